From an optimization exercise on the open Yosys and OpenROAD flow, aimed at a short achievable clock period; shortcuts taken in it are not production practice. Where RTL was checked, it was by simulation tests only, not by an equivalence proof against the original. The runs stand in the order in which they began. Some may have run side by side, so a run need not build on the results above it, and the first need not be the original design. Not every run is shown, and edits may drop behaviour that the tests do not exercise. No functional check of the RTL was part of runs 1 to 3 and 6 to 11. Power and IR drop assume default switching activity.

==> flow/design.v <==
`timescale 1ns/100ps
`default_nettype none
package pipe_types_pkg;
    typedef struct packed {
        logic                tag;
        logic [32-1:0] addr;
    } cap_t;
    localparam cap_t CAP_ALMIGHTY = {1'b1, 32'(0)};
    localparam cap_t CAP_NULL = {1'b0, 32'(0)};
    typedef enum logic [2:0] {
        OP_ADDI,
        OP_CINCOFFSET,
        OP_CSUB,
        OP_CMOVE,
        OP_CCLEARTAG,
        OP_CGETTAG,
        OP_ILLEGAL
    } op_e;
    typedef struct packed {
        op_e                  op;
        logic [5-1:0] rd;
        logic [5-1:0] r1;
        logic [5-1:0] r2;
        logic [32-1:0]  imm;    
    } dec_insn_t;
    typedef struct packed {
        op_e                  op;
        logic [5-1:0] rd;
        logic [32-1:0]  imm;
        cap_t                 c1;
        cap_t                 c2;
    } exec_req_t;
    typedef struct packed {
        logic [5-1:0] rd;
        cap_t                 value;
        logic                 exc;    
    } retire_t;
endpackage
`default_nettype wire
`timescale 1ns/100ps
`default_nettype none
module insn_decoder (
    input  wire logic [32-1:0] insn,
    output logic                       is_addi,
    output logic                       is_inc,
    output logic                       is_sub,
    output logic                       is_mov,
    output logic                       is_clr,
    output logic                       is_gt,
    output logic                       legal
);
    logic is_cap;
    logic is_unary;
    assign is_cap   = insn[6:0] == 7'b1011011 && insn[14:12] == 3'b000;
    assign is_unary = is_cap && insn[31:25] == 7'b1111111;
    assign is_addi = insn[6:0] == 7'b0010011 && insn[14:12] == 3'b000;
    assign is_inc  = is_cap && insn[31:25] == 7'b0010001;
    assign is_sub  = is_cap && insn[31:25] == 7'b0010100;
    assign is_mov  = is_unary && insn[24:20] == 5'h0a;
    assign is_clr  = is_unary && insn[24:20] == 5'h0b;
    assign is_gt   = is_unary && insn[24:20] == 5'h04;
    assign legal   = is_addi | is_inc | is_sub | is_mov | is_clr | is_gt;
endmodule
`default_nettype wire
`timescale 1ns/100ps
`default_nettype none
import pipe_types_pkg::*;
module operand_stage (
    input  wire logic                          CLK,
    input  wire logic                          rst_n,
    input  wire logic [32-1:1]          wr_en,      
    input  wire pipe_types_pkg::cap_t          wr_data,
    input  wire logic [5-1:0]          rs1,
    input  wire logic [5-1:0]          rs2,
    output logic [4*(32+1)-1:0]          ga,     
    output logic [4*32-1:0]              gb      
);
    localparam int CAP_W = 32 + 1;
    logic [32*CAP_W-1:0] regs;    
    assign regs[0 +: CAP_W] = CAP_NULL;
    for (genvar i = 1; i < 32; i++) begin : g_reg
        always_ff @(posedge CLK or negedge rst_n) begin
            if (!rst_n) begin
                regs[i*CAP_W +: CAP_W] <= CAP_ALMIGHTY;
            end else if (wr_en[i]) begin
                regs[i*CAP_W +: CAP_W] <= wr_data;
            end
        end
    end
    for (genvar j = 0; j < 4; j++) begin : g_grp
        assign ga[j*CAP_W +: CAP_W]       = regs[{j[1:0], rs1[2:0]}*CAP_W +: CAP_W];
        assign gb[j*32 +: 32] = regs[{j[1:0], rs2[2:0]}*CAP_W +: 32];
    end
endmodule
`default_nettype wire
`timescale 1ns/100ps
`default_nettype none
import pipe_types_pkg::*;
module cap_alu_stage (
    input  wire logic                      CLK,
    input  wire logic                      rst_n,
    input  wire logic                      s1_valid,
    input  wire logic [5-1:0]      s1_rd,
    input  wire logic                      s1_wr,
    input  wire logic                      s1_exc,
    input  wire logic [32-1:1]      s1_we,
    input  wire logic                      xs,       
    input  wire logic                      xsn,      
    input  wire logic                      xs1,      
    input  wire logic                      xa_r,     
    input  wire logic [3:0]                xa_g,     
    input  wire logic                      z_ret,    
    input  wire logic                      z_retn,   
    input  wire logic [3:0]                z_ga,     
    input  wire logic [3:0]                z_gb,     
    input  wire logic [3:0]                z_gbn,    
    input  wire logic [32-1:0]       imm_m,    
    input  wire logic                      e0_ci,
    input  wire logic                      e0_one,
    input  wire logic                      e0_tag,
    input  wire logic                      e1_one,
    input  wire logic                      e1_nci,
    input  wire logic                      t_f,      
    input  wire logic                      t_r,      
    input  wire logic [3:0]                t_g,      
    input  wire logic                      tag_keep,
    input  wire logic [4*(32+1)-1:0] ga,
    input  wire logic [4*32-1:0]     gb,
    output logic                           s2_valid,
    output logic [5-1:0]           s2_rd,
    output logic                           s2_wr,
    output logic [32-1:1]           wr_en,
    output pipe_types_pkg::cap_t           wr_data,
    output logic                           retire_valid,
    output pipe_types_pkg::retire_t        retire
);
    localparam int W     = 32;
    localparam int CAP_W = 32 + 1;
    logic [W-1:0] s2_s;
    logic [W-1:0] s2_c;
    logic         s2_ci;
    logic         s2_tag;
    logic         s2_exc;
    logic [W-1:0] ret;
    assign ret = retire.value.addr;
    logic [W-1:0] x, y, z, m, sum_s, sum_c;
    logic         tag_a, e0, e1;
    always_comb begin
        x = ({W{xs}} & s2_s) | ({W{xsn}} & ~s2_s) | ({W{xs1}} & {s2_s[W-2:0], 1'b0})
          | ({W{xa_r}} & ret);
        y = ({W{xs}} & s2_c) | ({W{xsn}} & ~s2_c) | ({W{xs1}} & {s2_c[W-2:0], 1'b0});
        z = imm_m | ({W{z_ret}} & ret) | ({W{z_retn}} & ~ret) | {{(W-2){1'b0}}, xs1 & s2_ci, 1'b0};
        tag_a = (t_f & s2_tag) | (t_r & retire.value.tag);
        for (int j = 0; j < 4; j++) begin
            x = x | ({W{xa_g[j]}} & ga[j*CAP_W +: W]);
            z = z | ({W{z_ga[j]}} & ga[j*CAP_W +: W])
                  | ({W{z_gb[j]}} & gb[j*W +: W])
                  | ({W{z_gbn[j]}} & ~gb[j*W +: W]);
            tag_a = tag_a | (t_g[j] & ga[j*CAP_W + W]);
        end
        sum_s = x ^ y ^ z;
        m     = (x & y) | (x & z) | (y & z);
        e0    = (e0_ci & s2_ci) | e0_one | (e0_tag & tag_a);
        e1    = e1_one | (e1_nci & ~s2_ci);
        sum_c = {m[W-2:0], e0};
    end
    always_ff @(posedge CLK or negedge rst_n) begin
        if (!rst_n) begin
            s2_valid     <= 1'b0;
            wr_en        <= '0;
            retire_valid <= 1'b0;
        end else begin
            s2_valid     <= s1_valid;
            wr_en        <= s1_valid ? s1_we : '0;
            retire_valid <= s2_valid;
        end
    end
    always_ff @(posedge CLK) begin
        s2_rd  <= s1_rd;
        s2_wr  <= s1_wr;
        s2_exc <= s1_exc;
        s2_s   <= sum_s;
        s2_c   <= sum_c;
        s2_ci  <= e1;
        s2_tag <= tag_keep & tag_a;
    end
    assign wr_data.tag  = s2_tag;
    assign wr_data.addr = s2_s + s2_c + {{(W-1){1'b0}}, s2_ci};
    always_ff @(posedge CLK) begin
        retire.rd    <= s2_rd;
        retire.value <= wr_data;
        retire.exc   <= s2_exc;
    end
endmodule
`default_nettype wire
`timescale 1ns/100ps
`default_nettype none
import pipe_types_pkg::*;
module cap_pipe_top (
    input  wire logic                CLK,
    input  wire logic                rst_n,
    input  wire logic                insn_valid,
    input  wire logic [31:0]         insn,
    output logic                     retire_valid,
    output logic [38:0]              retire    
);
    localparam int W     = 32;
    localparam int CAP_W = 32 + 1;
    logic is_addi, is_inc, is_sub, is_mov, is_clr, is_gt, legal;
    insn_decoder decoder_i (
        .insn    (insn),
        .is_addi (is_addi),
        .is_inc  (is_inc),
        .is_sub  (is_sub),
        .is_mov  (is_mov),
        .is_clr  (is_clr),
        .is_gt   (is_gt),
        .legal   (legal)
    );
    logic [5-1:0] rd, rs1, rs2;
    assign rd  = insn[11:7];
    assign rs1 = insn[19:15];
    assign rs2 = insn[24:20];
    logic                 s1_valid, s1_wr;
    logic [5-1:0] s1_rd;
    logic                 s2_valid, s2_wr;
    logic [5-1:0] s2_rd;
    logic a_f, a_r, a_g, b_f, b_r, b_g;
    logic use_b;
    logic fa, fb;
    assign use_b = is_inc | is_sub;
    assign a_f   = s1_valid & s1_wr & (s1_rd == rs1);
    assign a_r   = ~a_f & s2_valid & s2_wr & (s2_rd == rs1);
    assign a_g   = ~a_f & ~(s2_valid & s2_wr & (s2_rd == rs1));
    assign b_f   = s1_valid & s1_wr & (s1_rd == rs2);
    assign b_r   = ~b_f & s2_valid & s2_wr & (s2_rd == rs2);
    assign b_g   = ~b_f & ~(s2_valid & s2_wr & (s2_rd == rs2));
    assign fa    = a_f;
    assign fb    = b_f & use_b;
    logic [3:0] grp1, grp2;
    assign grp1 = 4'b0001 << rs1[4:3];
    assign grp2 = 4'b0001 << rs2[4:3];
    logic n_xs, n_xsn, n_xs1, n_xa, n_zb, n_zbn, n_za;
    always_comb begin
        n_xs  = ((is_addi | is_mov | is_clr) & fa) | (is_inc & (fa ^ fb)) | (is_sub & fa & ~fb);
        n_xsn = is_sub & ~fa & fb;
        n_xs1 = is_inc & fa & fb;
        n_xa  = ~fa & ((is_addi | is_mov | is_clr) | ((is_inc | is_sub) & ~fb));
        n_zb  = is_inc & ~fb;
        n_zbn = is_sub & ~fb;
        n_za  = (is_inc | is_sub) & ~fa & fb;
    end
    logic [32-1:1]   wr_en;
    pipe_types_pkg::cap_t   wr_data;
    logic [4*CAP_W-1:0]     ga_n;
    logic [4*W-1:0]         gb_n;
    operand_stage operand_i (
        .CLK     (CLK),
        .rst_n   (rst_n),
        .wr_en   (wr_en),
        .wr_data (wr_data),
        .rs1     (rs1),
        .rs2     (rs2),
        .ga      (ga_n),
        .gb      (gb_n)
    );
    logic                 s1_exc;
    logic [32-1:1] s1_we;
    logic                 xs, xsn, xs1, xa_r, z_ret, z_retn;
    logic [3:0]           xa_g, z_ga, z_gb, z_gbn, t_g;
    logic                 e0_ci, e0_one, e0_tag, e1_one, e1_nci, t_f, t_r, tag_keep;
    logic [W-1:0]         imm_m;
    logic [4*CAP_W-1:0]   ga;
    logic [4*W-1:0]       gb;
    always_ff @(posedge CLK or negedge rst_n) begin
        if (!rst_n) begin
            s1_valid <= 1'b0;
        end else begin
            s1_valid <= insn_valid;
        end
    end
    always_ff @(posedge CLK) begin
        s1_rd    <= rd;
        s1_wr    <= legal & (rd != '0);
        s1_exc   <= ~legal;
        for (int i = 1; i < 32; i++) begin
            s1_we[i] <= legal & (rd == i);
        end
        xs       <= n_xs;
        xsn      <= n_xsn;
        xs1      <= n_xs1;
        xa_r     <= n_xa & a_r;
        xa_g     <= {4{n_xa & a_g}} & grp1;
        z_ret    <= (n_zb & b_r) | (n_za & a_r);
        z_retn   <= n_zbn & b_r;
        z_ga     <= {4{n_za & a_g}} & grp1;
        z_gb     <= {4{n_zb & b_g}} & grp2;
        z_gbn    <= {4{n_zbn & b_g}} & grp2;
        imm_m    <= {{(W-12){insn[31]}}, insn[31:20]} & {W{is_addi}};
        e0_ci    <= n_xs;
        e0_one   <= is_sub & ~fa;
        e0_tag   <= is_gt;
        e1_one   <= is_sub & fa & ~fb;
        e1_nci   <= n_xsn;
        t_f      <= a_f;
        t_r      <= a_r;
        t_g      <= {4{a_g}} & grp1;
        tag_keep <= is_inc | is_mov;
        ga       <= ga_n;
        gb       <= gb_n;
    end
    pipe_types_pkg::retire_t retire_s;
    assign retire = retire_s;
    cap_alu_stage alu_i (
        .CLK          (CLK),
        .rst_n        (rst_n),
        .s1_valid     (s1_valid),
        .s1_rd        (s1_rd),
        .s1_wr        (s1_wr),
        .s1_exc       (s1_exc),
        .s1_we        (s1_we),
        .xs           (xs),
        .xsn          (xsn),
        .xs1          (xs1),
        .xa_r         (xa_r),
        .xa_g         (xa_g),
        .z_ret        (z_ret),
        .z_retn       (z_retn),
        .z_ga         (z_ga),
        .z_gb         (z_gb),
        .z_gbn        (z_gbn),
        .imm_m        (imm_m),
        .e0_ci        (e0_ci),
        .e0_one       (e0_one),
        .e0_tag       (e0_tag),
        .e1_one       (e1_one),
        .e1_nci       (e1_nci),
        .t_f          (t_f),
        .t_r          (t_r),
        .t_g          (t_g),
        .tag_keep     (tag_keep),
        .ga           (ga),
        .gb           (gb),
        .s2_valid     (s2_valid),
        .s2_rd        (s2_rd),
        .s2_wr        (s2_wr),
        .wr_en        (wr_en),
        .wr_data      (wr_data),
        .retire_valid (retire_valid),
        .retire       (retire_s)
    );
endmodule
`default_nettype wire
==> flow/run.sh <==
#!/bin/bash
# synth_recipe.tcl (not shown) runs the flow's synth.tcl, then flattens the netlist and writes it again
# the make line also repeats each setting of config.mk as NAME=value (left out here)
make -C /OpenROAD-flow-scripts/flow DESIGN_CONFIG=/design/flow/config.mk WORK_HOME=/design/flow/orfs CLKGATE_MAP_FILE= SYNTH_SCRIPT=/design/flow/synth_recipe.tcl finish
==> flow/config.mk <==
export PLATFORM = sky130hd
export DESIGN_NAME = cap_pipe_top
export DESIGN_NICKNAME = cap_pipe_top
export VERILOG_FILES = /design/flow/design.v
export SDC_FILE = /design/flow/constraint.sdc
export NUM_CORES = 4
export LEC_CHECK = 0
export CAP_MARGIN = 20
export CORE_MARGIN = 2
export CORE_UTILIZATION = 40
export SLEW_MARGIN = 20
==> flow/constraint.sdc <==
create_clock -name core_clock -period 6.0 [get_ports {CLK}]
set_input_delay 1.2000 -clock core_clock [delete_from_list [all_inputs] [get_ports {CLK}]]
set_output_delay 1.2000 -clock core_clock [all_outputs]
set_load 0.01 [all_outputs]
==> results of run 1 <==
## routing by layer
| layer | vias to the layer above | track usage, % |
|---|---|---|
| met2 | 2568 | 41.2 |
| met4 | 2 | 13.2 |
| met5 | - | 0 |
| met1 | 27000 | 34.7 |
| li1 | 21500 | - |
| met3 | 646 | 6.37 |
## where the power goes
part	total (mW)	switching, mW	internal, mW
clock	10.5	4.35	6.19
sequential	10.2	0.00805	10.2
combinational	0.698	0.485	0.213
total	21.4	4.84	16.6
## cell usage after synthesis, drive strengths merged (5+ instances only)
library cell,n,area share [%]
dfrtp,1026,35
mux2,905,14
clkbuf,467,2.4
mux4,455,14
dfxtp,454,12
nor2,271,1.4
nand2,269,1.4
mux2i,185,2.5
a21oi,167,1.1
nand3,166,1.1
a22oi,162,1.6
buf,144,0.86
o31ai,127,1.3
inv,117,0.59
o21ai,95,0.64
o2111ai,93,1.1
nand4,80,0.70
o221ai,63,0.99
and2,47,0.40
a221oi,41,0.52
nand2b,38,0.32
a31oi,36,0.30
nor2b,36,0.30
and4,33,0.39
fa,33,0.89
a222oi,32,0.43
a221o,31,0.42
a22o,31,0.37
dfstp,31,1.1
ha,30,0.51
xnor2,26,0.32
xor2,19,0.22
a21o,14,0.14
nor3,11,0.074
o211ai,8,0.081
o21a,8,0.081
a2bb2oi,7,0.083
nor4,7,0.059
or3,7,0.059
nand3b,5,0.051
o21bai,5,0.051
or2,5,0.046
## stage by stage
| stage | area, um2 | hold slack, ns | std cells |
|---|---|---|---|
| floorplan | 74000 | 0.310 | 5824 |
| global placement | 77000 | 0.319 | 7891 |
| detailed placement | 77100 | 0.325 | 7891 |
| CTS | 82600 | 0.350 | 8189 |
| global route | 82600 | 0.359 | 8189 |
| finish | 82700 | 0.341 | 8192 |
## state kept, by name (all words and copies together) (netlist names), 5 cells and up
name and count:
s1_rd 5, imm_m 12, operand_i.regs 1023, s1_we 31, alu_i.s2_c 32, alu_i.retire 39
alu_i.s2_rd 5, ga 132, alu_i.wr_en 31, alu_i.s2_s 32, gb 128
## cell type report
| class | count | share of cell area (%) |
|---|---|---|
| timing repair buffer | 214 | 2.48 |
| multi-input combinational | 3584 | 43.4 |
| clock inverter | 68 | 1.08 |
| sequential | 1511 | 43.1 |
| antenna | 3 | 0.00908 |
| tap | 2464 | 3.73 |
| clock buffer | 230 | 5.66 |
| inverter | 118 | 0.536 |
## kinds of logic (layout without fill, tap and decap cells)
family	count (synthesis)	count (layout)	synth area share, %
buf+inv	729	630	3.83
other cells	0	3	0
fa+ha+maj	63	63	1.40
xor+xnor	45	45	0.543
simple gates	992	992	6.45
flops	1511	1511	48.1
compound gates	939	939	9.53
mux	1545	1545	30.1
## critical path, cell delays in order (launching register included)
cell and delay, ns:
dfxtp_1 0.36, inv_1 0.09, fa_1 0.49, nand2b_1 0.21
a21oi_2 0.41, o22ai_1 0.34, o211ai_1 0.68, buf_4 0.49
buf_4 0.63, a21oi_1 0.16, xnor2_1 0.16
## worst paths after layout
path	startpoint	end	slack [ns]
setup / recovery	alu_i.s2_ci	alu_i.retire[28]	1.79
max in group asynchronous	rst_n	alu_i.wr_en[31]	4.24
min in group asynchronous	rst_n	operand_i.regs[178]	0.47
setup reg to reg	alu_i.s2_ci	alu_i.retire[28]	1.79
hold reg to reg	alu_i.s2_exc	alu_i.retire[0]	0.34
hold / removal	alu_i.s2_exc	alu_i.retire[0]	0.34
==> flow_summary_export.csv, run 1 <==
group,metric,value,unit
sta,clock_skew,0.0220,ns
sta,period_minus_slack,4.21,ns
route,via_count,51700,
run,maxCapViolations,0,
cells_and_area,final_common_cell,"dfrtp_1",
cells_and_area,final_cell_mix,"995 x dfrtp_1, 876 x mux2_2, 455 x mux4_2, 431 x dfxtp_1, 270 x nor2_1",
synth,syn-instance-count,5824,
synth,synth_seq_cells,1511,
sta,worst_slack,1.79,ns
clock_tree,clkLatencyLatePin,0.83,ns
critical_path,reg2regPathDepth,10,
route,first_iter_violations,5662,
sta,max-slew-margin-rel,19.5,%
critical_path,worst_setup_path_end_kind,"flip-flop",
synth,synth.distinct_cells,80,
grt,grt_pass1_vias,52300,
cells_and_area,utilization,45.1,%
placement,place_congestion,0.938,
clock_tree,cts.path.max_buffers,3,
route,dr_wl_met3,23300,um
power,p_leak,34.6,nW
cells_and_area,area_growth,11.8,%
route,routedWlPerCell,30.7,um
floorplanning,ios,75,
synth,seq_area_frac_synth,48.1,%
route,wl_met1,99900,um
floorplanning,start_util,40.3,%
route,vias_per_cell,6.32,
cells_and_area,nFillCells,16600,
clock_tree,hold_buffers,0,
cells_and_area,drive_above_1_share,33.6,%
sta,final_hold_viol_count,0,
floorplanning,die_area,188000,um2
clock_tree,postCtsSetupBuffers,0,
clock_tree,path_clk_slew,0.06,ns
synth,synth_area,74000,um2
cells_and_area,multiInputGateArea,35900,um2
placement,dp_slack,1.84,ns
synth,synth_nets,5922,
floorplanning,core,183000,um2
grt,antenna_found_initial,7,
sta,final-max-slew-violation-count,0,
synth,syn_area_per_cell,12.7,um2
clock_tree,cts-root-buf,"clkbuf_16",
clock_tree,cts_made_buffers,158,
route,wl_met2,115000,um
sta,fmax,238,MHz
power,ir_drop,0.357,mV
critical_path,path_max_fanout,57,
critical_path,cp.required,6.67,ns
sta,worst_pin_slew,1.21,ns
synth,synth_edf_count,0,
clock_tree,htree_levels,4,
sta,timing.final.crit_share,70.1,%
clock_tree,cts_tree,"done",
critical_path,critPathArrivalTime,4.88,ns
route,drc_errors,0,
synth,synthArstFlopShare,70.0,%
worst_hold_path,hold_depth,0,
sta,setup_tns,0,ns
grt,grt_start_max_net_pins,139,
critical_path,criticalPathCategory,"reg2reg",
placement,hpwl,146000,um
cells_and_area,regArea,35600,um2
clock_tree,ctsResizeCount,0,
sta,rsz0062_at_grt,"no",
status,run_status,"timing/DRC/antenna clean",
power,powerDensity,259,nW/um2
power,power.total,21.4,mW
grt,globalRouteOverflowTotal,0,
route,ant_nets,0,
sta,setup_viol,0,
critical_path,cp-start-kind,"flip-flop",
synth,ys.flop_type,"dfrtp_1",
synth,ys.warnings.count,3,
grt,grt_pass1_wl,366000,um
floorplanning,die_y,434,um
route,top_layer,"met5",
floorplanning,rows,157,
placement,port_buffers,74,
cells_and_area,finish.net_count,5685,
route,first_pass_iters,7,
route,totalWireLength,251000,um
clock_tree,clkSinkCount,1511,
worst_hold_path,hp-class,"reg2reg",
floorplanning,die_w,434,um
grt,gr-usage-all-layers,26.6,%
==> inputs of run 2 (changes only) <==
--- a/flow/config.mk
+++ b/flow/config.mk
@@ -6,6 +6,9 @@
 export NUM_CORES = 4
 export LEC_CHECK = 0
+export ABC_CLOCK_PERIOD_IN_PS = 2000
 export CAP_MARGIN = 20
 export CORE_MARGIN = 2
 export CORE_UTILIZATION = 40
+export SETUP_SLACK_MARGIN = 3.5
 export SLEW_MARGIN = 20
+export TNS_END_PERCENT = 100
==> flow_summary_export.csv, run 2 <==
group,metric,value,unit
route,vias_per_cell,6.52,
power,p_clk_share,49.4,%
floorplanning,ios,75,
route,ant_nets,0,
power,powerDensity,231,nW/um2
clock_tree,cts_made_buffers,162,
grt,grt_start_max_net_pins,167,
floorplanning,die_area,188000,um2
synth,synth_area_leader_cell,"dfrtp_1",
cells_and_area,top_register,"operand_i.regs",
clock_tree,cts_tree,"done",
critical_path,critPathArrivalTime,3.78,ns
cells_and_area,nFillCells,15200,
run,maxCapViolations,0,
route,via_count,55400,
floorplanning,die_y,434,um
grt,grt_pass1_wl,396000,um
critical_path,critical_path.max_stage_delay,0.54,ns
critical_path,criticalPathCategory,"reg2reg",
route,first_iter_violations,7199,
clock_tree,htree_levels,4,
grt,globalRouteOverflowTotal,0,
route,first_pass_iters,7,
sta,fin_hold_ws,0.329,ns
placement,placed_cells,7894,
sta,rsz0062_at_grt,"yes",
synth,netlist.area_leader.share,34.7,%
synth,synthArstFlopShare,70.0,%
clock_tree,clkSinkCount,1511,
clock_tree,path_clk_slew,0.06,ns
cells_and_area,final_common_cell,"dfrtp_1",
critical_path,path_cells,"inv_2 -> fa_2 -> inv_2 -> fa_2 -> a21o_1 -> a221oi_4 -> buf_12 -> buf_6 -> nor4_4 -> or4_4 -> o211a_2 -> mux2_2",
sta,worst_pin_slew,1.20,ns
sta,max-slew-margin-rel,19.9,%
synth,syn-instance-count,5824,
status,run_status,"timing/DRC/antenna clean",
placement,place_congestion,0.937,
cells_and_area,largest_reg_flops,1023,
sta,timing.final.crit_share,51.6,%
placement,port_buffers,74,
critical_path,cp.required,6.69,ns
critical_path,cp_num_buf_inv,4,
clock_tree,cts-root-buf,"clkbuf_16",
synth,syn_area_per_cell,12.7,um2
critical_path,worst_setup_path_end_kind,"flip-flop",
synth,synth_area_leaders,"dfrtp_1 35%, mux4_2 14%, mux2_2 13%",
synth,synth_nets,5922,
cells_and_area,final_cells,8491,
critical_path,cp_slowest_cell,"or4_4",
power,ir_drop,0.299,mV
synth,synth_edf_count,0,
power,p_switching,4.91,mW
sta,fmax,323,MHz
clock_tree,clkLatencyLatePin,0.84,ns
floorplanning,start_util,40.3,%
route,routedWlPerCell,32.8,um
placement,hpwl,147000,um
power,seq_power_share,47.3,%
worst_hold_path,hp-class,"reg2reg",
cells_and_area,drive_above_1_share,46.0,%
critical_path,cp-start-kind,"flip-flop",
synth,synth.distinct_cells,80,
floorplanning,die_w,434,um
power,p_sw_share,22.9,%
power,cellInternalPower,16.5,mW
power,p_leak,38.1,nW
grt,grt_pass1_vias,55800,
synth,ys_top_cells_by_count,"1026 x dfrtp_1, 876 x mux2_2, 463 x clkbuf_1, 455 x mux4_2, 454 x dfxtp_1",
synth,ys.warnings.count,3,
clock_tree,cts.path.max_buffers,3,
grt,antenna_found_initial,8,
critical_path,path_max_fanout,8,
floorplanning,core,183000,um2
synth,yosysMostFrequentCell,"dfrtp_1",
sta,clock_skew,0.0394,ns
route,totalWireLength,278000,um
sta,setup_viol,0,
synth,ys.flop_type,"dfrtp_1",
grt,gr-usage-all-layers,28.9,%
sta,final-max-slew-violation-count,0,
floorplanning,rows,157,
critical_path,crit_family,"compound AO/OA/AOI/OAI gates",
cells_and_area,area_growth,25.6,%
cells_and_area,finish.net_count,5982,
synth,synth_seq_cells,1511,
power,power.total,21.5,mW
synth,synth_area,74000,um2
power,combPwrFrac,3.3,%
sta,period_minus_slack,3.09,ns
sta,final_hold_viol_count,0,
sta,setup_tns,0,ns
route,drc_errors,0,
cells_and_area,final_cell_mix,"995 x dfrtp_1, 664 x mux2_2, 455 x mux4_2, 374 x dfxtp_1",
synth,seq_area_frac_synth,48.1,%
cells_and_area,reg.largest.list,"operand_i.regs x1023, ga x132, gb x128",
[run 2: layout make-up]
cell class	instances	area, um2	area share [%]
Clock inverter	57	739	0.796
Tap cell	2464	3080	3.32
Sequential cell	1511	35800	38.6
Clock buffer	247	4840	5.21
Timing Repair Buffer	484	6630	7.13
Inverter	118	447	0.481
Antenna cell	3	7.51	0.00808
Multi-Input combinational cell	3607	41300	44.5
[run 2: power groups by stage]
stage	sequential [mW]	clock, mW	combinational [mW]
4_1_cts	10.1	10.6	0.718
6_report	10.1	10.6	0.718
3_5_place_dp	10.4	0	0.710
5_1_grt	10.1	11.1	0.761
2_1_floorplan	10.4	0	0.410
3_3_place_gp	10.4	0	0.707
[run 2: stage by stage]
| stage | setup WS (ns) | area (um2) | utilization (%) |
|---|---|---|---|
| floorplan | 3.28 | 74900 | - |
| global placement | 1.62 | 77200 | 42.1 |
| detailed placement | 2.00 | 77200 | 42.1 |
| CTS | 2.95 | 89500 | 48.8 |
| global route | 2.85 | 92900 | 50.6 |
| finish | 2.91 | 92900 | 50.6 |
[run 2: worst paths after layout]
check	start	depth (start not counted)	slack, ns	to
max in group asynchronous	rst_n	2	4.16	operand_i.regs[135]
worst max register to register	alu_i.s2_s[0]	12	2.91	operand_i.regs[158]
worst min-delay path	alu_i.s2_exc	0	0.33	alu_i.retire[0]
worst min register to register	alu_i.s2_exc	0	0.33	alu_i.retire[0]
min in group asynchronous	rst_n	1	0.39	operand_i.regs[607]
worst max-delay path	alu_i.s2_s[0]	12	2.91	operand_i.regs[158]
[run 2: logic make-up after synthesis]
group           count (synthesis)  share of synthesized area [%]
fa+ha+maj                      63                           1.40
xor+xnor                       45                          0.543
simple gates                  992                           6.45
buf+inv                       729                           3.83
compound gates                939                           9.53
flops                        1511                           48.1
mux                          1545                           30.1
[run 2: worst register-to-register path, stage by stage, from the launching register on]
cell and delay [ns]:
dfxtp_2 0.32, inv_2 0.05, fa_2 0.25, inv_2 0.05, fa_2 0.36, a21o_1 0.22, a221oi_4 0.27, buf_12 0.17
buf_6 0.10, nor4_4 0.06, or4_4 0.54, o211a_2 0.27, mux2_2 0.29
[run 2: routing by layer]
| metal | global-route usage [%] | routed length [um] | vias up |
|---|---|---|---|
| met5 | 0 | 16 | - |
| met4 | 15.6 | 17800 | 2 |
| met3 | 9.17 | 30800 | 885 |
| met2 | 43.1 | 122000 | 3364 |
| met1 | 37.3 | 107000 | 28900 |
| li1 | - | - | 22200 |
[run 2: timing repair]
item | 4_1_cts | 5_1_grt
resized for setup | 978 | 460
setup endpoints to repair | 930 | 907
pin swaps | 211 | 130
setup buffers | 163 | 36
gates cloned | 74 | 16
hold buffers | 0 | 0
==> inputs of run 3 (changes only) <==
--- a/flow/design.v
+++ b/flow/design.v
@@ -143,5 +143,7 @@
     logic         s2_exc;
     logic [W-1:0] ret;
-    assign ret = retire.value.addr;
+    logic         ret_tag;
+    logic [W-1:0] ret_q;        
+    logic         ret_tag_q;
     logic [W-1:0] x, y, z, m, sum_s, sum_c;
     logic         tag_a, e0, e1;
@@ -151,5 +153,5 @@
         y = ({W{xs}} & s2_c) | ({W{xsn}} & ~s2_c) | ({W{xs1}} & {s2_c[W-2:0], 1'b0});
         z = imm_m | ({W{z_ret}} & ret) | ({W{z_retn}} & ~ret) | {{(W-2){1'b0}}, xs1 & s2_ci, 1'b0};
-        tag_a = (t_f & s2_tag) | (t_r & retire.value.tag);
+        tag_a = (t_f & s2_tag) | (t_r & ret_tag);
         for (int j = 0; j < 4; j++) begin
             x = x | ({W{xa_g[j]}} & ga[j*CAP_W +: W]);
@@ -176,4 +178,6 @@
         end
     end
+    assign ret     = ret_q;
+    assign ret_tag = ret_tag_q;
     always_ff @(posedge CLK) begin
         s2_rd  <= s1_rd;
@@ -185,10 +189,28 @@
         s2_tag <= tag_keep & tag_a;
     end
+    logic [W-1:0] kg, kp, hp, carry;
+    always_comb begin
+        hp = s2_s ^ s2_c;
+        kg = s2_s & s2_c;
+        kp = hp;
+        kg[0] = kg[0] | (hp[0] & s2_ci);
+        for (int d = 1; d < W; d = d * 2) begin
+            for (int i = W - 1; i >= d; i--) begin
+                kg[i] = kg[i] | (kp[i] & kg[i-d]);
+                kp[i] = kp[i] & kp[i-d];
+            end
+        end
+        carry = {kg[W-2:0], s2_ci};
+    end
     assign wr_data.tag  = s2_tag;
-    assign wr_data.addr = s2_s + s2_c + {{(W-1){1'b0}}, s2_ci};
+    assign wr_data.addr = hp ^ carry;
     always_ff @(posedge CLK) begin
-        retire.rd    <= s2_rd;
-        retire.value <= wr_data;
-        retire.exc   <= s2_exc;
+        if (s2_valid) begin
+            retire.rd    <= s2_rd;
+            retire.value <= wr_data;
+            retire.exc   <= s2_exc;
+        end
+        ret_q     <= wr_data.addr;
+        ret_tag_q <= wr_data.tag;
     end
 endmodule
==> flow_summary_export.csv, run 3 <==
group,metric,value,unit
status,run_status,"timing/DRC/antenna clean",
power,power.total,21.8,mW
power,powerDensity,253,nW/um2
cells_and_area,area_growth,19.2,%
power,p_clk_share,49.0,%
sta,max-slew-margin-rel,3.41,%
grt,globalRouteOverflowTotal,0,
grt,gr-usage-met1,35.8,%
route,totalWireLength,247000,um
synth,synth_seq_cells,1544,
cells_and_area,final_cell_mix,"994 x dfrtp_1, 887 x mux2_2, 455 x mux4_2, 405 x dfxtp_1, 281 x nor2_1",
power,p_leak,37.0,nW
critical_path,cp.required,6.72,ns
grt,gr-usage-all-layers,25.8,%
placement,placed_cells,7440,
synth,yosysMostFrequentCell,"dfrtp_1",
critical_path,critPathArrivalTime,3.89,ns
critical_path,criticalPathCategory,"reg2reg",
cells_and_area,finish.net_count,5489,
route,ant_nets,0,
clock_tree,clkLatencyLatePin,0.85,ns
sta,setup_tns,0,ns
clock_tree,cts.path.max_buffers,3,
synth,ys.flop_type,"dfrtp_1",
placement,hpwl,127000,um
run,maxCapViolations,0,
sta,rsz0062_at_grt,"yes",
grt,grt-busiest-layer,"met2",
placement,place_congestion,0.898,
sta,worst_pin_slew,1.44,ns
critical_path,worst_setup_path_end_kind,"flip-flop",
cells_and_area,largest_reg_flops,1023,
clock_tree,path_clk_slew,0.06,ns
sta,clock_skew,0.0367,ns
sta,timing.final.crit_share,52.9,%
sta,fmax,315,MHz
floorplanning,die_area,184000,um2
synth,seq_area_frac_synth,50.6,%
cells_and_area,reg.largest.list,"operand_i.regs x1023, ga x132, gb x128",
synth,ys.warnings.count,3,
critical_path,cp-start-kind,"flip-flop",
clock_tree,hold_buffers,0,
synth,syn_area_per_cell,13.5,um2
clock_tree,cts_made_buffers,163,
route,drc_errors,0,
route,vias_per_cell,6.21,
synth,synth.distinct_cells,71,
power,combPwrFrac,3.3,%
route,first_iter_violations,5350,
sta,fin_hold_ws,0.399,ns
sta,worst_slack,2.83,ns
placement,port_buffers,74,
synth,ys_top_cells_by_count,"1026 x dfrtp_1, 945 x mux2_2, 455 x mux4_2, 448 x dfxtp_1, 366 x clkbuf_1",
cells_and_area,drive_above_1_share,43.2,%
grt,grt_util_met3,4.76,%
critical_path,path_max_fanout,8,
grt,grt_start_max_net_pins,130,
power,p_sw_share,22.9,%
cells_and_area,final_common_cell,"dfrtp_1",
synth,synth_area,72300,um2
sta,final_hold_viol_count,0,
synth,synth_area_leaders,"dfrtp_1 35%, mux2_2 15%, mux4_2 14%",
clock_tree,cts_tree,"done",
floorplanning,die_w,429,um
synth,syn-instance-count,5372,
cells_and_area,top_register,"operand_i.regs",
worst_hold_path,hp-class,"reg2reg",
grt,antenna_found_initial,7,
cells_and_area,utilization,47.9,%
floorplanning,rows,156,
grt,use_met2,39.9,%
cells_and_area,design_area,86300,um2
power,seq_power_share,47.7,%
grt,grt_pass1_wl,349000,um
synth,netlist.area_leader.share,35.5,%
floorplanning,die_y,429,um
clock_tree,clkSinkCount,1544,
cells_and_area,final_cells,7906,
synth,synth_area_leader_cell,"dfrtp_1",
power,ir_drop,0.360,mV
floorplanning,core,180000,um2
synth,synth_nets,5470,
route,first_pass_iters,8,
power,cellInternalPower,16.8,mW
sta,period_minus_slack,3.17,ns
floorplanning,start_util,40.2,%
synth,synthArstFlopShare,68.5,%
sta,final-max-slew-violation-count,0,
route,routedWlPerCell,31.2,um
placement,dp_slack,2.10,ns
clock_tree,cts-root-buf,"clkbuf_16",
synth,synth_edf_count,39,
floorplanning,ios,75,
sta,setup_viol,0,
grt,grt_pass1_vias,49000,
placement,placed_cell_area,76300,um2
power,p_switching,5.00,mW
route,via_count,49100,
clock_tree,htree_levels,4,
[run 3: what timing repair did]
item	CTS	global route
cloned	22	41
resized for setup	445	213
endpoints found under the setup margin	1044	1004
pin swaps	60	53
setup buffers	55	37
[run 3: layout make-up]
type	instances	area, um2
inverters	61	239
diodes	2	5.00
fillers	15400	93900
multi-input cells	3278	36000
clock inverters	66	882
flip-flops and latches	1544	36800
well taps	2370	2970
clock buffers	242	4780
repair buffers	343	4630
[run 3: path summary, 6_finish.rpt]
path / start / end / slack [ns] / depth (start not counted)
worst max-delay path: alu_i.s2_s[0] / operand_i.regs[851] / 2.83 / 15
worst min-delay path: s1_exc / alu_i.s2_exc / 0.40 / 0
worst max register to register: alu_i.s2_s[0] / operand_i.regs[851] / 2.83 / 15
worst min register to register: s1_exc / alu_i.s2_exc / 0.40 / 0
max in group asynchronous: rst_n / operand_i.regs[774] / 3.99 / 2
min in group asynchronous: rst_n / operand_i.regs[70] / 0.46 / 1
[run 3: critical path, stage by stage (launching register included)]
cell and delay, ns:
dfxtp_2 0.33, inv_2 0.04, fa_2 0.40, inv_2 0.08
fa_2 0.22, a21oi_2 0.07, o211ai_1 0.23, a211oi_2 0.10
buf_4 0.17, nor3_4 0.34, buf_4 0.19, o211ai_1 0.09
buf_4 0.18, buf_6 0.14, o211a_4 0.19, mux2_4 0.27
[run 3: power groups by stage]
stage	logic [mW]	registers [mW]	clock network [mW]
finish	0.723	10.4	10.7
global route	0.771	10.4	11.2
CTS	0.725	10.4	10.8
detailed placement	0.711	10.6	0
global placement	0.708	10.6	0
floorplan	0.419	10.6	0
[run 3: cells by family after synthesis]
group	after synthesis	share of synthesized area, %
muxes	1608	32.0
xor gates and xnor gates	47	0.569
AOI/OAI and AO/OA	792	7.36
buffers and inverters	555	2.93
adders and majority gates	63	1.43
and+or+nand+nor	763	5.12
DFF	1544	50.6
[run 3: metal layers]
layer,share of wire (%),wire length [um]
met5,0.019,46
met1,42,103000
met2,45,111000
met3,8.4,20600
met4,4.8,11900
==> inputs of run 4 (changes only) <==
--- a/flow/design.v
+++ b/flow/design.v
@@ -144,8 +144,10 @@
     logic [W-1:0] ret;
     logic         ret_tag;
-    logic [W-1:0] ret_q;        
-    logic         ret_tag_q;
+    logic [W-1:0] ret_qn;       
+    logic         ret_tag_qn;
     logic [W-1:0] x, y, z, m, sum_s, sum_c;
     logic         tag_a, e0, e1;
+    logic [W-1:0] n_hp, n_g, n_p;
+    logic [W-1:0] s2_hp, s2_g, s2_p;    
     always_comb begin
         x = ({W{xs}} & s2_s) | ({W{xsn}} & ~s2_s) | ({W{xs1}} & {s2_s[W-2:0], 1'b0})
@@ -166,4 +168,14 @@
         e1    = e1_one | (e1_nci & ~s2_ci);
         sum_c = {m[W-2:0], e0};
+        n_hp = sum_s ^ sum_c;
+        n_g  = sum_s & sum_c;
+        n_p  = n_hp;
+        n_g[0] = n_g[0] | (n_hp[0] & e1);
+        for (int d = 1; d < 4; d = d * 2) begin
+            for (int i = W - 1; i >= d; i--) begin
+                n_g[i] = n_g[i] | (n_p[i] & n_g[i-d]);
+                n_p[i] = n_p[i] & n_p[i-d];
+            end
+        end
     end
     always_ff @(posedge CLK or negedge rst_n) begin
@@ -178,6 +190,6 @@
         end
     end
-    assign ret     = ret_q;
-    assign ret_tag = ret_tag_q;
+    assign ret     = ~ret_qn;
+    assign ret_tag = ~ret_tag_qn;
     always_ff @(posedge CLK) begin
         s2_rd  <= s1_rd;
@@ -187,13 +199,14 @@
         s2_c   <= sum_c;
         s2_ci  <= e1;
+        s2_hp  <= n_hp;
+        s2_g   <= n_g;
+        s2_p   <= n_p;
         s2_tag <= tag_keep & tag_a;
     end
-    logic [W-1:0] kg, kp, hp, carry;
+    logic [W-1:0] kg, kp, carry;
     always_comb begin
-        hp = s2_s ^ s2_c;
-        kg = s2_s & s2_c;
-        kp = hp;
-        kg[0] = kg[0] | (hp[0] & s2_ci);
-        for (int d = 1; d < W; d = d * 2) begin
+        kg = s2_g;
+        kp = s2_p;
+        for (int d = 4; d < W; d = d * 2) begin
             for (int i = W - 1; i >= d; i--) begin
                 kg[i] = kg[i] | (kp[i] & kg[i-d]);
@@ -204,13 +217,11 @@
     end
     assign wr_data.tag  = s2_tag;
-    assign wr_data.addr = hp ^ carry;
+    assign wr_data.addr = s2_hp ^ carry;
     always_ff @(posedge CLK) begin
-        if (s2_valid) begin
-            retire.rd    <= s2_rd;
-            retire.value <= wr_data;
-            retire.exc   <= s2_exc;
-        end
-        ret_q     <= wr_data.addr;
-        ret_tag_q <= wr_data.tag;
+        retire.rd    <= s2_rd;
+        retire.value <= wr_data;
+        retire.exc   <= s2_exc;
+        ret_qn       <= ~wr_data.addr;    
+        ret_tag_qn   <= ~wr_data.tag;
     end
 endmodule
==> flow_summary_export.csv, run 4 <==
group,metric,value,unit
placement,dp_slack,2.28,ns
synth,ys.warnings.count,3,
cells_and_area,utilization,46.2,%
sta,rsz0062_at_grt,"yes",
floorplanning,ios,75,
route,routedWlPerCell,29.4,um
synth,synthAdderAreaFrac,1.25,%
sta,clock_skew,0.0453,ns
synth,synth_area,80900,um2
route,totalWireLength,279000,um
cells_and_area,nFillCells,18000,
sta,fmax,367,MHz
grt,grt_pass1_vias,59200,
synth,syn_area_per_cell,11.8,um2
placement,place_congestion,0.874,
clock_tree,path_clk_slew,0.06,ns
synth,netlist.area_leader.share,31.7,%
synth,ys.flop_type,"dfrtp_1",
route,first_iter_violations,6614,
cells_and_area,top_register,"operand_i.regs",
cells_and_area,area_growth,15.1,%
synth,synth_edf_count,0,
synth,muxShareOfSynthArea,25.6,%
cells_and_area,reg.largest.list,"operand_i.regs x1023, ga x132, gb x128",
power,powerDensity,248,nW/um2
cells_and_area,final_cells,9497,
sta,worst_slack,3.27,ns
placement,placed_cell_area,84000,um2
placement,port_buffers,74,
cells_and_area,drive_above_1_share,32.3,%
sta,max-slew-margin-rel,25.5,%
synth,synth_simple_gate_area_share,11.0,%
cells_and_area,finish.net_count,6763,
clock_tree,cts-root-buf,"clkbuf_16",
sta,setup_tns,0,ns
sta,timing.final.crit_share,45.5,%
synth,synthArstFlopShare,64.7,%
floorplanning,die_y,454,um
worst_hold_path,hold_depth,0,
cells_and_area,design_area,93100,um2
worst_hold_path,hp-class,"reg2reg",
sta,period_minus_slack,2.73,ns
critical_path,crit_family,"adder cells",
clock_tree,cts.path.max_buffers,3,
critical_path,critPathArrivalTime,3.45,ns
route,drc_errors,0,
floorplanning,start_util,40.1,%
critical_path,worst_setup_path_end_kind,"flip-flop",
critical_path,cp_slowest_cell,"fa_1",
cells_and_area,final_cell_mix,"995 x dfrtp_1, 770 x mux2_2, 526 x dfxtp_1, 455 x mux4_2, 276 x nand2_1",
sta,final-max-slew-violation-count,0,
clock_tree,cts_made_buffers,179,
route,ant_nets,0,
clock_tree,clkSinkCount,1634,
critical_path,cp_num_buf_inv,2,
grt,grt_pass1_wl,407000,um
synth,syn-instance-count,6879,
synth,synth_seq_cells,1634,
synth,seq_area_frac_synth,47.0,%
grt,gr-usage-all-layers,26.7,%
critical_path,criticalPathCategory,"reg2reg",
critical_path,cp-start-kind,"flip-flop",
placement,placed_cells,9026,
grt,grt_start_max_net_pins,144,
synth,synth_nets,6976,
floorplanning,rows,165,
cells_and_area,largest_reg_flops,1023,
synth,synth_xor_xnor_area_share,0.667,%
power,ir_drop,0.280,mV
sta,fin_hold_ws,0.327,ns
sta,final_hold_viol_count,0,
floorplanning,die_area,206000,um2
status,run_status,"timing/DRC/antenna clean",
synth,synth_area_leader_cell,"dfrtp_1",
clock_tree,clkLatencyLatePin,0.85,ns
critical_path,reg2regPathDepth,8,
grt,antenna_found_initial,11,
placement,hpwl,151000,um
synth,synth_compound_area_share,9.54,%
route,via_count,59400,
synth,ys_top_cells_by_count,"1026 x dfrtp_1, 772 x mux2_2, 591 x clkbuf_1, 577 x dfxtp_1, 455 x mux4_2",
clock_tree,htree_levels,4,
clock_tree,cts_tree,"done",
power,p_leak,38.7,nW
sta,setup_viol,0,
route,first_pass_iters,8,
floorplanning,core,201000,um2
synth,synth_comb_area_leader,"multiplexers",
run,maxCapViolations,0,
critical_path,path_max_fanout,16,
critical_path,cp.required,6.72,ns
critical_path,cp_num_cells,8,
critical_path,path_cells,"buf_12 -> bufbuf_16 -> mux2_4 -> fa_1 -> ha_1 -> a21o_1 -> a21o_1 -> a31o_2",
power,power.total,23.1,mW
critical_path,path_common_cell,"a21o_1",
synth,synth.distinct_cells,75,
grt,globalRouteOverflowTotal,0,
floorplanning,die_w,454,um
route,vias_per_cell,6.26,
cells_and_area,final_common_cell,"dfrtp_1",
sta,worst_pin_slew,1.12,ns
clock_tree,hold_buffers,0,
critical_path,critical_path.max_stage_delay,0.59,ns
synth,synth_area_leaders,"dfrtp_1 32%, dfxtp_1 14%, mux4_2 13%",
synth,yosysMostFrequentCell,"dfrtp_1",
run 4: cell count changes after synthesis, moves of 129 or more:
cell / previous run / this run
nand2b_1: 9 / 219
inv_1: 60 / 285
nand2_1: 158 / 296
and3_1: 7 / 160
o221ai_1: 0 / 186
clkbuf_1: 366 / 591
nand4_1: 42 / 225
mux2_2: 945 / 772
dfxtp_1: 448 / 577
run 4: final cells by class:
class                           count  area [um2]  area share, %
Clock buffer                      280        5420           5.82
Sequential cell                  1634       38300           41.1
Antenna cell                        3        7.51        0.00806
Timing Repair Buffer              341        4070           4.37
Multi-Input combinational cell   4225       40300           43.3
Tap cell                         2672        3340           3.59
Inverter                          285        1070           1.15
Clock inverter                     57         623          0.669
run 4: logic make-up (layout without fill, tap and decap cells):
| logic type | after synthesis | after routing |
|---|---|---|
| flops | 1634 | 1634 |
| simple gates | 1619 | 1620 |
| mux | 1403 | 1403 |
| compound gates | 1078 | 1080 |
| buf+inv | 1023 | 963 |
| fa+ha+maj | 62 | 62 |
| xor+xnor | 60 | 60 |
| other cells | 0 | 3 |
run 4: worst register-to-register path, cell delays in order, from the launching register on:
cell,delay [ns]
dfxtp_4,0.37
buf_12,0.14
bufbuf_16,0.32
mux2_4,0.33
fa_1,0.59
ha_1,0.25
a21o_1,0.22
a21o_1,0.21
a31o_2,0.22
run 4: timing repair:
action,4_1_cts,5_1_grt
setup buffers,71,47
gates resized for setup,383,165
pin swaps,58,137
cloned,8,5
setup endpoints to repair,547,219
run 4: final timing paths:
path	start	to	slack (ns)
worst max-delay path	e1_nci	alu_i.s2_g[3]	3.27
worst min-delay path	alu_i.s2_exc	alu_i.retire[0]	0.33
worst max register to register	e1_nci	alu_i.s2_g[3]	3.27
worst min register to register	alu_i.s2_exc	alu_i.retire[0]	0.33
max in group asynchronous	rst_n	operand_i.regs[858]	4.04
min in group asynchronous	rst_n	operand_i.regs[435]	0.50
run 4: where the power goes:
group          leakage (nW)  total (mW)  internal, mW  switching [mW]
logic                  16.5       0.729         0.222           0.507
registers              19.3        11.0          11.0          0.0105
clock network          2.97        11.4          6.60            4.76
total                  38.7        23.1          17.8            5.27
run 4: routing by layer:
layer | vias to the layer above | GRT usage [%] | part of all wire (%)
met2 | 2862 | 42.3 | 46
met4 | 8 | 13.2 | 5.7
met3 | 795 | 5.53 | 8.2
met5 | - | 0 | 0.085
li1 | 25000 | - | -
met1 | 30800 | 34.8 | 40
==> inputs of run 5 (changes only) <==
--- a/flow/config.mk
+++ b/flow/config.mk
@@ -9,5 +9,5 @@
 export CAP_MARGIN = 20
 export CORE_MARGIN = 2
-export CORE_UTILIZATION = 40
+export CORE_UTILIZATION = 60
 export SETUP_SLACK_MARGIN = 3.5
 export SLEW_MARGIN = 20
==> flow_summary_export.csv, run 5 <==
group,metric,value,unit
sta,rsz0062_at_grt,"yes",
floorplanning,die_w,371,um
clock_tree,cts_made_buffers,172,
grt,grt_pass1_vias,58500,
synth,synth_seq_cells,1634,
cells_and_area,top_register,"operand_i.regs",
critical_path,r2r_end,"alu_i.s2_g[18]",
synth,synth_area,80900,um2
synth,seq_area_frac_synth,47.0,%
synth,syn_area_per_cell,11.8,um2
route,ant_nets,0,
sta,setup_viol,0,
cells_and_area,area_growth,13.3,%
sta,final-max-slew-violation-count,0,
clock_tree,cts_tree,"done",
synth,synth_area_leaders,"dfrtp_1 32%, dfxtp_1 14%, mux4_2 13%",
sta,final_hold_viol_count,0,
clock_tree,cts-root-buf,"clkbuf_16",
synth,synth_area_leader_cell,"dfrtp_1",
grt,grt_pass1_wl,399000,um
synth,ys.flop_type,"dfrtp_1",
route,first_iter_violations,7360,
synth,synth_nets,6976,
sta,clock_skew,0.0252,ns
route,first_pass_iters,9,
placement,placed_cells,8123,
floorplanning,ios,75,
critical_path,path_max_fanout,6,
critical_path,worst_setup_path_end_kind,"flip-flop",
placement,dp_slack,1.87,ns
cells_and_area,multiInputGateArea,40000,um2
worst_hold_path,min_to,"alu_i.s2_exc",
critical_path,reg2reg_slack,3.31,ns
sta,fmax,372,MHz
power,powerDensity,249,nW/um2
grt,antenna_found_initial,5,
critical_path,criticalPathCategory,"reg2reg",
route,vias_per_cell,6.99,
critical_path,reg2regPathDepth,11,
route,totalWireLength,276000,um
clock_tree,cts.path.max_buffers,3,
critical_path,cp-start-kind,"flip-flop",
critical_path,cp.required,6.67,ns
route,drc_errors,0,
sta,worst_pin_slew,1.15,ns
cells_and_area,finish.net_count,6766,
clock_tree,clkLatencyLatePin,0.80,ns
cells_and_area,final_common_cell,"dfrtp_1",
worst_hold_path,hp-class,"reg2reg",
synth,syn-instance-count,6879,
synth,yosysMostFrequentCell,"dfrtp_1",
cells_and_area,final_cells,8589,
sta,worst_slack,3.31,ns
floorplanning,die_y,371,um
sta,period_minus_slack,2.69,ns
power,ir_drop,0.218,mV
placement,hpwl,144000,um
cells_and_area,final_cell_mix,"994 x dfrtp_1, 771 x mux2_2, 543 x dfxtp_1, 455 x mux4_2, 289 x nand2_1",
floorplanning,die_area,138000,um2
cells_and_area,largest_reg_flops,1023,
route,routedWlPerCell,32.1,um
synth,ys.warnings.count,3,
critical_path,r2r_start,"z_ga[2]",
clock_tree,clkSinkCount,1634,
worst_hold_path,hold_start,"s1_exc",
sta,timing.final.crit_share,44.9,%
run,maxCapViolations,0,
cells_and_area,drive_above_1_share,31.3,%
route,via_count,60000,
grt,globalRouteOverflowTotal,0,
clock_tree,path_clk_slew,0.06,ns
power,p_leak,38.6,nW
floorplanning,rows,134,
cells_and_area,reg.largest.list,"operand_i.regs x1023, ga x132, gb x128",
clock_tree,hold_buffers,0,
sta,fin_hold_ws,0.327,ns
floorplanning,start_util,60.5,%
sta,max-slew-margin-rel,23.6,%
sta,setup_tns,0,ns
status,run_status,"timing/DRC/antenna clean",
cells_and_area,regArea,38300,um2
synth,ys_top_cells_by_count,"1026 x dfrtp_1, 772 x mux2_2, 591 x clkbuf_1, 577 x dfxtp_1, 455 x mux4_2",
synth,synthArstFlopShare,64.7,%
cells_and_area,nFillCells,9641,
synth,synth.distinct_cells,75,
synth,synth_edf_count,0,
synth,netlist.area_leader.share,31.7,%
grt,gr-usage-all-layers,39.6,%
placement,place_congestion,0.892,
floorplanning,core,134000,um2
critical_path,critPathArrivalTime,3.36,ns
placement,port_buffers,74,
worst_hold_path,hold_depth,0,
clock_tree,htree_levels,4,
grt,grt_start_max_net_pins,143,
==> run 5: changes by cell type in the layout (fill, tap and decap cells not counted), sizes merged <==
cell / change
clkbuf: -10
buf: +6
clkinvlp: -6
bufbuf: +3
bufinv: +2
clkdlybuf4s50: -2
diode: +2
dlymetal6s2s: +2
inv: -1
nor2b: +1
o21ai: -1
==> run 5: timing repair <==
action,CTS,global route
resized for setup,371,105
setup buffers,86,27
pin swaps,75,89
cloned,20,7
endpoints found under the setup margin,625,304
==> run 5: how the worst max path moves through the flow <==
stage / startpoint / endpoint / slack, ns / depth (start not counted)
after floorplan: insn[20] / gb[54] / 3.43 / 6
after global placement: insn[21] / xa_r / 1.87 / 7
after detailed placement: insn[21] / xa_r / 1.87 / 7
after CTS: xa_g[2] / alu_i.s2_g[3] / 3.31 / 9
after global routing: xa_r / alu_i.s2_g[6] / 3.25 / 12
final: z_ga[2] / alu_i.s2_g[18] / 3.31 / 11
==> run 5: cell type report <==
type,count,share of cell area [%]
Multi-Input combinational cell,4225,43.7
Sequential cell,1634,41.7
Clock buffer,269,5.77
Timing Repair Buffer,351,4.61
Tap cell,1768,2.41
Inverter,285,1.17
Clock inverter,52,0.633
Antenna cell,5,0.0136
==> run 5: kinds of logic after synthesis <==
family / synth area share, %
mux: 25.6
xor+xnor: 0.667
flops: 47.0
buf+inv: 4.93
fa+ha+maj: 1.25
compound gates: 9.54
simple gates: 11.0
==> run 5: through the flow <==
step,total power [mW],utilization [%],instance area (um2)
floorplan,11.6,-,81400
global placement,11.9,61.9,82700
detailed placement,11.9,61.9,82700
CTS,22.9,68.0,90800
global route,23.4,68.6,91700
finish,22.8,68.6,91700
==> run 5: per-layer routing <==
metal  routed length, um  global-route usage [%]  vias to the layer above
li1                    -                       -                    25000
met1              107000                    52.8                    31000
met2              127000                    61.5                     3168
met3               23700                    7.26                      879
met4               17700                    22.0                        6
met5                  40                       0                        -
==> run 5: power breakdown <==
group	leakage [nW]	switching, mW	internal, mW
clock network	2.92	4.59	6.53
logic	16.4	0.513	0.227
registers	19.3	0.0136	11.0
total	38.6	5.11	17.7
==> run 5: critical path, cell delays in order (launching register included) <==
cell	delay, ns
dfxtp_4	0.52
clkbuf_16	0.24
buf_12	0.12
a21oi_1	0.06
nand3_1	0.08
nor2_2	0.05
fa_1	0.54
inv_2	0.06
ha_4	0.27
a21o_1	0.20
a21o_1	0.20
a21o_1	0.21
==> inputs of run 6 (changes only) <==
--- a/flow/design.v
+++ b/flow/design.v
@@ -77,18 +77,39 @@
 );
     localparam int CAP_W = 32 + 1;
-    logic [32*CAP_W-1:0] regs;    
+    logic [32*CAP_W-1:0] regs;
+    logic [32-1:1]       written;
+    logic [32*CAP_W-1:0] eff;     
     assign regs[0 +: CAP_W] = CAP_NULL;
+    assign eff[0 +: CAP_W]  = CAP_NULL;
     for (genvar i = 1; i < 32; i++) begin : g_reg
         always_ff @(posedge CLK or negedge rst_n) begin
             if (!rst_n) begin
-                regs[i*CAP_W +: CAP_W] <= CAP_ALMIGHTY;
+                written[i] <= 1'b0;
             end else if (wr_en[i]) begin
+                written[i] <= 1'b1;
+            end
+        end
+        always_ff @(posedge CLK) begin
+            if (wr_en[i]) begin
                 regs[i*CAP_W +: CAP_W] <= wr_data;
             end
         end
+        assign eff[i*CAP_W +: 32] = regs[i*CAP_W +: 32] & {32{written[i]}};
+        assign eff[i*CAP_W + 32]  = regs[i*CAP_W + 32] | ~written[i];
     end
-    for (genvar j = 0; j < 4; j++) begin : g_grp
-        assign ga[j*CAP_W +: CAP_W]       = regs[{j[1:0], rs1[2:0]}*CAP_W +: CAP_W];
-        assign gb[j*32 +: 32] = regs[{j[1:0], rs2[2:0]}*CAP_W +: 32];
+    logic [7:0] oh1, oh2;
+    assign oh1 = 8'b1 << rs1[2:0];
+    assign oh2 = 8'b1 << rs2[2:0];
+    always_comb begin
+        ga = '0;
+        gb = '0;
+        for (int j = 0; j < 4; j++) begin
+            for (int k = 0; k < 8; k++) begin
+                ga[j*CAP_W +: CAP_W]       = ga[j*CAP_W +: CAP_W]
+                                           | ({CAP_W{oh1[k]}} & eff[(j*8+k)*CAP_W +: CAP_W]);
+                gb[j*32 +: 32] = gb[j*32 +: 32]
+                                           | ({32{oh2[k]}} & eff[(j*8+k)*CAP_W +: 32]);
+            end
+        end
     end
 endmodule
==> flow_summary_export.csv, run 6 <==
group,metric,value,unit
status,run_status,"timing/DRC/antenna clean",
cells_and_area,design_area,79700,um2
grt,antenna_found_initial,22,
cells_and_area,nFillCells,7429,
sta,timing.final.crit_share,47.5,%
cells_and_area,drive_above_1_share,18.7,%
synth,ys_top_cells_by_count,"1023 x edfxtp_1, 704 x nand2_1, 577 x dfxtp_1, 533 x o22ai_1, 298 x nand3_1",
cells_and_area,final_common_cell,"edfxtp_1",
floorplanning,start_util,60.5,%
power,powerDensity,291,nW/um2
sta,period_minus_slack,2.85,ns
route,routedWlPerCell,40.5,um
floorplanning,core,111000,um2
floorplanning,rows,122,
grt,globalRouteOverflowTotal,0,
floorplanning,die_y,338,um
route,first_pass_iters,12,
critical_path,path_common_cell,"a21o_1",
synth,synth_area,66800,um2
critical_path,cp-start-kind,"flip-flop",
synth,ys.flop_type,"edfxtp_1",
critical_path,criticalPathCategory,"reg2reg",
clock_tree,clkSinkCount,1665,
sta,final_hold_viol_count,0,
grt,grt_pass1_wl,400000,um
synth,syn-instance-count,5514,
grt,grt_pass1_vias,50200,
sta,clock_skew,0.0261,ns
placement,port_buffers,74,
critical_path,cp.required,6.69,ns
synth,yosysMostFrequentCell,"edfxtp_1",
power,ir_drop,0.277,mV
route,via_count,55500,
synth,synth_area_leaders,"edfxtp_1 46%, dfxtp_1 17%, o22ai_1 5.0%",
route,ant_nets,0,
grt,gr-usage-all-layers,51.3,%
cells_and_area,largest_reg_flops,1023,
clock_tree,htree_levels,4,
worst_hold_path,hp-class,"reg2reg",
sta,worst_pin_slew,1.20,ns
critical_path,path_cells,"buf_6 -> buf_4 -> mux2i_2 -> nand3_1 -> nor2_4 -> fa_1 -> inv_2 -> ha_4 -> a21o_1 -> a21o_1 -> a21o_1",
sta,max-slew-margin-rel,20.3,%
sta,rsz0062_at_grt,"yes",
synth,synth_area_leader_cell,"edfxtp_1",
power,power.total,23.2,mW
synth,syn_area_per_cell,12.1,um2
grt,grt_start_max_net_pins,60,
synth,synth.distinct_cells,76,
clock_tree,path_clk_slew,0.07,ns
floorplanning,die_area,114000,um2
route,first_iter_violations,11800,
route,drc_errors,0,
sta,final-max-slew-violation-count,0,
clock_tree,hold_buffers,0,
synth,synth_nets,5611,
clock_tree,cts-root-buf,"clkbuf_16",
critical_path,critical_path.max_stage_delay,0.43,ns
critical_path,worst_setup_path_end_kind,"flip-flop",
placement,place_congestion,1.09,
floorplanning,ios,75,
synth,synth_seq_cells,1665,
cells_and_area,top_register,"operand_i.regs",
sta,setup_viol,0,
critical_path,critPathArrivalTime,3.54,ns
sta,setup_tns,0,ns
critical_path,cp_slowest_cell,"fa_1",
clock_tree,cts_made_buffers,166,
route,vias_per_cell,7.55,
power,p_leak,25.4,nW
clock_tree,cts.path.max_buffers,3,
cells_and_area,reg.largest.list,"operand_i.regs x1023, ga x132, gb x128",
synth,netlist.area_leader.share,46.0,%
synth,synth_edf_count,1023,
cells_and_area,finish.net_count,5801,
placement,placed_cell_area,69700,um2
synth,seq_area_frac_synth,65.7,%
clock_tree,cts_tree,"done",
floorplanning,die_w,338,um
route,totalWireLength,298000,um
critical_path,path_max_fanout,6,
sta,fmax,351,MHz
run,maxCapViolations,0,
placement,hpwl,169000,um
cells_and_area,final_cell_mix,"1023 x edfxtp_1, 687 x nand2_1, 540 x dfxtp_1, 533 x o22ai_1, 294 x nand3_1",
synth,ys.warnings.count,3,
synth,synthArstFlopShare,3.90,%
cells_and_area,area_growth,19.2,%
clock_tree,clkLatencyLatePin,0.81,ns
-- run 6: cell types whose count changed in the layout (fill, tap and decap cells not counted), moves of 101 or more --
cell      delta
a21oi_1    -141
o22ai_1    +533
edfxtp_1  +1023
or4_1      +101
nand2_1    +398
dfrtp_1    -964
nand4_1    -117
mux4_2     -455
inv_1      -174
o221ai_1   -186
nand3_1    +189
mux2_2     -769
nand2b_1   -204
-- run 6: layer usage --
layer  share of wire [%]  global-route usage, %  vias up
met4                 9.7                   36.0       12
met2                  38                   67.8     5907
met1                  33                   63.9    26600
met5                0.14                   2.77        -
li1                    -                      -    21500
met3                  19                   27.1     1489
-- run 6: logic make-up (layout without fill, tap and decap cells) --
logic type	after synthesis	in the layout	share of synthesized area, %
adders and majority gates	62	62	1.51
buffers and inverters	539	857	3.26
muxes	175	175	2.62
xor gates and xnor gates	66	67	0.885
and+or+nand+nor	1709	1723	12.5
DFF	1665	1665	65.7
AOI/OAI and AO/OA	1298	1298	13.6
other	0	18	0
-- run 6: final cells by class --
type,count,area (um2),area share [%]
clock inverters,77,880,1.10
repair buffers,426,4500,5.65
flip-flops and latches,1665,44000,55.3
multi-input cells,3325,23300,29.2
clock buffers,234,4620,5.80
inverters,120,458,0.575
well taps,1488,1860,2.34
diodes,18,45.0,0.0565
-- run 6: power by group --
group / total [mW] / switching, mW / leakage, nW / internal (mW)
Clock: 10.6 / 4.59 / 2.67 / 6.02
Combinational: 0.569 / 0.437 / 10.2 / 0.132
Sequential: 12.0 / 0.0240 / 12.6 / 12.0
Total: 23.2 / 5.05 / 25.4 / 18.2
-- run 6: final timing paths --
| check | start | endpoint | slack, ns | depth (start not counted) |
|---|---|---|---|---|
| hold / removal | alu_i.s2_exc | alu_i.retire[0] | 0.33 | 0 |
| setup / recovery | z_gbn[1] | alu_i.s2_g[17] | 3.15 | 11 |
| min in group asynchronous | rst_n | operand_i.written[2] | 0.44 | 1 |
| setup reg to reg | z_gbn[1] | alu_i.s2_g[17] | 3.15 | 11 |
| max in group asynchronous | rst_n | operand_i.written[31] | 4.44 | 2 |
| hold reg to reg | alu_i.s2_exc | alu_i.retire[0] | 0.33 | 0 |
-- run 6: through the flow --
| step | utilization (%) | worst slack (ns) | hold slack [ns] | instances |
|---|---|---|---|---|
| finish | 72.1 | 3.15 | 0.326 | 7353 |
| detailed placement | 63.1 | 1.54 | 0.312 | 6820 |
| global route | 72.0 | 3.15 | 0.332 | 7335 |
| CTS | 70.7 | 3.30 | 0.326 | 7262 |
| global placement | 63.1 | 1.57 | 0.315 | 6820 |
| floorplan | - | 3.43 | 0.310 | 5514 |
-- run 6: critical path: cells and delay by family (launching register included) --
family	cells	cell delay, ns
AOI/OAI and AO/OA	3	0.50
DFF	1	0.38
buffers and inverters	3	0.42
adders and majority gates	2	0.66
and+or+nand+nor	2	0.42
muxes	1	0.36
-- run 6: timing repair --
| item | CTS | global route |
|---|---|---|
| gates resized for setup | 547 | 173 |
| setup buffers | 102 | 64 |
| cloned | 29 | 9 |
| pin swaps | 85 | 128 |
| endpoints found under the setup margin | 768 | 486 |
==> inputs of run 7 (changes only) <==
--- a/flow/design.v
+++ b/flow/design.v
@@ -118,5 +118,7 @@
 `default_nettype none
 import pipe_types_pkg::*;
-module cap_alu_stage (
+module cap_alu_stage #(
+    parameter int PRE = 0    
+) (
     input  wire logic                      CLK,
     input  wire logic                      rst_n,
@@ -130,7 +132,10 @@
     input  wire logic                      xs1,      
     input  wire logic                      xa_r,     
+    input  wire logic                      xa_w,     
     input  wire logic [3:0]                xa_g,     
     input  wire logic                      z_ret,    
     input  wire logic                      z_retn,   
+    input  wire logic                      z_wb,     
+    input  wire logic                      z_wbn,    
     input  wire logic [3:0]                z_ga,     
     input  wire logic [3:0]                z_gb,     
@@ -144,4 +149,5 @@
     input  wire logic                      t_f,      
     input  wire logic                      t_r,      
+    input  wire logic                      t_w,      
     input  wire logic [3:0]                t_g,      
     input  wire logic                      tag_keep,
@@ -151,4 +157,5 @@
     output logic [5-1:0]           s2_rd,
     output logic                           s2_wr,
+    output logic [5-1:0]           s3_wrd,    
     output logic [32-1:1]           wr_en,
     output pipe_types_pkg::cap_t           wr_data,
@@ -163,18 +170,23 @@
     logic         s2_tag;
     logic         s2_exc;
-    logic [W-1:0] ret;
-    logic         ret_tag;
-    logic [W-1:0] ret_qn;       
-    logic         ret_tag_qn;
+    logic [W-1:0] s2_hp, s2_g, s2_p;
+    logic [W-1:0] ret_qn, wb_qn;
+    logic         ret_tag_qn, wb_tag_qn;
+    logic [W-1:0] ret, wb;
+    logic         ret_tag, wb_tag;
+    assign ret     = ~ret_qn;
+    assign ret_tag = ~ret_tag_qn;
+    assign wb      = ~wb_qn;
+    assign wb_tag  = ~wb_tag_qn;
     logic [W-1:0] x, y, z, m, sum_s, sum_c;
     logic         tag_a, e0, e1;
     logic [W-1:0] n_hp, n_g, n_p;
-    logic [W-1:0] s2_hp, s2_g, s2_p;    
     always_comb begin
         x = ({W{xs}} & s2_s) | ({W{xsn}} & ~s2_s) | ({W{xs1}} & {s2_s[W-2:0], 1'b0})
-          | ({W{xa_r}} & ret);
+          | ({W{xa_r}} & ret) | ({W{xa_w}} & wb);
         y = ({W{xs}} & s2_c) | ({W{xsn}} & ~s2_c) | ({W{xs1}} & {s2_c[W-2:0], 1'b0});
-        z = imm_m | ({W{z_ret}} & ret) | ({W{z_retn}} & ~ret) | {{(W-2){1'b0}}, xs1 & s2_ci, 1'b0};
-        tag_a = (t_f & s2_tag) | (t_r & ret_tag);
+        z = imm_m | ({W{z_ret}} & ret) | ({W{z_retn}} & ~ret) | ({W{z_wb}} & wb) | ({W{z_wbn}} & ~wb)
+          | {{(W-2){1'b0}}, xs1 & s2_ci, 1'b0};
+        tag_a = (t_f & s2_tag) | (t_r & ret_tag) | (t_w & wb_tag);
         for (int j = 0; j < 4; j++) begin
             x = x | ({W{xa_g[j]}} & ga[j*CAP_W +: W]);
@@ -193,5 +205,5 @@
         n_p  = n_hp;
         n_g[0] = n_g[0] | (n_hp[0] & e1);
-        for (int d = 1; d < 4; d = d * 2) begin
+        for (int d = 1; d < (1 << PRE); d = d * 2) begin
             for (int i = W - 1; i >= d; i--) begin
                 n_g[i] = n_g[i] | (n_p[i] & n_g[i-d]);
@@ -200,17 +212,20 @@
         end
     end
+    logic [32-1:1] s2_we;
     always_ff @(posedge CLK or negedge rst_n) begin
         if (!rst_n) begin
             s2_valid     <= 1'b0;
+            s2_we        <= '0;
             wr_en        <= '0;
+            s3_wrd       <= '0;
             retire_valid <= 1'b0;
         end else begin
             s2_valid     <= s1_valid;
-            wr_en        <= s1_valid ? s1_we : '0;
+            s2_we        <= s1_valid ? s1_we : '0;
+            wr_en        <= s2_we;
+            s3_wrd       <= (s2_valid & s2_wr) ? s2_rd : '0;
             retire_valid <= s2_valid;
         end
     end
-    assign ret     = ~ret_qn;
-    assign ret_tag = ~ret_tag_qn;
     always_ff @(posedge CLK) begin
         s2_rd  <= s1_rd;
@@ -220,14 +235,24 @@
         s2_c   <= sum_c;
         s2_ci  <= e1;
-        s2_hp  <= n_hp;
-        s2_g   <= n_g;
-        s2_p   <= n_p;
         s2_tag <= tag_keep & tag_a;
+        if (PRE > 0) begin
+            s2_hp <= n_hp;
+            s2_g  <= n_g;
+            s2_p  <= n_p;
+        end
     end
-    logic [W-1:0] kg, kp, carry;
+    logic [W-1:0] hp, kg, kp, carry, sum;
     always_comb begin
-        kg = s2_g;
-        kp = s2_p;
-        for (int d = 4; d < W; d = d * 2) begin
+        if (PRE > 0) begin
+            hp = s2_hp;
+            kg = s2_g;
+            kp = s2_p;
+        end else begin
+            hp = s2_s ^ s2_c;
+            kg = s2_s & s2_c;
+            kp = hp;
+            kg[0] = kg[0] | (hp[0] & s2_ci);
+        end
+        for (int d = (1 << PRE); d < W; d = d * 2) begin
             for (int i = W - 1; i >= d; i--) begin
                 kg[i] = kg[i] | (kp[i] & kg[i-d]);
@@ -236,14 +261,18 @@
         end
         carry = {kg[W-2:0], s2_ci};
+        sum   = hp ^ carry;
     end
-    assign wr_data.tag  = s2_tag;
-    assign wr_data.addr = s2_hp ^ carry;
     always_ff @(posedge CLK) begin
-        retire.rd    <= s2_rd;
-        retire.value <= wr_data;
-        retire.exc   <= s2_exc;
-        ret_qn       <= ~wr_data.addr;    
-        ret_tag_qn   <= ~wr_data.tag;
+        retire.rd          <= s2_rd;
+        retire.value.tag   <= s2_tag;
+        retire.value.addr  <= sum;
+        retire.exc         <= s2_exc;
+        ret_qn             <= ~sum;
+        ret_tag_qn         <= ~s2_tag;
+        wb_qn              <= ret_qn;
+        wb_tag_qn          <= ret_tag_qn;
     end
+    assign wr_data.tag  = ret_tag;
+    assign wr_data.addr = ret;
 endmodule
 `default_nettype wire
@@ -280,14 +309,24 @@
     logic                 s2_valid, s2_wr;
     logic [5-1:0] s2_rd;
-    logic a_f, a_r, a_g, b_f, b_r, b_g;
+    logic [5-1:0] s3_wrd;
+    logic a_f, a_r, a_w, a_g, b_f, b_r, b_w, b_g;
+    logic m1a, m2a, m3a, m1b, m2b, m3b;
     logic use_b;
     logic fa, fb;
+    assign m1a = s1_valid & s1_wr & (s1_rd == rs1);
+    assign m2a = s2_valid & s2_wr & (s2_rd == rs1);
+    assign m3a = (s3_wrd == rs1) & (rs1 != '0);
+    assign m1b = s1_valid & s1_wr & (s1_rd == rs2);
+    assign m2b = s2_valid & s2_wr & (s2_rd == rs2);
+    assign m3b = (s3_wrd == rs2) & (rs2 != '0);
     assign use_b = is_inc | is_sub;
-    assign a_f   = s1_valid & s1_wr & (s1_rd == rs1);
-    assign a_r   = ~a_f & s2_valid & s2_wr & (s2_rd == rs1);
-    assign a_g   = ~a_f & ~(s2_valid & s2_wr & (s2_rd == rs1));
-    assign b_f   = s1_valid & s1_wr & (s1_rd == rs2);
-    assign b_r   = ~b_f & s2_valid & s2_wr & (s2_rd == rs2);
-    assign b_g   = ~b_f & ~(s2_valid & s2_wr & (s2_rd == rs2));
+    assign a_f   = m1a;
+    assign a_r   = ~m1a & m2a;
+    assign a_w   = ~m1a & ~m2a & m3a;
+    assign a_g   = ~m1a & ~m2a & ~m3a;
+    assign b_f   = m1b;
+    assign b_r   = ~m1b & m2b;
+    assign b_w   = ~m1b & ~m2b & m3b;
+    assign b_g   = ~m1b & ~m2b & ~m3b;
     assign fa    = a_f;
     assign fb    = b_f & use_b;
@@ -321,5 +360,5 @@
     logic                 s1_exc;
     logic [32-1:1] s1_we;
-    logic                 xs, xsn, xs1, xa_r, z_ret, z_retn;
+    logic                 xs, xsn, xs1, xa_r, xa_w, z_ret, z_retn, z_wb, z_wbn, t_w;
     logic [3:0]           xa_g, z_ga, z_gb, z_gbn, t_g;
     logic                 e0_ci, e0_one, e0_tag, e1_one, e1_nci, t_f, t_r, tag_keep;
@@ -345,7 +384,10 @@
         xs1      <= n_xs1;
         xa_r     <= n_xa & a_r;
+        xa_w     <= n_xa & a_w;
         xa_g     <= {4{n_xa & a_g}} & grp1;
         z_ret    <= (n_zb & b_r) | (n_za & a_r);
         z_retn   <= n_zbn & b_r;
+        z_wb     <= (n_zb & b_w) | (n_za & a_w);
+        z_wbn    <= n_zbn & b_w;
         z_ga     <= {4{n_za & a_g}} & grp1;
         z_gb     <= {4{n_zb & b_g}} & grp2;
@@ -359,4 +401,5 @@
         t_f      <= a_f;
         t_r      <= a_r;
+        t_w      <= a_w;
         t_g      <= {4{a_g}} & grp1;
         tag_keep <= is_inc | is_mov;
@@ -366,5 +409,7 @@
     pipe_types_pkg::retire_t retire_s;
     assign retire = retire_s;
-    cap_alu_stage alu_i (
+    cap_alu_stage #(
+        .PRE (0)
+    ) alu_i (
         .CLK          (CLK),
         .rst_n        (rst_n),
@@ -378,7 +423,10 @@
         .xs1          (xs1),
         .xa_r         (xa_r),
+        .xa_w         (xa_w),
         .xa_g         (xa_g),
         .z_ret        (z_ret),
         .z_retn       (z_retn),
+        .z_wb         (z_wb),
+        .z_wbn        (z_wbn),
         .z_ga         (z_ga),
         .z_gb         (z_gb),
@@ -392,4 +440,5 @@
         .t_f          (t_f),
         .t_r          (t_r),
+        .t_w          (t_w),
         .t_g          (t_g),
         .tag_keep     (tag_keep),
@@ -399,4 +448,5 @@
         .s2_rd        (s2_rd),
         .s2_wr        (s2_wr),
+        .s3_wrd       (s3_wrd),
         .wr_en        (wr_en),
         .wr_data      (wr_data),
==> flow_summary_export.csv, run 7 <==
group,metric,value,unit
status,run_status,"timing/DRC/antenna clean",
sta,final_hold_viol_count,0,
grt,antenna_found_initial,26,
synth,ys.warnings.count,3,
route,totalWireLength,290000,um
critical_path,critical_path.max_stage_delay,0.40,ns
critical_path,cp_slowest_cell,"fa_2",
placement,placed_cell_area,69800,um2
synth,synth_area,67300,um2
cells_and_area,final_cell_mix,"1023 x edfxtp_1, 1013 x nand2_1, 818 x o22ai_1, 495 x dfxtp_1, 232 x nand3_1",
route,first_pass_iters,13,
cells_and_area,area_growth,14.6,%
sta,rsz0062_at_grt,"yes",
critical_path,reg2regPathDepth,10,
cells_and_area,top_register,"operand_i.regs",
power,powerDensity,297,nW/um2
sta,fmax,356,MHz
route,drc_errors,0,
synth,synth_area_leaders,"edfxtp_1 46%, dfxtp_1 16%, o22ai_1 7.6%",
synth,ys.flop_type,"edfxtp_1",
sta,worst_pin_slew,1.19,ns
placement,place_congestion,1.07,
power,ir_drop,0.283,mV
critical_path,cp.required,6.66,ns
sta,max-slew-margin-rel,20.5,%
power,seq_power_share,52.0,%
power,cellInternalPower,17.9,mW
sta,worst_slack,3.19,ns
placement,port_buffers,74,
synth,syn-instance-count,5802,
synth,netlist.area_leader.share,45.6,%
critical_path,path_cells,"fa_2 -> inv_2 -> fa_2 -> nor2b_2 -> o2111ai_2 -> nand2_2 -> a311o_2 -> a221o_1 -> o31a_1 -> xor2_2",
synth,synth_nets,5900,
floorplanning,core,111000,um2
critical_path,cp-start-kind,"flip-flop",
route,via_count,55800,
cells_and_area,final_common_cell,"edfxtp_1",
worst_hold_path,hp-class,"reg2reg",
power,p_switching,5.05,mW
critical_path,path_max_fanout,3,
sta,timing.final.crit_share,46.8,%
route,vias_per_cell,7.44,
synth,seq_area_frac_synth,65.0,%
run,maxCapViolations,0,
power,combPwrFrac,2.7,%
synth,synth_area_leader_cell,"edfxtp_1",
synth,ys_top_cells_by_count,"1023 x edfxtp_1, 1023 x nand2_1, 818 x o22ai_1, 524 x dfxtp_1, 386 x clkbuf_1",
floorplanning,rows,122,
clock_tree,clkLatencyLatePin,0.80,ns
grt,grt_pass1_wl,397000,um
worst_hold_path,hold_depth,0,
cells_and_area,largest_reg_flops,1023,
critical_path,critPathArrivalTime,3.47,ns
sta,period_minus_slack,2.81,ns
clock_tree,cts_tree,"done",
cells_and_area,utilization,69.5,%
sta,setup_tns,0,ns
clock_tree,clkSinkCount,1648,
power,power.total,22.9,mW
floorplanning,die_area,115000,um2
route,ant_nets,0,
critical_path,path_common_cell,"fa_2",
sta,setup_viol,0,
placement,dp_slack,1.40,ns
cells_and_area,drive_above_1_share,13.7,%
synth,synthArstFlopShare,6.13,%
synth,synth.distinct_cells,69,
sta,clock_skew,0.0298,ns
floorplanning,die_w,339,um
cells_and_area,reg.largest.list,"operand_i.regs x1023, ga x132, gb x128",
synth,synth_edf_count,1023,
power,p_clk_share,45.3,%
clock_tree,htree_levels,4,
route,routedWlPerCell,38.7,um
power,p_sw_share,22.0,%
floorplanning,die_y,339,um
cells_and_area,finish.net_count,5945,
cells_and_area,design_area,77200,um2
placement,hpwl,167000,um
critical_path,worst_setup_path_end_kind,"flip-flop",
floorplanning,start_util,60.7,%
grt,grt_pass1_vias,50900,
grt,gr-usage-all-layers,49.3,%
clock_tree,cts_made_buffers,166,
grt,grt_start_max_net_pins,71,
synth,synth_seq_cells,1648,
grt,globalRouteOverflowTotal,0,
critical_path,criticalPathCategory,"reg2reg",
clock_tree,cts.path.max_buffers,3,
power,p_leak,26.7,nW
clock_tree,cts-root-buf,"clkbuf_16",
sta,final-max-slew-violation-count,0,
synth,syn_area_per_cell,11.6,um2
route,first_iter_violations,11000,
floorplanning,ios,75,
clock_tree,path_clk_slew,0.06,ns
[run 7: changes by cell type after synthesis, sizes merged, moves of 58 or more]
| cell | before | now |
|---|---|---|
| nand2 | 705 | 1023 |
| o22ai | 533 | 818 |
| clkbuf | 277 | 386 |
| a221oi | 129 | 41 |
| or4 | 103 | 189 |
| a22oi | 81 | 15 |
| buf | 142 | 84 |
| nand3 | 298 | 240 |
[run 7: worst paths after layout]
path,startpoint,end,slack (ns)
min in group asynchronous,rst_n,alu_i.s2_we[25],0.45
setup reg to reg,alu_i.s2_ci,alu_i.retire[25],3.19
hold reg to reg,s1_exc,alu_i.s2_exc,0.33
hold / removal,s1_exc,alu_i.s2_exc,0.33
setup / recovery,alu_i.s2_ci,alu_i.retire[25],3.19
max in group asynchronous,rst_n,operand_i.written[2],4.17
[run 7: per-layer routing]
metal  part of all wire, %  up-vias  track usage (%)
met5                 0.062        -                0
met2                    40     5763             67.4
met4                   9.4       20             34.1
met3                    18     1400             22.3
met1                    32    26400             62.3
li1                      -    22200                -
[run 7: area by class of cell]
cell class	count	area, um2
Clock inverter	73	707
Fill cell	7938	33800
Tap cell	1488	1860
Sequential cell	1648	43900
Antenna cell	13	32.5
Inverter	117	462
Clock buffer	238	4730
Multi-Input combinational cell	3583	22500
Timing Repair Buffer	331	3000
[run 7: timing repair]
action,CTS,global route
setup buffers,56,27
gates resized for setup,345,92
pin swaps,43,36
hold buffers,0,0
cloned,18,2
setup endpoints to repair,412,174
[run 7: worst max-delay path: cells and delay by family, from the launching register on]
kind / cells / cell delay (ns)
fa+ha+maj: 2 / 0.60
compound gates: 4 / 1.30
buf+inv: 1 / 0.07
simple gates: 2 / 0.16
xor+xnor: 1 / 0.19
flops: 1 / 0.36
[run 7: kinds of logic after synthesis]
family	count (synthesis)	share of synthesized area, %
flip-flops	1648	65.0
XOR/XNOR	66	0.859
adder cells (fa/ha/maj)	63	1.54
multiplexers	191	2.84
AND/OR/NAND/NOR	1912	13.4
AO/OA/AOI/OAI	1335	13.1
buffers and inverters	587	3.34
[run 7: stage by stage]
stage | hold slack (ns) | instances
global placement | 0.313 | 7064
floorplan | 0.310 | 5802
CTS | 0.325 | 7449
detailed placement | 0.312 | 7064
global route | 0.346 | 7479
finish | 0.326 | 7491
[run 7: power groups by stage]
stage	registers, mW	logic [mW]	clock network [mW]
finish	11.9	0.625	10.4
global route	11.9	0.600	10.8
CTS	11.9	0.556	10.3
detailed placement	12.2	0.480	0
global placement	12.2	0.477	0
floorplan	12.2	0.265	0
==> inputs of run 8 (changes only) <==
--- a/flow/design.v
+++ b/flow/design.v
@@ -131,4 +131,5 @@
     input  wire logic                      xsn,      
     input  wire logic                      xs1,      
+    input  wire logic                      y1,       
     input  wire logic                      xa_r,     
     input  wire logic                      xa_w,     
@@ -142,9 +143,6 @@
     input  wire logic [3:0]                z_gbn,    
     input  wire logic [32-1:0]       imm_m,    
-    input  wire logic                      e0_ci,
     input  wire logic                      e0_one,
     input  wire logic                      e0_tag,
-    input  wire logic                      e1_one,
-    input  wire logic                      e1_nci,
     input  wire logic                      t_f,      
     input  wire logic                      t_r,      
@@ -167,5 +165,4 @@
     logic [W-1:0] s2_s;
     logic [W-1:0] s2_c;
-    logic         s2_ci;
     logic         s2_tag;
     logic         s2_exc;
@@ -180,12 +177,11 @@
     assign wb_tag  = ~wb_tag_qn;
     logic [W-1:0] x, y, z, m, sum_s, sum_c;
-    logic         tag_a, e0, e1;
+    logic         tag_a, e0;
     logic [W-1:0] n_hp, n_g, n_p;
     always_comb begin
         x = ({W{xs}} & s2_s) | ({W{xsn}} & ~s2_s) | ({W{xs1}} & {s2_s[W-2:0], 1'b0})
           | ({W{xa_r}} & ret) | ({W{xa_w}} & wb);
-        y = ({W{xs}} & s2_c) | ({W{xsn}} & ~s2_c) | ({W{xs1}} & {s2_c[W-2:0], 1'b0});
-        z = imm_m | ({W{z_ret}} & ret) | ({W{z_retn}} & ~ret) | ({W{z_wb}} & wb) | ({W{z_wbn}} & ~wb)
-          | {{(W-2){1'b0}}, xs1 & s2_ci, 1'b0};
+        y = ({W{xs}} & s2_c) | ({W{xsn}} & ~s2_c) | ({W{xs1}} & {s2_c[W-2:0], 1'b0}) | {W{y1}};
+        z = imm_m | ({W{z_ret}} & ret) | ({W{z_retn}} & ~ret) | ({W{z_wb}} & wb) | ({W{z_wbn}} & ~wb);
         tag_a = (t_f & s2_tag) | (t_r & ret_tag) | (t_w & wb_tag);
         for (int j = 0; j < 4; j++) begin
@@ -198,11 +194,10 @@
         sum_s = x ^ y ^ z;
         m     = (x & y) | (x & z) | (y & z);
-        e0    = (e0_ci & s2_ci) | e0_one | (e0_tag & tag_a);
-        e1    = e1_one | (e1_nci & ~s2_ci);
+        e0    = e0_one | (e0_tag & tag_a);
         sum_c = {m[W-2:0], e0};
         n_hp = sum_s ^ sum_c;
         n_g  = sum_s & sum_c;
         n_p  = n_hp;
-        n_g[0] = n_g[0] | (n_hp[0] & e1);
+        n_g[0] = sum_s[0] | sum_c[0];    
         for (int d = 1; d < (1 << PRE); d = d * 2) begin
             for (int i = W - 1; i >= d; i--) begin
@@ -234,5 +229,4 @@
         s2_s   <= sum_s;
         s2_c   <= sum_c;
-        s2_ci  <= e1;
         s2_tag <= tag_keep & tag_a;
         if (PRE > 0) begin
@@ -252,5 +246,5 @@
             kg = s2_s & s2_c;
             kp = hp;
-            kg[0] = kg[0] | (hp[0] & s2_ci);
+            kg[0] = s2_s[0] | s2_c[0];    
         end
         for (int d = (1 << PRE); d < W; d = d * 2) begin
@@ -260,5 +254,5 @@
             end
         end
-        carry = {kg[W-2:0], s2_ci};
+        carry = {kg[W-2:0], 1'b1};
         sum   = hp ^ carry;
     end
@@ -362,5 +356,5 @@
     logic                 xs, xsn, xs1, xa_r, xa_w, z_ret, z_retn, z_wb, z_wbn, t_w;
     logic [3:0]           xa_g, z_ga, z_gb, z_gbn, t_g;
-    logic                 e0_ci, e0_one, e0_tag, e1_one, e1_nci, t_f, t_r, tag_keep;
+    logic                 y1, e0_one, e0_tag, t_f, t_r, tag_keep;
     logic [W-1:0]         imm_m;
     logic [4*CAP_W-1:0]   ga;
@@ -394,9 +388,8 @@
         z_gbn    <= {4{n_zbn & b_g}} & grp2;
         imm_m    <= {{(W-12){insn[31]}}, insn[31:20]} & {W{is_addi}};
-        e0_ci    <= n_xs;
-        e0_one   <= is_sub & ~fa;
+        y1       <= ((is_addi | is_mov | is_clr) & ~fa) | (is_inc & ~fa & ~fb)
+                  | (is_sub & fa & fb) | is_gt | ~legal;
+        e0_one   <= (is_inc & fa & fb) | (is_sub & fa & ~fb);
         e0_tag   <= is_gt;
-        e1_one   <= is_sub & fa & ~fb;
-        e1_nci   <= n_xsn;
         t_f      <= a_f;
         t_r      <= a_r;
@@ -410,5 +403,5 @@
     assign retire = retire_s;
     cap_alu_stage #(
-        .PRE (0)
+        .PRE (1)
     ) alu_i (
         .CLK          (CLK),
@@ -422,4 +415,5 @@
         .xsn          (xsn),
         .xs1          (xs1),
+        .y1           (y1),
         .xa_r         (xa_r),
         .xa_w         (xa_w),
@@ -433,9 +427,6 @@
         .z_gbn        (z_gbn),
         .imm_m        (imm_m),
-        .e0_ci        (e0_ci),
         .e0_one       (e0_one),
         .e0_tag       (e0_tag),
-        .e1_one       (e1_one),
-        .e1_nci       (e1_nci),
         .t_f          (t_f),
         .t_r          (t_r),
--- a/flow/config.mk
+++ b/flow/config.mk
@@ -6,8 +6,7 @@
 export NUM_CORES = 4
 export LEC_CHECK = 0
-export ABC_CLOCK_PERIOD_IN_PS = 2000
 export CAP_MARGIN = 20
 export CORE_MARGIN = 2
-export CORE_UTILIZATION = 60
+export CORE_UTILIZATION = 50
 export SETUP_SLACK_MARGIN = 3.5
 export SLEW_MARGIN = 20
==> flow_summary_export.csv, run 8 <==
group,metric,value,unit
critical_path,reg2reg_slack,3.38,ns
clock_tree,htree_levels,4,
critical_path,cp-start-kind,"input port",
grt,grt_util_met3,19.6,%
synth,seq_area_frac_synth,65.4,%
cells_and_area,design_area,81800,um2
synth,netlist.area_leader.share,44.1,%
sta,setup_viol,0,
grt,grt_pass1_vias,51800,
cells_and_area,finish.net_count,6184,
synth,synthArstFlopShare,5.81,%
sta,rsz0062_at_grt,"yes",
synth,synth_area,69700,um2
grt,grt-busiest-layer,"met2",
floorplanning,rows,136,
synth,synth.distinct_cells,71,
grt,antenna_found_initial,20,
clock_tree,hold_buffers,0,
sta,setup_tns,0,ns
cells_and_area,area_growth,17.4,%
synth,synth_nets,6058,
floorplanning,die_y,377,um
cells_and_area,utilization,59.3,%
floorplanning,die_w,377,um
run,maxCapViolations,0,
floorplanning,start_util,50.6,%
sta,final_hold_viol_count,0,
synth,synth_seq_cells,1739,
floorplanning,die_area,142000,um2
sta,fmax,377,MHz
synth,yosysMostFrequentCell,"edfxtp_1",
sta,worst_pin_slew,1.43,ns
grt,grt_start_max_net_pins,65,
status,run_status,"timing/DRC/antenna clean",
cells_and_area,reg.largest.list,"operand_i.regs x1023, ga x132, gb x128",
power,ir_drop,0.269,mV
critical_path,path_max_fanout,22,
placement,port_buffers,74,
synth,ys.warnings.count,3,
route,ant_nets,0,
floorplanning,ios,75,
synth,ys.flop_type,"edfxtp_1",
route,via_count,57600,
critical_path,critPathArrivalTime,3.35,ns
route,first_iter_violations,11500,
sta,final-max-slew-violation-count,0,
clock_tree,clkSinkCount,1739,
placement,placed_cell_area,72700,um2
placement,place_congestion,1.01,
grt,use_met2,57.2,%
floorplanning,core,138000,um2
clock_tree,path_clk_slew,0.06,ns
critical_path,worst_setup_path_end_kind,"flip-flop",
clock_tree,cts-root-buf,"clkbuf_16",
synth,synth_area_leader_cell,"edfxtp_1",
grt,gr-usage-all-layers,42.6,%
sta,timing.final.crit_share,44.2,%
cells_and_area,largest_reg_flops,1023,
cells_and_area,drive_above_1_share,15.9,%
grt,globalRouteOverflowTotal,0,
route,routedWlPerCell,38.9,um
critical_path,reg2regPathDepth,9,
critical_path,r2r_start,"z_gb[3]",
synth,syn-instance-count,5961,
synth,synth_area_leaders,"edfxtp_1 44%, dfxtp_1 18%, o22ai_1 7.1%",
power,p_leak,31.0,nW
grt,gr-usage-met1,55.4,%
power,powerDensity,296,nW/um2
placement,hpwl,172000,um
synth,synth_edf_count,1023,
sta,period_minus_slack,2.65,ns
critical_path,criticalPathCategory,"in2reg",
synth,syn_area_per_cell,11.7,um2
clock_tree,cts.path.max_buffers,3,
power,power.total,24.2,mW
worst_hold_path,hold_depth,0,
clock_tree,cts_made_buffers,176,
critical_path,cp.required,6.69,ns
cells_and_area,top_register,"operand_i.regs",
synth,ys_top_cells_by_count,"1023 x edfxtp_1, 947 x nand2_1, 791 x o22ai_1, 615 x dfxtp_1, 374 x clkbuf_1",
route,drc_errors,0,
worst_hold_path,hold_start,"alu_i.s2_exc",
route,first_pass_iters,13,
critical_path,r2r_end,"alu_i.s2_g[27]",
cells_and_area,final_cell_mix,"1023 x edfxtp_1, 939 x nand2_1, 787 x o22ai_1, 584 x dfxtp_1, 211 x buf_4",
sta,clock_skew,0.0356,ns
worst_hold_path,hp-class,"reg2reg",
worst_hold_path,min_to,"alu_i.retire[0]",
cells_and_area,final_common_cell,"edfxtp_1",
sta,max-slew-margin-rel,4.60,%
route,vias_per_cell,7.15,
grt,grt_pass1_wl,419000,um
clock_tree,clkLatencyLatePin,0.84,ns
route,totalWireLength,313000,um
clock_tree,cts_tree,"done",
[run 8: changes by cell type after synthesis, moves of 16 or more]
cell	delta
nand3_1	-28
and2_1	+23
dfxtp_1	+91
nand2_1	-76
mux2i_1	-16
a21o_1	+18
and3_1	+32
o22ai_1	-27
o211ai_1	-31
mux2_2	+23
inv_1	+53
a211oi_1	+42
nor2_1	+52
[run 8: cell type report]
cell class / count / area [um2]
Antenna cell: 21 / 52.6
Clock buffer: 264 / 5030
Clock inverter: 68 / 567
Fill cell: 11000 / 56000
Inverter: 173 / 713
Multi-Input combinational cell: 3602 / 23200
Sequential cell: 1739 / 45700
Tap cell: 1794 / 2240
Timing Repair Buffer: 395 / 4310
[run 8: worst max-delay path, stage by stage]
cell and delay (ns):
buf_4 0.46, nor2_4 0.25, nand2_8 0.34, buf_4 0.32, o22ai_1 0.11, or4_1 0.53
[run 8: worst max-delay path by stage]
stage / start / to / slack [ns] / cells past startpoint
after floorplan: insn[16] / xa_g[0] / 3.23 / 7
after global placement: insn[16] / ga[90] / 1.54 / 5
after detailed placement: insn[16] / ga[84] / 1.49 / 5
after CTS: insn[17] / ga[77] / 3.40 / 6
after global routing: z_ga[0] / alu_i.s2_g[24] / 3.31 / 9
final: insn[15] / ga[77] / 3.35 / 6
[run 8: logic make-up (layout without fill, tap and decap cells)]
| group | count (synthesis) | count (layout) | share of synthesized area [%] |
|---|---|---|---|
| simple gates | 1916 | 1933 | 13.1 |
| fa+ha+maj | 62 | 62 | 1.45 |
| compound gates | 1339 | 1339 | 12.7 |
| mux | 198 | 198 | 2.89 |
| buf+inv | 637 | 900 | 3.53 |
| other cells | 0 | 21 | 0 |
| xor+xnor | 70 | 70 | 0.880 |
| flops | 1739 | 1739 | 65.4 |
[run 8: what timing repair did]
action	in CTS	in global routing
setup endpoints to repair	477	228
resized for setup	456	177
pin swaps	58	117
cloned	29	10
setup buffers	82	37
[run 8: layer usage]
layer / up-vias / wire (um) / part of all wire, %
met2: 5763 / 122000 / 39
met1: 27800 / 108000 / 34
met4: 8 / 26400 / 8.4
met5: - / 138 / 0.044
li1: 22800 / - / -
met3: 1296 / 57100 / 18
[run 8: power by group]
| group | internal (mW) | switching, mW |
|---|---|---|
| registers | 12.6 | 0.0441 |
| clock network | 6.07 | 4.74 |
| logic | 0.174 | 0.613 |
[run 8: metrics by stage]
stage	hold slack, ns	setup slack, ns	std cells
after detailed placement	0.315	1.49	7542
after global routing	0.350	3.31	8035
after floorplan	0.310	3.23	5961
after global placement	0.322	1.54	7541
after CTS	0.336	3.40	7985
final	0.334	3.35	8056
==> inputs of run 9 (changes only) <==
--- a/flow/design.v
+++ b/flow/design.v
@@ -119,4 +119,5 @@
 import pipe_types_pkg::*;
 module cap_alu_stage #(
+    parameter int HA1 = 1,   
     parameter int PRE = 0    
 ) (
@@ -217,5 +218,5 @@
         end else begin
             s2_valid     <= s1_valid;
-            s2_we        <= s1_valid ? s1_we : '0;
+            s2_we        <= (s1_valid & s1_wr) ? s1_we : '0;
             wr_en        <= s2_we;
             s3_wrd       <= (s2_valid & s2_wr) ? s2_rd : '0;
@@ -230,5 +231,5 @@
         s2_c   <= sum_c;
         s2_tag <= tag_keep & tag_a;
-        if (PRE > 0) begin
+        if (HA1 > 0) begin
             s2_hp <= n_hp;
             s2_g  <= n_g;
@@ -238,5 +239,5 @@
     logic [W-1:0] hp, kg, kp, carry, sum;
     always_comb begin
-        if (PRE > 0) begin
+        if (HA1 > 0) begin
             hp = s2_hp;
             kg = s2_g;
@@ -372,5 +373,5 @@
         s1_exc   <= ~legal;
         for (int i = 1; i < 32; i++) begin
-            s1_we[i] <= legal & (rd == i);
+            s1_we[i] <= rd == i;
         end
         xs       <= n_xs;
@@ -403,5 +404,6 @@
     assign retire = retire_s;
     cap_alu_stage #(
-        .PRE (1)
+        .HA1 (1),
+        .PRE (0)
     ) alu_i (
         .CLK          (CLK),
==> flow_summary_export.csv, run 9 <==
group,metric,value,unit
route,via_count,55500,
critical_path,cp.required,6.69,ns
placement,placed_cells,7370,
cells_and_area,area_growth,16.1,%
placement,placed_cell_area,71400,um2
route,ant_nets,0,
sta,worst_slack,3.38,ns
synth,synthArstFlopShare,5.91,%
cells_and_area,final_cell_mix,"1023 x edfxtp_1, 988 x nand2_1, 825 x o22ai_1, 567 x dfxtp_1, 193 x nand3_1",
critical_path,r2r_start,"z_ga[0]",
sta,final-max-slew-violation-count,0,
floorplanning,die_area,140000,um2
clock_tree,cts-root-buf,"clkbuf_16",
critical_path,cp-startpoint,"z_ga[0]",
synth,ys.flop_type,"edfxtp_1",
floorplanning,start_util,50.4,%
sta,period_minus_slack,2.62,ns
placement,port_buffers,74,
floorplanning,rows,135,
grt,grt_start_max_net_pins,72,
synth,ys_top_cells_by_count,"1023 x edfxtp_1, 996 x nand2_1, 828 x o22ai_1, 586 x dfxtp_1, 419 x clkbuf_1",
grt,grt_pass1_vias,50900,
power,ir_drop,0.248,mV
run,maxCapViolations,0,
synth,synth_area_leaders,"edfxtp_1 45%, dfxtp_1 17%, o22ai_1 7.6%",
cells_and_area,top_register,"operand_i.regs",
floorplanning,die_y,374,um
cells_and_area,final_cells,7819,
grt,grt_pass1_wl,410000,um
sta,clock_skew,0.0383,ns
power,seq_power_share,50.4,%
cells_and_area,utilization,58.5,%
cells_and_area,regArea,45100,um2
sta,worst_pin_slew,1.22,ns
worst_hold_path,hp-class,"in2async",
grt,antenna_found_initial,16,
sta,timing.final.crit_share,43.7,%
synth,synth_area_leader_cell,"edfxtp_1",
grt,globalRouteOverflowTotal,0,
synth,synth_edf_count,1023,
floorplanning,die_w,374,um
floorplanning,ios,75,
power,powerDensity,310,nW/um2
synth,seq_area_frac_synth,65.8,%
cells_and_area,design_area,79400,um2
cells_and_area,nFillCells,11000,
clock_tree,clkLatencyLatePin,0.84,ns
synth,synth_nets,5917,
route,totalWireLength,304000,um
critical_path,cp-start-kind,"flip-flop",
synth,syn_area_per_cell,11.8,um2
grt,gr-usage-all-layers,42.2,%
cells_and_area,largest_reg_flops,1023,
cells_and_area,multiInputGateArea,22100,um2
cells_and_area,final_common_cell,"edfxtp_1",
critical_path,critPathArrivalTime,3.31,ns
clock_tree,path_clk_slew,0.06,ns
power,p_clk_share,46.6,%
cells_and_area,drive_above_1_share,13.9,%
route,first_pass_iters,9,
synth,synth_area,68400,um2
synth,synth.distinct_cells,69,
critical_path,criticalPathCategory,"reg2reg",
critical_path,path_max_fanout,6,
power,cellInternalPower,19.3,mW
critical_path,worst_setup_path_end_kind,"flip-flop",
clock_tree,htree_levels,4,
placement,hpwl,170000,um
clock_tree,clkSinkCount,1710,
synth,netlist.area_leader.share,44.9,%
sta,rsz0062_at_grt,"yes",
synth,synth_seq_cells,1710,
power,p_sw_share,21.6,%
floorplanning,core,136000,um2
clock_tree,cts.path.max_buffers,3,
route,first_iter_violations,10400,
placement,place_congestion,1.03,
clock_tree,cts_made_buffers,175,
power,combPwrFrac,3.0,%
sta,setup_tns,0,ns
synth,syn-instance-count,5819,
placement,dp_slack,1.57,ns
power,p_switching,5.32,mW
sta,final_hold_viol_count,0,
route,routedWlPerCell,38.9,um
power,p_leak,30.1,nW
cells_and_area,finish.net_count,5974,
synth,yosysMostFrequentCell,"edfxtp_1",
synth,ys.warnings.count,3,
sta,fmax,381,MHz
clock_tree,cts_tree,"done",
cells_and_area,reg.largest.list,"operand_i.regs x1023, ga x132, gb x128",
route,vias_per_cell,7.09,
status,run_status,"timing/DRC/antenna clean",
sta,setup_viol,0,
sta,max-slew-margin-rel,18.4,%
route,drc_errors,0,
## run 9: kinds of logic after synthesis
| logic type | synth area share, % |
|---|---|
| AND/OR/NAND/NOR | 12.5 |
| multiplexers | 2.72 |
| flip-flops | 65.8 |
| AO/OA/AOI/OAI | 13.4 |
| buffers and inverters | 3.24 |
| adder cells (fa/ha/maj) | 1.49 |
| XOR/XNOR | 0.871 |
## run 9: power groups by stage
stage,Sequential [mW],Clock [mW],Combinational (mW)
4_1_cts,12.4,11.5,0.666
3_5_place_dp,12.7,0,0.585
2_1_floorplan,12.6,0,0.319
5_1_grt,12.4,12.0,0.713
6_report,12.4,11.5,0.736
3_3_place_gp,12.7,0,0.584
## run 9: metrics by stage
stage	hold slack (ns)	power (mW)
floorplan	0.310	13.0
global placement	0.312	13.2
detailed placement	0.313	13.2
CTS	0.171	24.5
global route	0.185	25.1
finish	0.201	24.6
## run 9: area by class of cell
| class | count | area share (%) |
|---|---|---|
| inverters | 110 | 0.560 |
| repair inverters | 1 | 0.00631 |
| well taps | 1781 | 2.81 |
| clock buffers | 242 | 6.34 |
| diodes | 12 | 0.0378 |
| flip-flops and latches | 1710 | 56.8 |
| clock inverters | 85 | 1.28 |
| multi-input cells | 3540 | 27.8 |
| repair buffers | 338 | 4.36 |
## run 9: path summary, 6_finish.rpt
check	to	slack, ns	depth (start not counted)
worst max-delay path	alu_i.s2_hp[17]	3.38	7
worst min-delay path	operand_i.written[31]	0.20	1
worst max register to register	alu_i.s2_hp[17]	3.38	7
worst min register to register	alu_i.s2_exc	0.33	0
max in group asynchronous	operand_i.written[9]	4.70	2
min in group core_clock	alu_i.s2_exc	0.33	0
## run 9: routing by layer
| layer | GRT usage, % | wire (um) | up-vias |
|---|---|---|---|
| li1 | - | - | 22300 |
| met2 | 58.9 | 122000 | 5041 |
| met5 | 0 | 36 | - |
| met1 | 54.1 | 107000 | 27000 |
| met4 | 27.3 | 25600 | 6 |
| met3 | 17.2 | 49800 | 1169 |
## run 9: critical path: stages, from the launching register on
cell       delay (ns)
dfxtp_4          0.36
buf_12           0.14
a222oi_1         0.34
o2111ai_1        0.20
a2111oi_2        0.29
nand4_1          0.32
fa_1             0.60
ha_1             0.23
## run 9: repair_timing
item                       in CTS  in global routing
pin swaps                      47                 67
gates resized for setup       340                100
setup endpoints to repair     449                190
gates cloned                   27                  5
hold buffers                    0                  0
setup buffers                  44                 34
==> inputs of run 10 (changes only) <==
--- a/flow/design.v
+++ b/flow/design.v
@@ -130,5 +130,6 @@
     input  wire logic [32-1:1]      s1_we,
     input  wire logic                      xs,       
-    input  wire logic                      xsn,      
+    input  wire logic                      zs,       
+    input  wire logic                      zsn,      
     input  wire logic                      xs1,      
     input  wire logic                      y1,       
@@ -140,5 +141,4 @@
     input  wire logic                      z_wb,     
     input  wire logic                      z_wbn,    
-    input  wire logic [3:0]                z_ga,     
     input  wire logic [3:0]                z_gb,     
     input  wire logic [3:0]                z_gbn,    
@@ -181,13 +181,12 @@
     logic [W-1:0] n_hp, n_g, n_p;
     always_comb begin
-        x = ({W{xs}} & s2_s) | ({W{xsn}} & ~s2_s) | ({W{xs1}} & {s2_s[W-2:0], 1'b0})
+        x = ({W{xs}} & s2_s) | ({W{xs1}} & {s2_s[W-2:0], 1'b0})
           | ({W{xa_r}} & ret) | ({W{xa_w}} & wb);
-        y = ({W{xs}} & s2_c) | ({W{xsn}} & ~s2_c) | ({W{xs1}} & {s2_c[W-2:0], 1'b0}) | {W{y1}};
-        z = imm_m | ({W{z_ret}} & ret) | ({W{z_retn}} & ~ret) | ({W{z_wb}} & wb) | ({W{z_wbn}} & ~wb);
+        y = ({W{xs | zs}} & s2_c) | ({W{zsn}} & ~s2_c) | ({W{xs1}} & {s2_c[W-2:0], 1'b0}) | {W{y1}};
+        z = imm_m | ({W{zs}} & s2_s) | ({W{zsn}} & ~s2_s) | ({W{z_ret}} & ret) | ({W{z_retn}} & ~ret) | ({W{z_wb}} & wb) | ({W{z_wbn}} & ~wb);
         tag_a = (t_f & s2_tag) | (t_r & ret_tag) | (t_w & wb_tag);
         for (int j = 0; j < 4; j++) begin
             x = x | ({W{xa_g[j]}} & ga[j*CAP_W +: W]);
-            z = z | ({W{z_ga[j]}} & ga[j*CAP_W +: W])
-                  | ({W{z_gb[j]}} & gb[j*W +: W])
+            z = z | ({W{z_gb[j]}} & gb[j*W +: W])
                   | ({W{z_gbn[j]}} & ~gb[j*W +: W]);
             tag_a = tag_a | (t_g[j] & ga[j*CAP_W + W]);
@@ -329,13 +328,13 @@
     assign grp1 = 4'b0001 << rs1[4:3];
     assign grp2 = 4'b0001 << rs2[4:3];
-    logic n_xs, n_xsn, n_xs1, n_xa, n_zb, n_zbn, n_za;
+    logic n_xs, n_zs, n_zsn, n_xs1, n_xa, n_zb, n_zbn;
     always_comb begin
-        n_xs  = ((is_addi | is_mov | is_clr) & fa) | (is_inc & (fa ^ fb)) | (is_sub & fa & ~fb);
-        n_xsn = is_sub & ~fa & fb;
+        n_xs  = (is_addi | is_mov | is_clr | ((is_inc | is_sub) & ~fb)) & fa;
+        n_zs  = is_inc & ~fa & fb;
+        n_zsn = is_sub & ~fa & fb;
         n_xs1 = is_inc & fa & fb;
-        n_xa  = ~fa & ((is_addi | is_mov | is_clr) | ((is_inc | is_sub) & ~fb));
+        n_xa  = ~fa & (is_addi | is_mov | is_clr | is_inc | is_sub);
         n_zb  = is_inc & ~fb;
         n_zbn = is_sub & ~fb;
-        n_za  = (is_inc | is_sub) & ~fa & fb;
     end
     logic [32-1:1]   wr_en;
@@ -355,6 +354,6 @@
     logic                 s1_exc;
     logic [32-1:1] s1_we;
-    logic                 xs, xsn, xs1, xa_r, xa_w, z_ret, z_retn, z_wb, z_wbn, t_w;
-    logic [3:0]           xa_g, z_ga, z_gb, z_gbn, t_g;
+    logic                 xs, zs, zsn, xs1, xa_r, xa_w, z_ret, z_retn, z_wb, z_wbn, t_w;
+    logic [3:0]           xa_g, z_gb, z_gbn, t_g;
     logic                 y1, e0_one, e0_tag, t_f, t_r, tag_keep;
     logic [W-1:0]         imm_m;
@@ -376,19 +375,19 @@
         end
         xs       <= n_xs;
-        xsn      <= n_xsn;
+        zs       <= n_zs;
+        zsn      <= n_zsn;
         xs1      <= n_xs1;
         xa_r     <= n_xa & a_r;
         xa_w     <= n_xa & a_w;
         xa_g     <= {4{n_xa & a_g}} & grp1;
-        z_ret    <= (n_zb & b_r) | (n_za & a_r);
+        z_ret    <= n_zb & b_r;
         z_retn   <= n_zbn & b_r;
-        z_wb     <= (n_zb & b_w) | (n_za & a_w);
+        z_wb     <= n_zb & b_w;
         z_wbn    <= n_zbn & b_w;
-        z_ga     <= {4{n_za & a_g}} & grp1;
         z_gb     <= {4{n_zb & b_g}} & grp2;
         z_gbn    <= {4{n_zbn & b_g}} & grp2;
         imm_m    <= {{(W-12){insn[31]}}, insn[31:20]} & {W{is_addi}};
-        y1       <= ((is_addi | is_mov | is_clr) & ~fa) | (is_inc & ~fa & ~fb)
-                  | (is_sub & fa & fb) | is_gt | ~legal;
+        y1       <= ~(((is_addi | is_mov | is_clr) & fa) | (is_inc & (fa | fb))
+                  | (is_sub & ~(fa & fb)));
         e0_one   <= (is_inc & fa & fb) | (is_sub & fa & ~fb);
         e0_tag   <= is_gt;
@@ -415,5 +414,6 @@
         .s1_we        (s1_we),
         .xs           (xs),
-        .xsn          (xsn),
+        .zs           (zs),
+        .zsn          (zsn),
         .xs1          (xs1),
         .y1           (y1),
@@ -425,5 +425,4 @@
         .z_wb         (z_wb),
         .z_wbn        (z_wbn),
-        .z_ga         (z_ga),
         .z_gb         (z_gb),
         .z_gbn        (z_gbn),
--- a/flow/config.mk
+++ b/flow/config.mk
@@ -8,5 +8,5 @@
 export CAP_MARGIN = 20
 export CORE_MARGIN = 2
-export CORE_UTILIZATION = 50
+export CORE_UTILIZATION = 45
 export SETUP_SLACK_MARGIN = 3.5
 export SLEW_MARGIN = 20
==> flow_summary_export.csv, run 10 <==
group,metric,value,unit
critical_path,cp-start-kind,"flip-flop",
floorplanning,start_util,45.4,%
synth,yosysMostFrequentCell,"edfxtp_1",
synth,synth_simple_gate_area_share,13.3,%
synth,synth.distinct_cells,75,
sta,worst_slack,3.37,ns
cells_and_area,finish.net_count,5935,
cells_and_area,reg.largest.list,"operand_i.regs x1023, ga x132, gb x128",
route,drc_errors,0,
critical_path,cp.required,6.73,ns
synth,synthArstFlopShare,5.92,%
synth,synth_area,68100,um2
floorplanning,die_area,154000,um2
route,ant_nets,0,
synth,ys.warnings.count,3,
grt,grt_pass1_vias,50000,
grt,globalRouteOverflowTotal,0,
route,first_iter_violations,10500,
cells_and_area,drive_above_1_share,15.4,%
critical_path,criticalPathCategory,"reg2reg",
floorplanning,die_y,393,um
synth,synth_area_leaders,"edfxtp_1 45%, dfxtp_1 17%, o22ai_1 7.5%",
synth,syn-instance-count,5794,
clock_tree,hold_buffers,0,
synth,syn_area_per_cell,11.8,um2
route,vias_per_cell,6.83,
synth,synth_seq_cells,1707,
clock_tree,clkLatencyLatePin,0.86,ns
sta,rsz0062_at_grt,"yes",
sta,clock_skew,0.0430,ns
sta,fmax,380,MHz
floorplanning,rows,142,
clock_tree,htree_levels,4,
synth,synth_area_leader_cell,"edfxtp_1",
route,totalWireLength,293000,um
floorplanning,die_w,393,um
power,p_leak,29.5,nW
sta,max-slew-margin-rel,21.0,%
synth,synthAdderAreaFrac,1.50,%
floorplanning,ios,75,
placement,place_congestion,1.05,
critical_path,path_max_fanout,32,
cells_and_area,largest_reg_flops,1023,
placement,dp_slack,1.47,ns
power,ir_drop,0.311,mV
clock_tree,clkSinkCount,1707,
sta,final-max-slew-violation-count,0,
cells_and_area,final_common_cell,"edfxtp_1",
route,first_pass_iters,13,
synth,synth_compound_area_share,12.7,%
synth,ys.flop_type,"edfxtp_1",
placement,hpwl,168000,um
clock_tree,cts_made_buffers,175,
cells_and_area,final_cell_mix,"1023 x edfxtp_1, 998 x nand2_1, 821 x o22ai_1, 531 x dfxtp_1, 190 x nand3_1",
synth,synth_xor_xnor_area_share,0.862,%
sta,timing.final.crit_share,43.8,%
worst_hold_path,hold_depth,0,
critical_path,critPathArrivalTime,3.36,ns
grt,grt_pass1_wl,396000,um
synth,synth_nets,5892,
grt,grt_start_max_net_pins,64,
cells_and_area,top_register,"operand_i.regs",
status,run_status,"timing/DRC/antenna clean",
sta,setup_tns,0,ns
power,powerDensity,303,nW/um2
synth,netlist.area_leader.share,45.1,%
clock_tree,cts.path.max_buffers,3,
critical_path,reg2regPathDepth,5,
synth,ys_top_cells_by_count,"1023 x edfxtp_1, 1022 x nand2_1, 821 x o22ai_1, 583 x dfxtp_1, 353 x clkbuf_1",
synth,seq_area_frac_synth,66.0,%
worst_hold_path,hp-class,"reg2reg",
route,via_count,54700,
run,maxCapViolations,0,
route,routedWlPerCell,36.6,um
clock_tree,path_clk_slew,0.06,ns
sta,final_hold_viol_count,0,
grt,antenna_found_initial,22,
clock_tree,cts-root-buf,"clkbuf_16",
sta,worst_pin_slew,1.18,ns
floorplanning,core,150000,um2
sta,setup_viol,0,
synth,synth_edf_count,1023,
cells_and_area,area_growth,17.0,%
critical_path,worst_setup_path_end_kind,"flip-flop",
synth,synth_comb_area_leader,"simple AND/OR/NAND/NOR gates",
placement,port_buffers,74,
sta,period_minus_slack,2.63,ns
clock_tree,cts_tree,"done",
grt,gr-usage-all-layers,36.9,%
synth,muxShareOfSynthArea,2.44,%
[run 10: cell types whose count changed in the layout (fill, tap and decap cells not counted), sizes merged, moves of 16 or more]
cell and delta:
nor2b +65, a222oi -58, mux2i -54, a22oi +47, o211ai -38, a211oi +31
a21oi -31, o21ai +31, mux2 +30, nand2 +24, a2111oi +23, inv -22
a311oi +19, clkdlybuf4s50 +16
[run 10: where the power goes]
group,internal (mW),switching (mW)
clock network,6.27,4.81
logic,0.147,0.540
registers,12.4,0.0381
[run 10: cell type report]
cell class,instances,area [um2]
fillers,12600,70400
flip-flops and latches,1707,45100
multi-input cells,3543,22500
clock buffers,254,5080
repair buffers,325,3380
well taps,2016,2520
clock inverters,75,767
inverters,85,324
diodes,12,30.0
[run 10: logic make-up (layout without fill, tap and decap cells)]
group,after synthesis,in the layout
AO/OA/AOI/OAI,1333,1333
XOR/XNOR,67,67
adder cells (fa/ha/maj),63,63
buffers and inverters,556,739
flip-flops,1707,1707
multiplexers,162,162
other,0,12
AND/OR/NAND/NOR,1906,1918
[run 10: per-stage QoR]
stage | instance area, um2 | cells | util [%] | power, mW | hold slack [ns]
after CTS | 78500 | 7965 | 52.3 | 24.1 | 0.330
after global routing | 79700 | 8005 | 53.1 | 24.6 | 0.333
final | 79700 | 8017 | 53.1 | 24.2 | 0.327
after floorplan | 68900 | 5794 | - | 12.9 | 0.310
after global placement | 71300 | 7589 | 47.5 | 13.2 | 0.318
after detailed placement | 71300 | 7589 | 47.5 | 13.2 | 0.322
[run 10: path summary, 6_finish.rpt]
check / startpoint / to / slack [ns]
max: xa_g[1] / alu_i.s2_hp[3] / 3.37
min: alu_i.s2_exc / alu_i.retire[0] / 0.33
max reg2reg: xa_g[1] / alu_i.s2_hp[3] / 3.37
min reg2reg: alu_i.s2_exc / alu_i.retire[0] / 0.33
max in group asynchronous: rst_n / alu_i.wr_en[21] / 4.24
min in group asynchronous: rst_n / operand_i.written[17] / 0.45
[run 10: metal layers]
| metal | wire [um] | part of all wire [%] | GRT usage (%) |
|---|---|---|---|
| met1 | 105000 | 36 | 48.2 |
| met2 | 118000 | 40 | 51.0 |
| met3 | 46400 | 16 | 13.9 |
| met4 | 23600 | 8.0 | 24.5 |
| met5 | 183 | 0.062 | 0 |
[run 10: critical path, cell delays in order, from the launching register on]
cell and delay (ns):
dfxtp_1 0.30, buf_4 0.31, a22oi_1 0.63, nand3_1 0.36, fa_1 0.58, ha_1 0.31
[run 10: what timing repair did]
action                     CTS  global route
setup buffers               33            32
gates cloned                14             8
pin swaps                   45            84
gates resized for setup    440           150
hold endpoints to repair     0             0
setup endpoints to repair  474           186
==> inputs of run 11 (changes only) <==
--- a/flow/config.mk
+++ b/flow/config.mk
@@ -8,5 +8,5 @@
 export CAP_MARGIN = 20
 export CORE_MARGIN = 2
-export CORE_UTILIZATION = 45
+export CORE_UTILIZATION = 50
 export SETUP_SLACK_MARGIN = 3.5
 export SLEW_MARGIN = 20
==> flow_summary_export.csv, run 11 <==
group,metric,value,unit
status,run_status,"timing/DRC/antenna clean",
cells_and_area,nFillCells,10800,
power,ir_drop,0.260,mV
cells_and_area,area_growth,16.1,%
cells_and_area,final_cell_mix,"1023 x edfxtp_1, 998 x nand2_1, 820 x o22ai_1, 547 x dfxtp_1, 190 x nand3_1",
clock_tree,cts_made_buffers,174,
grt,globalRouteOverflowTotal,0,
placement,hpwl,165000,um
floorplanning,start_util,50.3,%
clock_tree,cts_tree,"done",
worst_hold_path,hp-class,"reg2reg",
sta,final_hold_viol_count,0,
synth,synth_seq_cells,1707,
synth,syn-instance-count,5794,
worst_hold_path,hold_depth,0,
grt,gr-usage-all-layers,41.0,%
worst_hold_path,hold_start,"alu_i.s2_exc",
power,p_switching,5.24,mW
route,first_pass_iters,9,
critical_path,cp_num_buf_inv,2,
synth,synth_area_leaders,"edfxtp_1 45%, dfxtp_1 17%, o22ai_1 7.5%",
critical_path,cp.required,6.69,ns
route,ant_nets,0,
clock_tree,cts-root-buf,"clkbuf_16",
route,drc_errors,0,
floorplanning,rows,135,
sta,clock_skew,0.0434,ns
cells_and_area,final_cells,7783,
grt,grt_start_max_net_pins,68,
synth,netlist.area_leader.share,45.1,%
synth,ys.warnings.count,3,
cells_and_area,design_area,79100,um2
synth,synth_area,68100,um2
placement,place_congestion,1.01,
sta,setup_tns,0,ns
clock_tree,cts.path.max_buffers,3,
critical_path,cp_slowest_cell,"buf_4",
synth,synth_area_leader_cell,"edfxtp_1",
power,seq_power_share,51.2,%
run,maxCapViolations,0,
synth,syn_area_per_cell,11.8,um2
synth,synth_edf_count,1023,
cells_and_area,reg.largest.list,"operand_i.regs x1023, ga x132, gb x128",
floorplanning,die_y,373,um
power,p_clk_share,45.9,%
floorplanning,die_w,373,um
route,totalWireLength,294000,um
critical_path,worst_setup_path_end_kind,"flip-flop",
grt,grt_util_met3,16.9,%
floorplanning,ios,75,
critical_path,criticalPathCategory,"in2reg",
synth,synthArstFlopShare,5.92,%
clock_tree,htree_levels,4,
worst_hold_path,min_to,"alu_i.retire[0]",
grt,grt_pass1_wl,398000,um
power,combPwrFrac,2.9,%
critical_path,path_cells,"buf_4 -> nand3_4 -> buf_4 -> o22ai_1 -> or4_1",
sta,timing.final.crit_share,44.1,%
clock_tree,clkSinkCount,1707,
sta,rsz0062_at_grt,"yes",
placement,port_buffers,74,
route,via_count,55000,
critical_path,cp-start-kind,"input port",
critical_path,r2r_start,"alu_i.ret_qn[12]",
synth,synth_nets,5892,
route,first_iter_violations,10000,
synth,seq_area_frac_synth,66.0,%
placement,placed_cell_area,71000,um2
grt,antenna_found_initial,21,
critical_path,critical_path.max_stage_delay,0.57,ns
critical_path,reg2reg_slack,3.41,ns
floorplanning,core,135000,um2
synth,yosysMostFrequentCell,"edfxtp_1",
critical_path,crit_family,"simple AND/OR/NAND/NOR gates",
clock_tree,hold_buffers,0,
power,p_leak,29.3,nW
cells_and_area,top_register,"operand_i.regs",
sta,setup_viol,0,
cells_and_area,drive_above_1_share,15.1,%
critical_path,path_max_fanout,26,
sta,max-slew-margin-rel,21.9,%
power,p_sw_share,21.6,%
route,vias_per_cell,7.06,
cells_and_area,finish.net_count,5933,
sta,fmax,378,MHz
cells_and_area,final_common_cell,"edfxtp_1",
synth,synth.distinct_cells,75,
critical_path,critPathArrivalTime,3.34,ns
route,routedWlPerCell,37.8,um
critical_path,r2r_end,"alu_i.s2_hp[12]",
sta,worst_pin_slew,1.17,ns
critical_path,reg2regPathDepth,6,
placement,placed_cells,7352,
sta,period_minus_slack,2.65,ns
grt,grt_pass1_vias,50300,
synth,ys_top_cells_by_count,"1023 x edfxtp_1, 1022 x nand2_1, 821 x o22ai_1, 583 x dfxtp_1, 353 x clkbuf_1",
critical_path,path_common_cell,"buf_4",
clock_tree,clkLatencyLatePin,0.84,ns
sta,final-max-slew-violation-count,0,
clock_tree,path_clk_slew,0.06,ns
cells_and_area,largest_reg_flops,1023,
grt,use_met2,56.1,%
grt,gr-usage-met1,53.1,%
grt,grt-busiest-layer,"met2",
power,powerDensity,306,nW/um2
power,cellInternalPower,19.0,mW
synth,ys.flop_type,"edfxtp_1",
floorplanning,die_area,139000,um2
[run 11: worst max-delay path by stage]
stage / from / endpoint / slack, ns / cells past startpoint
2_1_floorplan: insn[20] / gb[32] / 3.40 / 7
3_3_place_gp: insn[22] / gb[111] / 1.55 / 6
3_5_place_dp: insn[22] / gb[107] / 1.50 / 6
4_1_cts: alu_i.ret_qn[12] / alu_i.s2_hp[12] / 3.36 / 6
5_1_grt: zs / alu_i.s2_hp[5] / 3.42 / 8
6_report: insn[15] / ga[119] / 3.35 / 5
[run 11: what timing repair did]
item	CTS	global route
gates resized for setup	411	132
endpoints found under the setup margin	470	189
setup buffers	46	19
gates cloned	17	5
pin swaps	38	61
[run 11: cell families (layout without fill, tap and decap cells)]
group / count (synthesis) / in the layout / synth area share, %
flip-flops: 1707 / 1707 / 66.0
multiplexers: 162 / 162 / 2.44
AO/OA/AOI/OAI: 1333 / 1333 / 12.7
adder cells (fa/ha/maj): 63 / 63 / 1.50
buffers and inverters: 556 / 732 / 3.24
AND/OR/NAND/NOR: 1906 / 1920 / 13.3
XOR/XNOR: 67 / 67 / 0.862
other: 0 / 18 / 0
[run 11: power by group through the flow]
stage                     clock network, mW  logic [mW]  registers [mW]
after global placement                    0       0.584            12.6
after detailed placement                  0       0.585            12.6
after floorplan                           0       0.286            12.6
after CTS                              11.1       0.649            12.4
final                                  11.1       0.707            12.4
after global routing                   11.5       0.684            12.4
[run 11: stage by stage]
step | util, % | setup slack [ns] | power, mW | hold slack, ns
2_1_floorplan | - | 3.40 | 12.9 | 0.310
3_3_place_gp | 52.4 | 1.55 | 13.2 | 0.316
3_5_place_dp | 52.4 | 1.50 | 13.2 | 0.318
4_1_cts | 57.8 | 3.36 | 24.1 | 0.342
5_1_grt | 58.4 | 3.42 | 24.6 | 0.352
6_report | 58.5 | 3.35 | 24.2 | 0.339
[run 11: per-layer routing]
| metal | part of all wire [%] | up-vias | wire [um] |
|---|---|---|---|
| met5 | 0.044 | - | 130 |
| met2 | 40 | 5250 | 118000 |
| met4 | 8.0 | 12 | 23400 |
| met1 | 35 | 26600 | 103000 |
| li1 | - | 22000 | - |
| met3 | 17 | 1148 | 49500 |
[run 11: layout make-up]
| cell class | instances | area [um2] | share of cell area, % |
|---|---|---|---|
| Clock buffer | 253 | 4970 | 6.28 |
| Multi-Input combinational cell | 3545 | 22500 | 28.4 |
| Clock inverter | 72 | 825 | 1.04 |
| Antenna cell | 18 | 45.0 | 0.0569 |
| Tap cell | 1781 | 2230 | 2.82 |
| Timing Repair Buffer | 322 | 3160 | 4.00 |
| Sequential cell | 1707 | 45000 | 56.9 |
| Inverter | 85 | 327 | 0.413 |
==> inputs of run 12 (changes only) <==
--- a/flow/design.v
+++ b/flow/design.v
@@ -82,4 +82,7 @@
     assign regs[0 +: CAP_W] = CAP_NULL;
     assign eff[0 +: CAP_W]  = CAP_NULL;
+    for (genvar i = 1; i < 32; i++) begin : g_eff0
+        assign eff[i*CAP_W +: 32] = '0;    
+    end
     for (genvar i = 1; i < 32; i++) begin : g_reg
         always_ff @(posedge CLK or negedge rst_n) begin
@@ -95,10 +98,16 @@
             end
         end
-        assign eff[i*CAP_W +: 32] = regs[i*CAP_W +: 32] & {32{written[i]}};
         assign eff[i*CAP_W + 32]  = regs[i*CAP_W + 32] | ~written[i];
     end
-    logic [7:0] oh1, oh2;
+    logic [7:0]           oh1, oh2;
+    logic [32-1:0] sel1, sel2;    
     assign oh1 = 8'b1 << rs1[2:0];
     assign oh2 = 8'b1 << rs2[2:0];
+    assign sel1[0] = 1'b0;
+    assign sel2[0] = 1'b0;
+    for (genvar i = 1; i < 32; i++) begin : g_sel
+        assign sel1[i] = oh1[i % 8] & written[i];
+        assign sel2[i] = oh2[i % 8] & written[i];
+    end
     always_comb begin
         ga = '0;
@@ -106,8 +115,10 @@
         for (int j = 0; j < 4; j++) begin
             for (int k = 0; k < 8; k++) begin
-                ga[j*CAP_W +: CAP_W]       = ga[j*CAP_W +: CAP_W]
-                                           | ({CAP_W{oh1[k]}} & eff[(j*8+k)*CAP_W +: CAP_W]);
+                ga[j*CAP_W +: 32]    = ga[j*CAP_W +: 32]
+                                           | ({32{sel1[j*8+k]}} & regs[(j*8+k)*CAP_W +: 32]);
+                ga[j*CAP_W + 32]     = ga[j*CAP_W + 32]
+                                           | (oh1[k] & eff[(j*8+k)*CAP_W + 32]);
                 gb[j*32 +: 32] = gb[j*32 +: 32]
-                                           | ({32{oh2[k]}} & eff[(j*8+k)*CAP_W +: 32]);
+                                           | ({32{sel2[j*8+k]}} & regs[(j*8+k)*CAP_W +: 32]);
             end
         end
--- a/flow/config.mk
+++ b/flow/config.mk
@@ -8,5 +8,5 @@
 export CAP_MARGIN = 20
 export CORE_MARGIN = 2
-export CORE_UTILIZATION = 50
+export CORE_UTILIZATION = 55
 export SETUP_SLACK_MARGIN = 3.5
 export SLEW_MARGIN = 20
==> flow_summary_export.csv, run 12 <==
group,metric,value,unit
synth,synth_edf_count,1023,
synth,syn_area_per_cell,13.9,um2
worst_hold_path,hp-class,"reg2reg",
critical_path,worst_setup_path_end_kind,"flip-flop",
critical_path,critical_path.max_stage_delay,0.62,ns
sta,period_minus_slack,2.61,ns
synth,syn-instance-count,4687,
critical_path,cp-start-kind,"flip-flop",
cells_and_area,largest_reg_flops,1023,
sta,timing.final.crit_share,43.4,%
worst_hold_path,hold_depth,0,
grt,grt_pass1_vias,43400,
route,first_iter_violations,8738,
critical_path,r2r_start,"z_gbn[3]",
worst_hold_path,hold_start,"s1_exc",
cells_and_area,final_cell_mix,"1023 x edfxtp_1, 778 x a22oi_1, 558 x dfxtp_1, 196 x nand3_1, 189 x clkbuf_16",
synth,yosysMostFrequentCell,"edfxtp_1",
clock_tree,cts_tree,"done",
synth,ys.warnings.count,3,
critical_path,cp.required,6.70,ns
route,routedWlPerCell,37.8,um
synth,seq_area_frac_synth,68.9,%
clock_tree,clkSinkCount,1707,
clock_tree,path_clk_slew,0.06,ns
floorplanning,ios,75,
route,via_count,46000,
critical_path,criticalPathCategory,"reg2reg",
sta,setup_tns,0,ns
grt,antenna_found_initial,23,
critical_path,cp_slowest_cell,"fa_2",
sta,fmax,384,MHz
grt,grt_pass1_wl,335000,um
sta,final-max-slew-violation-count,0,
synth,ys_top_cells_by_count,"1023 x edfxtp_1, 784 x a22oi_1, 583 x dfxtp_1, 276 x clkbuf_1, 199 x nand3_1",
synth,ys.flop_type,"edfxtp_1",
floorplanning,rows,126,
critical_path,reg2regPathDepth,8,
cells_and_area,nFillCells,8667,
placement,hpwl,146000,um
cells_and_area,reg.largest.list,"operand_i.regs x1023, ga x132, gb x128",
critical_path,cp_num_buf_inv,2,
status,run_status,"timing/DRC/antenna clean",
route,totalWireLength,245000,um
critical_path,path_cells,"buf_12 -> mux2i_4 -> nand2_2 -> a2111oi_4 -> buf_4 -> nand4_1 -> fa_2 -> ha_1",
synth,synthArstFlopShare,5.92,%
clock_tree,cts-root-buf,"clkbuf_16",
sta,worst_pin_slew,1.14,ns
floorplanning,die_w,348,um
clock_tree,clkLatencyLatePin,0.81,ns
synth,synth.distinct_cells,76,
critical_path,path_max_fanout,13,
synth,synth_area_leaders,"edfxtp_1 47%, dfxtp_1 18%, a22oi_1 9.0%",
sta,setup_viol,0,
route,ant_nets,0,
clock_tree,htree_levels,4,
worst_hold_path,min_to,"alu_i.s2_exc",
grt,grt_start_max_net_pins,58,
synth,netlist.area_leader.share,47.1,%
route,first_pass_iters,10,
floorplanning,start_util,55.4,%
route,drc_errors,0,
cells_and_area,top_register,"operand_i.regs",
critical_path,crit_family,"adder cells",
critical_path,r2r_end,"alu_i.s2_hp[19]",
synth,synth_area_leader_cell,"edfxtp_1",
synth,synth_nets,4785,
floorplanning,core,118000,um2
clock_tree,cts.path.max_buffers,3,
sta,rsz0062_at_grt,"yes",
placement,place_congestion,0.987,
floorplanning,die_y,348,um
sta,final_hold_viol_count,0,
synth,synth_area,65200,um2
grt,globalRouteOverflowTotal,0,
critical_path,critPathArrivalTime,3.30,ns
sta,worst_slack,3.39,ns
critical_path,reg2reg_slack,3.39,ns
floorplanning,die_area,121000,um2
sta,clock_skew,0.0198,ns
synth,synth_seq_cells,1707,
placement,port_buffers,74,
clock_tree,cts_made_buffers,175,
cells_and_area,area_growth,15.7,%
cells_and_area,final_common_cell,"edfxtp_1",
run,maxCapViolations,0,
sta,fin_hold_ws,0.329,ns
grt,gr-usage-all-layers,39.5,%
cells_and_area,finish.net_count,4882,
route,vias_per_cell,7.09,
sta,max-slew-margin-rel,24.3,%
placement,dp_slack,1.68,ns
cells_and_area,drive_above_1_share,17.3,%
[run 12: how the worst max path moves through the flow]
stage | startpoint | end | slack (ns) | cells after the start
finish | z_gbn[3] | alu_i.s2_hp[19] | 3.39 | 8
global route | z_gbn[3] | alu_i.s2_hp[19] | 3.36 | 8
CTS | alu_i.retire_valid | retire_valid | 3.46 | 1
detailed placement | insn[21] | gb[105] | 1.68 | 7
global placement | insn[21] | gb[105] | 1.71 | 7
floorplan | insn[15] | ga[93] | 3.45 | 9
[run 12: per-layer routing]
layer  wire, um  vias up  GRT usage, %
met5         66        -             0
met1      90900    23000          53.4
met2     104000     3535          57.0
met3      35300      662          12.9
met4      14600       10          20.2
li1           -    18800             -
[run 12: cell families (layout without fill, tap and decap cells)]
family          count (synthesis)  in the layout  share of synthesized area [%]
compound gates               1355           1355                           16.0
xor+xnor                       70             70                          0.940
fa+ha+maj                      63             63                           1.57
buf+inv                       480            725                           2.96
flops                        1707           1707                           68.9
mux                           160            160                           2.52
other cells                     0              8                              0
simple gates                  852            856                           7.17
[run 12: layout make-up]
cell class / count / area (um2) / share of cell area [%]
inverters: 114 / 432 / 0.572
multi-input cells: 2504 / 19800 / 26.2
diodes: 8 / 20.0 / 0.0265
well taps: 1536 / 1920 / 2.55
repair buffers: 282 / 2500 / 3.31
clock buffers: 249 / 5010 / 6.64
flip-flops and latches: 1707 / 45000 / 59.7
clock inverters: 80 / 736 / 0.976
[run 12: timing repair]
action	CTS	global route
gates resized for setup	373	103
setup buffers	23	25
gates cloned	3	8
setup endpoints to repair	432	244
hold buffers	0	0
pin swaps	20	46
[run 12: through the flow]
step | cells | area (um2) | utilization, %
floorplan | 4687 | 66000 | -
CTS | 6439 | 74600 | 63.4
detailed placement | 6084 | 68000 | 57.8
global route | 6474 | 75400 | 64.0
finish | 6480 | 75400 | 64.0
global placement | 6084 | 68000 | 57.8
Power of run 12 is not shown: the default activity estimate is doubtful for this run.
==> inputs of run 13 (changes only) <==
--- a/flow/config.mk
+++ b/flow/config.mk
@@ -8,5 +8,5 @@
 export CAP_MARGIN = 20
 export CORE_MARGIN = 2
-export CORE_UTILIZATION = 55
+export CORE_UTILIZATION = 50
 export SETUP_SLACK_MARGIN = 3.5
 export SLEW_MARGIN = 20
==> flow_summary_export.csv, run 13 <==
group,metric,value,unit
route,drc_errors,0,
synth,syn-instance-count,4687,
cells_and_area,design_area,76100,um2
critical_path,cp_num_buf_inv,1,
sta,setup_viol,0,
synth,syn_area_per_cell,13.9,um2
floorplanning,die_w,365,um
clock_tree,clkLatencyLatePin,0.82,ns
floorplanning,ios,75,
sta,period_minus_slack,2.61,ns
synth,ys.warnings.count,3,
route,vias_per_cell,6.86,
cells_and_area,final_common_cell,"edfxtp_1",
cells_and_area,finish.net_count,4886,
placement,hpwl,145000,um
placement,place_congestion,1.01,
grt,globalRouteOverflowTotal,0,
synth,synth.distinct_cells,76,
clock_tree,cts.path.max_buffers,3,
synth,synthArstFlopShare,5.92,%
grt,grt_pass1_vias,43200,
critical_path,reg2regPathDepth,6,
sta,clock_skew,0.0300,ns
sta,timing.final.crit_share,43.5,%
clock_tree,cts_tree,"done",
route,first_pass_iters,8,
grt,gr-usage-all-layers,35.8,%
cells_and_area,largest_reg_flops,1023,
critical_path,cp_num_cells,6,
sta,final-max-slew-violation-count,0,
synth,seq_area_frac_synth,68.9,%
synth,netlist.area_leader.share,47.1,%
critical_path,cp-start-kind,"flip-flop",
route,ant_nets,0,
synth,synth_area,65200,um2
clock_tree,clkSinkCount,1707,
sta,rsz0062_at_grt,"yes",
synth,synth_nets,4785,
route,first_iter_violations,8448,
route,via_count,45900,
clock_tree,htree_levels,4,
cells_and_area,reg.largest.list,"operand_i.regs x1023, ga x132, gb x128",
worst_hold_path,hp-class,"reg2reg",
placement,port_buffers,74,
critical_path,cp.required,6.71,ns
cells_and_area,regArea,45000,um2
clock_tree,cts-root-buf,"clkbuf_16",
critical_path,cp_slowest_cell,"fa_2",
worst_hold_path,hold_depth,0,
sta,fin_hold_ws,0.337,ns
critical_path,worst_setup_path_end_kind,"flip-flop",
sta,worst_pin_slew,1.18,ns
cells_and_area,area_growth,16.8,%
sta,final_hold_viol_count,0,
critical_path,path_max_fanout,14,
synth,ys_top_cells_by_count,"1023 x edfxtp_1, 784 x a22oi_1, 583 x dfxtp_1, 276 x clkbuf_1, 199 x nand3_1",
floorplanning,rows,132,
critical_path,critical_path.max_stage_delay,0.63,ns
clock_tree,hold_buffers,0,
floorplanning,core,129000,um2
synth,ys.flop_type,"edfxtp_1",
route,routedWlPerCell,36.1,um
status,run_status,"timing/DRC/antenna clean",
sta,setup_tns,0,ns
sta,fmax,383,MHz
route,totalWireLength,242000,um
cells_and_area,final_cell_mix,"1023 x edfxtp_1, 776 x a22oi_1, 559 x dfxtp_1, 195 x nand3_1, 180 x clkbuf_16",
clock_tree,path_clk_slew,0.06,ns
critical_path,crit_family,"adder cells",
cells_and_area,top_register,"operand_i.regs",
synth,synth_area_leader_cell,"edfxtp_1",
cells_and_area,drive_above_1_share,18.2,%
critical_path,criticalPathCategory,"reg2reg",
cells_and_area,multiInputGateArea,19800,um2
synth,synth_area_leaders,"edfxtp_1 47%, dfxtp_1 18%, a22oi_1 9.0%",
cells_and_area,final_cells,6687,
run,maxCapViolations,0,
sta,max-slew-margin-rel,21.1,%
placement,placed_cells,6293,
clock_tree,cts_made_buffers,172,
placement,placed_cell_area,68300,um2
synth,synth_edf_count,1023,
grt,grt_start_max_net_pins,63,
synth,synth_seq_cells,1707,
grt,grt_pass1_wl,332000,um
synth,yosysMostFrequentCell,"edfxtp_1",
critical_path,path_cells,"buf_4 -> mux2_2 -> a2111oi_4 -> nand4_1 -> fa_2 -> ha_1",
grt,antenna_found_initial,27,
cells_and_area,nFillCells,10000,
floorplanning,die_area,133000,um2
critical_path,critPathArrivalTime,3.32,ns
floorplanning,die_y,365,um
floorplanning,start_util,50.4,%
[run 13: what timing repair did]
action / in CTS / in global routing
setup buffers: 23 / 28
gates resized for setup: 393 / 109
pin swaps: 27 / 40
cloned: 9 / 3
setup endpoints to repair: 428 / 203
[run 13: worst paths after layout]
| kind | start | endpoint | slack (ns) |
|---|---|---|---|
| hold reg to reg | alu_i.s2_exc | alu_i.retire[0] | 0.34 |
| setup reg to reg | zsn | alu_i.s2_hp[6] | 3.39 |
| min in group asynchronous | rst_n | alu_i.s2_we[30] | 0.45 |
| max in group asynchronous | rst_n | alu_i.wr_en[4] | 4.48 |
| hold / removal | alu_i.s2_exc | alu_i.retire[0] | 0.34 |
| setup / recovery | zsn | alu_i.s2_hp[6] | 3.39 |
[run 13: per-layer routing]
layer	global-route usage, %	vias up	part of all wire, %	wire [um]
li1	-	18800	-	-
met1	47.5	22700	36	88200
met2	50.9	3644	42	102000
met3	13.3	691	15	36900
met4	19.1	32	6.1	14800
met5	0	-	0.086	208
[run 13: layout make-up]
type | instances | share of cell area, %
sequential | 1707 | 59.1
multi-input combinational | 2506 | 26.1
clock buffer | 240 | 6.49
timing repair buffer | 287 | 3.41
tap | 1742 | 2.86
clock inverter | 86 | 1.48
inverter | 114 | 0.572
antenna | 5 | 0.0164
[run 13: worst register-to-register path: cells and delay by family, from the launching register on]
kind            cells  cell delay [ns]
mux                 1             0.31
buf+inv             1             0.21
flops               1             0.38
compound gates      1             0.46
fa+ha+maj           2             0.86
simple gates        1             0.30
[run 13: cell families after synthesis]
kind of cell	synth area share, %
adders and majority gates	1.57
buffers and inverters	2.96
DFF	68.9
muxes	2.52
and+or+nand+nor	7.17
AOI/OAI and AO/OA	16.0
xor gates and xnor gates	0.940
[run 13: through the flow]
stage / setup WS (ns) / util (%)
after floorplan: 3.45 / -
after global placement: 1.72 / 52.8
after detailed placement: 1.69 / 52.8
after CTS: 3.41 / 58.2
after global routing: 3.42 / 58.8
final: 3.39 / 58.8
Power of run 13 is not shown: the default activity estimate is doubtful for this run.
==> inputs of run 14 (changes only) <==
--- a/flow/design.v
+++ b/flow/design.v
@@ -188,5 +188,5 @@
     assign wb      = ~wb_qn;
     assign wb_tag  = ~wb_tag_qn;
-    logic [W-1:0] x, y, z, m, sum_s, sum_c;
+    logic [W-1:0] x, y, y2, z, m, sum_s, sum_s2, sum_c;
     logic         tag_a, e0;
     logic [W-1:0] n_hp, n_g, n_p;
@@ -203,12 +203,15 @@
             tag_a = tag_a | (t_g[j] & ga[j*CAP_W + W]);
         end
-        sum_s = x ^ y ^ z;
-        m     = (x & y) | (x & z) | (y & z);
+        y2     = (({W{y1}} | ({W{zsn}} & ~s2_c)) | ({W{xs1}} & {s2_c[W-2:0], 1'b0}))
+               | ({W{xs | zs}} & s2_c);
+        sum_s  = x ^ (y ^ z);
+        sum_s2 = (x ^ y) ^ z;
+        m      = (x & y2) | (x & z) | (y2 & z);
         e0    = e0_one | (e0_tag & tag_a);
         sum_c = {m[W-2:0], e0};
         n_hp = sum_s ^ sum_c;
-        n_g  = sum_s & sum_c;
+        n_g  = sum_s2 & sum_c;
         n_p  = n_hp;
-        n_g[0] = sum_s[0] | sum_c[0];    
+        n_g[0] = sum_s2[0] | sum_c[0];    
         for (int d = 1; d < (1 << PRE); d = d * 2) begin
             for (int i = W - 1; i >= d; i--) begin
@@ -415,5 +418,5 @@
     cap_alu_stage #(
         .HA1 (1),
-        .PRE (0)
+        .PRE (1)
     ) alu_i (
         .CLK          (CLK),
==> flow/flow/run.sh (new file) <==
#!/bin/bash
set -euo pipefail
cd "$(dirname "$0")/.."
export BUFFER_PORTS_ARGS="-buffer_cell sky130_fd_sc_hd__buf_4"
bash standard.sh finish > standard_flow.log 2>&1
==> flow/standard.sh (new file) <==
#!/bin/bash
# synth_recipe.tcl (not shown) runs the flow's synth.tcl, then flattens the netlist and writes it again
# the make line also repeats each setting of config.mk as NAME=value (left out here)
make -C /OpenROAD-flow-scripts/flow DESIGN_CONFIG=/design/flow/config.mk WORK_HOME=/design/flow/orfs CLKGATE_MAP_FILE= SYNTH_SCRIPT=/design/flow/synth_recipe.tcl "${@:-finish}"
removed: flow/run.sh
==> flow_summary_export.csv, run 14 <==
group,metric,value,unit
synth,ys.flop_type,"edfxtp_1",
floorplanning,rows,134,
cells_and_area,final_common_cell,"edfxtp_1",
clock_tree,clkSinkCount,1736,
clock_tree,htree_levels,4,
route,first_pass_iters,9,
sta,timing.final.crit_share,44.9,%
critical_path,critPathArrivalTime,1.50,ns
power,power.total,24.4,mW
route,drc_errors,0,
cells_and_area,top_register,"operand_i.regs",
route,via_count,46300,
clock_tree,cts.path.max_buffers,3,
floorplanning,die_w,369,um
sta,clock_skew,0.0239,ns
power,ir_drop,0.261,mV
critical_path,path_max_fanout,1,
grt,grt_pass1_vias,43400,
synth,syn_area_per_cell,13.7,um2
placement,place_congestion,0.966,
floorplanning,start_util,50.2,%
status,run_status,"timing/DRC/antenna clean",
critical_path,worst_setup_path_end_kind,"output port",
placement,dp_slack,2.18,ns
grt,grt_start_max_net_pins,54,
sta,period_minus_slack,2.70,ns
grt,gr-usage-all-layers,35.1,%
critical_path,crit_family,"flip-flops",
route,totalWireLength,243000,um
sta,fmax,371,MHz
grt,globalRouteOverflowTotal,0,
floorplanning,die_area,136000,um2
sta,final_hold_viol_count,0,
clock_tree,clkLatencyLatePin,0.83,ns
route,first_iter_violations,8383,
floorplanning,core,133000,um2
sta,setup_tns,0,ns
synth,yosysMostFrequentCell,"edfxtp_1",
synth,synth_edf_count,1023,
sta,rsz0062_at_grt,"yes",
run,maxCapViolations,0,
synth,synth.distinct_cells,69,
floorplanning,ios,75,
cells_and_area,largest_reg_flops,1023,
clock_tree,cts_tree,"done",
floorplanning,die_y,369,um
synth,synth_area_leader_cell,"edfxtp_1",
clock_tree,cts_made_buffers,179,
sta,final-max-slew-violation-count,0,
critical_path,critical_path.max_stage_delay,0.50,ns
sta,worst_pin_slew,1.13,ns
cells_and_area,utilization,57.6,%
critical_path,path_cells,"buf_6",
synth,syn-instance-count,4880,
critical_path,cp_slowest_cell,"dfrtp_2",
synth,synthArstFlopShare,5.82,%
sta,worst_slack,3.30,ns
route,ant_nets,0,
placement,hpwl,149000,um
critical_path,cp-startpoint,"alu_i.retire_valid",
synth,ys.warnings.count,3,
cells_and_area,reg.largest.list,"operand_i.regs x1023, ga x132, gb x128",
synth,synth_area,66700,um2
synth,synth_nets,4915,
grt,antenna_found_initial,21,
route,vias_per_cell,6.73,
cells_and_area,final_cell_mix,"1023 x edfxtp_1, 799 x a22oi_1, 588 x dfxtp_1, 216 x inv_1, 207 x buf_4",
power,p_leak,26.5,nW
critical_path,r2r_start,"xa_g[2]",
synth,seq_area_frac_synth,68.2,%
critical_path,cp_num_buf_inv,1,
critical_path,cp.required,4.80,ns
worst_hold_path,hp-class,"reg2reg",
clock_tree,cts-root-buf,"clkbuf_16",
synth,ys_top_cells_by_count,"1023 x edfxtp_1, 820 x a22oi_1, 612 x dfxtp_1, 260 x clkbuf_1, 228 x inv_1",
critical_path,cp-start-kind,"flip-flop",
cells_and_area,area_growth,14.9,%
synth,synth_seq_cells,1736,
placement,port_buffers,74,
cells_and_area,drive_above_1_share,17.5,%
worst_hold_path,hold_start,"alu_i.s2_exc",
sta,setup_viol,0,
cells_and_area,finish.net_count,4987,
grt,grt_pass1_wl,336000,um
synth,synth_area_leaders,"edfxtp_1 46%, dfxtp_1 18%, a22oi_1 9.2%",
route,routedWlPerCell,35.3,um
critical_path,criticalPathCategory,"reg2out",
synth,netlist.area_leader.share,46.1,%
clock_tree,path_clk_slew,0.06,ns
sta,max-slew-margin-rel,24.6,%
power,powerDensity,319,nW/um2
==> run 14: report_power, final <==
| part | internal, mW | switching [mW] | total [mW] |
|---|---|---|---|
| sequential | 12.6 | 0.0339 | 12.6 |
| combinational | 0.0666 | 0.173 | 0.239 |
| clock | 6.87 | 4.72 | 11.6 |
==> run 14: final cells by class <==
| type | count | area, um2 |
|---|---|---|
| fill | 10400 | 56300 |
| sequential | 1736 | 45600 |
| multi-input combinational | 2543 | 19600 |
| clock buffer | 255 | 5210 |
| tap | 1768 | 2210 |
| timing repair buffer | 243 | 2060 |
| clock inverter | 82 | 972 |
| inverter | 247 | 940 |
| timing repair inverter | 2 | 10.0 |
| antenna | 2 | 5.00 |
==> run 14: path summary, 6_finish.rpt <==
kind	endpoint	slack, ns	cells past startpoint
worst min-delay path	alu_i.retire[0]	0.33	0
worst max register to register	alu_i.s2_g[11]	3.43	8
max in group asynchronous	alu_i.wr_en[9]	4.26	2
min in group asynchronous	alu_i.s2_we[17]	0.42	1
worst min register to register	alu_i.retire[0]	0.33	0
worst max-delay path	retire_valid	3.30	1
==> run 14: stage by stage <==
stage / instance area [um2] / instances / hold slack (ns)
floorplan: 67200 / 4880 / 0.310
global placement: 69500 / 6519 / 0.320
detailed placement: 69500 / 6519 / 0.314
CTS: 76200 / 6866 / 0.334
global route: 76600 / 6876 / 0.343
finish: 76600 / 6878 / 0.331
==> run 14: timing repair <==
item | 4_1_cts | 5_1_grt
pin swaps | 5 | 10
hold buffers | 0 | 0
gates resized for setup | 94 | 82
setup endpoints to repair | 297 | 144
cloned | 2 | 1
setup buffers | 8 | 6
==> run 14: logic make-up after synthesis <==
kind of cell             synth area share (%)
AND/OR/NAND/NOR                          7.23
AO/OA/AOI/OAI                            14.8
multiplexers                             2.66
XOR/XNOR                                 2.47
buffers and inverters                    3.65
adder cells (fa/ha/maj)                 0.972
flip-flops                               68.2
==> run 14: layer usage <==
layer / routed length [um] / GRT usage, % / vias to the layer above
met5: 95 / 0 / -
met4: 15300 / 18.9 / 14
met3: 31100 / 9.25 / 602
met2: 103000 / 50.8 / 3422
met1: 93100 / 48.5 / 23200
li1: - / - / 19100
==> inputs of run 15 (changes only) <==
==> flow/run.sh (new file) <==
#!/bin/bash
# synth_recipe.tcl (not shown) runs the flow's synth.tcl, then flattens the netlist and writes it again
# the make line also repeats each setting of config.mk as NAME=value (left out here)
make -C /OpenROAD-flow-scripts/flow DESIGN_CONFIG=/design/flow/config.mk WORK_HOME=/design/flow/orfs CLKGATE_MAP_FILE= SYNTH_SCRIPT=/design/flow/synth_recipe.tcl finish
removed: flow/flow/run.sh
removed: flow/standard.sh
==> flow_summary_export.csv, run 15 <==
group,metric,value,unit
cells_and_area,area_growth,15.1,%
cells_and_area,largest_reg_flops,1023,
cells_and_area,design_area,76800,um2
route,routedWlPerCell,35.8,um
sta,clock_skew,0.0225,ns
synth,synth_edf_count,1023,
critical_path,path_cells,"buf_6",
sta,setup_viol,0,
grt,antenna_found_initial,20,
synth,ys.flop_type,"edfxtp_1",
power,ir_drop,0.286,mV
synth,syn-instance-count,4880,
floorplanning,core,133000,um2
clock_tree,clkLatencyLatePin,0.82,ns
grt,gr-usage-all-layers,35.6,%
route,ant_nets,0,
critical_path,path_max_fanout,1,
synth,ys_top_cells_by_count,"1023 x edfxtp_1, 820 x a22oi_1, 612 x dfxtp_1, 260 x clkbuf_1, 228 x inv_1",
cells_and_area,nFillCells,10500,
route,wl_met1,92400,um
critical_path,worst_setup_path_end_kind,"output port",
power,power.total,24.1,mW
sta,period_minus_slack,2.66,ns
floorplanning,die_area,136000,um2
floorplanning,die_w,369,um
critical_path,criticalPathCategory,"reg2out",
critical_path,crit_family,"flip-flops",
synth,netlist.area_leader.share,46.1,%
route,vias_per_cell,6.72,
power,p_leak,26.7,nW
cells_and_area,reg.largest.list,"operand_i.regs x1023, ga x132, gb x128",
worst_hold_path,hold_start,"s1_exc",
route,drc_errors,0,
synth,synth_area_leaders,"edfxtp_1 46%, dfxtp_1 18%, a22oi_1 9.2%",
cells_and_area,finish.net_count,5003,
route,first_iter_violations,8224,
synth,synth_area,66700,um2
critical_path,critPathArrivalTime,1.46,ns
synth,ys.warnings.count,3,
sta,worst_pin_slew,1.12,ns
grt,globalRouteOverflowTotal,0,
clock_tree,cts_made_buffers,177,
power,combPwrFrac,1.0,%
clock_tree,clkSinkCount,1736,
critical_path,critical_path.max_stage_delay,0.48,ns
sta,rsz0062_at_grt,"yes",
sta,fin_hold_ws,0.340,ns
placement,port_buffers,74,
cells_and_area,final_common_cell,"edfxtp_1",
critical_path,cp-startpoint,"alu_i.retire_valid",
clock_tree,path_clk_slew,0.06,ns
cells_and_area,final_cell_mix,"1023 x edfxtp_1, 799 x a22oi_1, 589 x dfxtp_1, 219 x inv_1, 195 x nand3_1",
power,seq_power_share,52.1,%
route,top_layer,"met5",
power,p_switching,4.88,mW
synth,synthArstFlopShare,5.82,%
grt,grt_pass1_wl,340000,um
status,run_status,"timing/DRC/antenna clean",
worst_hold_path,hp-class,"reg2reg",
cells_and_area,multiInputGateArea,19700,um2
floorplanning,rows,134,
route,totalWireLength,247000,um
clock_tree,htree_levels,4,
synth,synth_seq_cells,1736,
floorplanning,die_y,369,um
power,p_sw_share,20.2,%
placement,hpwl,150000,um
route,first_pass_iters,11,
critical_path,cp_num_buf_inv,1,
route,via_count,46300,
synth,synth_area_leader_cell,"edfxtp_1",
clock_tree,cts-root-buf,"clkbuf_16",
floorplanning,ios,75,
sta,timing.final.crit_share,44.3,%
placement,place_congestion,0.986,
synth,synth_nets,4915,
sta,max-slew-margin-rel,25.5,%
sta,final_hold_viol_count,0,
route,wl_met2,106000,um
clock_tree,cts.path.max_buffers,3,
synth,seq_area_frac_synth,68.2,%
floorplanning,start_util,50.2,%
synth,synth.distinct_cells,69,
power,powerDensity,314,nW/um2
critical_path,r2r_start,"z_gb[1]",
run,maxCapViolations,0,
critical_path,cp-start-kind,"flip-flop",
sta,final-max-slew-violation-count,0,
grt,grt_pass1_vias,43800,
power,p_clk_share,46.9,%
placement,placed_cell_area,69800,um2
sta,setup_tns,0,ns
route,dr_wl_met3,33700,um
cells_and_area,top_register,"operand_i.regs",
sta,fmax,376,MHz
grt,grt_start_max_net_pins,66,
critical_path,cp_slowest_cell,"dfrtp_2",
synth,syn_area_per_cell,13.7,um2
cells_and_area,drive_above_1_share,17.2,%
power,cellInternalPower,19.3,mW
clock_tree,cts_tree,"done",
critical_path,cp.required,4.80,ns
synth,yosysMostFrequentCell,"edfxtp_1",
cells_and_area,regArea,45600,um2
run 15: cell counts after synthesis:
Identical to the previous run, type by type.
run 15: final timing paths:
| check | endpoint | slack, ns | cells after the start |
|---|---|---|---|
| min in group asynchronous | alu_i.s2_we[8] | 0.49 | 1 |
| setup / recovery | retire_valid | 3.34 | 1 |
| setup reg to reg | alu_i.s2_g[29] | 3.43 | 7 |
| hold / removal | alu_i.s2_exc | 0.34 | 0 |
| max in group asynchronous | alu_i.wr_en[10] | 4.28 | 2 |
| hold reg to reg | alu_i.s2_exc | 0.34 | 0 |
run 15: kinds of logic after synthesis:
logic type / Yosys count / synth area share, %
adder cells (fa/ha/maj): 61 / 0.972
AND/OR/NAND/NOR: 874 / 7.23
AO/OA/AOI/OAI: 1270 / 14.8
XOR/XNOR: 160 / 2.47
buffers and inverters: 602 / 3.65
flip-flops: 1736 / 68.2
multiplexers: 177 / 2.66
run 15: metal layers:
layer / global-route usage (%) / up-vias
met2: 52.1 / 3615
met3: 11.3 / 668
met4: 18.7 / 14
met5: 0 / -
li1: - / 19100
met1: 47.5 / 22900
run 15: final cells by class:
cell class / count / share of cell area, %
multi-input cells: 2545 / 25.7
clock inverters: 76 / 1.08
flip-flops and latches: 1736 / 59.4
repair buffers: 260 / 3.01
repair inverters: 1 / 0.00652
well taps: 1768 / 2.88
inverters: 247 / 1.22
clock buffers: 258 / 6.73
diodes: 8 / 0.0261
run 15: power groups by stage:
stage          combinational (mW)  clock [mW]  sequential, mW
5_1_grt                     0.258        11.9            12.6
3_5_place_dp                0.233           0            12.8
3_3_place_gp                0.231           0            12.8
6_report                    0.243        11.3            12.6
2_1_floorplan              0.0956           0            12.8
4_1_cts                     0.237        11.4            12.6
run 15: stage by stage:
step / std cells / setup WS, ns / util, %
6_report: 6899 / 3.34 / 57.8
5_1_grt: 6892 / 3.29 / 57.7
4_1_cts: 6878 / 3.29 / 57.4
3_5_place_dp: 6524 / 1.64 / 52.5
3_3_place_gp: 6524 / 1.66 / 52.5
2_1_floorplan: 4880 / 3.37 / -
run 15: timing repair:
item / in CTS / in global routing
pin swaps: 17 / 17
hold endpoints to repair: 0 / 0
setup buffers: 17 / 11
hold buffers: 0 / 0
resized for setup: 314 / 115
endpoints found under the setup margin: 433 / 185
gates cloned: 3 / 2
==> inputs of run 16 (changes only) <==
--- a/flow/config.mk
+++ b/flow/config.mk
@@ -8,5 +8,5 @@
 export CAP_MARGIN = 20
 export CORE_MARGIN = 2
-export CORE_UTILIZATION = 50
+export CORE_UTILIZATION = 55
 export SETUP_SLACK_MARGIN = 3.5
 export SLEW_MARGIN = 20
==> flow_summary_export.csv, run 16 <==
group,metric,value,unit
sta,final-max-slew-violation-count,0,
critical_path,crit_family,"simple AND/OR/NAND/NOR gates",
cells_and_area,top_register,"operand_i.regs",
sta,fmax,394,MHz
placement,dp_slack,1.61,ns
synth,synth_compound_area_share,14.8,%
synth,synth.distinct_cells,69,
synth,synth_xor_xnor_area_share,2.47,%
sta,timing.final.crit_share,42.3,%
critical_path,cp-start-kind,"flip-flop",
floorplanning,core,120000,um2
cells_and_area,finish.net_count,5011,
placement,placed_cells,6390,
sta,max-slew-margin-rel,23.9,%
synth,synthAdderAreaFrac,0.972,%
critical_path,worst_setup_path_end_kind,"flip-flop",
critical_path,path_cells,"buf_6 -> mux2i_1 -> nand3_1 -> nor3_4 -> maj3_1 -> nor2_1 -> maj3_2",
cells_and_area,largest_reg_flops,1023,
critical_path,path_max_fanout,27,
critical_path,cp_num_buf_inv,1,
clock_tree,cts-root-buf,"clkbuf_16",
grt,grt_pass1_vias,44400,
route,first_pass_iters,10,
sta,worst_pin_slew,1.14,ns
sta,rsz0062_at_grt,"yes",
worst_hold_path,hold_depth,0,
cells_and_area,final_cells,6746,
clock_tree,cts_made_buffers,173,
clock_tree,hold_buffers,0,
synth,syn_area_per_cell,13.7,um2
sta,setup_viol,0,
cells_and_area,multiInputGateArea,19600,um2
worst_hold_path,min_to,"alu_i.s2_exc",
sta,worst_slack,3.46,ns
clock_tree,clkSinkCount,1736,
synth,synth_edf_count,1023,
status,run_status,"timing/DRC/antenna clean",
synth,synth_comb_area_leader,"compound AO/OA/AOI/OAI gates",
critical_path,critPathArrivalTime,3.22,ns
critical_path,r2r_start,"z_gb[2]",
route,vias_per_cell,6.90,
cells_and_area,nFillCells,9101,
grt,grt_start_max_net_pins,81,
floorplanning,start_util,55.5,%
cells_and_area,final_cell_mix,"1023 x edfxtp_1, 804 x a22oi_1, 598 x dfxtp_1, 222 x inv_1, 195 x nand3_1",
clock_tree,cts_tree,"done",
route,totalWireLength,243000,um
sta,clock_skew,0.0253,ns
critical_path,reg2regPathDepth,7,
synth,synth_area_leaders,"edfxtp_1 46%, dfxtp_1 18%, a22oi_1 9.2%",
critical_path,critical_path.max_stage_delay,0.41,ns
cells_and_area,area_growth,14.0,%
route,via_count,46600,
clock_tree,path_clk_slew,0.06,ns
critical_path,cp_slowest_cell,"dfxtp_1",
placement,port_buffers,74,
placement,hpwl,150000,um
clock_tree,cts.path.max_buffers,3,
synth,ys.flop_type,"edfxtp_1",
sta,final_hold_viol_count,0,
floorplanning,die_area,124000,um2
grt,grt_pass1_wl,336000,um
synth,syn-instance-count,4880,
cells_and_area,reg.largest.list,"operand_i.regs x1023, ga x132, gb x128",
grt,globalRouteOverflowTotal,0,
floorplanning,ios,75,
critical_path,criticalPathCategory,"reg2reg",
synth,netlist.area_leader.share,46.1,%
clock_tree,clkLatencyLatePin,0.81,ns
grt,antenna_found_initial,18,
route,first_iter_violations,8090,
worst_hold_path,hold_start,"s1_exc",
sta,setup_tns,0,ns
run,maxCapViolations,0,
route,routedWlPerCell,36.0,um
synth,yosysMostFrequentCell,"edfxtp_1",
synth,synthArstFlopShare,5.82,%
critical_path,cp.required,6.68,ns
synth,ys.warnings.count,3,
critical_path,reg2reg_slack,3.46,ns
placement,place_congestion,0.944,
route,drc_errors,0,
synth,synth_nets,4915,
route,ant_nets,0,
synth,muxShareOfSynthArea,2.66,%
clock_tree,htree_levels,4,
synth,synth_simple_gate_area_share,7.23,%
synth,ys_top_cells_by_count,"1023 x edfxtp_1, 820 x a22oi_1, 612 x dfxtp_1, 260 x clkbuf_1, 228 x inv_1",
sta,period_minus_slack,2.54,ns
cells_and_area,drive_above_1_share,16.8,%
synth,synth_area_leader_cell,"edfxtp_1",
cells_and_area,regArea,45600,um2
floorplanning,die_w,352,um
critical_path,r2r_end,"alu_i.s2_g[26]",
synth,synth_seq_cells,1736,
synth,synth_area,66700,um2
worst_hold_path,hp-class,"reg2reg",
floorplanning,die_y,352,um
sta,fin_hold_ws,0.341,ns
floorplanning,rows,127,
synth,seq_area_frac_synth,68.2,%
grt,gr-usage-all-layers,38.3,%
cells_and_area,final_common_cell,"edfxtp_1",
run 16: what timing repair did:
| item | 4_1_cts | 5_1_grt |
|---|---|---|
| resized for setup | 274 | 87 |
| cloned | 2 | 1 |
| setup endpoints to repair | 435 | 243 |
| setup buffers | 9 | 11 |
| pin swaps | 11 | 15 |
run 16: metal layers:
layer | wire length [um] | GRT usage [%] | up-vias | share of wire [%]
li1 | - | - | 19100 | -
met1 | 92800 | 52.6 | 23200 | 38
met2 | 104000 | 55.3 | 3583 | 43
met3 | 33200 | 12.2 | 652 | 14
met4 | 12900 | 18.2 | 14 | 5.3
met5 | 108 | 0 | - | 0.045
run 16: layout make-up:
class / instances / share of cell area, %
Antenna cell: 8 / 0.0263
Clock buffer: 247 / 6.45
Clock inverter: 78 / 0.973
Inverter: 247 / 1.22
Multi-Input combinational cell: 2544 / 25.8
Sequential cell: 1736 / 59.9
Tap cell: 1612 / 2.65
Timing Repair Buffer: 273 / 2.97
Timing Repair inverter: 1 / 0.00658
run 16: how the worst max path moves through the flow:
stage / depth (start not counted) / start / slack, ns / end
after floorplan: 7 / insn[13] / 3.37 / s1_wr
after global placement: 6 / insn[15] / 1.66 / ga[103]
after detailed placement: 6 / insn[17] / 1.61 / ga[118]
after CTS: 1 / alu_i.retire_valid / 3.47 / retire_valid
after global routing: 8 / xa_g[1] / 3.41 / alu_i.s2_g[13]
final: 7 / z_gb[2] / 3.46 / alu_i.s2_g[26]
run 16: cells by family (layout without fill, tap and decap cells):
family / after synthesis / count (layout)
DFF: 1736 / 1736
AOI/OAI and AO/OA: 1270 / 1270
and+or+nand+nor: 874 / 876
buffers and inverters: 602 / 846
muxes: 177 / 177
xor gates and xnor gates: 160 / 160
adders and majority gates: 61 / 61
other: 0 / 8
run 16: through the flow:
| step | cell area (um2) | utilization, % |
|---|---|---|
| floorplan | 67200 | - |
| CTS | 75600 | 62.9 |
| finish | 76000 | 63.3 |
| global placement | 69800 | 58.1 |
| global route | 76000 | 63.3 |
| detailed placement | 69800 | 58.1 |
Power of run 16 is not shown: the default activity estimate is doubtful for this run.
==> inputs of run 17 (changes only) <==
--- a/flow/config.mk
+++ b/flow/config.mk
@@ -8,5 +8,5 @@
 export CAP_MARGIN = 20
 export CORE_MARGIN = 2
-export CORE_UTILIZATION = 55
+export CORE_UTILIZATION = 58
 export SETUP_SLACK_MARGIN = 3.5
 export SLEW_MARGIN = 20
==> flow_summary_export.csv, run 17 <==
group,metric,value,unit
status,run_status,"timing/DRC/antenna clean",
route,first_iter_violations,8778,
synth,ys.warnings.count,3,
critical_path,critical_path.max_stage_delay,0.50,ns
grt,grt_pass1_vias,44500,
power,seq_power_share,53.4,%
cells_and_area,drive_above_1_share,16.4,%
route,via_count,46600,
placement,port_buffers,74,
synth,yosysMostFrequentCell,"edfxtp_1",
cells_and_area,largest_reg_flops,1023,
floorplanning,die_area,118000,um2
sta,final-max-slew-violation-count,0,
route,ant_nets,0,
sta,setup_viol,0,
grt,gr-usage-all-layers,40.8,%
grt,globalRouteOverflowTotal,0,
floorplanning,die_w,343,um
cells_and_area,final_common_cell,"edfxtp_1",
power,cellInternalPower,18.7,mW
grt,grt_start_max_net_pins,59,
synth,syn-instance-count,4880,
critical_path,worst_setup_path_end_kind,"flip-flop",
floorplanning,core,114000,um2
sta,worst_pin_slew,1.15,ns
critical_path,path_cells,"buf_6 -> mux2i_2 -> nand2_1 -> nor3_1 -> xnor2_2 -> xor2_1 -> nor2_1",
placement,placed_cell_area,69400,um2
critical_path,cp.required,6.67,ns
floorplanning,die_y,343,um
sta,setup_tns,0,ns
clock_tree,htree_levels,4,
clock_tree,cts-root-buf,"clkbuf_16",
synth,synth_nets,4915,
cells_and_area,area_growth,13.7,%
critical_path,cp-start-kind,"flip-flop",
synth,synth_area,66700,um2
critical_path,criticalPathCategory,"reg2reg",
power,powerDensity,310,nW/um2
cells_and_area,finish.net_count,4990,
synth,synth_area_leader_cell,"edfxtp_1",
grt,grt_pass1_wl,335000,um
power,combPwrFrac,1.0,%
sta,rsz0062_at_grt,"yes",
synth,seq_area_frac_synth,68.2,%
clock_tree,cts.path.max_buffers,3,
power,ir_drop,0.312,mV
route,drc_errors,0,
placement,hpwl,147000,um
grt,antenna_found_initial,16,
run,maxCapViolations,0,
power,p_sw_share,20.3,%
clock_tree,path_clk_slew,0.06,ns
synth,synth.distinct_cells,69,
floorplanning,start_util,58.4,%
sta,timing.final.crit_share,43.5,%
cells_and_area,top_register,"operand_i.regs",
synth,syn_area_per_cell,13.7,um2
cells_and_area,reg.largest.list,"operand_i.regs x1023, ga x132, gb x128",
clock_tree,clkLatencyLatePin,0.81,ns
power,p_leak,26.4,nW
floorplanning,rows,124,
synth,ys.flop_type,"edfxtp_1",
worst_hold_path,hp-class,"reg2reg",
synth,synth_edf_count,1023,
critical_path,critPathArrivalTime,3.28,ns
critical_path,path_max_fanout,24,
placement,place_congestion,0.958,
route,vias_per_cell,7.04,
synth,synth_area_leaders,"edfxtp_1 46%, dfxtp_1 18%, a22oi_1 9.2%",
power,power.total,23.5,mW
sta,period_minus_slack,2.61,ns
critical_path,cp_slowest_cell,"mux2i_2",
sta,max-slew-margin-rel,23.7,%
route,routedWlPerCell,36.6,um
route,first_pass_iters,10,
clock_tree,cts_tree,"done",
synth,ys_top_cells_by_count,"1023 x edfxtp_1, 820 x a22oi_1, 612 x dfxtp_1, 260 x clkbuf_1, 228 x inv_1",
clock_tree,cts_made_buffers,173,
synth,synthArstFlopShare,5.82,%
cells_and_area,final_cell_mix,"1023 x edfxtp_1, 800 x a22oi_1, 593 x dfxtp_1, 225 x inv_1, 196 x nand3_1",
cells_and_area,design_area,75800,um2
sta,clock_skew,0.0324,ns
clock_tree,clkSinkCount,1736,
synth,synth_seq_cells,1736,
power,p_switching,4.78,mW
sta,fmax,383,MHz
route,totalWireLength,242000,um
power,p_clk_share,45.6,%
floorplanning,ios,75,
synth,netlist.area_leader.share,46.1,%
sta,final_hold_viol_count,0,
-- run 17: critical path: cells and delay by family, from the launching register on --
family	cells	cell delay, ns
AND/OR/NAND/NOR	3	0.59
multiplexers	1	0.50
flip-flops	1	0.47
XOR/XNOR	2	0.65
buffers and inverters	1	0.27
-- run 17: path summary, 6_finish.rpt --
check | slack (ns) | cells past startpoint | start | end
setup / recovery | 3.39 | 7 | z_gbn[3] | alu_i.s2_p[30]
hold / removal | 0.33 | 0 | s1_exc | alu_i.s2_exc
setup reg to reg | 3.39 | 7 | z_gbn[3] | alu_i.s2_p[30]
hold reg to reg | 0.33 | 0 | s1_exc | alu_i.s2_exc
max in group asynchronous | 4.39 | 2 | rst_n | alu_i.wr_en[20]
min in group asynchronous | 0.48 | 1 | rst_n | s1_valid
-- run 17: cell families (layout without fill, tap and decap cells) --
logic type | Yosys count | in the layout | share of synthesized area [%]
adder cells (fa/ha/maj) | 61 | 61 | 0.972
multiplexers | 177 | 177 | 2.66
buffers and inverters | 602 | 824 | 3.65
flip-flops | 1736 | 1736 | 68.2
other | 0 | 4 | 0
AND/OR/NAND/NOR | 874 | 876 | 7.23
AO/OA/AOI/OAI | 1270 | 1270 | 14.8
XOR/XNOR | 160 | 160 | 2.47
-- run 17: timing repair --
item                                    CTS  global route
pin swaps                                11            15
endpoints found under the setup margin  455           157
gates cloned                              2             1
setup buffers                            18             5
resized for setup                       300            73
hold buffers                              0             0
hold endpoints to repair                  0             0
-- run 17: power by group through the flow --
stage | Clock, mW | Combinational (mW) | Sequential (mW)
2_1_floorplan | 0 | 0.0956 | 12.8
3_3_place_gp | 0 | 0.222 | 12.8
3_5_place_dp | 0 | 0.224 | 12.8
4_1_cts | 10.8 | 0.224 | 12.6
5_1_grt | 11.3 | 0.241 | 12.6
6_report | 10.7 | 0.229 | 12.6
-- run 17: layout make-up --
class | instances | area, um2
Antenna cell | 4 | 10.0
Inverter | 247 | 931
Timing Repair Buffer | 252 | 2100
Sequential cell | 1736 | 45600
Fill cell | 8314 | 38400
Clock buffer | 244 | 4880
Clock inverter | 80 | 762
Timing Repair inverter | 1 | 5.00
Multi-Input combinational cell | 2544 | 19600
Tap cell | 1512 | 1890
-- run 17: stage by stage --
| stage | util (%) | worst slack (ns) | std cells | hold slack (ns) |
|---|---|---|---|---|
| after floorplan | - | 3.37 | 4880 | 0.310 |
| after global placement | 60.8 | 1.69 | 6266 | 0.315 |
| after detailed placement | 60.8 | 1.64 | 6266 | 0.315 |
| after CTS | 66.1 | 3.49 | 6610 | 0.330 |
| after global routing | 66.4 | 3.45 | 6616 | 0.334 |
| final | 66.4 | 3.39 | 6620 | 0.326 |
-- run 17: per-layer routing --
metal	global-route usage, %	part of all wire [%]	wire length (um)	vias up
met4	20.7	5.7	13900	20
met3	14.8	15	36200	702
met5	0	0.12	288	-
li1	-	-	-	19100
met1	53.7	36	87100	22900
met2	59.8	43	105000	3865
==> inputs of run 18 (changes only) <==
==> flow/flow/run.sh (new file) <==
#!/bin/bash
set -euo pipefail
cd "$(dirname "$0")/.."
export BUFFER_PORTS_ARGS="-buffer_cell sky130_fd_sc_hd__buf_4"
bash standard.sh finish > standard_flow.log 2>&1
==> flow/standard.sh (new file) <==
#!/bin/bash
# synth_recipe.tcl (not shown) runs the flow's synth.tcl, then flattens the netlist and writes it again
# the make line also repeats each setting of config.mk as NAME=value (left out here)
make -C /OpenROAD-flow-scripts/flow DESIGN_CONFIG=/design/flow/config.mk WORK_HOME=/design/flow/orfs CLKGATE_MAP_FILE= SYNTH_SCRIPT=/design/flow/synth_recipe.tcl "${@:-finish}"
--- a/flow/config.mk
+++ b/flow/config.mk
@@ -8,5 +8,5 @@
 export CAP_MARGIN = 20
 export CORE_MARGIN = 2
-export CORE_UTILIZATION = 58
+export CORE_UTILIZATION = 55
 export SETUP_SLACK_MARGIN = 3.5
 export SLEW_MARGIN = 20
removed: flow/run.sh
==> flow_summary_export.csv, run 18 <==
group,metric,value,unit
critical_path,criticalPathCategory,"reg2reg",
synth,syn_area_per_cell,13.7,um2
route,routedWlPerCell,36.5,um
grt,globalRouteOverflowTotal,0,
route,vias_per_cell,6.94,
sta,fmax,381,MHz
cells_and_area,reg.largest.list,"operand_i.regs x1023, ga x132, gb x128",
route,drc_errors,0,
power,powerDensity,316,nW/um2
power,p_clk_share,46.6,%
synth,seq_area_frac_synth,68.2,%
synth,synth_edf_count,1023,
cells_and_area,finish.net_count,4967,
floorplanning,die_area,124000,um2
route,first_iter_violations,8798,
grt,antenna_found_initial,19,
power,p_leak,26.3,nW
synth,syn-instance-count,4880,
floorplanning,core,120000,um2
sta,setup_viol,0,
placement,place_congestion,0.983,
clock_tree,cts-root-buf,"clkbuf_16",
synth,yosysMostFrequentCell,"edfxtp_1",
clock_tree,clkSinkCount,1736,
cells_and_area,top_register,"operand_i.regs",
critical_path,cp-start-kind,"flip-flop",
synth,synth_area,66700,um2
synth,synthArstFlopShare,5.82,%
synth,synth_area_leaders,"edfxtp_1 46%, dfxtp_1 18%, a22oi_1 9.2%",
run,maxCapViolations,0,
sta,fin_hold_ws,0.338,ns
power,combPwrFrac,0.9,%
floorplanning,die_w,352,um
sta,period_minus_slack,2.62,ns
worst_hold_path,hold_start,"alu_i.s2_exc",
synth,ys.flop_type,"edfxtp_1",
synth,synth.distinct_cells,69,
synth,ys.warnings.count,3,
power,cellInternalPower,19.1,mW
power,power.total,24.0,mW
synth,ys_top_cells_by_count,"1023 x edfxtp_1, 820 x a22oi_1, 612 x dfxtp_1, 260 x clkbuf_1, 228 x inv_1",
clock_tree,path_clk_slew,0.06,ns
clock_tree,cts.path.max_buffers,3,
worst_hold_path,hp-class,"reg2reg",
critical_path,cp_slowest_cell,"mux2i_1",
critical_path,cp-startpoint,"z_gb[1]",
cells_and_area,utilization,63.1,%
sta,timing.final.crit_share,43.7,%
synth,synth_seq_cells,1736,
grt,grt_pass1_wl,339000,um
sta,clock_skew,0.0375,ns
sta,final_hold_viol_count,0,
floorplanning,rows,127,
critical_path,cp.required,6.68,ns
critical_path,path_cells,"buf_4 -> mux2i_1 -> nand3_1 -> nor3_2 -> maj3_1 -> nor2_1 -> maj3_2",
route,via_count,46500,
grt,gr-usage-all-layers,38.7,%
cells_and_area,largest_reg_flops,1023,
placement,hpwl,149000,um
sta,worst_pin_slew,1.18,ns
power,ir_drop,0.310,mV
synth,synth_area_leader_cell,"edfxtp_1",
synth,synth_nets,4915,
critical_path,critPathArrivalTime,3.30,ns
status,run_status,"timing/DRC/antenna clean",
sta,setup_tns,0,ns
clock_tree,cts_tree,"done",
floorplanning,start_util,55.5,%
placement,placed_cells,6356,
clock_tree,cts_made_buffers,175,
synth,netlist.area_leader.share,46.1,%
critical_path,worst_setup_path_end_kind,"flip-flop",
sta,rsz0062_at_grt,"yes",
critical_path,r2r_start,"z_gb[1]",
sta,final-max-slew-violation-count,0,
grt,grt_pass1_vias,44000,
cells_and_area,area_growth,13.7,%
placement,port_buffers,74,
cells_and_area,final_common_cell,"edfxtp_1",
grt,grt_start_max_net_pins,53,
floorplanning,die_y,352,um
power,p_sw_share,20.2,%
route,totalWireLength,245000,um
floorplanning,ios,75,
cells_and_area,drive_above_1_share,16.4,%
power,seq_power_share,52.4,%
clock_tree,clkLatencyLatePin,0.83,ns
clock_tree,htree_levels,4,
route,first_pass_iters,11,
sta,max-slew-margin-rel,21.6,%
cells_and_area,final_cell_mix,"1023 x edfxtp_1, 799 x a22oi_1, 595 x dfxtp_1, 221 x inv_1, 214 x buf_4",
critical_path,path_max_fanout,32,
power,p_switching,4.84,mW
route,ant_nets,0,
cells_and_area,final_cells,6704,
critical_path,critical_path.max_stage_delay,0.66,ns
-- run 18: final cells by class --
type,count,area (um2)
flip-flops and latches,1736,45600
fillers,8959,44300
multi-input cells,2543,19500
clock buffers,251,5060
well taps,1612,2020
repair buffers,228,1810
inverters,247,936
clock inverters,78,852
diodes,8,20.0
repair inverters,1,5.00
-- run 18: path summary, 6_finish.rpt --
check	slack, ns	cells after the start	end
worst max-delay path	3.38	7	alu_i.s2_g[7]
worst min-delay path	0.34	0	alu_i.retire[0]
worst max register to register	3.38	7	alu_i.s2_g[7]
worst min register to register	0.34	0	alu_i.retire[0]
max in group asynchronous	4.36	2	alu_i.wr_en[4]
min in group asynchronous	0.41	1	alu_i.s2_we[9]
-- run 18: cells by family after synthesis --
logic type      Yosys count  share of synthesized area [%]
compound gates         1270                           14.8
xor+xnor                160                           2.47
fa+ha+maj                61                          0.972
buf+inv                 602                           3.65
flops                  1736                           68.2
mux                     177                           2.66
simple gates            874                           7.23
-- run 18: stage by stage --
stage	worst slack, ns	cell area (um2)
6_report	3.38	75800
5_1_grt	3.45	75800
4_1_cts	3.46	75400
3_5_place_dp	2.40	69300
3_3_place_gp	2.50	69300
2_1_floorplan	3.37	67200
-- run 18: power by group through the flow --
| stage | clock network [mW] | logic [mW] | registers (mW) |
|---|---|---|---|
| floorplan | 0 | 0.0956 | 12.8 |
| global placement | 0 | 0.218 | 12.8 |
| detailed placement | 0 | 0.221 | 12.8 |
| CTS | 11.2 | 0.222 | 12.6 |
| global route | 11.7 | 0.240 | 12.6 |
| finish | 11.2 | 0.226 | 12.6 |
-- run 18: timing repair --
item	4_1_cts	5_1_grt
gates cloned	1	1
setup buffers	0	8
hold buffers	0	0
gates resized for setup	59	64
hold endpoints to repair	0	0
pin swaps	3	9
setup endpoints to repair	180	131
-- run 18: critical path: cells and delay by family, from the launching register on --
kind | cells | cell delay, ns
adder cells (fa/ha/maj) | 2 | 0.63
multiplexers | 1 | 0.66
buffers and inverters | 1 | 0.25
AND/OR/NAND/NOR | 3 | 0.62
flip-flops | 1 | 0.30
-- run 18: routing by layer --
metal | vias to the layer above | share of wire, % | track usage [%]
li1 | 19000 | - | -
met1 | 23000 | 38 | 52.9
met2 | 3780 | 43 | 56.9
met3 | 657 | 14 | 11.9
met4 | 14 | 5.3 | 18.0
met5 | - | 0.037 | 0
==> inputs of run 19 (changes only) <==
==> flow/run.sh (new file) <==
#!/bin/bash
# synth_recipe.tcl (not shown) runs the flow's synth.tcl, then flattens the netlist and writes it again
# the make line also repeats each setting of config.mk as NAME=value (left out here)
make -C /OpenROAD-flow-scripts/flow DESIGN_CONFIG=/design/flow/config.mk WORK_HOME=/design/flow/orfs CLKGATE_MAP_FILE= SYNTH_SCRIPT=/design/flow/synth_recipe.tcl finish
--- a/flow/config.mk
+++ b/flow/config.mk
@@ -9,4 +9,5 @@
 export CORE_MARGIN = 2
 export CORE_UTILIZATION = 55
+export GPL_ROUTABILITY_DRIVEN = 0
 export SETUP_SLACK_MARGIN = 3.5
 export SLEW_MARGIN = 20
removed: flow/flow/run.sh
removed: flow/standard.sh
==> flow_summary_export.csv, run 19 <==
group,metric,value,unit
status,run_status,"timing/DRC/antenna clean",
clock_tree,cts_tree,"done",
placement,port_buffers,74,
cells_and_area,final_common_cell,"edfxtp_1",
worst_hold_path,hold_depth,0,
route,via_count,46600,
cells_and_area,reg.largest.list,"operand_i.regs x1023, ga x132, gb x128",
synth,ys.warnings.count,3,
grt,antenna_found_initial,19,
synth,synth_area,66700,um2
cells_and_area,area_growth,14.2,%
floorplanning,start_util,55.5,%
run,maxCapViolations,0,
sta,max-slew-margin-rel,23.5,%
synth,synthAdderAreaFrac,0.972,%
route,vias_per_cell,6.91,
synth,syn-instance-count,4880,
route,ant_nets,0,
clock_tree,cts_made_buffers,173,
cells_and_area,design_area,76100,um2
sta,setup_tns,0,ns
critical_path,critical_path.max_stage_delay,0.38,ns
critical_path,cp.required,6.69,ns
placement,placed_cell_area,69700,um2
synth,synth.distinct_cells,69,
critical_path,cp_slowest_cell,"buf_6",
sta,final_hold_viol_count,0,
critical_path,reg2reg_slack,3.43,ns
clock_tree,cts-root-buf,"clkbuf_16",
synth,synth_nets,4915,
floorplanning,die_y,352,um
sta,period_minus_slack,2.57,ns
placement,hpwl,150000,um
synth,synth_simple_gate_area_share,7.23,%
floorplanning,rows,127,
critical_path,critPathArrivalTime,3.27,ns
synth,muxShareOfSynthArea,2.66,%
grt,grt_start_max_net_pins,63,
sta,clock_skew,0.0520,ns
critical_path,r2r_end,"alu_i.s2_g[7]",
synth,yosysMostFrequentCell,"edfxtp_1",
critical_path,r2r_start,"xa_g[0]",
clock_tree,clkSinkCount,1736,
synth,syn_area_per_cell,13.7,um2
clock_tree,path_clk_slew,0.06,ns
grt,grt_pass1_wl,338000,um
critical_path,path_cells,"buf_6 -> a22o_1 -> a221oi_1 -> and3_1 -> xor2_1 -> xnor2_2 -> inv_1 -> maj3_2",
sta,rsz0062_at_grt,"yes",
clock_tree,hold_buffers,0,
floorplanning,die_w,352,um
synth,netlist.area_leader.share,46.1,%
clock_tree,cts.path.max_buffers,3,
critical_path,cp-start-kind,"flip-flop",
synth,synth_seq_cells,1736,
cells_and_area,largest_reg_flops,1023,
route,first_iter_violations,8848,
synth,synth_edf_count,1023,
critical_path,criticalPathCategory,"reg2reg",
critical_path,reg2regPathDepth,8,
critical_path,worst_setup_path_end_kind,"flip-flop",
sta,worst_pin_slew,1.12,ns
sta,setup_viol,0,
placement,dp_slack,1.69,ns
grt,gr-usage-all-layers,38.7,%
cells_and_area,final_cell_mix,"1023 x edfxtp_1, 801 x a22oi_1, 596 x dfxtp_1, 222 x inv_1, 193 x nand3_1",
worst_hold_path,hp-class,"reg2reg",
critical_path,path_max_fanout,32,
synth,synthArstFlopShare,5.82,%
grt,globalRouteOverflowTotal,0,
cells_and_area,finish.net_count,5003,
route,routedWlPerCell,36.3,um
route,totalWireLength,244000,um
synth,synth_comb_area_leader,"compound AO/OA/AOI/OAI gates",
synth,synth_area_leader_cell,"edfxtp_1",
cells_and_area,top_register,"operand_i.regs",
synth,synth_area_leaders,"edfxtp_1 46%, dfxtp_1 18%, a22oi_1 9.2%",
cells_and_area,final_cells,6734,
placement,placed_cells,6385,
synth,synth_compound_area_share,14.8,%
cells_and_area,nFillCells,8993,
floorplanning,core,120000,um2
worst_hold_path,hold_start,"s1_exc",
floorplanning,ios,75,
synth,ys.flop_type,"edfxtp_1",
sta,final-max-slew-violation-count,0,
clock_tree,clkLatencyLatePin,0.84,ns
floorplanning,die_area,124000,um2
synth,seq_area_frac_synth,68.2,%
synth,ys_top_cells_by_count,"1023 x edfxtp_1, 820 x a22oi_1, 612 x dfxtp_1, 260 x clkbuf_1, 228 x inv_1",
grt,grt_pass1_vias,44300,
sta,timing.final.crit_share,42.9,%
route,drc_errors,0,
cells_and_area,drive_above_1_share,16.8,%
synth,synth_xor_xnor_area_share,2.47,%
route,first_pass_iters,9,
clock_tree,htree_levels,4,
critical_path,crit_family,"buffers and inverters",
critical_path,cp_num_buf_inv,2,
worst_hold_path,min_to,"alu_i.s2_exc",
sta,fmax,388,MHz
sta,worst_slack,3.43,ns
==> run 19: cell counts after synthesis <==
Identical to the previous run, type by type.
==> run 19: cell families (layout without fill, tap and decap cells) <==
| kind of cell | Yosys count | count (layout) |
|---|---|---|
| muxes | 177 | 177 |
| adders and majority gates | 61 | 61 |
| other | 0 | 8 |
| xor gates and xnor gates | 160 | 160 |
| DFF | 1736 | 1736 |
| buffers and inverters | 602 | 834 |
| and+or+nand+nor | 874 | 876 |
| AOI/OAI and AO/OA | 1270 | 1270 |
==> run 19: worst max path at each step <==
stage / from / end / slack, ns / cells after the start
final: xa_g[0] / alu_i.s2_g[7] / 3.43 / 8
after global routing: alu_i.retire_valid / retire_valid / 3.45 / 1
after CTS: alu_i.retire_valid / retire_valid / 3.44 / 1
after detailed placement: insn[20] / gb[123] / 1.69 / 7
after global placement: insn[20] / gb[123] / 1.76 / 7
after floorplan: insn[13] / s1_wr / 3.37 / 7
==> run 19: layout make-up <==
type	count	area, um2	area share (%)
repair buffers	265	2120	2.79
flip-flops and latches	1736	45600	59.9
diodes	8	20.0	0.0263
clock buffers	245	5110	6.71
multi-input cells	2544	19500	25.7
repair inverters	1	5.00	0.00657
well taps	1612	2020	2.65
clock inverters	76	810	1.06
inverters	247	933	1.23
==> run 19: worst register-to-register path: stages, from the launching register on <==
cell and delay, ns:
dfxtp_1 0.33, buf_6 0.38, a22o_1 0.45, a221oi_1 0.08, and3_1 0.27, xor2_1 0.20
xnor2_2 0.24, inv_1 0.13, maj3_2 0.36
==> run 19: what timing repair did <==
| item | CTS | global route |
|---|---|---|
| pin swaps | 10 | 11 |
| resized for setup | 270 | 82 |
| cloned | 2 | 1 |
| endpoints found under the setup margin | 448 | 237 |
| setup buffers | 9 | 8 |
==> run 19: through the flow <==
stage          utilization, %  hold WS (ns)
2_1_floorplan               -         0.310
3_3_place_gp             58.0         0.316
3_5_place_dp             58.0         0.318
4_1_cts                  63.1         0.338
5_1_grt                  63.4         0.344
6_report                 63.4         0.334
==> run 19: layer usage <==
| layer | global-route usage (%) | vias to the layer above | share of wire [%] |
|---|---|---|---|
| met5 | 0 | - | 0.047 |
| met4 | 21.9 | 16 | 6.3 |
| met3 | 12.7 | 667 | 14 |
| met2 | 54.2 | 3658 | 42 |
| met1 | 53.0 | 23100 | 38 |
| li1 | - | 19100 | - |
Power of run 19 is not shown: the default activity estimate is doubtful for this run.

## port drivers added, routing unchanged
The flow's constraints put no driver on any port. The routed layouts listed below were extracted and timed again, unchanged, in two steps. Step 1 (the two cells are an assumption about what drives the block):
set clk [get_ports {CLK}]
set_driving_cell -lib_cell sky130_fd_sc_hd__clkbuf_16 $clk
set_driving_cell -lib_cell sky130_fd_sc_hd__buf_2 [delete_from_list [all_inputs] $clk]
Step 2 moves the port delays by t, midway between the first and last clock arrival at a register: inputs arrive t later, outputs are due t later. That takes back most of the time a late clock gives input paths. a / b / c = ideal / step 1 / step 2; a / b = the first two.
run | t (ns) | slack for setup (ns) | worst setup path after step 2
run 1 | 0.902 | 1.793 / 1.793 / 1.793 | register to register
run 2 | 0.905 | 2.906 / 2.906 / 2.589 | input to register
run 3 | 0.928 | 2.828 / 2.828 / 2.649 | input to register
run 4 | 0.919 | 3.272 / 3.272 / 2.647 | input to register
run 5 | 0.872 | 3.308 / 3.308 / 2.677 | input to register
run 6 | 0.883 | 3.151 / 3.151 / 2.457 | input to register
run 7 | 0.867 | 3.191 / 3.191 / 2.569 | input to register
run 8 | 0.899 | 3.346 / 3.385 / 2.495 | input to register
run 9 | 0.893 | 3.378 / 3.378 / 2.573 | input to register
run 10 | 0.915 | 3.369 / 3.356 / 2.534 | input to register
run 11 | 0.887 | 3.352 / 3.396 / 2.509 | input to register
run 12 | 0.890 | 3.395 / 3.395 / 2.647 | input to register
run 13 | 0.889 | 3.388 / 3.388 / 2.629 | input to register
run 14 | 0.893 | 3.304 / 3.227 / 2.663 | input to register
run 15 | 0.887 | 3.339 / 3.259 / 2.645 | input to register
run 16 | 0.887 | 3.461 / 3.417 / 2.607 | input to register
run 17 | 0.871 | 3.392 / 3.392 / 2.638 | input to register
run 18 | 0.889 | 3.377 / 3.377 / 2.620 | input to register
run 19 | 0.900 | 3.426 / 3.402 / 2.662 | input to register
After both steps every run listed still meets setup and hold. For run 16, which loses most, drivers alone change the setup slack by -0.044 ns; drivers and shift together by -0.854 ns.
